This design comes from an exercise in tuning for small area and few clock cycles on the open sky130 flow, not from production work.
At most, simulation tests tie the RTL to the original design; equivalence was not proved.
Order is by start time. A run may have started before the one above it ended, and the first run may already hold edits.
Not every run is shown, and edits may drop behaviour that the tests do not exercise.
The RTL of runs 2, 3, 16 and 20 to 22 was laid out without a check of its function.
Power is estimated from default activity; no workload was simulated.

### run.sh
#!/bin/bash
# synth_recipe.tcl (not shown) runs the flow's synth.tcl, then flattens the netlist and writes it again
# the make line also repeats each setting of config.mk as NAME=value (left out here)
make -C /OpenROAD-flow-scripts/flow DESIGN_CONFIG=/design/flow/config.mk WORK_HOME=/design/flow/orfs CLKGATE_MAP_FILE= SYNTH_SCRIPT=/design/flow/synth_recipe.tcl finish
### config.mk
export PLATFORM = sky130hd
export DESIGN_NAME = scale_pitch_quantizer_core
export DESIGN_NICKNAME = scale_pitch_quantizer_core
export VERILOG_FILES = /design/flow/design.v
export SDC_FILE = /design/flow/constraint.sdc
export NUM_CORES = 4
export LEC_CHECK = 0
export CAP_MARGIN = 20
export CORE_MARGIN = 2
export CORE_UTILIZATION = 40
export SLEW_MARGIN = 20
### constraint.sdc
create_clock -name core_clock -period 10.0 [get_ports {clock}]
set_input_delay 2.0000 -clock core_clock [delete_from_list [all_inputs] [get_ports {clock}]]
set_output_delay 2.0000 -clock core_clock [all_outputs]
set_load 0.01 [all_outputs]
### design.v
package spq_pkg;
   localparam int NOTE_W    = 7;
   localparam int NOTES     = 2 ** NOTE_W;
   localparam int PATTERN_W = 36;
   localparam int COUNT_W   = 4;
   localparam int IDX_W     = 4;
   localparam int STEP_W    = 4;
   localparam int CSR_IDX_W = 2;
   localparam int CSR_W     = PATTERN_W;
   localparam int REQ_QUEUE_DEPTH = 2;
   localparam int RSP_QUEUE_DEPTH = 4;
   localparam logic [7:0]          NOTE_LIMIT     = 8'd127;
   localparam logic [NOTE_W-1:0]   LOWEST_AUDIBLE = 7'd21;
   localparam logic [NOTE_W-1:0]   OCTAVE_NOTE    = 7'd12;
   localparam logic [STEP_W-1:0]   OCTAVE_STEP    = 4'd12;
   localparam logic [COUNT_W-1:0]  MAX_STEPS      = 4'd12;
   localparam int                  PATTERN_STEPS  = 12;
   localparam logic [NOTE_W-1:0]    BASE_NOTE_RESET    = 7'd0;
   localparam logic [COUNT_W-1:0]   STEP_COUNT_RESET   = 4'd7;
   localparam logic [PATTERN_W-1:0] STEP_PATTERN_RESET = 36'd336978;
   localparam logic [CSR_IDX_W-1:0] CSR_BASE_NOTE    = 2'd0;
   localparam logic [CSR_IDX_W-1:0] CSR_STEP_COUNT   = 2'd1;
   localparam logic [CSR_IDX_W-1:0] CSR_STEP_PATTERN = 2'd2;
endpackage
import spq_pkg::*;
module spq_fifo
#(
   parameter int WIDTH = NOTE_W,
   parameter int DEPTH = REQ_QUEUE_DEPTH
) (
   input  logic                       clock,
   input  logic                       reset,
   input  logic                       push,
   input  logic [WIDTH-1:0]           push_data,
   input  logic                       pop,
   output logic [WIDTH-1:0]           pop_data,
   output logic                       full,
   output logic                       empty,
   output logic [$clog2(DEPTH+1)-1:0] count
);
   localparam int PTR_W = (DEPTH > 1) ? $clog2(DEPTH) : 1;
   localparam int CNT_W = $clog2(DEPTH + 1);
   logic [WIDTH-1:0] slot_ff [DEPTH];
   logic [PTR_W-1:0] wr_ptr_ff, wr_ptr_in;
   logic [PTR_W-1:0] rd_ptr_ff, rd_ptr_in;
   logic [CNT_W-1:0] count_ff, count_in;
   logic             do_push;
   logic             do_pop;
   assign do_push = push && !full;
   assign do_pop  = pop && !empty;
   always_comb begin
      wr_ptr_in = wr_ptr_ff;
      rd_ptr_in = rd_ptr_ff;
      count_in  = count_ff;
      if (do_push) begin
         wr_ptr_in = (wr_ptr_ff == PTR_W'(DEPTH - 1)) ? '0 : wr_ptr_ff + 1'b1;
      end
      if (do_pop) begin
         rd_ptr_in = (rd_ptr_ff == PTR_W'(DEPTH - 1)) ? '0 : rd_ptr_ff + 1'b1;
      end
      if (do_push && !do_pop) begin
         count_in = count_ff + 1'b1;
      end else if (do_pop && !do_push) begin
         count_in = count_ff - 1'b1;
      end
   end
   always_ff @(posedge clock) begin
      if (reset) begin
         wr_ptr_ff <= '0;
         rd_ptr_ff <= '0;
         count_ff  <= '0;
      end else begin
         wr_ptr_ff <= wr_ptr_in;
         rd_ptr_ff <= rd_ptr_in;
         count_ff  <= count_in;
      end
      if (do_push) begin
         slot_ff[wr_ptr_ff] <= push_data;
      end
   end
   assign pop_data = slot_ff[rd_ptr_ff];
   assign full     = (count_ff == CNT_W'(DEPTH));
   assign empty    = (count_ff == '0);
   assign count    = count_ff;
endmodule
import spq_pkg::*;
module spq_note_lookup
#(
   parameter int RSP_DEPTH = RSP_QUEUE_DEPTH
) (
   input  logic              clock,
   input  logic              reset,
   input  logic              tbl_wr_en,
   input  logic [NOTE_W-1:0] tbl_wr_addr,
   input  logic [NOTE_W-1:0] tbl_wr_data,
   input  logic              key_valid,
   input  logic [NOTE_W-1:0] key,
   output logic              key_take,
   input  logic              rsp_pop,
   output logic              rsp_empty,
   output logic [NOTE_W-1:0] rsp_scale_note
);
   localparam int CNT_W = $clog2(RSP_DEPTH + 1);
   logic [NOTE_W-1:0] note_table_ff [NOTES];
   logic [NOTE_W-1:0] rd_data_ff;
   logic              inflight_ff;
   logic [CNT_W-1:0]  rsp_count;
   logic [CNT_W:0]    occupancy;
   assign occupancy = {1'b0, rsp_count} + {{CNT_W{1'b0}}, inflight_ff};
   assign key_take  = key_valid && (occupancy < (CNT_W+1)'(RSP_DEPTH));
   always_ff @(posedge clock) begin
      if (tbl_wr_en) begin
         note_table_ff[tbl_wr_addr] <= tbl_wr_data;
      end
      if (key_take) begin
         rd_data_ff <= note_table_ff[key];
      end
   end
   always_ff @(posedge clock) begin
      if (reset) begin
         inflight_ff <= 1'b0;
      end else begin
         inflight_ff <= key_take;
      end
   end
   spq_fifo #(
      .WIDTH (NOTE_W),
      .DEPTH (RSP_DEPTH)
   ) u_rsp_queue (
      .clock     (clock),
      .reset     (reset),
      .push      (inflight_ff),
      .push_data (rd_data_ff),
      .pop       (rsp_pop),
      .pop_data  (rsp_scale_note),
      .full      (),
      .empty     (rsp_empty),
      .count     (rsp_count)
   );
endmodule
import spq_pkg::*;
module spq_scale_builder
(
   input  logic                 clock,
   input  logic                 reset,
   input  logic                 csr_we,
   input  logic [CSR_IDX_W-1:0] csr_index,
   input  logic [CSR_W-1:0]     csr_wdata,
   output logic                 tbl_wr_en,
   output logic [NOTE_W-1:0]    tbl_wr_addr,
   output logic [NOTE_W-1:0]    tbl_wr_data,
   output logic                 busy
);
   typedef enum logic [2:0] {
      BLD_INIT  = 3'b001,
      BLD_FILL  = 3'b010,
      BLD_READY = 3'b100
   } bld_state_type;
   bld_state_type       state_ff, state_in;
   logic [NOTE_W-1:0]    base_ff;
   logic [COUNT_W-1:0]   count_ff;
   logic [PATTERN_W-1:0] pattern_ff;
   logic [7:0]           cur_ff, cur_in;
   logic [7:0]           nxt_ff, nxt_in;
   logic [IDX_W-1:0]     idx_ff, idx_in;
   logic [NOTE_W-1:0]    key_ff, key_in;
   logic [NOTE_W-1:0]    lowest;
   logic [COUNT_W-1:0]   count_eff;
   logic                 adv;
   logic [7:0]           a_note;
   logic [7:0]           b_note;
   logic                 b_valid;
   logic                 any_note;
   logic [8:0]           pair_sum;
   logic [8:0]           twice_key;
   logic [NOTE_W-1:0]    wr_data;
   function automatic logic [STEP_W-1:0] step_size(logic [PATTERN_W-1:0] pattern,
                                                   logic [IDX_W-1:0] idx);
      logic [2:0] code;
      code = '0;
      for (int i = 0; i < PATTERN_STEPS; i++) begin
         if (idx == IDX_W'(i)) begin
            code = pattern[3*i +: 3];
         end
      end
      if (code >= 3'd1 && code <= 3'd4) begin
         step_size = {1'b0, code};
      end else begin
         step_size = 4'd1;
      end
   endfunction
   function automatic logic [STEP_W-1:0] next_step(logic [COUNT_W-1:0] count,
                                                   logic [PATTERN_W-1:0] pattern,
                                                   logic [IDX_W-1:0] idx);
      if (count == '0) begin
         next_step = OCTAVE_STEP;
      end else begin
         next_step = step_size(pattern, idx);
      end
   endfunction
   function automatic logic [IDX_W-1:0] next_idx(logic [COUNT_W-1:0] count,
                                                 logic [IDX_W-1:0] idx);
      logic [IDX_W:0] inc;
      inc = {1'b0, idx} + 1'b1;
      if (count == '0 || inc >= {1'b0, count}) begin
         next_idx = '0;
      end else begin
         next_idx = inc[IDX_W-1:0];
      end
   endfunction
   always_ff @(posedge clock) begin
      if (reset) begin
         base_ff    <= BASE_NOTE_RESET;
         count_ff   <= STEP_COUNT_RESET;
         pattern_ff <= STEP_PATTERN_RESET;
      end else if (csr_we) begin
         unique case (csr_index)
            CSR_BASE_NOTE:    base_ff    <= csr_wdata[NOTE_W-1:0];
            CSR_STEP_COUNT:   count_ff   <= csr_wdata[COUNT_W-1:0];
            CSR_STEP_PATTERN: pattern_ff <= csr_wdata;
            default: ;
         endcase
      end
   end
   always_comb begin
      if (base_ff >= LOWEST_AUDIBLE) begin
         lowest = base_ff;
      end else if (base_ff + OCTAVE_NOTE >= LOWEST_AUDIBLE) begin
         lowest = base_ff + OCTAVE_NOTE;
      end else begin
         lowest = base_ff + OCTAVE_NOTE + OCTAVE_NOTE;
      end
      count_eff = (count_ff > MAX_STEPS) ? MAX_STEPS : count_ff;
   end
   always_comb begin
      adv      = (nxt_ff < NOTE_LIMIT) && ({1'b0, key_ff} == nxt_ff);
      a_note   = adv ? nxt_ff : cur_ff;
      b_note   = adv ? nxt_ff + {4'b0, next_step(count_eff, pattern_ff, idx_ff)} : nxt_ff;
      b_valid  = b_note < NOTE_LIMIT;
      any_note = cur_ff < NOTE_LIMIT;
      pair_sum  = {1'b0, a_note} + {1'b0, b_note};
      twice_key = {1'b0, key_ff, 1'b0};
      if (!any_note) begin
         wr_data = cur_ff[NOTE_W-1:0];
      end else if ({1'b0, key_ff} <= a_note || !b_valid) begin
         wr_data = a_note[NOTE_W-1:0];
      end else if (twice_key < pair_sum) begin
         wr_data = a_note[NOTE_W-1:0];
      end else begin
         wr_data = b_note[NOTE_W-1:0];
      end
   end
   always_comb begin
      state_in = state_ff;
      cur_in   = cur_ff;
      nxt_in   = nxt_ff;
      idx_in   = idx_ff;
      key_in   = key_ff;
      unique case (state_ff)
         BLD_INIT: begin
            cur_in   = {1'b0, lowest};
            nxt_in   = {1'b0, lowest} + {4'b0, next_step(count_eff, pattern_ff, '0)};
            idx_in   = next_idx(count_eff, '0);
            key_in   = '0;
            state_in = BLD_FILL;
         end
         BLD_FILL: begin
            cur_in = a_note;
            nxt_in = b_note;
            if (adv) begin
               idx_in = next_idx(count_eff, idx_ff);
            end
            key_in = key_ff + 1'b1;
            if (key_ff == NOTE_W'(NOTES - 1)) begin
               state_in = BLD_READY;
            end
         end
         BLD_READY: ;
         default: state_in = BLD_INIT;
      endcase
      if (csr_we) begin
         state_in = BLD_INIT;
      end
   end
   always_ff @(posedge clock) begin
      if (reset) begin
         state_ff <= BLD_INIT;
      end else begin
         state_ff <= state_in;
      end
      cur_ff <= cur_in;
      nxt_ff <= nxt_in;
      idx_ff <= idx_in;
      key_ff <= key_in;
   end
   assign tbl_wr_en   = (state_ff == BLD_FILL);
   assign tbl_wr_addr = key_ff;
   assign tbl_wr_data = wr_data;
   assign busy        = (state_ff != BLD_READY);
endmodule
import spq_pkg::*;
module scale_pitch_quantizer_core
#(
   parameter int REQ_DEPTH = REQ_QUEUE_DEPTH,
   parameter int RSP_DEPTH = RSP_QUEUE_DEPTH
) (
   input  logic                 clock,
   input  logic                 reset,
   input  logic                 req_push,
   output logic                 req_full,
   input  logic [NOTE_W-1:0]    req_key,
   output logic                 rsp_empty,
   input  logic                 rsp_pop,
   output logic [NOTE_W-1:0]    rsp_scale_note,
   input  logic                 csr_we,
   input  logic [CSR_IDX_W-1:0] csr_index,
   input  logic [CSR_W-1:0]     csr_wdata
);
   logic              tbl_wr_en;
   logic [NOTE_W-1:0] tbl_wr_addr;
   logic [NOTE_W-1:0] tbl_wr_data;
   logic              busy;
   logic              req_q_full;
   logic              req_q_empty;
   logic [NOTE_W-1:0] req_q_key;
   logic              key_take;
   assign req_full = req_q_full || busy;
   spq_scale_builder u_builder (
      .clock     (clock),
      .reset     (reset),
      .csr_we    (csr_we),
      .csr_index (csr_index),
      .csr_wdata (csr_wdata),
      .tbl_wr_en   (tbl_wr_en),
      .tbl_wr_addr (tbl_wr_addr),
      .tbl_wr_data (tbl_wr_data),
      .busy      (busy)
   );
   spq_fifo #(
      .WIDTH (NOTE_W),
      .DEPTH (REQ_DEPTH)
   ) u_req_queue (
      .clock     (clock),
      .reset     (reset),
      .push      (req_push && !req_full),
      .push_data (req_key),
      .pop       (key_take),
      .pop_data  (req_q_key),
      .full      (req_q_full),
      .empty     (req_q_empty),
      .count     ()
   );
   spq_note_lookup #(
      .RSP_DEPTH (RSP_DEPTH)
   ) u_lookup (
      .clock          (clock),
      .reset          (reset),
      .tbl_wr_en      (tbl_wr_en),
      .tbl_wr_addr    (tbl_wr_addr),
      .tbl_wr_data    (tbl_wr_data),
      .key_valid      (!req_q_empty),
      .key            (req_q_key),
      .key_take       (key_take),
      .rsp_pop        (rsp_pop),
      .rsp_empty      (rsp_empty),
      .rsp_scale_note (rsp_scale_note)
   );
endmodule
==> out/metrics.csv, run 1 <==
metric;value;unit
clock latency on the worst-skew pair;700;ps
Peak VDD IR;0.192;mV
clock skew;37.0;ps
Syn Nets;2648;
RSZ-0062 raised after global routing;false;
RR Endpoint;u_lookup.note_table_ff[64][3];
CTS max path bufs;3;
Post-CTS Setup Bufs;0;
vias in the first global route;23800;
HP Start;u_builder.pattern_ff[20];
global-route wire length before repair;152;mm
HP Class;flop to flop;
Post-synth top flop;edfxtp_1;
Yosys reg bits;1037;
final core utilization;45.5;%
Placeable Area;0.107;mm²
GRT Total Usage;18.2;%
Cell Area, Placed;0.0452;mm²
CTS Buf Count;106;
routed vias/inst;5.63;
Ant. Diodes;0;
setup TNS;0;ps
DRC;0;
RePlAce Congestion;0.856;
Die Ht;332;µm
routed wire length;101;mm
reg2reg start;u_builder.idx_ff[1];
# setup viols final;0;
crit path max-delay cell type;buf_4;
period utilization;84.9;%
wire length per cell;24.6;µm
ANT nets after route;0;
Reg2Reg Depth;27;
Async SR Flop Fraction;0;%
Syn-to-layout area delta;13.1;%
WHS Path Cells;2;
TritonRoute pass-1 iters;6;
Worst setup EP type;flop;
LEAKAGE;15.4;nW
GRT overflow;0;
largest net degree at the start of global routing;116;
Synth warnings;4;
Post-Syn Area per Cell;16.9;µm²
initial core utilization;40.2;%
fillcell total;9040;
Hold EP;u_builder.pattern_ff[20];
Peak Freq;118;MHz
worst hold slack;455;ps
CP Data Arrival Time;8830;ps
worst slack at placement;1570;ps
Yosys cell types;64;
Syn Std Cell Area;0.0430;mm²
metal2 WL;48.2;mm
Final Worst Setup Slack;1510;ps
Cells after Synth;2545;
DR WL met3;7.77;mm
Met1 Wirelength;42.5;mm
Clk pin slew, worst setup/hold paths;60;ps
I/O pins;59;
Slew headroom;29.9;%
CP Launch Type;flop;
Buffers & Inverters on Critical Path;3;
drt initial violations;2088;
Pwr per Cell Area;224;mW/mm²
critical path class;flop to flop;
die area;0.110;mm²
DR vias;23100;
CTS-repair resized insts;0;
Least-Margin Pin Slew;1050;ps
number of cell rows;120;
CP Max Fanout;96;
CP most frequent cell;ha_1;
H-tree levels;3;
flop2flop setup slack;1510;ps
CP Data Required Time;10330;ps
half-perimeter wire length after detailed placement;61.0;mm
min Tclk post-route;8490;ps
Final Hold Violating Endpoints;0;
post-route cell area;0.0486;mm²
clk sinks;1037;
number of synthesized flops with an enable pin;972;
register area share after synthesis;71.0;%
buffers added on ports;58;
outcome;no timing/DRC/antenna violations;
CP peak stage delay;890;ps
Root Driver;clkbuf_16;
total of max-cap violations;0;
# nets final;2710;
hold-fix buffers at CTS;0;
CTS tree;done;
Top Family by Delay on Critical Path;compound AO/OA/AOI/OAI gates;
top sig layer;met4;
Slew Limit Fails;0;
initial antenna violation count;0;
share of post-route cells with drive strength above 1;17.0;%
Die X;332;µm
## worst reg2reg max path: cells and delay by family (launching register included)
| family | cells | cell delay [ps] |
|---|---|---|
| AOI/OAI and AO/OA | 14 | 3550 |
| muxes | 2 | 620 |
| and+or+nand+nor | 2 | 690 |
| DFF | 1 | 440 |
| buffers and inverters | 3 | 1080 |
| xor gates and xnor gates | 2 | 290 |
| adders and majority gates | 4 | 1430 |
## cell usage after synthesis, drive strengths merged (2+ instances only)
cell / count / area [µm²]
o21a: 4 / 30.0
nand4b: 2 / 17.5
o21ai: 56 / 280
nand3b: 10 / 75.1
a2111oi: 5 / 62.6
a21o: 17 / 128
o21bai: 5 / 37.5
nor2: 195 / 732
dfxtp: 65 / 1300
and2: 55 / 344
and3: 7 / 43.8
ha: 49 / 613
edfxtp: 972 / 29200
xnor2: 12 / 105
a211oi: 69 / 518
nand2b: 13 / 81.3
a311o: 2 / 20.0
a21boi: 3 / 22.5
a211o: 3 / 26.3
nor2b: 17 / 106
nand4: 8 / 50.1
nand2: 252 / 946
mux2i: 33 / 330
o211ai: 13 / 97.6
xor2: 28 / 253
nor4: 6 / 52.6
mux2: 3 / 33.8
or3: 3 / 18.8
inv: 36 / 135
or2: 2 / 12.5
o22ai: 12 / 113
o31ai: 2 / 15.0
nor3: 10 / 50.1
a21oi: 95 / 475
mux4: 233 / 5250
a41oi: 3 / 26.3
a311oi: 21 / 184
nand3: 30 / 155
a31oi: 26 / 163
buf: 59 / 314
clkbuf: 90 / 338
nor3b: 3 / 22.5
fa: 4 / 80.1
## per-layer routing
metal / track usage [%] / up-vias
met3: 3.58 / 135
met1: 25.2 / 12000
li1: - / 10100
met2: 29.4 / 821
met5: 0 / -
met4: 5.35 / 0
## cells by family after synthesis
family | share of synthesized area, %
buf+inv | 1.83
flops | 71.0
xor+xnor | 0.833
mux | 13.1
compound gates | 5.27
fa+ha+maj | 1.61
simple gates | 6.42
## cell type report
class	instances	area, µm²	area share [%]
Multi-Input combinational cell	1323	11900	24.4
Sequential cell	1037	30500	62.8
Inverter	36	135	0.278
Tap cell	1403	1760	3.61
Clock inverter	52	553	1.14
Timing Repair Buffer	103	971	2.00
Clock buffer	143	2830	5.83
## metrics by stage
| stage | cells | power (W) |
|---|---|---|
| floorplan | 2545 | 0.00648 |
| global placement | 3901 | 0.00708 |
| detailed placement | 3901 | 0.00713 |
| CTS | 4096 | 0.0110 |
| global route | 4097 | 0.0113 |
| finish | 4097 | 0.0109 |
## how the worst max path moves through the flow
stage	startpoint	to	slack, ps	cells past startpoint
detailed placement	u_builder.idx_ff[1]	u_lookup.note_table_ff[49][3]	1570	27
CTS	u_builder.idx_ff[1]	u_lookup.note_table_ff[64][3]	1530	27
finish	u_builder.idx_ff[1]	u_lookup.note_table_ff[64][3]	1510	27
global placement	u_builder.idx_ff[1]	u_lookup.note_table_ff[19][3]	1730	27
global route	u_builder.idx_ff[1]	u_lookup.note_table_ff[51][3]	680	27
floorplan	u_builder.idx_ff[1]	u_lookup.note_table_ff[0][3]	1750	31
## layout by cell type, fill, tap and decap left out, drive strengths merged, types with 13 or more instances in the layout
cell type | netlist | routed
and2 | 55 | 55
xor2 | 28 | 28
a311oi | 21 | 21
o21ai | 56 | 56
inv | 36 | 42
nand2 | 252 | 252
clkbuf | 90 | 143
nor2b | 17 | 17
buf | 59 | 46
o211ai | 13 | 13
a211oi | 69 | 69
clkdlybuf4s50 | 0 | 57
nand3 | 30 | 30
nor2 | 195 | 195
edfxtp | 972 | 972
a21oi | 95 | 95
mux2i | 33 | 33
dfxtp | 65 | 65
ha | 49 | 49
mux4 | 233 | 233
a21o | 17 | 17
nand2b | 13 | 13
a31oi | 26 | 26
clkinv | 0 | 39
## flip-flops by register name (all words and copies together), names as in the netlist, named ones only
name                            flops
u_lookup.u_rsp_queue.count_ff       3
u_lookup.rd_data_ff                 7
u_builder.nxt_ff                    8
u_req_queue.count_ff                2
u_req_queue.wr_ptr_ff               1
u_req_queue.slot_ff                14
u_builder.count_ff                  4
u_builder.idx_ff                    4
u_lookup.u_rsp_queue.wr_ptr_ff      2
u_lookup.note_table_ff            896
u_lookup.inflight_ff                1
u_builder.pattern_ff               36
u_builder.base_ff                   7
u_lookup.u_rsp_queue.rd_ptr_ff      2
u_req_queue.rd_ptr_ff               1
u_lookup.u_rsp_queue.slot_ff       28
u_builder.key_ff                    7
u_builder.cur_ff                    8
u_builder.state_ff                  3
## power by group
part,leakage [nW],switching (W),internal [W]
logic,4.46,0.00118,0.000675
registers,9.33,0.0000723,0.00510
clock network,1.64,0.00166,0.00218
Testbench counts, summed over its fixed seeds: cycles 16,022.
==> inputs of run 2 (changes only) <==
==> design.v (replaced) <==
package spq_pkg;
   localparam int NOTE_W    = 7;
   localparam int PATTERN_W = 36;
   localparam int COUNT_W   = 4;
   localparam int CSR_IDX_W = 2;
   localparam int CSR_W     = PATTERN_W;
   localparam int STEPS     = 12;
   localparam logic [NOTE_W-1:0]  LOWEST_RESET  = 7'd24;
   localparam logic [COUNT_W-1:0] COUNT_RESET   = 4'd7;
   localparam logic [2*STEPS-1:0] STEPS_RESET   = 24'h000545;
   localparam logic [CSR_IDX_W-1:0] CSR_BASE_NOTE    = 2'd0;
   localparam logic [CSR_IDX_W-1:0] CSR_STEP_COUNT   = 2'd1;
   localparam logic [CSR_IDX_W-1:0] CSR_STEP_PATTERN = 2'd2;
endpackage
import spq_pkg::*;
module spq_fifo
#(
   parameter int WIDTH = NOTE_W
) (
   input  logic             clock,
   input  logic             reset,
   input  logic             push,
   input  logic [WIDTH-1:0] push_data,
   input  logic             pop,
   output logic [WIDTH-1:0] pop_data,
   output logic             full,
   output logic             empty
);
   logic [WIDTH-1:0] slot0_ff, slot1_ff;
   logic             valid0_ff, valid1_ff;
   logic             do_push;
   logic             do_pop;
   assign do_push = push && !valid1_ff;
   assign do_pop  = pop && valid0_ff;
   always_ff @(posedge clock) begin
      if (reset) begin
         valid0_ff <= 1'b0;
         valid1_ff <= 1'b0;
      end else begin
         valid0_ff <= valid1_ff || do_push || (valid0_ff && !do_pop);
         valid1_ff <= (valid1_ff && !do_pop) || (do_push && valid0_ff && !do_pop);
      end
      if (do_pop && valid1_ff) begin
         slot0_ff <= slot1_ff;
      end else if (do_push && (!valid0_ff || do_pop)) begin
         slot0_ff <= push_data;
      end
      if (do_push) begin
         slot1_ff <= push_data;
      end
   end
   assign pop_data = slot0_ff;
   assign full     = valid1_ff;
   assign empty    = !valid0_ff;
endmodule
import spq_pkg::*;
module spq_note_lookup
(
   input  logic [NOTE_W-1:0]  key,
   input  logic [NOTE_W-1:0]  lowest,
   input  logic [COUNT_W-1:0] count,
   input  logic [2*STEPS-1:0] steps,
   input  logic [5:0]         period,
   output logic [NOTE_W-1:0]  note
);
   logic [NOTE_W-1:0] key_c;
   logic              below;
   logic [NOTE_W-1:0] above;
   logic [NOTE_W-1:0] rem;
   logic [5:0]        step_pos [STEPS];
   logic [STEPS-1:0]  past;
   logic [STEPS-1:0]  hit;
   logic [1:0]        pos_lo;
   logic [1:0]        step_m1;
   logic              octave;
   logic [3:0]        into;
   logic              up;
   logic [NOTE_W:0]   lower;
   logic [NOTE_W:0]   upper;
   assign key_c  = (key == 7'd127) ? 7'd126 : key;
   assign below  = (key_c <= lowest);
   assign above   = key_c - lowest;
   assign octave = (count == '0);
   always_comb begin
      rem = above;
      for (int i = NOTE_W - 1; i >= 0; i--) begin
         if (({7'b0, period} << i) <= {6'b0, rem}) begin
            rem = rem - NOTE_W'({1'b0, period} << i);
         end
      end
   end
   always_comb begin
      step_pos[0] = '0;
      for (int j = 1; j < STEPS; j++) begin
         step_pos[j] = step_pos[j-1] + {4'b0, steps[2*(j-1) +: 2]} + 6'd1;
      end
      past[0] = 1'b1;
      for (int j = 1; j < STEPS; j++) begin
         past[j] = !octave && (rem[5:0] >= step_pos[j]);
      end
      for (int j = 0; j < STEPS; j++) begin
         hit[j] = past[j] && ((j == STEPS - 1) || !past[(j + 1) % STEPS]);
      end
      pos_lo = '0;
      step_m1 = '0;
      for (int j = 0; j < STEPS; j++) begin
         pos_lo = pos_lo | (hit[j] ? step_pos[j][1:0] : 2'b0);
         step_m1 = step_m1 | (hit[j] ? steps[2*j +: 2] : 2'b0);
      end
   end
   always_comb begin
      if (octave) begin
         into = rem[3:0];
         up   = (rem[3:0] >= 4'd6);
      end else begin
         into = {2'b0, rem[1:0] - pos_lo};
         up   = ({into[1:0], 1'b0} > {1'b0, step_m1});
      end
      lower = {1'b0, key_c} - {4'b0, into};
      if (octave) begin
         upper = lower + 8'd12;
      end else begin
         upper = lower + {6'b0, step_m1} + 8'd1;
      end
      if (below) begin
         note = lowest;
      end else if (up && upper < 8'd127) begin
         note = upper[NOTE_W-1:0];
      end else begin
         note = lower[NOTE_W-1:0];
      end
   end
endmodule
import spq_pkg::*;
module spq_scale_builder
(
   input  logic                 clock,
   input  logic                 reset,
   input  logic                 csr_we,
   input  logic [CSR_IDX_W-1:0] csr_index,
   input  logic [CSR_W-1:0]     csr_wdata,
   output logic [NOTE_W-1:0]    lowest,
   output logic [COUNT_W-1:0]   count,
   output logic [2*STEPS-1:0]   steps,
   output logic [5:0]           period
);
   logic [NOTE_W-1:0]  base_w;
   logic [NOTE_W-1:0]  lowest_w;
   logic [COUNT_W-1:0] count_w;
   logic [2*STEPS-1:0] steps_w;
   logic [5:0]         period_w;
   always_comb begin
      base_w = csr_wdata[NOTE_W-1:0];
      if (base_w >= 7'd21) begin
         lowest_w = base_w;
      end else if (base_w >= 7'd9) begin
         lowest_w = base_w + 7'd12;
      end else begin
         lowest_w = base_w + 7'd24;
      end
      count_w = (csr_wdata[3:0] > 4'd12) ? 4'd12 : csr_wdata[3:0];
      for (int i = 0; i < STEPS; i++) begin
         unique case (csr_wdata[3*i +: 3])
            3'd2:    steps_w[2*i +: 2] = 2'd1;
            3'd3:    steps_w[2*i +: 2] = 2'd2;
            3'd4:    steps_w[2*i +: 2] = 2'd3;
            default: steps_w[2*i +: 2] = 2'd0;
         endcase
      end
   end
   always_ff @(posedge clock) begin
      if (reset) begin
         lowest <= LOWEST_RESET;
         count  <= COUNT_RESET;
         steps  <= STEPS_RESET;
      end else if (csr_we) begin
         unique case (csr_index)
            CSR_BASE_NOTE:    lowest <= lowest_w;
            CSR_STEP_COUNT:   count  <= count_w;
            CSR_STEP_PATTERN: steps  <= steps_w;
            default: ;
         endcase
      end
   end
   always_comb begin
      period_w = '0;
      for (int i = 0; i < STEPS; i++) begin
         if (COUNT_W'(i) < count) begin
            period_w = period_w + {4'b0, steps[2*i +: 2]} + 6'd1;
         end
      end
      if (count == '0) begin
         period_w = 6'd12;
      end
   end
   always_ff @(posedge clock) begin
      period <= period_w;
   end
endmodule
import spq_pkg::*;
module scale_pitch_quantizer_core
(
   input  logic                 clock,
   input  logic                 reset,
   input  logic                 req_push,
   output logic                 req_full,
   input  logic [NOTE_W-1:0]    req_key,
   output logic                 rsp_empty,
   input  logic                 rsp_pop,
   output logic [NOTE_W-1:0]    rsp_scale_note,
   input  logic                 csr_we,
   input  logic [CSR_IDX_W-1:0] csr_index,
   input  logic [CSR_W-1:0]     csr_wdata
);
   logic [NOTE_W-1:0]  lowest;
   logic [COUNT_W-1:0] count;
   logic [2*STEPS-1:0] steps;
   logic [5:0]         period;
   logic [NOTE_W-1:0]  head_key;
   spq_scale_builder u_builder (
      .clock     (clock),
      .reset     (reset),
      .csr_we    (csr_we),
      .csr_index (csr_index),
      .csr_wdata (csr_wdata),
      .lowest    (lowest),
      .count     (count),
      .steps     (steps),
      .period    (period)
   );
   spq_fifo #(
      .WIDTH (NOTE_W)
   ) u_req_queue (
      .clock     (clock),
      .reset     (reset),
      .push      (req_push),
      .push_data (req_key),
      .pop       (rsp_pop),
      .pop_data  (head_key),
      .full      (req_full),
      .empty     (rsp_empty)
   );
   spq_note_lookup u_lookup (
      .key    (head_key),
      .lowest (lowest),
      .count  (count),
      .steps  (steps),
      .period (period),
      .note   (rsp_scale_note)
   );
endmodule
==> run 2 against run 1 <==
- now fails the layout checks on setup timing
- critical path depth is 76 higher
- hold slack better by 8.1 ps
- register-to-register slack worse by 1300 ps
- critical path type is now flop to output port
- critical endpoint is now rsp_scale_note[4]
- highest routed layer unchanged
==> out/metrics.csv, run 2 <==
metric;value;unit;change
register area share after synthesis;12.4;%;-59 points
Compound-Gate Fraction of Synth Area;24.1;%;+19 points
Ant. Diodes;0;;unchanged
Final Worst Setup Slack;-9230;ps;-10,740 ps
commonest non-fill, non-tap cell in the layout;buf_4;;
clock latency on the worst-skew pair;340;ps;-360 ps
TritonRoute pass-1 iters;6;;unchanged
number of synthesized flops with an enable pin;14;;-99%
Hold EP;u_builder.steps[6];;
wire length per cell;17.2;µm;-30%
setup TNS;-64160;ps;-64,160 ps
DRC;0;;unchanged
Adder-Cell Fraction of Synth Area;24.1;%;+22 points
Reg with most FFs;u_builder.steps;;
top post-synthesis cells by count;148 x ha_1, 120 x inv_1, 99 x nor2_1;;
Die Ht;165;µm;-50%
Worst setup EP type;output port;;
XOR/XNOR Fraction of Synth Area;9.00;%;+8.2 points
total of max-cap violations;0;;unchanged
CTS tree;done;;
filler-free cell count of the finished design;2147;;-48%
most frequent cells in the layout;459 x buf_4, 128 x ha_1, 110 x inv_1;;
outcome;finished with violations;;
GRT overflow;0;;unchanged
critical path class;flop to output port;;
Final Hold Violating Endpoints;0;;unchanged
largest net degree at the start of global routing;38;;-67%
hold-fix buffers at CTS;0;;unchanged
WHS Path Cells;2;;unchanged
Yosys cell types;97;;+52%
# nets final;2039;;-25%
Yosys reg bits;57;;-95%
die area;0.0272;mm²;-75%
top post-synthesis cells by area;ha_1 18%, dfxtp_1 8.3%, fa_1 5.6%, xnor2_1 5.3%, a21oi_1 4.7%;;
H-tree levels;3;;unchanged
post-synth top area share;17.9;%;-50 points
buffers added on ports;58;;unchanged
initial antenna violation count;0;;unchanged
CTS Buf Count;9;;-92%
clk sinks;57;;-95%
Cells after DPL;2020;;-48%
flop2flop setup slack;200;ps;-1310 ps
RR Endpoint;u_builder.period[5];;
Async SR Flop Fraction;0;%;unchanged
multiplexer share of the synthesized area;4.29;%;-8.8 points
Syn Nets;1535;;-42%
RePlAce Congestion;0.899;;+5.0%
Syn-to-layout area delta;56.7;%;
GRT Total Usage;26.2;%;+8.0 points
number of cell rows;58;;-52%
period utilization;192;%;+110 points
RSZ-0062 raised after global routing;true;;
CP peak stage delay;510;ps;-380 ps
CTS max path bufs;2;;-1
share of post-route cells with drive strength above 1;39.5;%;+22 points
global-route wire length before repair;56.8;mm;-63%
Syn Std Cell Area;0.0103;mm²;-76%
Slew Limit Fails;0;;unchanged
Placeable Area;0.0253;mm²;-76%
initial core utilization;41.0;%;+0.71 points
DR vias;11800;;-49%
Post-Syn Area per Cell;7.91;µm²;-53%
Post-synth top flop;dfxtp_1;;
I/O pins;59;;unchanged
routed wire length;36.9;mm;-63%
Synth warnings;4;;unchanged
HP Start;u_builder.steps[6];;
CP Launch Type;flop;;
Peak Freq;52.0;MHz;-56%
Slew headroom;39.9;%;+10 points
half-perimeter wire length after detailed placement;27.8;mm;-54%
Die X;165;µm;-50%
routed vias/inst;5.48;;-2.7%
leading area contributor after synthesis;ha_1;;
clock skew;6.68;ps;-30.3 ps
SO Viols;setup timing;;
count leader, synth;ha_1;;
crit path max-delay cell type;or4_4;;
Worst Setup SP;u_req_queue.slot0_ff[1];;
Clk pin slew, worst setup/hold paths;60;ps;about the same
vias in the first global route;11600;;-51%
CP Data Required Time;8000;ps;-2330 ps
max reg flops;24;;-97%
Cells after Synth;1308;;-49%
main combinational cell family by area after synthesis;compound AO/OA/AOI/OAI gates;;
drt initial violations;741;;-65%
Reg2Reg Depth;32;;+19%
CP most frequent cell;buf_4;;
CP Max Fanout;4;;-96%
reg2reg start;u_builder.count[3];;
ANT nets after route;0;;unchanged
# setup viols final;7;;+7
simple-gate share of the synthesized area;20.0;%;+14 points
CP Data Arrival Time;17230;ps;+8400 ps
Least-Margin Pin Slew;901;ps;-149 ps
HP Class;flop to flop;;
min Tclk post-route;19230;ps;+10,740 ps
Root Driver;clkbuf_16;;
-- run 2: through the flow --
stage | hold slack, ps | setup WS, ps | utilization (%) | instance area (µm²)
after detailed placement | 455 | -9170 | 56.9 | 14400
after floorplan | 439 | -8400 | - | 10900
after CTS | 469 | -8640 | 61.7 | 15600
final | 463 | -9230 | 64.2 | 16200
after global placement | 451 | -8750 | 56.9 | 14400
after global routing | 505 | -9850 | 64.2 | 16200
-- run 2: final cells by class --
| type | instances | area [µm²] |
|---|---|---|
| multi-input cells | 1086 | 9560 |
| fillers | 2109 | 9050 |
| repair buffers | 532 | 4170 |
| flip-flops and latches | 57 | 1280 |
| inverters | 126 | 473 |
| well taps | 330 | 413 |
| clock buffers | 9 | 225 |
| clock inverters | 7 | 85.1 |
-- run 2: worst max-delay path by stage --
stage / endpoint / slack (ps)
after global placement: rsp_scale_note[0] / -8750
after detailed placement: rsp_scale_note[6] / -9170
after floorplan: rsp_scale_note[6] / -8400
final: rsp_scale_note[4] / -9230
after global routing: rsp_scale_note[4] / -9850
after CTS: rsp_scale_note[0] / -8640
-- run 2: timing repair --
action / CTS / global route
pin swaps: 59 / 65
setup buffers: 86 / 26
gates resized for setup: 91 / 77
endpoints found under the setup margin: 8 / 9
-- run 2: routing by layer --
layer  global-route usage, %  share of wire, %  up-vias
li1                        -                 -     5775
met2                    45.6                48      342
met5                       0                 0        -
met3                    2.79               4.3       98
met1                    33.8                44     5557
met4                    8.97               3.3        0
-- run 2: worst max-delay path: cells and delay by family, from the launching register on --
family,cells,cell delay (ps)
compound gates,29,5270
buf+inv,40,4890
simple gates,21,3600
fa+ha+maj,8,1890
xor+xnor,4,740
flops,1,360
mux,1,80
-- run 2: logic make-up after synthesis --
group | count (synthesis)
xor+xnor | 98
buf+inv | 165
fa+ha+maj | 183
simple gates | 404
mux | 41
flops | 57
compound gates | 359
other cells | 1
Power of run 2 is left out: the tool's default activity adds up to more than one toggle a clock period on the data nets, which glitch-free logic cannot reach.
==> inputs of run 3 (changes only) <==
--- a/design.v
+++ b/design.v
@@ -57,9 +57,17 @@
 module spq_note_lookup
-(
-   input  logic [NOTE_W-1:0]  key,
-   input  logic [NOTE_W-1:0]  lowest,
+#(
+   parameter int SPLIT = 2
+) (
+   input  logic              clock,
+   input  logic              reset,
+   input  logic [NOTE_W-1:0] lowest,
    input  logic [COUNT_W-1:0] count,
    input  logic [2*STEPS-1:0] steps,
-   input  logic [5:0]         period,
-   output logic [NOTE_W-1:0]  note
+   input  logic [STEPS-1:0][5:0] pos,
+   input  logic [5:0]        period,
+   input  logic              key_take,
+   input  logic [NOTE_W-1:0] key,
+   input  logic              note_take,
+   output logic              note_valid,
+   output logic [NOTE_W-1:0] note
 );
@@ -67,5 +75,8 @@
    logic              below;
-   logic [NOTE_W-1:0] above;
+   logic [NOTE_W-1:0] base_in;
+   logic [NOTE_W-1:0] part_in;
+   logic [NOTE_W-1:0] base_ff;
+   logic [NOTE_W-1:0] part_ff;
+   logic              valid_ff;
    logic [NOTE_W-1:0] rem;
-   logic [5:0]        step_pos [STEPS];
    logic [STEPS-1:0]  past;
@@ -79,9 +90,27 @@
    logic [NOTE_W:0]   upper;
-   assign key_c  = (key == 7'd127) ? 7'd126 : key;
-   assign below  = (key_c <= lowest);
-   assign above   = key_c - lowest;
-   assign octave = (count == '0);
-   always_comb begin
-      rem = above;
-      for (int i = NOTE_W - 1; i >= 0; i--) begin
+   always_comb begin
+      key_c   = (key == 7'd127) ? 7'd126 : key;
+      below   = (key_c <= lowest);
+      base_in = below ? lowest : key_c;
+      part_in = below ? '0 : key_c - lowest;
+      for (int i = NOTE_W - 1; i >= SPLIT; i--) begin
+         if (({7'b0, period} << i) <= {6'b0, part_in}) begin
+            part_in = part_in - NOTE_W'({1'b0, period} << i);
+         end
+      end
+   end
+   always_ff @(posedge clock) begin
+      if (reset) begin
+         valid_ff <= 1'b0;
+      end else begin
+         valid_ff <= key_take || (valid_ff && !note_take);
+      end
+      if (key_take) begin
+         base_ff <= base_in;
+         part_ff <= part_in;
+      end
+   end
+   always_comb begin
+      rem = part_ff;
+      for (int i = SPLIT - 1; i >= 0; i--) begin
          if (({7'b0, period} << i) <= {6'b0, rem}) begin
@@ -91,10 +120,7 @@
    end
-   always_comb begin
-      step_pos[0] = '0;
-      for (int j = 1; j < STEPS; j++) begin
-         step_pos[j] = step_pos[j-1] + {4'b0, steps[2*(j-1) +: 2]} + 6'd1;
-      end
+   assign octave = (count == '0);
+   always_comb begin
       past[0] = 1'b1;
       for (int j = 1; j < STEPS; j++) begin
-         past[j] = !octave && (rem[5:0] >= step_pos[j]);
+         past[j] = !octave && (rem[5:0] >= pos[j]);
       end
@@ -103,6 +129,6 @@
       end
-      pos_lo = '0;
+      pos_lo  = '0;
       step_m1 = '0;
       for (int j = 0; j < STEPS; j++) begin
-         pos_lo = pos_lo | (hit[j] ? step_pos[j][1:0] : 2'b0);
+         pos_lo  = pos_lo | (hit[j] ? pos[j][1:0] : 2'b0);
          step_m1 = step_m1 | (hit[j] ? steps[2*j +: 2] : 2'b0);
@@ -118,3 +144,3 @@
       end
-      lower = {1'b0, key_c} - {4'b0, into};
+      lower = {1'b0, base_ff} - {4'b0, into};
       if (octave) begin
@@ -124,5 +150,3 @@
       end
-      if (below) begin
-         note = lowest;
-      end else if (up && upper < 8'd127) begin
+      if (up && upper < 8'd127) begin
          note = upper[NOTE_W-1:0];
@@ -132,2 +156,3 @@
    end
+   assign note_valid = valid_ff;
 endmodule
@@ -144,3 +169,5 @@
    output logic [2*STEPS-1:0]   steps,
-   output logic [5:0]           period
+   output logic [STEPS-1:0][5:0] pos,
+   output logic [5:0]           period,
+   output logic                 settling
 );
@@ -150,2 +177,4 @@
    logic [2*STEPS-1:0] steps_w;
+   logic [STEPS-1:0][5:0] size;
+   logic [STEPS-1:0][5:0] part;
    logic [5:0]         period_w;
@@ -185,10 +214,31 @@
    always_comb begin
-      period_w = '0;
       for (int i = 0; i < STEPS; i++) begin
-         if (COUNT_W'(i) < count) begin
-            period_w = period_w + {4'b0, steps[2*i +: 2]} + 6'd1;
+         size[i] = {4'b0, steps[2*i +: 2]} + 6'd1;
+      end
+      for (int g = 0; g < STEPS; g += 4) begin
+         part[g] = size[g];
+         for (int k = 1; k < 4; k++) begin
+            part[g+k] = part[g+k-1] + size[g+k];
          end
       end
-      if (count == '0) begin
-         period_w = 6'd12;
+      pos[0] = '0;
+      for (int j = 1; j <= 4; j++) begin
+         pos[j] = part[j-1];
+      end
+      for (int j = 5; j <= 8; j++) begin
+         pos[j] = pos[4] + part[j-1];
+      end
+      for (int j = 9; j < STEPS; j++) begin
+         pos[j] = pos[8] + part[j-1];
+      end
+   end
+   always_comb begin
+      period_w = 6'd12;
+      for (int n = 1; n < STEPS; n++) begin
+         if (count == COUNT_W'(n)) begin
+            period_w = pos[n];
+         end
+      end
+      if (count == COUNT_W'(STEPS)) begin
+         period_w = pos[8] + part[STEPS-1];
       end
@@ -196,3 +246,9 @@
    always_ff @(posedge clock) begin
-      period <= period_w;
+      if (reset) begin
+         period   <= 6'd12;
+         settling <= 1'b0;
+      end else begin
+         period   <= period_w;
+         settling <= csr_we;
+      end
    end
@@ -217,4 +273,10 @@
    logic [2*STEPS-1:0] steps;
+   logic [STEPS-1:0][5:0] pos;
    logic [5:0]         period;
-   logic [NOTE_W-1:0]  head_key;
+   logic               key_take;
+   logic               note_valid;
+   logic               note_take;
+   logic [NOTE_W-1:0]  note;
+   logic               rsp_full;
+   logic               settling;
    spq_scale_builder u_builder (
@@ -228,3 +290,22 @@
       .steps     (steps),
-      .period    (period)
+      .pos       (pos),
+      .period    (period),
+      .settling  (settling)
+   );
+   assign req_full  = (note_valid && rsp_full) || settling;
+   assign key_take  = req_push && !req_full;
+   assign note_take = note_valid && !rsp_full;
+   spq_note_lookup u_lookup (
+      .clock      (clock),
+      .reset      (reset),
+      .lowest     (lowest),
+      .count      (count),
+      .steps      (steps),
+      .pos        (pos),
+      .period     (period),
+      .key_take   (key_take),
+      .key        (req_key),
+      .note_take  (note_take),
+      .note_valid (note_valid),
+      .note       (note)
    );
@@ -232,20 +313,12 @@
       .WIDTH (NOTE_W)
-   ) u_req_queue (
+   ) u_rsp_queue (
       .clock     (clock),
       .reset     (reset),
-      .push      (req_push),
-      .push_data (req_key),
+      .push      (note_take),
+      .push_data (note),
       .pop       (rsp_pop),
-      .pop_data  (head_key),
-      .full      (req_full),
+      .pop_data  (rsp_scale_note),
+      .full      (rsp_full),
       .empty     (rsp_empty)
    );
-   spq_note_lookup u_lookup (
-      .key    (head_key),
-      .lowest (lowest),
-      .count  (count),
-      .steps  (steps),
-      .period (period),
-      .note   (rsp_scale_note)
-   );
 endmodule
==> run 3 against run 2 <==
- critical endpoint is now u_rsp_queue.slot0_ff[3]
- sequential share of layout area increased by 4.4 points
- fmax increased by 89%
- final cell count decreased by 11%
- non-clock buffer count decreased by 234
- first-iteration DRC count increased by 19%
- still fails the layout checks on setup timing
==> out/metrics.csv, run 3 <==
metric;value;unit;change
GRT Total Usage;25.6;%;-0.64 points
crit path max-delay cell type;or4b_4;;
Cell Area, Placed;0.0131;mm²;-8.5%
SO Viols;setup timing;;
Root Driver;clkbuf_16;;
worst hold slack;459;ps;-3.33 ps
initial core utilization;40.6;%;-0.38 points
share of post-route cells with drive strength above 1;25.6;%;-14 points
number of synthesized flops with an enable pin;28;;+14
Peak Freq;98.2;MHz;+89%
global-route wire length before repair;56.2;mm;-0.97%
CP Data Arrival Time;10280;ps;-6950 ps
routed vias/inst;5.69;;+3.7%
Syn Std Cell Area;0.0105;mm²;+1.9%
Post-synth top flop;dfxtp_1;;
Top Family by Delay on Critical Path;adder cells;;
CTS max path bufs;2;;unchanged
CP Launch Type;flop;;
CP Data Required Time;10100;ps;+2100 ps
initial antenna violation count;0;;unchanged
Reg with most FFs;u_builder.steps;;
wire length per cell;19.1;µm;+11%
HP Class;flop to flop;;
Async SR Flop Fraction;0;%;unchanged
outcome;finished with violations;;
Cells after DPL;1852;;-8.3%
routed wire length;36.3;mm;-1.4%
period utilization;102;%;-91 points
number of cell rows;59;;+1.7%
Worst setup EP type;flop;;
Final Worst Setup Slack;-181;ps;+9050 ps
Least-Margin Pin Slew;1010;ps;+112 ps
register area share after synthesis;16.5;%;+4.1 points
count leader, synth;ha_1;;
I/O pins;59;;unchanged
vias in the first global route;10300;;-11%
Placeable Area;0.0260;mm²;+2.9%
buffers added on ports;58;;unchanged
clock latency on the worst-skew pair;360;ps;+20 ps
max reg flops;24;;unchanged
clk sinks;73;;+28%
ANT nets after route;0;;unchanged
fillcell total;2457;;+17%
CP peak stage delay;570;ps;+60 ps
flop2flop setup slack;-180;ps;-380 ps
CP Max Fanout;7;;+3
CTS Buf Count;9;;unchanged
post-route cell area;0.0142;mm²;-12%
die area;0.0277;mm²;+1.9%
Syn-to-layout area delta;34.9;%;
top post-synthesis cells by area;ha_1 18%, dfxtp_1 8.5%, edfxtp_1 8.0%, fa_1 5.5%, a21oi_1 4.9%;;
Synth warnings;3;;-1
H-tree levels;3;;unchanged
total of max-cap violations;0;;unchanged
RSZ-0062 raised after global routing;true;;
half-perimeter wire length after detailed placement;29.2;mm;+4.9%
Buffers & Inverters on Critical Path;16;;-60%
RePlAce Congestion;1.01;;+12%
top post-synthesis cells by count;155 x ha_1, 108 x inv_1, 106 x nor2_1;;
Die X;166;µm;+0.94%
CP most frequent cell;buf_4;;
Syn Nets;1530;;-0.33%
DRC;0;;unchanged
commonest non-fill, non-tap cell in the layout;buf_4;;
post-synth top area share;18.4;%;+0.49 points
# nets final;1798;;-12%
Ant. Diodes;0;;unchanged
Yosys cell types;97;;unchanged
TritonRoute pass-1 iters;6;;unchanged
Final Hold Violating Endpoints;0;;unchanged
Cells after Synth;1296;;-0.92%
leading area contributor after synthesis;ha_1;;
most frequent cells in the layout;237 x buf_4, 136 x ha_1, 106 x nor2_1;;
DR vias;10800;;-8.0%
CTS tree;done;;
critical path class;flop to flop;;
GRT overflow;0;;unchanged
largest net degree at the start of global routing;46;;+21%
# setup viols final;11;;+4
Slew Limit Fails;0;;unchanged
filler-free cell count of the finished design;1904;;-11%
Clk pin slew, worst setup/hold paths;60;ps;about the same
min Tclk post-route;10180;ps;-9050 ps
drt initial violations;883;;+19%
Slew headroom;32.5;%;-7.5 points
Yosys reg bits;73;;+28%
clock skew;9.60;ps;+2.93 ps
hold-fix buffers at CTS;0;;unchanged
Die Ht;166;µm;+0.94%
Post-Syn Area per Cell;8.13;µm²;+2.9%
==> run 3: layout make-up <==
class / count / area, µm² / area share [%]
clock inverters: 7 / 103 / 0.721
inverters: 110 / 418 / 2.94
well taps: 335 / 419 / 2.95
flip-flops and latches: 73 / 1750 / 12.3
clock buffers: 9 / 225 / 1.58
multi-input cells: 1072 / 8920 / 62.7
repair buffers: 298 / 2390 / 16.8
==> run 3: logic make-up (layout without fill, tap and decap cells) <==
logic type	count (synthesis)	count (layout)	share of synthesized area, %
AOI/OAI and AO/OA	376	376	24.3
xor gates and xnor gates	94	94	8.09
adders and majority gates	184	184	23.9
buffers and inverters	151	424	5.66
DFF	73	73	16.5
muxes	31	31	3.22
and+or+nand+nor	387	387	18.3
==> run 3: metal layers <==
| layer | vias to the layer above | global-route usage [%] | routed length [µm] |
|---|---|---|---|
| met4 | 0 | 8.85 | 1340 |
| met1 | 5084 | 35.3 | 16300 |
| li1 | 5293 | - | - |
| met5 | - | 0 | 0 |
| met2 | 369 | 40.3 | 16000 |
| met3 | 82 | 4.67 | 2630 |
==> run 3: what timing repair did <==
action	CTS	global route
pin swaps	16	38
resized for setup	22	76
hold endpoints to repair	0	0
setup endpoints to repair	14	19
setup buffers	20	15
==> run 3: worst paths after layout <==
kind              cells after the start                       to                start
setup / recovery                     50  u_rsp_queue.slot0_ff[3]   u_builder.steps[2]
hold / removal                        2      u_builder.lowest[6]  u_builder.lowest[6]
setup reg to reg                     50  u_rsp_queue.slot0_ff[3]   u_builder.steps[2]
hold reg to reg                       2      u_builder.lowest[6]  u_builder.lowest[6]
==> run 3: worst reg2reg max path, delay by kind of cell, from the launching register on <==
kind	cells	cell delay (ps)
adders and majority gates	12	3870
AOI/OAI and AO/OA	12	1930
buffers and inverters	16	1780
DFF	1	340
muxes	2	460
xor gates and xnor gates	5	770
and+or+nand+nor	3	810
==> run 3: through the flow <==
| stage | setup WS, ps | utilization [%] | TNS, ps |
|---|---|---|---|
| final | -181 | 54.7 | -1110 |
| after global routing | -539 | 54.7 | -5800 |
| after CTS | -119 | 52.8 | -342 |
| after detailed placement | -447 | 50.6 | -4830 |
| after global placement | -136 | 50.6 | -795 |
| after floorplan | 50.0 | - | 0 |
Power of run 3 is left out for the same reason.
==> inputs of run 4 (changes only) <==
--- a/design.v
+++ b/design.v
@@ -7,2 +7,3 @@
    localparam int STEPS     = 12;
+   localparam int LEAD_W    = NOTE_W + 3;
    localparam logic [NOTE_W-1:0]  LOWEST_RESET  = 7'd24;
@@ -60,16 +61,23 @@
 ) (
-   input  logic              clock,
-   input  logic              reset,
-   input  logic [NOTE_W-1:0] lowest,
-   input  logic [COUNT_W-1:0] count,
-   input  logic [2*STEPS-1:0] steps,
+   input  logic                  clock,
+   input  logic                  reset,
+   input  logic [NOTE_W-1:0]     lowest,
+   input  logic                  octave,
+   input  logic [2*STEPS-1:0]    steps,
    input  logic [STEPS-1:0][5:0] pos,
-   input  logic [5:0]        period,
-   input  logic              key_take,
-   input  logic [NOTE_W-1:0] key,
-   input  logic              note_take,
-   output logic              note_valid,
-   output logic [NOTE_W-1:0] note
+   input  logic [5:0]            period,
+   input  logic                  key_take,
+   input  logic [NOTE_W-1:0]     key_in,
+   input  logic                  note_take,
+   output logic                  key_valid,
+   output logic                  note_valid,
+   output logic [LEAD_W-1:0]     lead,
+   input  logic [LEAD_W-1:0]     head,
+   output logic [NOTE_W-1:0]     note
 );
+   logic [NOTE_W-1:0] key;
+   logic              key_valid_ff;
+   logic              key_move;
    logic [NOTE_W-1:0] key_c;
+   logic [NOTE_W-1:0] above;
    logic              below;
@@ -85,4 +93,4 @@
    logic [1:0]        step_m1;
-   logic              octave;
    logic [3:0]        into;
+   logic [3:0]        size;
    logic              up;
@@ -90,20 +98,55 @@
    logic [NOTE_W:0]   upper;
+   function automatic logic [NOTE_W-1:0] reduce(input logic [NOTE_W-1:0] part,
+                                                input logic [5:0] per, input int i);
+      logic [NOTE_W-1:0] diff;
+      logic              bw;
+      logic              x;
+      logic              y;
+      logic              fits;
+      bw   = 1'b0;
+      diff = part;
+      fits = 1'b1;
+      for (int b = 0; b < NOTE_W; b++) begin
+         if (b >= i) begin
+            x       = part[b];
+            y       = (b - i < 6) ? per[(b - i) % 6] : 1'b0;
+            diff[b] = x ^ y ^ bw;
+            bw      = (!x & y) | (bw & !(x ^ y));
+         end
+      end
+      for (int b = 0; b < 6; b++) begin
+         if (b + i >= NOTE_W) begin
+            fits = fits & !per[b];
+         end
+      end
+      reduce = (fits && !bw) ? diff : part;
+   endfunction
    always_comb begin
-      key_c   = (key == 7'd127) ? 7'd126 : key;
-      below   = (key_c <= lowest);
+      logic bw;
+      key_c = {key[6:1], key[0] & !(&key[6:1])};
+      bw    = 1'b0;
+      for (int b = 0; b < NOTE_W; b++) begin
+         above[b] = key_c[b] ^ lowest[b] ^ bw;
+         bw       = (!key_c[b] & lowest[b]) | (bw & !(key_c[b] ^ lowest[b]));
+      end
+      below   = bw || (above == '0);
       base_in = below ? lowest : key_c;
-      part_in = below ? '0 : key_c - lowest;
+      part_in = below ? '0 : above;
       for (int i = NOTE_W - 1; i >= SPLIT; i--) begin
-         if (({7'b0, period} << i) <= {6'b0, part_in}) begin
-            part_in = part_in - NOTE_W'({1'b0, period} << i);
-         end
+         part_in = reduce(part_in, period, i);
       end
    end
+   assign key_move = key_valid_ff && (!valid_ff || note_take);
    always_ff @(posedge clock) begin
       if (reset) begin
-         valid_ff <= 1'b0;
+         key_valid_ff <= 1'b0;
+         valid_ff     <= 1'b0;
       end else begin
-         valid_ff <= key_take || (valid_ff && !note_take);
+         key_valid_ff <= key_take || (key_valid_ff && !key_move);
+         valid_ff     <= key_move || (valid_ff && !note_take);
       end
       if (key_take) begin
+         key <= key_in;
+      end
+      if (key_move) begin
          base_ff <= base_in;
@@ -113,14 +156,14 @@
    always_comb begin
+      logic bw;
       rem = part_ff;
       for (int i = SPLIT - 1; i >= 0; i--) begin
-         if (({7'b0, period} << i) <= {6'b0, rem}) begin
-            rem = rem - NOTE_W'({1'b0, period} << i);
-         end
+         rem = reduce(rem, period, i);
       end
-   end
-   assign octave = (count == '0);
-   always_comb begin
       past[0] = 1'b1;
       for (int j = 1; j < STEPS; j++) begin
-         past[j] = !octave && (rem[5:0] >= pos[j]);
+         bw = 1'b0;
+         for (int b = 0; b < 6; b++) begin
+            bw = (!rem[b] & pos[j][b]) | (bw & !(rem[b] ^ pos[j][b]));
+         end
+         past[j] = !bw;
       end
@@ -145,13 +188,14 @@
       lower = {1'b0, base_ff} - {4'b0, into};
-      if (octave) begin
-         upper = lower + 8'd12;
-      end else begin
-         upper = lower + {6'b0, step_m1} + 8'd1;
-      end
-      if (up && upper < 8'd127) begin
+      lead  = {up, step_m1, lower[NOTE_W-1:0]};
+   end
+   always_comb begin
+      size  = octave ? 4'd12 : {2'b0, head[NOTE_W +: 2]} + 4'd1;
+      upper = {1'b0, head[NOTE_W-1:0]} + {4'b0, size};
+      if (head[LEAD_W-1] && upper < 8'd127) begin
          note = upper[NOTE_W-1:0];
       end else begin
-         note = lower[NOTE_W-1:0];
+         note = head[NOTE_W-1:0];
       end
    end
+   assign key_valid  = key_valid_ff;
    assign note_valid = valid_ff;
@@ -161,21 +205,21 @@
 (
-   input  logic                 clock,
-   input  logic                 reset,
-   input  logic                 csr_we,
-   input  logic [CSR_IDX_W-1:0] csr_index,
-   input  logic [CSR_W-1:0]     csr_wdata,
-   output logic [NOTE_W-1:0]    lowest,
-   output logic [COUNT_W-1:0]   count,
-   output logic [2*STEPS-1:0]   steps,
+   input  logic                  clock,
+   input  logic                  reset,
+   input  logic                  csr_we,
+   input  logic [CSR_IDX_W-1:0]  csr_index,
+   input  logic [CSR_W-1:0]      csr_wdata,
+   output logic [NOTE_W-1:0]     lowest,
+   output logic                  octave,
+   output logic [2*STEPS-1:0]    steps,
    output logic [STEPS-1:0][5:0] pos,
-   output logic [5:0]           period,
-   output logic                 settling
+   output logic [5:0]            period
 );
-   logic [NOTE_W-1:0]  base_w;
-   logic [NOTE_W-1:0]  lowest_w;
-   logic [COUNT_W-1:0] count_w;
-   logic [2*STEPS-1:0] steps_w;
-   logic [STEPS-1:0][5:0] size;
-   logic [STEPS-1:0][5:0] part;
-   logic [5:0]         period_w;
+   logic [COUNT_W-1:0]      count;
+   logic [NOTE_W-1:0]       base_w;
+   logic [NOTE_W-1:0]       lowest_w;
+   logic [COUNT_W-1:0]      count_w;
+   logic [2*STEPS-1:0]      steps_w;
+   logic [STEPS-1:0][3:0]   size;
+   logic [STEPS:0][5:0]     sum;
+   logic [STEPS-1:0][5:0]   part;
    always_comb begin
@@ -213,32 +257,50 @@
    end
+   assign octave = (count == '0);
    always_comb begin
       for (int i = 0; i < STEPS; i++) begin
-         size[i] = {4'b0, steps[2*i +: 2]} + 6'd1;
+         if (COUNT_W'(i) < count) begin
+            size[i] = {1'b0, steps[2*i+1] & steps[2*i], steps[2*i+1] ^ steps[2*i], !steps[2*i]};
+         end else begin
+            size[i] = 4'd0;
+         end
+      end
+      if (octave) begin
+         size[0] = 4'd12;
       end
+   end
+   function automatic logic [5:0] add6(input logic [5:0] a, input logic [5:0] b,
+                                       input int w);
+      logic cy;
+      logic x;
+      logic y;
+      cy   = 1'b0;
+      add6 = '0;
+      for (int k = 0; k < 6; k++) begin
+         if (k < w) begin
+            x       = a[k];
+            y       = b[k];
+            add6[k] = x ^ y ^ cy;
+            cy      = (x & y) | (cy & (x ^ y));
+         end
+      end
+   endfunction
+   always_comb begin
       for (int g = 0; g < STEPS; g += 4) begin
-         part[g] = size[g];
+         part[g] = {2'b0, size[g]};
          for (int k = 1; k < 4; k++) begin
-            part[g+k] = part[g+k-1] + size[g+k];
+            part[g+k] = add6(part[g+k-1], {2'b0, size[g+k]}, 5);
          end
       end
-      pos[0] = '0;
+      sum[0] = '0;
       for (int j = 1; j <= 4; j++) begin
-         pos[j] = part[j-1];
+         sum[j] = part[j-1];
       end
       for (int j = 5; j <= 8; j++) begin
-         pos[j] = pos[4] + part[j-1];
-      end
-      for (int j = 9; j < STEPS; j++) begin
-         pos[j] = pos[8] + part[j-1];
+         sum[j] = add6(sum[4], part[j-1], (j < 8) ? 5 : 6);
       end
-   end
-   always_comb begin
-      period_w = 6'd12;
-      for (int n = 1; n < STEPS; n++) begin
-         if (count == COUNT_W'(n)) begin
-            period_w = pos[n];
-         end
+      for (int j = 9; j <= STEPS; j++) begin
+         sum[j] = add6(sum[8], part[j-1], 6);
       end
-      if (count == COUNT_W'(STEPS)) begin
-         period_w = pos[8] + part[STEPS-1];
+      for (int j = 0; j < STEPS; j++) begin
+         pos[j] = sum[j];
       end
@@ -247,7 +309,5 @@
       if (reset) begin
-         period   <= 6'd12;
-         settling <= 1'b0;
+         period <= 6'd12;
       end else begin
-         period   <= period_w;
-         settling <= csr_we;
+         period <= sum[STEPS];
       end
@@ -271,3 +331,3 @@
    logic [NOTE_W-1:0]  lowest;
-   logic [COUNT_W-1:0] count;
+   logic               octave;
    logic [2*STEPS-1:0] steps;
@@ -278,5 +338,6 @@
    logic               note_take;
-   logic [NOTE_W-1:0]  note;
+   logic [LEAD_W-1:0]  lead;
+   logic [LEAD_W-1:0]  head;
    logic               rsp_full;
-   logic               settling;
+   logic               key_valid;
    spq_scale_builder u_builder (
@@ -288,9 +349,8 @@
       .lowest    (lowest),
-      .count     (count),
+      .octave    (octave),
       .steps     (steps),
       .pos       (pos),
-      .period    (period),
-      .settling  (settling)
+      .period    (period)
    );
-   assign req_full  = (note_valid && rsp_full) || settling;
+   assign req_full  = key_valid && note_valid && rsp_full;
    assign key_take  = req_push && !req_full;
@@ -301,3 +361,3 @@
       .lowest     (lowest),
-      .count      (count),
+      .octave     (octave),
       .steps      (steps),
@@ -306,9 +366,12 @@
       .key_take   (key_take),
-      .key        (req_key),
+      .key_in     (req_key),
       .note_take  (note_take),
+      .key_valid  (key_valid),
       .note_valid (note_valid),
-      .note       (note)
+      .lead       (lead),
+      .head       (head),
+      .note       (rsp_scale_note)
    );
    spq_fifo #(
-      .WIDTH (NOTE_W)
+      .WIDTH (LEAD_W)
    ) u_rsp_queue (
@@ -317,5 +380,5 @@
       .push      (note_take),
-      .push_data (note),
+      .push_data (lead),
       .pop       (rsp_pop),
-      .pop_data  (rsp_scale_note),
+      .pop_data  (head),
       .full      (rsp_full),
==> run 4 against run 3 <==
- now clean on timing, DRC and antenna
- register-to-register slack better by 570 ps
- sequential cell count up 13
- clock-buffer cell count unchanged
- sequential share of layout area up 7.9 points
- synthesized cell count down 27%
- wire length down 39%
- final area down 26%
- via count down 35%
- final cell count down 31%
- critical path depth down 14
- worst setup slack better by 570 ps
- core utilization down 6.5 points
==> out/metrics.csv, run 4 <==
metric;value;unit;change
wire length per cell;16.9;µm;-11%
routed vias/inst;5.31;;-6.7%
routed wire length;22.2;mm;-39%
initial antenna violation count;0;;unchanged
Worst setup EP type;flop;;
top post-synthesis cells by count;121 x inv_1, 112 x ha_1, 75 x nor2_1;;
period utilization;96.1;%;-5.7 points
Worst Setup SP;u_lookup.key[6];;
GRT Total Usage;19.3;%;-6.3 points
hold-fix buffers at CTS;0;;unchanged
largest registers;u_builder.steps: 24 flops, u_rsp_queue.slot0_ff: 10 flops, u_rsp_queue.slot1_ff: 10 flops;;
RePlAce Congestion;0.902;;-10%
# nets final;1266;;-30%
Top Family by Delay on Critical Path;adder cells;;
Die X;154;µm;-7.6%
CP most frequent cell;fa_1;;
share of post-route cells with drive strength above 1;12.5;%;-13 points
Final Hold Violating Endpoints;0;;unchanged
TritonRoute pass-1 iters;5;;-1
Syn Nets;1176;;-23%
Async SR Flop Fraction;0;%;unchanged
commonest non-fill, non-tap cell in the layout;inv_1;;
Ant. Diodes;0;;unchanged
HP Start;u_builder.lowest[0];;
count leader, synth;inv_1;;
H-tree levels;3;;unchanged
HP Class;flop to flop;;
final core utilization;48.3;%;-6.5 points
GRT overflow;0;;unchanged
CP Data Arrival Time;9710;ps;-570 ps
Post-Syn Area per Cell;9.53;µm²;+17%
max reg flops;24;;unchanged
outcome;no timing/DRC/antenna violations;;
register area share after synthesis;23.8;%;+7.3 points
Peak Freq;104;MHz;+5.9%
die area;0.0236;mm²;-15%
post-synth top area share;16.3;%;-2.1 points
buffers added on ports;58;;unchanged
number of cell rows;54;;-8.5%
leading area contributor after synthesis;fa_1;;
Yosys cell types;75;;-23%
clock latency on the worst-skew pair;350;ps;about the same
Synth warnings;3;;unchanged
top post-synthesis cells by area;fa_1 16%, ha_1 16%, edfxtp_1 14%, dfxtp_1 10%, inv_1 5.1%;;
Die Ht;154;µm;-7.6%
drt initial violations;321;;-64%
Least-Margin Pin Slew;985;ps;-27.6 ps
DRC;0;;unchanged
DR vias;6986;;-35%
CP Data Required Time;10100;ps;about the same
Buffers & Inverters on Critical Path;6;;-10
CP Launch Type;flop;;
crit path max-delay cell type;edfxtp_1;;
half-perimeter wire length after detailed placement;18.2;mm;-38%
# setup viols final;0;;-11
number of synthesized flops with an enable pin;41;;+46%
CP peak stage delay;450;ps;-120 ps
Post-synth top flop;dfxtp_1;;
Slew headroom;34.1;%;+1.6 points
CTS Buf Count;9;;unchanged
reg2reg start;u_lookup.key[6];;
clk sinks;86;;+18%
Syn Std Cell Area;0.00897;mm²;-15%
Yosys reg bits;86;;+18%
CP Max Fanout;5;;-2
Reg with most FFs;u_builder.steps;;
clock skew;9.18;ps;-0.423 ps
vias in the first global route;6987;;-32%
Root Driver;clkbuf_16;;
Clk pin slew, worst setup/hold paths;70;ps;about the same
min Tclk post-route;9610;ps;-568 ps
CTS tree;done;;
Placeable Area;0.0219;mm²;-16%
Cells after Synth;941;;-27%
initial core utilization;41.0;%;+0.40 points
total of max-cap violations;0;;unchanged
largest net degree at the start of global routing;46;;unchanged
most frequent cells in the layout;118 x inv_1, 112 x ha_1, 74 x nor2_1;;
critical path class;flop to flop;;
I/O pins;59;;unchanged
Syn-to-layout area delta;17.8;%;
Slew Limit Fails;0;;unchanged
global-route wire length before repair;36.6;mm;-35%
ANT nets after route;0;;unchanged
CTS max path bufs;2;;unchanged
[run 4: cells by family after synthesis]
kind of cell | after synthesis | synth area share, %
flip-flops | 86 | 23.8
XOR/XNOR | 33 | 3.22
AND/OR/NAND/NOR | 270 | 15.4
AO/OA/AOI/OAI | 177 | 14.4
multiplexers | 42 | 5.01
adder cells (fa/ha/maj) | 185 | 31.9
buffers and inverters | 148 | 6.36
[run 4: metal layers]
metal / vias to the layer above / global-route usage (%) / share of wire (%)
met5: - / 0 / 0
met4: 0 / 4.06 / 0.96
met3: 13 / 2.09 / 3.1
met2: 133 / 30.8 / 45
met1: 3361 / 28.3 / 51
li1: 3479 / - / -
[run 4: worst paths after layout]
path                         end  slack, ps  cells past startpoint
max          u_lookup.part_ff[6]        390                     36
min          u_builder.lowest[0]        480                      2
max reg2reg  u_lookup.part_ff[6]        390                     36
min reg2reg  u_builder.lowest[0]        480                      2
[run 4: worst min-delay path: cells and delay by family, from the launching register on]
kind / cells / cell delay (ps)
simple gates: 1 / 60
flops: 1 / 330
compound gates: 1 / 50
[run 4: layout make-up]
| type | count | area (µm²) |
|---|---|---|
| fillers | 2155 | 11300 |
| flip-flops and latches | 86 | 2130 |
| clock buffers | 9 | 225 |
| multi-input cells | 707 | 6390 |
| inverters | 123 | 470 |
| repair buffers | 104 | 921 |
| clock inverters | 7 | 78.8 |
| well taps | 280 | 350 |
[run 4: timing repair]
action | in CTS | in global routing
gates cloned | 0 | 0
setup endpoints to repair | 1 | 11
resized for setup | 1 | 37
pin swaps | 0 | 8
setup buffers | 0 | 9
endpoints found under the hold margin | 0 | 0
[run 4: metrics by stage]
| step | TNS (ps) | setup slack [ps] | hold slack, ps | std cells | area, µm² |
|---|---|---|---|---|---|
| after CTS | 0 | 182 | 486 | 1307 | 10400 |
| after detailed placement | 0 | 23.6 | 473 | 1291 | 10100 |
| after floorplan | 0 | 368 | 445 | 941 | 8970 |
| final | 0 | 387 | 483 | 1316 | 10600 |
| after global routing | -19.0 | -19.0 | 517 | 1316 | 10600 |
| after global placement | 0 | 258 | 458 | 1291 | 10100 |
Testbench counts for the RTL of run 4, summed over its fixed seeds: cycles 9,830.
Power of run 4 is left out for the same reason.
==> inputs of run 5 (changes only) <==
--- a/design.v
+++ b/design.v
@@ -66,3 +66,3 @@
    input  logic [2*STEPS-1:0]    steps,
-   input  logic [STEPS-1:0][5:0] pos,
+   input  logic [STEPS/2-1:0][5:0] odd,
    input  logic [5:0]            period,
@@ -89,4 +89,4 @@
    logic [NOTE_W-1:0] rem;
-   logic [STEPS-1:0]  past;
-   logic [STEPS-1:0]  hit;
+   logic [STEPS/2-1:0] past;
+   logic [STEPS/2:0]  hit;
    logic [1:0]        pos_lo;
@@ -157,2 +157,6 @@
       logic bw;
+      logic [2:0] off;
+      logic [1:0] m_a;
+      logic [1:0] m_b;
+      logic [2:0] base3;
       rem = part_ff;
@@ -161,18 +165,30 @@
       end
-      past[0] = 1'b1;
-      for (int j = 1; j < STEPS; j++) begin
+      for (int k = 0; k < STEPS / 2; k++) begin
          bw = 1'b0;
          for (int b = 0; b < 6; b++) begin
-            bw = (!rem[b] & pos[j][b]) | (bw & !(rem[b] ^ pos[j][b]));
+            bw = (!rem[b] & odd[k][b]) | (!rem[b] & bw) | (odd[k][b] & bw);
          end
-         past[j] = !bw;
+         past[k] = !bw;
       end
-      for (int j = 0; j < STEPS; j++) begin
-         hit[j] = past[j] && ((j == STEPS - 1) || !past[(j + 1) % STEPS]);
+      hit[0] = !past[0];
+      for (int k = 0; k < STEPS / 2; k++) begin
+         hit[k+1] = past[k] && ((k == STEPS / 2 - 1) || !past[(k + 1) % (STEPS / 2)]);
+      end
+      base3 = '0;
+      m_a   = hit[0] ? steps[1:0] : 2'b0;
+      m_b   = '0;
+      for (int k = 0; k < STEPS / 2; k++) begin
+         base3 = base3 | (hit[k+1] ? odd[k][2:0] : 3'b0);
+         m_a   = m_a | (hit[k+1] ? steps[2*(2*k+1) +: 2] : 2'b0);
+         if (k < STEPS / 2 - 1) begin
+            m_b = m_b | (hit[k+1] ? steps[2*(2*k+2) +: 2] : 2'b0);
+         end
       end
-      pos_lo  = '0;
-      step_m1 = '0;
-      for (int j = 0; j < STEPS; j++) begin
-         pos_lo  = pos_lo | (hit[j] ? pos[j][1:0] : 2'b0);
-         step_m1 = step_m1 | (hit[j] ? steps[2*j +: 2] : 2'b0);
+      off = rem[2:0] - base3;
+      if (!hit[0] && (off > {1'b0, m_a})) begin
+         pos_lo  = off[1:0] - m_a - 2'd1;
+         step_m1 = m_b;
+      end else begin
+         pos_lo  = off[1:0];
+         step_m1 = m_a;
       end
@@ -184,3 +200,3 @@
       end else begin
-         into = {2'b0, rem[1:0] - pos_lo};
+         into = {2'b0, pos_lo};
          up   = ({into[1:0], 1'b0} > {1'b0, step_m1});
@@ -213,3 +229,3 @@
    output logic [2*STEPS-1:0]    steps,
-   output logic [STEPS-1:0][5:0] pos,
+   output logic [STEPS/2-1:0][5:0] odd,
    output logic [5:0]            period
@@ -222,4 +238,4 @@
    logic [STEPS-1:0][3:0]   size;
-   logic [STEPS:0][5:0]     sum;
-   logic [STEPS-1:0][5:0]   part;
+   logic [STEPS/2-1:0][5:0] pair;
+   logic [5:0]              sum_all;
    always_comb begin
@@ -287,21 +303,9 @@
    always_comb begin
-      for (int g = 0; g < STEPS; g += 4) begin
-         part[g] = {2'b0, size[g]};
-         for (int k = 1; k < 4; k++) begin
-            part[g+k] = add6(part[g+k-1], {2'b0, size[g+k]}, 5);
-         end
-      end
-      sum[0] = '0;
-      for (int j = 1; j <= 4; j++) begin
-         sum[j] = part[j-1];
-      end
-      for (int j = 5; j <= 8; j++) begin
-         sum[j] = add6(sum[4], part[j-1], (j < 8) ? 5 : 6);
-      end
-      for (int j = 9; j <= STEPS; j++) begin
-         sum[j] = add6(sum[8], part[j-1], 6);
-      end
-      for (int j = 0; j < STEPS; j++) begin
-         pos[j] = sum[j];
+      odd[0] = {2'b0, size[0]};
+      for (int k = 1; k < STEPS / 2; k++) begin
+         pair[k]  = add6({2'b0, size[2*k-1]}, {2'b0, size[2*k]}, 4);
+         odd[k]   = add6(odd[k-1], pair[k], (k < 2) ? 4 : (k < 4) ? 5 : 6);
       end
+      pair[0] = '0;
+      sum_all = add6(odd[STEPS/2-1], {2'b0, size[STEPS-1]}, 6);
    end
@@ -311,3 +315,3 @@
       end else begin
-         period <= sum[STEPS];
+         period <= sum_all;
       end
@@ -333,3 +337,3 @@
    logic [2*STEPS-1:0] steps;
-   logic [STEPS-1:0][5:0] pos;
+   logic [STEPS/2-1:0][5:0] odd;
    logic [5:0]         period;
@@ -351,3 +355,3 @@
       .steps     (steps),
-      .pos       (pos),
+      .odd       (odd),
       .period    (period)
@@ -363,3 +367,3 @@
       .steps      (steps),
-      .pos        (pos),
+      .odd        (odd),
       .period     (period),
==> run 5 against run 4 <==
- still clean
- register-to-register slack lost 140 ps
- final area shrank 9.1%
- die area shrank 15%
- area after synthesis shrank 15%
- synthesized cell count shrank 12%
- via count shrank 8.2%
- worst setup slack lost 140 ps
- largest cell class unchanged
==> out/metrics.csv, run 5 <==
metric;value;unit;change
max reg flops;24;;unchanged
Top Family by Delay on Critical Path;adder cells;;
Slew headroom;35.0;%;+0.85 points
clk sinks;86;;unchanged
routed wire length;18.7;mm;-16%
hold-fix buffers at CTS;0;;unchanged
Async SR Flop Fraction;0;%;unchanged
Clk pin slew, worst setup/hold paths;70;ps;about the same
global-route wire length before repair;30.4;mm;-17%
drt initial violations;385;;+20%
CP peak stage delay;580;ps;+130 ps
Buffers & Inverters on Critical Path;8;;+2
I/O pins;59;;unchanged
half-perimeter wire length after detailed placement;14.9;mm;-18%
Reg with most FFs;u_builder.steps;;
initial core utilization;40.7;%;-0.28 points
RePlAce Congestion;0.983;;+9.0%
fillcell total;1741;;-19%
number of synthesized flops with an enable pin;41;;unchanged
top post-synthesis cells by count;88 x nand2_1, 88 x nor2_1, 75 x inv_1;;
Post-synth top flop;dfxtp_1;;
DR vias;6410;;-8.2%
period utilization;97.6;%;+1.4 points
top post-synthesis cells by area;edfxtp_1 16%, fa_1 15%, dfxtp_1 12%, ha_1 9.4%, nand2_1 4.4%;;
Top Usage Layer GRT;met2;;
met2 GRT Util;31.0;%;+0.27 points
post-synth top area share;16.2;%;-0.062 points
clock latency on the worst-skew pair;350;ps;about the same
Yosys reg bits;86;;unchanged
total of max-cap violations;0;;unchanged
CTS Buf Count;9;;unchanged
Root Driver;clkbuf_16;;
RSZ-0062 raised after global routing;true;;
GRT overflow;0;;unchanged
met3 GRT Util;2.50;%;+0.41 points
routed vias/inst;5.34;;+0.54%
TritonRoute pass-1 iters;5;;unchanged
largest registers;u_builder.steps: 24 flops, u_rsp_queue.slot0_ff: 10 flops, u_rsp_queue.slot1_ff: 10 flops;;
DRC;0;;unchanged
Syn-to-layout area delta;26.6;%;
Final Hold Violating Endpoints;0;;unchanged
# setup viols final;0;;unchanged
Stages on worst setup path;45;;+25%
most frequent cells in the layout;85 x nand2_1, 85 x buf_4, 82 x nor2_1;;
H-tree levels;3;;unchanged
register area share after synthesis;28.1;%;+4.3 points
crit path max-delay cell type;fa_2;;
Post-Syn Area per Cell;9.14;µm²;-4.1%
initial antenna violation count;0;;unchanged
WHS Path Cells;2;;unchanged
CTS tree;done;;
Cells after Synth;830;;-12%
CP Max Fanout;4;;-1
min Tclk post-route;9760;ps;+143 ps
critical path class;flop to flop;;
grt met1 use;25.9;%;-2.4 points
clock skew;10.8;ps;+1.59 ps
CP Data Required Time;10110;ps;about the same
CP most frequent cell;fa_2;;
Ant. Diodes;0;;unchanged
setup TNS;0;ps;unchanged
Peak Freq;103;MHz;-1.5%
Die X;142;µm;-7.8%
leading area contributor after synthesis;edfxtp_1;;
CTS max path bufs;2;;unchanged
Worst setup EP type;flop;;
Syn Std Cell Area;0.00758;mm²;-15%
number of cell rows;50;;-7.4%
CP Launch Type;flop;;
Placeable Area;0.0186;mm²;-15%
buffers added on ports;58;;unchanged
outcome;no timing/DRC/antenna violations;;
GRT Total Usage;19.1;%;-0.18 points
wire length per cell;15.6;µm;-7.7%
Die Ht;142;µm;-7.8%
HP Class;flop to flop;;
die area;0.0201;mm²;-15%
largest net degree at the start of global routing;46;;unchanged
vias in the first global route;6135;;-12%
Slew Limit Fails;0;;unchanged
Yosys cell types;72;;-4.0%
Least-Margin Pin Slew;975;ps;-9.78 ps
ANT nets after route;0;;unchanged
Synth warnings;3;;unchanged
# nets final;1124;;-11%
share of post-route cells with drive strength above 1;22.2;%;+9.8 points
Reg2Reg Depth;45;;+25%
Syn Nets;992;;-16%
CP Data Arrival Time;9860;ps;+150 ps
==> run 5: tightest hold or removal path, delay by kind of cell (launching register included) <==
| kind | cells | cell delay (ps) |
|---|---|---|
| and+or+nand+nor | 1 | 60 |
| AOI/OAI and AO/OA | 1 | 50 |
| DFF | 1 | 320 |
==> run 5: stage by stage <==
| stage | utilization (%) | std cells | hold WS [ps] | instance area (µm²) | worst slack, ps |
|---|---|---|---|---|---|
| CTS | 49.7 | 1186 | 476 | 9260 | -16.2 |
| detailed placement | 47.7 | 1165 | 467 | 8880 | -215 |
| global route | 51.5 | 1201 | 494 | 9600 | -123 |
| floorplan | - | 830 | 445 | 7620 | 17.4 |
| finish | 51.5 | 1201 | 474 | 9600 | 245 |
| global placement | 47.7 | 1165 | 458 | 8880 | -45.7 |
==> run 5: worst paths after layout <==
kind / slack (ps) / endpoint / from
worst max register to register: 240 / u_rsp_queue.slot0_ff[6] / u_builder.count[1]
worst min register to register: 470 / u_builder.lowest[1] / u_builder.lowest[1]
worst max-delay path: 240 / u_rsp_queue.slot0_ff[6] / u_builder.count[1]
worst min-delay path: 470 / u_builder.lowest[1] / u_builder.lowest[1]
==> run 5: area by class of cell <==
| class | instances | area (µm²) | share of cell area [%] |
|---|---|---|---|
| Multi-Input combinational cell | 642 | 5320 | 55.4 |
| Sequential cell | 86 | 2140 | 22.3 |
| Timing Repair Buffer | 146 | 1250 | 13.0 |
| Tap cell | 234 | 293 | 3.05 |
| Inverter | 77 | 289 | 3.01 |
| Clock buffer | 9 | 225 | 2.35 |
| Clock inverter | 7 | 82.6 | 0.860 |
==> run 5: per-layer routing <==
metal  vias up  part of all wire, %
met2       181                   46
met4         0                  3.0
met1      3004                   46
met5         -                    0
li1       3184                    -
met3        41                  4.7
==> run 5: kinds of logic after synthesis <==
family                     after synthesis  synth area share [%]
and+or+nand+nor                        279                  17.2
AOI/OAI and AO/OA                      178                  15.9
xor gates and xnor gates                29                  3.35
buffers and inverters                  104                  5.56
adders and majority gates              117                  24.6
DFF                                     86                  28.1
muxes                                   37                  5.34
==> run 5: what timing repair did <==
action / 4_1_cts / 5_1_grt
pin swaps: 13 / 31
resized for setup: 13 / 69
gates cloned: 0 / 2
setup endpoints to repair: 8 / 17
setup buffers: 5 / 13
Testbench counts for the RTL of run 5, summed over its fixed seeds: cycles 9,830.
Power of run 5 is left out for the same reason.
==> inputs of run 6 (changes only) <==
--- a/config.mk
+++ b/config.mk
@@ -7,2 +7,3 @@
 export LEC_CHECK = 0
+export ABC_AREA = 1
 export CAP_MARGIN = 20
==> run 6 against run 5 <==
- still clean
- non-clock buffer count down 38
- via count about the same
- fmax grew 2.6%
- final area decreased by 3.7%
- critical path depth up 1
- sequential cell count did not move
- sequential share of layout area increased by 0.79 points
- global-route usage is 0.38 points lower
==> out/metrics.csv, run 6 <==
metric;value;unit;change
Worst setup EP type;flop;;
Cells after Synth;990;;+19%
CTS max path bufs;2;;unchanged
CP Data Arrival Time;9620;ps;-240 ps
number of synthesized flops with an enable pin;41;;unchanged
Async SR Flop Fraction;0;%;unchanged
worst hold slack;477;ps;+3.34 ps
Post-Syn Area per Cell;7.68;µm²;-16%
Root Driver;clkbuf_16;;
Die Ht;142;µm;+0.12%
Peak Freq;105;MHz;+2.6%
GRT overflow;0;;unchanged
# nets final;1258;;+12%
Slew headroom;42.8;%;+7.8 points
reg2reg start;u_builder.count[1];;
Yosys reg bits;86;;unchanged
initial core utilization;40.6;%;about the same
leading area contributor after synthesis;edfxtp_1;;
top post-synthesis cells by count;245 x nand2_1, 181 x inv_1, 77 x o21ai_0;;
vias in the first global route;6294;;+2.6%
Ant. Diodes;0;;unchanged
max reg flops;24;;unchanged
global-route wire length before repair;30.0;mm;-1.3%
I/O pins;59;;unchanged
Slew Limit Fails;0;;unchanged
total of max-cap violations;0;;unchanged
Least-Margin Pin Slew;855;ps;-120 ps
crit path max-delay cell type;fa_2;;
count leader, synth;nand2_1;;
HP Class;flop to flop;;
register area;0.00214;mm²;-0.29%
clock latency on the worst-skew pair;350;ps;about the same
RePlAce Congestion;0.895;;-9.0%
largest registers;u_builder.steps: 24 flops, u_rsp_queue.slot0_ff: 10 flops, u_rsp_queue.slot1_ff: 10 flops;;
Top Family by Delay on Critical Path;adder cells;;
Syn-to-layout area delta;21.6;%;
GRT Total Usage;18.7;%;-0.38 points
H-tree levels;3;;unchanged
CP Max Fanout;5;;+1
TritonRoute pass-1 iters;7;;+2
Reg with most FFs;u_builder.steps;;
flop2flop setup slack;490;ps;+250 ps
Final Hold Violating Endpoints;0;;unchanged
CP peak stage delay;590;ps;about the same
top post-synthesis cells by area;edfxtp_1 16%, fa_1 14%, nand2_1 12%, dfxtp_1 12%, ha_1 9.4%;;
critical path class;flop to flop;;
Die X;142;µm;+0.12%
Worst Setup SP;u_builder.count[1];;
CP Launch Type;flop;;
clock skew;5.64;ps;-5.12 ps
drt initial violations;343;;-11%
fillcell total;1841;;+5.7%
half-perimeter wire length after detailed placement;14.7;mm;-1.3%
Post-synth top flop;dfxtp_1;;
initial antenna violation count;0;;unchanged
DR vias;6415;;+0.078%
Syn Std Cell Area;0.00760;mm²;+0.25%
die area;0.0201;mm²;+0.24%
clk sinks;86;;unchanged
RSZ-0062 raised after global routing;true;;
DRC;0;;unchanged
ANT nets after route;0;;unchanged
# setup viols final;0;;unchanged
number of cell rows;50;;unchanged
CTS tree;done;;
largest net degree at the start of global routing;28;;-39%
min Tclk post-route;9510;ps;-246 ps
Synth warnings;3;;unchanged
Buffers & Inverters on Critical Path;8;;unchanged
period utilization;95.1;%;-2.5 points
most frequent cells in the layout;242 x nand2_1, 176 x inv_1, 73 x o21ai_0;;
Placeable Area;0.0187;mm²;+0.34%
CP Data Required Time;10110;ps;about the same
wire length per cell;13.3;µm;-15%
Yosys cell types;47;;-35%
Multi-input gate area;0.00484;mm²;-9.0%
commonest non-fill, non-tap cell in the layout;nand2_1;;
Syn Nets;1152;;+16%
post-synth top area share;16.2;%;-0.040 points
buffers added on ports;58;;unchanged
HP Start;u_builder.count[0];;
routed wire length;17.7;mm;-5.3%
outcome;no timing/DRC/antenna violations;;
routed vias/inst;4.81;;-10%
hold-fix buffers at CTS;0;;unchanged
CTS Buf Count;9;;unchanged
Clk pin slew, worst setup/hold paths;70;ps;about the same
register area share after synthesis;28.0;%;-0.069 points
share of post-route cells with drive strength above 1;14.3;%;-8.0 points
==> run 6: cell count changes after synthesis, sizes merged, moves of 8 or more <==
cell / change
inv: +111
o21ai: +60
nand2b: -14
and3: -8
nor3: -12
mux2i: -15
nor2b: -27
nand2: +169
nor2: -35
mux2: -15
nand3: +64
xnor2: -13
a211oi: -19
clkbuf: -9
==> run 6: area by class of cell <==
class | instances | area share [%]
clock inverter | 7 | 0.866
tap | 234 | 3.17
inverter | 189 | 7.73
clock buffer | 9 | 2.44
timing repair buffer | 108 | 10.3
sequential | 86 | 23.1
multi-input combinational | 702 | 52.3
==> run 6: stage by stage <==
step	util [%]	TNS [ps]	area, µm²	cells	setup WS [ps]
after CTS	48.1	0	9000	1320	56.9
final	49.4	0	9250	1335	491
after detailed placement	46.4	-485	8690	1304	-120
after global placement	46.4	0	8690	1304	128
after global routing	49.4	-152	9250	1335	-63.4
after floorplan	-	0	7600	990	36.5
==> run 6: routing by layer <==
layer	GRT usage, %	vias up	wire (µm)
met3	2.50	20	683
met5	0	-	0
met2	31.3	131	8260
met4	5.74	0	270
met1	25.3	2874	8510
li1	-	3390	-
==> run 6: final timing paths <==
kind	end	depth (start not counted)
setup reg to reg	u_rsp_queue.slot0_ff[6]	46
hold reg to reg	u_builder.count[0]	2
setup / recovery	u_rsp_queue.slot0_ff[6]	46
hold / removal	u_builder.count[0]	2
==> run 6: kinds of logic (layout without fill, tap and decap cells) <==
kind of cell	Yosys count	count (layout)	synth area share, %
buf+inv	202	313	10.1
simple gates	403	403	23.0
compound gates	164	164	12.2
flops	86	86	28.0
fa+ha+maj	112	112	23.9
xor+xnor	16	16	1.84
mux	7	7	0.938
==> run 6: tightest hold or removal path, stage by stage (launching register included) <==
cell and delay [ps]:
dfxtp_2 340, a21oi_1 60, nand2_1 50
==> run 6: what timing repair did <==
| item | in CTS | in global routing |
|---|---|---|
| setup buffers | 0 | 15 |
| pin swaps | 0 | 20 |
| hold endpoints to repair | 0 | 0 |
| setup endpoints to repair | 5 | 17 |
| resized for setup | 2 | 53 |
Power of run 6 is left out for the same reason.
==> inputs of run 7 (changes only) <==
--- a/design.v
+++ b/design.v
@@ -66,3 +66,3 @@
    input  logic [2*STEPS-1:0]    steps,
-   input  logic [STEPS/2-1:0][5:0] odd,
+   input  logic [STEPS/2-2:0][5:0] even,
    input  logic [5:0]            period,
@@ -89,4 +89,4 @@
    logic [NOTE_W-1:0] rem;
-   logic [STEPS/2-1:0] past;
-   logic [STEPS/2:0]  hit;
+   logic [STEPS/2-2:0] past;
+   logic [STEPS/2-1:0] hit;
    logic [1:0]        pos_lo;
@@ -125,3 +125,3 @@
       logic bw;
-      key_c = {key[6:1], key[0] & !(&key[6:1])};
+      key_c = key;
       bw    = 1'b0;
@@ -131,3 +131,3 @@
       end
-      below   = bw || (above == '0);
+      below   = bw;
       base_in = below ? lowest : key_c;
@@ -148,3 +148,3 @@
       if (key_take) begin
-         key <= key_in;
+         key <= {key_in[6:1], key_in[0] & !(&key_in[6:1])};
       end
@@ -165,6 +165,6 @@
       end
-      for (int k = 0; k < STEPS / 2; k++) begin
+      for (int k = 0; k < STEPS / 2 - 1; k++) begin
          bw = 1'b0;
          for (int b = 0; b < 6; b++) begin
-            bw = (!rem[b] & odd[k][b]) | (!rem[b] & bw) | (odd[k][b] & bw);
+            bw = (!rem[b] & even[k][b]) | (!rem[b] & bw) | (even[k][b] & bw);
          end
@@ -173,17 +173,17 @@
       hit[0] = !past[0];
-      for (int k = 0; k < STEPS / 2; k++) begin
-         hit[k+1] = past[k] && ((k == STEPS / 2 - 1) || !past[(k + 1) % (STEPS / 2)]);
+      for (int k = 1; k < STEPS / 2; k++) begin
+         hit[k] = past[k-1] && ((k == STEPS / 2 - 1) || !past[k % (STEPS / 2 - 1)]);
       end
       base3 = '0;
-      m_a   = hit[0] ? steps[1:0] : 2'b0;
+      m_a   = '0;
       m_b   = '0;
       for (int k = 0; k < STEPS / 2; k++) begin
-         base3 = base3 | (hit[k+1] ? odd[k][2:0] : 3'b0);
-         m_a   = m_a | (hit[k+1] ? steps[2*(2*k+1) +: 2] : 2'b0);
-         if (k < STEPS / 2 - 1) begin
-            m_b = m_b | (hit[k+1] ? steps[2*(2*k+2) +: 2] : 2'b0);
+         if (k > 0) begin
+            base3 = base3 | (hit[k] ? even[(k + STEPS / 2 - 2) % (STEPS / 2 - 1)][2:0] : 3'b0);
          end
+         m_a = m_a | (hit[k] ? steps[4*k +: 2] : 2'b0);
+         m_b = m_b | (hit[k] ? steps[4*k+2 +: 2] : 2'b0);
       end
       off = rem[2:0] - base3;
-      if (!hit[0] && (off > {1'b0, m_a})) begin
+      if (off > {1'b0, m_a}) begin
          pos_lo  = off[1:0] - m_a - 2'd1;
@@ -229,3 +229,3 @@
    output logic [2*STEPS-1:0]    steps,
-   output logic [STEPS/2-1:0][5:0] odd,
+   output logic [STEPS/2-2:0][5:0] even,
    output logic [5:0]            period
@@ -235,3 +235,2 @@
    logic [NOTE_W-1:0]       lowest_w;
-   logic [COUNT_W-1:0]      count_w;
    logic [2*STEPS-1:0]      steps_w;
@@ -249,3 +248,2 @@
       end
-      count_w = (csr_wdata[3:0] > 4'd12) ? 4'd12 : csr_wdata[3:0];
       for (int i = 0; i < STEPS; i++) begin
@@ -267,3 +265,3 @@
             CSR_BASE_NOTE:    lowest <= lowest_w;
-            CSR_STEP_COUNT:   count  <= count_w;
+            CSR_STEP_COUNT:   count  <= csr_wdata[COUNT_W-1:0];
             CSR_STEP_PATTERN: steps  <= steps_w;
@@ -303,9 +301,10 @@
    always_comb begin
-      odd[0] = {2'b0, size[0]};
-      for (int k = 1; k < STEPS / 2; k++) begin
-         pair[k]  = add6({2'b0, size[2*k-1]}, {2'b0, size[2*k]}, 4);
-         odd[k]   = add6(odd[k-1], pair[k], (k < 2) ? 4 : (k < 4) ? 5 : 6);
+      for (int k = 0; k < STEPS / 2; k++) begin
+         pair[k] = add6({2'b0, size[2*k]}, {2'b0, size[2*k+1]}, 4);
+      end
+      even[0] = pair[0];
+      for (int k = 1; k < STEPS / 2 - 1; k++) begin
+         even[k] = add6(even[k-1], pair[k], (k < 3) ? 5 : 6);
       end
-      pair[0] = '0;
-      sum_all = add6(odd[STEPS/2-1], {2'b0, size[STEPS-1]}, 6);
+      sum_all = add6(even[STEPS/2-2], pair[STEPS/2-1], 6);
    end
@@ -337,3 +336,3 @@
    logic [2*STEPS-1:0] steps;
-   logic [STEPS/2-1:0][5:0] odd;
+   logic [STEPS/2-2:0][5:0] even;
    logic [5:0]         period;
@@ -355,3 +354,3 @@
       .steps     (steps),
-      .odd       (odd),
+      .even      (even),
       .period    (period)
@@ -367,3 +366,3 @@
       .steps      (steps),
-      .odd        (odd),
+      .even       (even),
       .period     (period),
==> run 7 against run 6 <==
- sequential cell count did not move
- core utilization is 2.3 points lower
- area after synthesis down 0.99%
- clock skew increased by 3.9 ps
- still clean
- non-clock buffer count fell by 39
- first-iteration DRC count is 3.5% higher
- register-to-register slack got worse by 60 ps
- critical endpoint is now u_lookup.part_ff[5]
==> out/metrics.csv, run 7 <==
metric;value;unit;change
outcome;no timing/DRC/antenna violations;;
vias in the first global route;5947;;-5.5%
largest net degree at the start of global routing;26;;-7.1%
top post-synthesis cells by count;223 x nand2_1, 171 x inv_1, 58 x o21ai_0;;
register area share after synthesis;28.3;%;+0.28 points
max reg flops;24;;unchanged
period utilization;95.7;%;+0.57 points
leading area contributor after synthesis;edfxtp_1;;
clock skew;9.53;ps;+3.89 ps
# nets final;1181;;-6.1%
crit path max-delay cell type;fa_1;;
CP Data Required Time;10190;ps;+80 ps
Yosys cell types;44;;-6.4%
Synth warnings;3;;unchanged
initial core utilization;40.5;%;-0.13 points
clk sinks;86;;unchanged
Yosys reg bits;86;;unchanged
Worst setup EP type;flop;;
HP Class;flop to flop;;
Reg with most FFs;u_builder.steps;;
CP peak stage delay;450;ps;-140 ps
post-synth top area share;16.4;%;+0.16 points
GRT overflow;0;;unchanged
Syn Nets;1116;;-3.1%
Post-synth top flop;dfxtp_1;;
Post-Syn Area per Cell;7.89;µm²;+2.7%
CTS tree;done;;
H-tree levels;3;;unchanged
die area;0.0199;mm²;-0.96%
initial antenna violation count;0;;unchanged
CP Launch Type;flop;;
I/O pins;59;;unchanged
wire length per cell;14.1;µm;+6.2%
top post-synthesis cells by area;edfxtp_1 16%, fa_1 15%, dfxtp_1 12%, nand2_1 11%, ha_1 9.3%;;
min Tclk post-route;9570;ps;+57.3 ps
WHS Path Cells;2;;unchanged
buffers added on ports;58;;unchanged
Cells after Synth;954;;-3.6%
CP Max Fanout;6;;+1
Root Driver;clkbuf_16;;
Least-Margin Pin Slew;1020;ps;+167 ps
CP Data Arrival Time;9750;ps;+130 ps
Async SR Flop Fraction;0;%;unchanged
largest registers;u_builder.steps: 24 flops, u_rsp_queue.slot0_ff: 10 flops, u_rsp_queue.slot1_ff: 10 flops;;
HP Start;u_lookup.key_valid_ff;;
global-route wire length before repair;29.5;mm;-1.8%
hold-fix buffers at CTS;0;;unchanged
Final Hold Violating Endpoints;0;;unchanged
routed wire length;17.7;mm;about the same
clock latency on the worst-skew pair;340;ps;about the same
CP most frequent cell;fa_1;;
GRT Total Usage;18.5;%;-0.16 points
DRC;0;;unchanged
Slew Limit Fails;0;;unchanged
Syn-to-layout area delta;16.4;%;
Clk pin slew, worst setup/hold paths;70;ps;about the same
reg2reg start;u_lookup.key[0];;
number of synthesized flops with an enable pin;41;;unchanged
DR vias;6235;;-2.8%
Die Ht;141;µm;-0.48%
commonest non-fill, non-tap cell in the layout;nand2_1;;
critical path class;flop to flop;;
CTS Buf Count;9;;unchanged
half-perimeter wire length after detailed placement;14.8;mm;+0.37%
Ant. Diodes;0;;unchanged
CTS max path bufs;2;;unchanged
Reg2Reg Depth;37;;-20%
Worst Setup SP;u_lookup.key[0];;
Slew headroom;31.6;%;-11 points
TritonRoute pass-1 iters;5;;-2
number of cell rows;50;;unchanged
routed vias/inst;4.96;;+3.1%
worst hold slack;495;ps;+17.7 ps
ANT nets after route;0;;unchanged
drt initial violations;355;;+3.5%
count leader, synth;nand2_1;;
# setup viols final;0;;unchanged
share of post-route cells with drive strength above 1;9.77;%;-4.5 points
Die X;141;µm;-0.48%
RePlAce Congestion;0.955;;+6.6%
Peak Freq;105;MHz;-0.60%
Syn Std Cell Area;0.00753;mm²;-0.99%
most frequent cells in the layout;222 x nand2_1, 170 x inv_1, 58 x clkdlybuf4s50_1;;
total of max-cap violations;0;;unchanged
Placeable Area;0.0186;mm²;-0.67%
run 7: metrics by stage:
stage | cells | setup slack [ps] | setup TNS (ps) | cell area [µm²] | util [%]
2_1_floorplan | 954 | 790 | 0 | 7530 | -
3_3_place_gp | 1238 | 503 | 0 | 8400 | 45.2
3_5_place_dp | 1238 | 225 | 0 | 8400 | 45.2
4_1_cts | 1254 | 209 | 0 | 8680 | 46.7
5_1_grt | 1258 | -17.0 | -25.0 | 8760 | 47.1
6_report | 1258 | 433 | 0 | 8760 | 47.1
run 7: layer usage:
layer	up-vias	GRT usage [%]	share of wire, %
met1	2877	25.1	47
met3	20	2.79	4.1
met5	-	0	0
met4	0	5.37	1.7
met2	149	30.9	47
li1	3189	-	-
run 7: path summary, 6_finish.rpt:
| check | end | slack, ps |
|---|---|---|
| worst max-delay path | u_lookup.part_ff[5] | 430 |
| worst min-delay path | u_lookup.valid_ff | 500 |
| worst max register to register | u_lookup.part_ff[5] | 430 |
| worst min register to register | u_lookup.valid_ff | 500 |
run 7: area by class of cell:
| class | instances | area (µm²) |
|---|---|---|
| inverter | 177 | 667 |
| clock buffer | 11 | 243 |
| sequential | 86 | 2130 |
| clock inverter | 5 | 41.3 |
| fill | 1841 | 9820 |
| tap | 234 | 293 |
| multi-input combinational | 676 | 4720 |
| timing repair buffer | 69 | 663 |
run 7: cell families after synthesis:
| logic type | after synthesis | share of synthesized area [%] |
|---|---|---|
| and+or+nand+nor | 395 | 23.5 |
| buffers and inverters | 192 | 9.67 |
| AOI/OAI and AO/OA | 143 | 11.0 |
| adders and majority gates | 112 | 24.2 |
| DFF | 86 | 28.3 |
| xor gates and xnor gates | 15 | 1.74 |
| muxes | 11 | 1.56 |
run 7: critical path, delay by kind of cell, from the launching register on:
family | cells | cell delay (ps)
and+or+nand+nor | 9 | 1510
AOI/OAI and AO/OA | 4 | 400
DFF | 1 | 360
muxes | 1 | 230
adders and majority gates | 18 | 6560
buffers and inverters | 5 | 330
run 7: timing repair:
item / 4_1_cts / 5_1_grt
setup buffers: 0 / 4
gates resized for setup: 0 / 16
endpoints found under the setup margin: 0 / 13
Testbench counts for the RTL of run 7, summed over its fixed seeds: cycles 9,830.
Power of run 7 is left out for the same reason.
==> inputs of run 8 (changes only) <==
==> flow/run.sh (new file) <==
#!/bin/bash
# The standard layout, with the port buffers made of the smallest buffer cell
# (buf_1) instead of the cell buffer_ports picks by default. The make output
# is kept in standard_make.log; the tools' own logs stay under orfs/logs/.
set -euo pipefail
export BUFFER_PORTS_ARGS="-buffer_cell sky130_fd_sc_hd__buf_1"
bash standard.sh > standard_make.log 2>&1
==> standard.sh (new file) <==
#!/bin/bash
# synth_recipe.tcl (not shown) runs the flow's synth.tcl, then flattens the netlist and writes it again
# the make line also repeats each setting of config.mk as NAME=value (left out here)
make -C /OpenROAD-flow-scripts/flow DESIGN_CONFIG=/design/flow/config.mk WORK_HOME=/design/flow/orfs CLKGATE_MAP_FILE= SYNTH_SCRIPT=/design/flow/synth_recipe.tcl "${@:-finish}"
removed: run.sh
==> run 8 against run 7 <==
- still clean on timing, DRC and antenna
- worst setup slack improved by 150 ps
- die area unchanged
- clock skew decreased by 1.5 ps
- wire length about the same
- via count increased by 0.27%
- critical path type unchanged
- largest cell class unchanged
==> out/metrics.csv, run 8 <==
metric;value;unit;change
DR vias;6252;;+0.27%
routed wire length;17.7;mm;about the same
clock latency on the worst-skew pair;350;ps;about the same
CTS Buf Count;9;;unchanged
max reg flops;24;;unchanged
largest registers;u_builder.steps: 24 flops, u_rsp_queue.slot0_ff: 10 flops, u_rsp_queue.slot1_ff: 10 flops;;
hold-fix buffers at CTS;0;;unchanged
Reg2Reg Depth;37;;unchanged
largest net degree at the start of global routing;26;;unchanged
CP Data Arrival Time;9610;ps;-140 ps
outcome;no timing/DRC/antenna violations;;
GRT overflow;0;;unchanged
Async SR Flop Fraction;0;%;unchanged
die area;0.0199;mm²;unchanged
global-route wire length before repair;29.4;mm;-0.12%
routed vias/inst;4.95;;about the same
min Tclk post-route;9420;ps;-146 ps
Top Usage Layer GRT;met2;;
grt met1 use;25.4;%;+0.31 points
I/O pins;59;;unchanged
CP Max Fanout;6;;unchanged
Hold EP;u_lookup.valid_ff;;
Root Driver;clkbuf_16;;
Yosys reg bits;86;;unchanged
top post-synthesis cells by area;edfxtp_1 16%, fa_1 15%, dfxtp_1 12%, nand2_1 11%, ha_1 9.3%;;
period utilization;94.2;%;-1.5 points
Reg with most FFs;u_builder.steps;;
Final Hold Violating Endpoints;0;;unchanged
Synth warnings;3;;unchanged
Clk pin slew, worst setup/hold paths;70;ps;about the same
CTS max path bufs;2;;unchanged
Slew Limit Fails;0;;unchanged
clk sinks;86;;unchanged
register area;0.00213;mm²;unchanged
Adder-Cell Fraction of Synth Area;24.2;%;unchanged
number of synthesized flops with an enable pin;41;;unchanged
ANT nets after route;0;;unchanged
DRC;0;;unchanged
initial core utilization;40.5;%;unchanged
Die Ht;141;µm;unchanged
Worst Setup SP;u_lookup.key[0];;
Die X;141;µm;unchanged
worst hold slack;490;ps;-4.71 ps
CP Data Required Time;10190;ps;about the same
commonest non-fill, non-tap cell in the layout;nand2_1;;
crit path max-delay cell type;fa_1;;
flop2flop setup slack;580;ps;+150 ps
CTS tree;done;;
reg2reg start;u_lookup.key[0];;
Peak Freq;106;MHz;+1.6%
GRT Total Usage;18.6;%;+0.092 points
critical path class;flop to flop;;
Yosys cell types;44;;unchanged
met2 GRT Util;31.1;%;+0.20 points
Placeable Area;0.0186;mm²;unchanged
Post-synth top flop;dfxtp_1;;
H-tree levels;3;;unchanged
Compound-Gate Fraction of Synth Area;11.0;%;unchanged
number of cell rows;50;;unchanged
multiplexer share of the synthesized area;1.56;%;unchanged
Syn-to-layout area delta;11.9;%;
most frequent cells in the layout;222 x nand2_1, 170 x inv_1, 58 x buf_1;;
share of post-route cells with drive strength above 1;10.5;%;+0.74 points
clock skew;8.03;ps;-1.49 ps
main combinational cell family by area after synthesis;adder cells;;
Ant. Diodes;0;;unchanged
Least-Margin Pin Slew;878;ps;-144 ps
Syn Std Cell Area;0.00753;mm²;unchanged
fillcell total;1861;;+1.1%
post-synth top area share;16.4;%;unchanged
TritonRoute pass-1 iters;5;;unchanged
# setup viols final;0;;unchanged
CP Launch Type;flop;;
leading area contributor after synthesis;edfxtp_1;;
vias in the first global route;5973;;+0.44%
total of max-cap violations;0;;unchanged
Post-Syn Area per Cell;7.89;µm²;unchanged
buffers added on ports;58;;unchanged
Worst setup EP type;flop;;
drt initial violations;375;;+5.6%
wire length per cell;14.0;µm;-0.37%
RR Endpoint;u_lookup.part_ff[4];;
Syn Nets;1116;;unchanged
# nets final;1185;;+0.34%
CP most frequent cell;fa_1;;
top post-synthesis cells by count;223 x nand2_1, 171 x inv_1, 58 x o21ai_0;;
Cells after Synth;954;;unchanged
HP Class;flop to flop;;
Multi-input gate area;0.00472;mm²;about the same
half-perimeter wire length after detailed placement;14.8;mm;-0.11%
XOR/XNOR Fraction of Synth Area;1.75;%;unchanged
RePlAce Congestion;0.926;;-3.0%
count leader, synth;nand2_1;;
initial antenna violation count;0;;unchanged
simple-gate share of the synthesized area;23.5;%;unchanged
Slew headroom;41.3;%;+9.7 points
HP Start;u_lookup.key_valid_ff;;
WHS Path Cells;2;;unchanged
CP peak stage delay;430;ps;-20 ps
register area share after synthesis;28.3;%;unchanged
met3 GRT Util;2.28;%;-0.51 points
==> run 8: cell types whose count changed in the layout (fill, tap and decap cells not counted), moves of 2 or more <==
cell,change
buf_4,+4
buf_1,+58
clkdlybuf4s50_1,-58
clkinv_2,+2
nor2_2,+2
clkinv_4,-2
clkinvlp_4,+2
==> run 8: how the worst max path moves through the flow <==
| stage | end | slack [ps] | cells past startpoint |
|---|---|---|---|
| 6_report | u_lookup.part_ff[4] | 580 | 37 |
| 5_1_grt | u_lookup.part_ff[4] | -30 | 37 |
| 4_1_cts | u_lookup.part_ff[4] | 130 | 37 |
| 3_5_place_dp | u_lookup.part_ff[4] | 220 | 37 |
| 3_3_place_gp | u_lookup.part_ff[6] | 490 | 37 |
| 2_1_floorplan | u_rsp_queue.slot0_ff[6] | 790 | 47 |
==> run 8: what timing repair did <==
action                                  4_1_cts  5_1_grt
setup buffers                                 0        3
gates resized for setup                       0       15
endpoints found under the setup margin        0       13
==> run 8: per-layer routing <==
layer / up-vias / wire length [µm]
met1: 2903 / 8540
met3: 27 / 580
met5: - / 0
met2: 127 / 8280
li1: 3195 / -
met4: 0 / 324
==> run 8: cell families after synthesis <==
kind of cell,count (synthesis)
compound gates,143
xor+xnor,15
fa+ha+maj,112
buf+inv,192
flops,86
mux,11
simple gates,395
==> run 8: cell type report <==
| cell class | count | share of cell area (%) |
|---|---|---|
| flip-flops and latches | 86 | 25.3 |
| well taps | 234 | 3.48 |
| inverters | 177 | 7.93 |
| repair buffers | 73 | 3.92 |
| clock buffers | 9 | 2.67 |
| multi-input cells | 676 | 56.0 |
| clock inverters | 7 | 0.683 |
==> run 8: critical path: cells and delay by family (launching register included) <==
family | cells | cell delay, ps
simple gates | 9 | 1500
flops | 1 | 360
compound gates | 4 | 360
fa+ha+maj | 18 | 6480
buf+inv | 5 | 340
mux | 1 | 220
==> run 8: stage by stage <==
step                setup WS [ps]  instances  setup TNS [ps]  instance area, µm²  utilization [%]
finish                        580       1262               0                8420             45.3
global route                -33.7       1262           -33.7                8420             45.3
CTS                           133       1258               0                8350             44.9
detailed placement            216       1242               0                8060             43.4
global placement              492       1242               0                8060             43.4
floorplan                     790        954               0                7530                -
Power of run 8 is left out for the same reason.
==> inputs of run 9 (changes only) <==
--- a/config.mk
+++ b/config.mk
@@ -8,5 +8,6 @@
 export ABC_AREA = 1
-export CAP_MARGIN = 20
+export CAP_MARGIN = 0
 export CORE_MARGIN = 2
 export CORE_UTILIZATION = 40
-export SLEW_MARGIN = 20
+export GPL_TIMING_DRIVEN = 0
+export SLEW_MARGIN = 0
==> run 9 against run 8 <==
- non-clock buffer count up 5
- critical path type unchanged
- global-route usage down 0.87 points
- fmax down 0.62%
- clock skew about the same
- register-to-register slack worse by 60 ps
- via count down 1.1%
- first-iteration DRC count down 21%
- sequential share of layout area down 0.22 points
- critical path depth up 9
- sequential cell count unchanged
- final cell count up 0.48%
- core utilization up 0.51 points
==> out/metrics.csv, run 9 <==
metric;value;unit;change
Die Ht;141;µm;unchanged
CTS max path bufs;2;;unchanged
CTS Buf Count;9;;unchanged
largest registers;u_builder.steps: 24 flops, u_rsp_queue.slot0_ff: 10 flops, u_rsp_queue.slot1_ff: 10 flops;;
top post-synthesis cells by count;223 x nand2_1, 171 x inv_1, 58 x o21ai_0;;
initial antenna violation count;0;;unchanged
initial core utilization;40.5;%;unchanged
ANT nets after route;0;;unchanged
routed vias/inst;4.87;;-1.6%
Yosys cell types;44;;unchanged
RePlAce Congestion;0.916;;-1.1%
GRT Total Usage;17.8;%;-0.87 points
CP most frequent cell;inv_1;;
CP Data Arrival Time;9580;ps;-30 ps
Post-Syn Area per Cell;7.89;µm²;unchanged
TritonRoute pass-1 iters;5;;unchanged
clk sinks;86;;unchanged
Root Driver;clkbuf_16;;
largest net degree at the start of global routing;16;;-38%
register area share after synthesis;28.3;%;unchanged
Syn Nets;1116;;unchanged
# setup viols final;0;;unchanged
filler-free cell count of the finished design;1268;;+0.48%
Syn Std Cell Area;0.00753;mm²;unchanged
global-route wire length before repair;28.2;mm;-4.3%
buffers added on ports;57;;-1.7%
Least-Margin Pin Slew;1020;ps;+147 ps
CP Launch Type;flop;;
total of max-cap violations;0;;unchanged
min Tclk post-route;9480;ps;+59.2 ps
max reg flops;24;;unchanged
number of cell rows;50;;unchanged
post-synth top area share;16.4;%;unchanged
CP peak stage delay;640;ps;+210 ps
# nets final;1191;;+0.51%
top post-synthesis cells by area;edfxtp_1 16%, fa_1 15%, dfxtp_1 12%, nand2_1 11%, ha_1 9.3%;;
leading area contributor after synthesis;edfxtp_1;;
I/O pins;59;;unchanged
crit path max-delay cell type;fa_2;;
GRT overflow;0;;unchanged
Final Hold Violating Endpoints;0;;unchanged
die area;0.0199;mm²;unchanged
CTS tree;done;;
Cells after DPL;1245;;+0.24%
Placeable Area;0.0186;mm²;unchanged
outcome;no timing/DRC/antenna violations;;
clock latency on the worst-skew pair;350;ps;about the same
Ant. Diodes;0;;unchanged
Reg with most FFs;u_builder.steps;;
count leader, synth;nand2_1;;
DR vias;6181;;-1.1%
Synth warnings;3;;unchanged
Async SR Flop Fraction;0;%;unchanged
Yosys reg bits;86;;unchanged
Slew headroom;31.4;%;-9.8 points
vias in the first global route;5707;;-4.5%
Peak Freq;105;MHz;-0.62%
number of synthesized flops with an enable pin;41;;unchanged
wire length per cell;13.5;µm;-3.9%
Die X;141;µm;unchanged
share of post-route cells with drive strength above 1;11.3;%;+0.81 points
half-perimeter wire length after detailed placement;14.2;mm;-3.8%
H-tree levels;3;;unchanged
CP Data Required Time;10100;ps;-90 ps
period utilization;94.8;%;+0.59 points
HP Class;flop to flop;;
Syn-to-layout area delta;13.1;%;
commonest non-fill, non-tap cell in the layout;nand2_1;;
Post-synth top flop;dfxtp_1;;
CP Max Fanout;7;;+1
drt initial violations;295;;-21%
clock skew;7.54;ps;-0.491 ps
Cells after Synth;954;;unchanged
routed wire length;17.1;mm;-3.4%
Worst setup EP type;flop;;
Clk pin slew, worst setup/hold paths;70;ps;about the same
critical path class;flop to flop;;
most frequent cells in the layout;218 x nand2_1, 170 x inv_1, 57 x buf_1;;
Slew Limit Fails;0;;unchanged
DRC;0;;unchanged
[run 9: logic make-up (layout without fill, tap and decap cells)]
family	after synthesis	in the layout	share of synthesized area (%)
compound gates	143	143	11.0
xor+xnor	15	15	1.74
fa+ha+maj	112	112	24.2
buf+inv	192	271	9.67
flops	86	86	28.3
mux	11	11	1.56
simple gates	395	396	23.5
[run 9: cell type report]
cell class              count  area [µm²]
repair buffers             64         267
fillers                  1835       10100
clock inverters             5        40.0
multi-input cells         677        4800
well taps                 234         293
plain buffers              14        60.1
clock buffers              11         253
inverters                 177         668
flip-flops and latches     86        2140
[run 9: through the flow]
stage          setup slack (ps)  hold slack, ps  TNS [ps]  util, %  instance area [µm²]
2_1_floorplan               790             443         0        -                 7530
3_3_place_gp               -604             468     -2650     43.2                 8040
3_5_place_dp               -624             473     -2870     43.2                 8040
4_1_cts                    33.1             486         0     44.9                 8340
5_1_grt                   -9.37             525     -12.6     45.8                 8520
6_report                    520             493         0     45.8                 8520
[run 9: path summary, 6_finish.rpt]
| kind | start | to | slack, ps | depth (start not counted) |
|---|---|---|---|---|
| max | u_builder.count[1] | u_rsp_queue.slot0_ff[6] | 520 | 46 |
| min | u_builder.steps[9] | u_builder.steps[9] | 490 | 2 |
| max reg2reg | u_builder.count[1] | u_rsp_queue.slot0_ff[6] | 520 | 46 |
| min reg2reg | u_builder.steps[9] | u_builder.steps[9] | 490 | 2 |
[run 9: repair_timing]
action / in CTS / in global routing
setup buffers: 1 / 6
pin swaps: 0 / 9
resized for setup: 3 / 36
cloned: 0 / 1
hold buffers: 0 / 0
setup endpoints to repair: 11 / 14
[run 9: layer usage]
layer | part of all wire, % | track usage (%)
met5 | 0 | 0
met4 | 1.3 | 5.11
met3 | 4.4 | 2.51
met2 | 47 | 29.4
met1 | 47 | 24.4
[run 9: critical path: cells and delay by family (launching register included)]
family	cells	cell delay, ps
AOI/OAI and AO/OA	6	850
xor gates and xnor gates	1	130
adders and majority gates	14	5660
buffers and inverters	9	780
DFF	1	410
and+or+nand+nor	16	1420
Power of run 9 is left out for the same reason.
==> inputs of run 10 (changes only) <==
--- a/design.v
+++ b/design.v
@@ -67,3 +67,3 @@
    input  logic [STEPS/2-2:0][5:0] even,
-   input  logic [5:0]            period,
+   input  logic [5:0]            period_n,
    input  logic                  key_take,
@@ -99,5 +99,5 @@
    function automatic logic [NOTE_W-1:0] reduce(input logic [NOTE_W-1:0] part,
-                                                input logic [5:0] per, input int i);
+                                                input logic [5:0] per_n, input int i);
       logic [NOTE_W-1:0] diff;
-      logic              bw;
+      logic              cy;
       logic              x;
@@ -105,3 +105,3 @@
       logic              fits;
-      bw   = 1'b0;
+      cy   = 1'b1;
       diff = part;
@@ -111,5 +111,5 @@
             x       = part[b];
-            y       = (b - i < 6) ? per[(b - i) % 6] : 1'b0;
-            diff[b] = x ^ y ^ bw;
-            bw      = (!x & y) | (bw & !(x ^ y));
+            y       = (b - i < 6) ? per_n[(b - i) % 6] : 1'b1;
+            diff[b] = x ^ y ^ cy;
+            cy      = (x & y) | (cy & (x ^ y));
          end
@@ -118,6 +118,6 @@
          if (b + i >= NOTE_W) begin
-            fits = fits & !per[b];
+            fits = fits & per_n[b];
          end
       end
-      reduce = (fits && !bw) ? diff : part;
+      reduce = (fits && cy) ? diff : part;
    endfunction
@@ -135,3 +135,3 @@
       for (int i = NOTE_W - 1; i >= SPLIT; i--) begin
-         part_in = reduce(part_in, period, i);
+         part_in = reduce(part_in, period_n, i);
       end
@@ -163,3 +163,3 @@
       for (int i = SPLIT - 1; i >= 0; i--) begin
-         rem = reduce(rem, period, i);
+         rem = reduce(rem, period_n, i);
       end
@@ -230,3 +230,3 @@
    output logic [STEPS/2-2:0][5:0] even,
-   output logic [5:0]            period
+   output logic [5:0]            period_n
 );
@@ -311,7 +311,3 @@
    always_ff @(posedge clock) begin
-      if (reset) begin
-         period <= 6'd12;
-      end else begin
-         period <= sum_all;
-      end
+      period_n <= ~sum_all;
    end
@@ -337,3 +333,3 @@
    logic [STEPS/2-2:0][5:0] even;
-   logic [5:0]         period;
+   logic [5:0]         period_n;
    logic               key_take;
@@ -355,3 +351,3 @@
       .even      (even),
-      .period    (period)
+      .period_n  (period_n)
    );
@@ -367,3 +363,3 @@
       .even       (even),
-      .period     (period),
+      .period_n   (period_n),
       .key_take   (key_take),
--- a/config.mk
+++ b/config.mk
@@ -8,6 +8,5 @@
 export ABC_AREA = 1
-export CAP_MARGIN = 0
+export CAP_MARGIN = 20
 export CORE_MARGIN = 2
 export CORE_UTILIZATION = 40
-export GPL_TIMING_DRIVEN = 0
-export SLEW_MARGIN = 0
+export SLEW_MARGIN = 20
==> run 10 against run 9 <==
- still clean
- synthesized cell count down 1.2%
- critical endpoint is now u_lookup.part_ff[6]
- sequential cell count did not move
- global-route usage increased by 0.13 points
- sequential share of layout area grew 0.18 points
- worst setup slack better by 18 ps
- final area down 0.95%
- via count fell by 0.89%
- register-to-register slack gained 20 ps
- hold slack lost 9.1 ps
- clock-buffer cell count fell by 2
- core utilization increased by 0.65 points
- fmax up 0.19%
==> out/metrics.csv, run 10 <==
metric;value;unit;change
setup TNS;0;ps;unchanged
TritonRoute pass-1 iters;5;;unchanged
CP peak stage delay;410;ps;-230 ps
HP Class;flop to flop;;
Syn Nets;1105;;-0.99%
clock skew;10.3;ps;+2.76 ps
# nets final;1179;;-1.0%
Syn-to-layout area delta;13.0;%;
Cells after Synth;943;;-1.2%
half-perimeter wire length after detailed placement;14.3;mm;+0.85%
CP Max Fanout;4;;-3
max reg flops;24;;unchanged
total of max-cap violations;0;;unchanged
most frequent cells in the layout;219 x nand2_1, 178 x inv_1, 64 x o21ai_0;;
DRC;0;;unchanged
largest net degree at the start of global routing;34;;+18
Die X;141;µm;-0.39%
Syn Std Cell Area;0.00747;mm²;-0.80%
global-route wire length before repair;28.3;mm;+0.54%
CP Data Arrival Time;9670;ps;+90 ps
GRT Total Usage;17.9;%;+0.13 points
Top Family by Delay on Critical Path;adder cells;;
Worst setup EP type;flop;;
CTS max path bufs;2;;unchanged
CTS Buf Count;9;;unchanged
RePlAce Congestion;0.917;;about the same
Yosys reg bits;86;;unchanged
Slew headroom;35.2;%;+3.8 points
commonest non-fill, non-tap cell in the layout;nand2_1;;
top post-synthesis cells by count;220 x nand2_1, 180 x inv_1, 67 x o21ai_0;;
Least-Margin Pin Slew;972;ps;-53.1 ps
Reg with most FFs;u_builder.steps;;
Post-synth top flop;dfxtp_1;;
Synth warnings;3;;unchanged
min Tclk post-route;9460;ps;-17.9 ps
ANT nets after route;0;;unchanged
die area;0.0198;mm²;-0.78%
Ant. Diodes;0;;unchanged
clock latency on the worst-skew pair;360;ps;about the same
top post-synthesis cells by area;edfxtp_1 16%, fa_1 15%, dfxtp_1 12%, nand2_1 11%, ha_1 9.2%;;
Async SR Flop Fraction;0;%;unchanged
count leader, synth;nand2_1;;
buffers added on ports;58;;+1.8%
CTS tree;done;;
DR vias;6126;;-0.89%
leading area contributor after synthesis;edfxtp_1;;
H-tree levels;3;;unchanged
Yosys cell types;52;;+18%
Post-Syn Area per Cell;7.92;µm²;+0.36%
Buffers & Inverters on Critical Path;8;;-1
initial antenna violation count;0;;unchanged
share of post-route cells with drive strength above 1;9.30;%;-2.0 points
grt met1 use;25.2;%;+0.81 points
GRT overflow;0;;unchanged
outcome;no timing/DRC/antenna violations;;
number of cell rows;49;;-2.0%
routed wire length;17.1;mm;-0.22%
RSZ-0062 raised after global routing;false;;
met3 GRT Util;3.13;%;+0.61 points
largest registers;u_builder.steps: 24 flops, u_rsp_queue.slot0_ff: 10 flops, u_rsp_queue.slot1_ff: 10 flops;;
critical path class;flop to flop;;
number of synthesized flops with an enable pin;41;;unchanged
Slew Limit Fails;0;;unchanged
Final Hold Violating Endpoints;0;;unchanged
hold-fix buffers at CTS;0;;unchanged
drt initial violations;271;;-8.1%
routed vias/inst;4.90;;+0.46%
Top Usage Layer GRT;met2;;
Clk pin slew, worst setup/hold paths;80;ps;about the same
period utilization;94.6;%;-0.18 points
initial core utilization;41.2;%;+0.64 points
wire length per cell;13.7;µm;+1.1%
Peak Freq;106;MHz;+0.19%
post-synth top area share;16.5;%;+0.13 points
CP Data Required Time;10200;ps;+100 ps
# setup viols final;0;;unchanged
final core utilization;46.5;%;+0.65 points
I/O pins;59;;unchanged
crit path max-delay cell type;fa_1;;
Root Driver;clkbuf_16;;
CP Launch Type;flop;;
Die Ht;141;µm;-0.39%
met2 GRT Util;28.0;%;-1.4 points
register area share after synthesis;28.5;%;+0.23 points
vias in the first global route;5819;;+2.0%
Placeable Area;0.0181;mm²;-2.3%
CP most frequent cell;fa_1;;
clk sinks;86;;unchanged
## run 10: tightest hold or removal path, cell delays in order (launching register included)
cell     delay (ps)
dfxtp_1         340
a21oi_1          60
o21ai_0          60
## run 10: worst paths after layout
check,startpoint,end,slack (ps),cells after the start
setup / recovery,u_lookup.key[0],u_lookup.part_ff[6],540,40
hold / removal,u_builder.lowest[3],u_builder.lowest[3],480,2
hold reg to reg,u_builder.lowest[3],u_builder.lowest[3],480,2
setup reg to reg,u_lookup.key[0],u_lookup.part_ff[6],540,40
## run 10: cells by family after synthesis
group | share of synthesized area, %
muxes | 1.41
adders and majority gates | 24.5
xor gates and xnor gates | 1.52
DFF | 28.5
and+or+nand+nor | 22.1
buffers and inverters | 10.1
AOI/OAI and AO/OA | 11.9
## run 10: per-stage QoR
step	instance area, µm²	setup slack (ps)	hold slack [ps]	instances
CTS	8320	107	489	1247
global placement	8020	231	464	1231
global route	8440	0.949	508	1251
finish	8440	538	484	1251
detailed placement	8020	72.3	473	1231
floorplan	7470	482	443	943
## run 10: what timing repair did
action                                  4_1_cts  5_1_grt
resized for setup                             1       19
pin swaps                                     0        3
setup buffers                                 0        4
endpoints found under the setup margin        1       10
endpoints found under the hold margin         0        0
gates cloned                                  0        0
## run 10: layout make-up
class,count,area [µm²]
repair buffers,75,345
clock buffers,9,225
clock inverters,7,76.3
well taps,229,287
flip-flops and latches,86,2130
multi-input cells,659,4670
inverters,186,698
fillers,1832,9710
## run 10: per-layer routing
| metal | share of wire, % | wire [µm] |
|---|---|---|
| met2 | 45 | 7740 |
| met1 | 48 | 8190 |
| met5 | 0 | 0 |
| met3 | 4.7 | 800 |
| met4 | 2.1 | 353 |
Testbench counts for the RTL of run 10, summed over its fixed seeds: cycles 9,830.
Power of run 10 is left out for the same reason.
==> inputs of run 11 (changes only) <==
--- a/config.mk
+++ b/config.mk
@@ -10,3 +10,4 @@
 export CORE_MARGIN = 2
-export CORE_UTILIZATION = 40
+export CORE_UTILIZATION = 30
+export CTS_BUF_LIST = sky130_fd_sc_hd__clkbuf_8
 export SLEW_MARGIN = 20
==> run 11 against run 10 <==
- wire length is 3.5% higher
- critical path depth stayed put
- synthesized cell count stayed put
- global-route usage is 3.9 points lower
- sequential cell count stayed put
- worst setup slack worse by 22 ps
- clock-buffer cell count is 1 higher
- area after synthesis stayed put
- die area is 32% higher
- final cell count is 7.8% higher
- final area is 0.49% higher
- critical endpoint is now u_lookup.part_ff[4]
==> out/metrics.csv, run 11 <==
metric;value;unit;change
GRT overflow;0;;unchanged
Slew headroom;28.0;%;-7.3 points
WHS Path Cells;2;;unchanged
Clk pin slew, worst setup/hold paths;100;ps;+20 ps
DRC;0;;unchanged
Syn-to-layout area delta;13.5;%;
share of post-route cells with drive strength above 1;9.76;%;+0.46 points
largest net degree at the start of global routing;34;;unchanged
Die X;162;µm;+15%
CP Data Arrival Time;9710;ps;+40 ps
Syn Std Cell Area;0.00747;mm²;unchanged
crit path max-delay cell type;fa_1;;
ANT nets after route;0;;unchanged
XOR/XNOR Fraction of Synth Area;1.52;%;unchanged
Reg2Reg Depth;40;;unchanged
I/O pins;59;;unchanged
Peak Freq;105;MHz;-0.23%
Final Worst Setup Slack;517;ps;-21.8 ps
Post-synth top flop;dfxtp_1;;
fillcell total;2585;;+41%
TritonRoute pass-1 iters;5;;unchanged
Root Driver;clkbuf_8;;
multiplexer share of the synthesized area;1.41;%;unchanged
commonest non-fill, non-tap cell in the layout;nand2_1;;
Slew Limit Fails;0;;unchanged
CP most frequent cell;fa_1;;
routed wire length;17.7;mm;+3.5%
Least-Margin Pin Slew;1080;ps;+105 ps
H-tree levels;3;;unchanged
Compound-Gate Fraction of Synth Area;11.9;%;unchanged
global-route wire length before repair;29.2;mm;+3.2%
count leader, synth;nand2_1;;
number of synthesized flops with an enable pin;41;;unchanged
drt initial violations;263;;-3.0%
Cells after Synth;943;;unchanged
main combinational cell family by area after synthesis;adder cells;;
Async SR Flop Fraction;0;%;unchanged
Multi-input gate area;0.00471;mm²;+0.72%
most frequent cells in the layout;218 x nand2_1, 179 x inv_1, 64 x o21ai_0;;
CP Launch Type;flop;;
clk sinks;86;;unchanged
# setup viols final;0;;unchanged
CTS Buf Count;9;;unchanged
Reg with most FFs;u_builder.steps;;
# nets final;1182;;+0.25%
post-synth top area share;16.5;%;unchanged
initial antenna violation count;0;;unchanged
CTS max path bufs;2;;unchanged
Placeable Area;0.0244;mm²;+34%
Adder-Cell Fraction of Synth Area;24.5;%;unchanged
min Tclk post-route;9480;ps;+21.8 ps
Ant. Diodes;0;;unchanged
leading area contributor after synthesis;edfxtp_1;;
CP Data Required Time;10230;ps;+30 ps
register area;0.00213;mm²;about the same
HP Class;flop to flop;;
number of cell rows;57;;+16%
CTS tree;done;;
simple-gate share of the synthesized area;22.1;%;unchanged
clock latency on the worst-skew pair;390;ps;+30 ps
die area;0.0262;mm²;+32%
Die Ht;162;µm;+15%
largest registers;u_builder.steps: 24 flops, u_rsp_queue.slot0_ff: 10 flops, u_rsp_queue.slot1_ff: 10 flops;;
Synth warnings;3;;unchanged
clock skew;17.8;ps;+7.50 ps
DR vias;6207;;+1.3%
top post-synthesis cells by count;220 x nand2_1, 180 x inv_1, 67 x o21ai_0;;
Yosys reg bits;86;;unchanged
initial core utilization;30.6;%;-11 points
critical path class;flop to flop;;
CP Max Fanout;4;;unchanged
wire length per cell;13.1;µm;-4.0%
total of max-cap violations;0;;unchanged
Worst setup EP type;flop;;
register area share after synthesis;28.5;%;unchanged
routed vias/inst;4.60;;-6.0%
RePlAce Congestion;0.952;;+3.9%
Yosys cell types;52;;unchanged
worst slack at placement;57.7;ps;-14.6 ps
hold-fix buffers at CTS;0;;unchanged
half-perimeter wire length after detailed placement;14.5;mm;+1.4%
GRT Total Usage;14.0;%;-3.9 points
Final Hold Violating Endpoints;0;;unchanged
buffers added on ports;58;;unchanged
Syn Nets;1105;;unchanged
max reg flops;24;;unchanged
top post-synthesis cells by area;edfxtp_1 16%, fa_1 15%, dfxtp_1 12%, nand2_1 11%, ha_1 9.2%;;
outcome;no timing/DRC/antenna violations;;
period utilization;94.8;%;+0.22 points
vias in the first global route;5964;;+2.5%
Post-Syn Area per Cell;7.92;µm²;unchanged
CP peak stage delay;420;ps;about the same
-- run 11: cell counts after synthesis --
Identical to the previous run, type by type.
-- run 11: cell type report --
cell class | instances | area share [%]
multi-input cells | 661 | 55.5
flip-flops and latches | 86 | 25.2
inverters | 186 | 8.28
well taps | 324 | 4.78
repair buffers | 76 | 4.16
clock buffers | 10 | 1.62
clock inverters | 6 | 0.472
-- run 11: timing repair --
item,4_1_cts,5_1_grt
endpoints found under the hold margin,0,0
setup buffers,0,6
endpoints found under the setup margin,0,11
gates resized for setup,0,28
-- run 11: metal layers --
metal	global-route usage, %	share of wire, %	vias to the layer above
li1	-	-	3190
met1	18.7	47	2838
met2	23.1	46	146
met3	2.30	4.1	33
met4	4.59	2.3	0
met5	0	0	-
-- run 11: path summary, 6_finish.rpt --
kind | from | endpoint | slack (ps)
setup / recovery | u_lookup.key[0] | u_lookup.part_ff[4] | 520
hold / removal | u_builder.steps[3] | u_builder.steps[3] | 480
setup reg to reg | u_lookup.key[0] | u_lookup.part_ff[4] | 520
hold reg to reg | u_builder.steps[3] | u_builder.steps[3] | 480
-- run 11: through the flow --
stage	cells	utilization (%)	setup TNS [ps]	hold WS, ps	cell area [µm²]
floorplan	943	-	0	443	7470
global placement	1325	33.3	0	469	8130
detailed placement	1325	33.3	0	467	8130
CTS	1341	34.1	0	481	8310
global route	1349	34.8	-65.8	507	8480
finish	1349	34.8	0	485	8480
-- run 11: cells by family (layout without fill, tap and decap cells) --
kind of cell / count (synthesis) / in the layout
AND/OR/NAND/NOR: 372 / 373
buffers and inverters: 198 / 278
AO/OA/AOI/OAI: 152 / 153
adder cells (fa/ha/maj): 112 / 112
flip-flops: 86 / 86
XOR/XNOR: 13 / 13
multiplexers: 10 / 10
-- run 11: worst max-delay path, delay by kind of cell (launching register included) --
family                   cells  cell delay, ps
flip-flops                   1             370
multiplexers                 2             580
AND/OR/NAND/NOR              9            1400
buffers and inverters        8             670
adder cells (fa/ha/maj)     18            5970
AO/OA/AOI/OAI                3             280
Power of run 11 is left out for the same reason.
==> inputs of run 12 (changes only) <==
--- a/config.mk
+++ b/config.mk
@@ -10,3 +10,3 @@
 export CORE_MARGIN = 2
-export CORE_UTILIZATION = 30
+export CORE_UTILIZATION = 55
 export CTS_BUF_LIST = sky130_fd_sc_hd__clkbuf_8
==> run 12 against run 11 <==
- highest routed layer unchanged
- fmax decreased by 0.89%
- synthesized cell count unchanged
- non-clock buffer count shrank 1
- wire length is 2.7% lower
- via count rose by 0.72%
- register-to-register slack worse by 90 ps
==> out/metrics.csv, run 12 <==
metric;value;unit;change
H-tree levels;3;;unchanged
# setup viols final;0;;unchanged
Cells after DPL;1175;;-11%
clock latency on the worst-skew pair;370;ps;-20 ps
wire length per cell;14.4;µm;+9.6%
flop2flop setup slack;430;ps;-90 ps
reg2reg start;u_lookup.key[0];;
outcome;no timing/DRC/antenna violations;;
fillcell total;1234;;-52%
post-route cell area;0.00828;mm²;-2.3%
WHS Path Cells;2;;unchanged
Peak Freq;105;MHz;-0.89%
global-route wire length before repair;28.7;mm;-1.7%
largest net degree at the start of global routing;34;;unchanged
drt initial violations;376;;+43%
number of cell rows;42;;-26%
Placeable Area;0.0132;mm²;-46%
top post-synthesis cells by area;edfxtp_1 16%, fa_1 15%, dfxtp_1 12%, nand2_1 11%, ha_1 9.2%;;
setup TNS;0;ps;unchanged
# nets final;1179;;-0.25%
Met1 Wirelength;7.88;mm;-5.7%
GRT overflow;0;;unchanged
buffers added on ports;58;;unchanged
Least-Margin Pin Slew;935;ps;-142 ps
GRT Total Usage;25.1;%;+11 points
count leader, synth;nand2_1;;
Final Hold Violating Endpoints;0;;unchanged
routed vias/inst;5.22;;+13%
CTS max path bufs;2;;unchanged
post-synth top area share;16.5;%;unchanged
Async SR Flop Fraction;0;%;unchanged
HP Class;flop to flop;;
Slew headroom;37.7;%;+9.7 points
CP Data Arrival Time;9690;ps;-20 ps
initial antenna violation count;0;;unchanged
HP Start;u_builder.steps[3];;
die area;0.0145;mm²;-44%
Root Driver;clkbuf_8;;
final core utilization;62.5;%;+28 points
largest registers;u_builder.steps: 24 flops, u_rsp_queue.slot0_ff: 10 flops, u_rsp_queue.slot1_ff: 10 flops;;
routed wire length;17.2;mm;-2.7%
CP most frequent cell;fa_1;;
Syn-to-layout area delta;10.9;%;
Reg with most FFs;u_builder.steps;;
RR Endpoint;u_lookup.part_ff[2];;
initial core utilization;56.4;%;+26 points
Slew Limit Fails;0;;unchanged
clock skew;5.77;ps;-12.0 ps
clk sinks;86;;unchanged
Hold EP;u_builder.steps[3];;
CP peak stage delay;410;ps;about the same
CP Max Fanout;5;;+1
metal2 WL;8.04;mm;-1.8%
commonest non-fill, non-tap cell in the layout;nand2_1;;
Syn Std Cell Area;0.00747;mm²;unchanged
CP Data Required Time;10120;ps;-110 ps
register area;0.00213;mm²;unchanged
CTS Buf Count;9;;unchanged
Multi-input gate area;0.00468;mm²;-0.48%
DRC;0;;unchanged
vias in the first global route;6145;;+3.0%
Cell Area, Placed;0.00793;mm²;-2.5%
period utilization;95.7;%;+0.85 points
CP Launch Type;flop;;
Yosys cell types;52;;unchanged
top sig layer;met4;;
min Tclk post-route;9570;ps;+85.5 ps
half-perimeter wire length after detailed placement;14.5;mm;-0.47%
Syn Nets;1105;;unchanged
RePlAce Congestion;0.945;;-0.71%
Yosys reg bits;86;;unchanged
CTS tree;done;;
number of synthesized flops with an enable pin;41;;unchanged
Ant. Diodes;0;;unchanged
critical path class;flop to flop;;
Cells after Synth;943;;unchanged
Die Ht;121;µm;-25%
most frequent cells in the layout;218 x nand2_1, 178 x inv_1, 63 x o21ai_0;;
Post-synth top flop;dfxtp_1;;
total of max-cap violations;0;;unchanged
Worst setup EP type;flop;;
ANT nets after route;0;;unchanged
Post-Syn Area per Cell;7.92;µm²;unchanged
I/O pins;59;;unchanged
share of post-route cells with drive strength above 1;9.78;%;+0.029 points
Clk pin slew, worst setup/hold paths;90;ps;about the same
filler-free cell count of the finished design;1198;;-11%
leading area contributor after synthesis;edfxtp_1;;
Synth warnings;3;;unchanged
crit path max-delay cell type;fa_1;;
DR WL met3;751;µm;+3.7%
register area share after synthesis;28.5;%;unchanged
Die X;121;µm;-25%
TritonRoute pass-1 iters;5;;unchanged
DR vias;6252;;+0.72%
top post-synthesis cells by count;220 x nand2_1, 180 x inv_1, 67 x o21ai_0;;
Reg2Reg Depth;40;;unchanged
max reg flops;24;;unchanged
## run 12: kinds of logic (layout without fill, tap and decap cells)
kind of cell / after synthesis / after routing / synth area share (%)
DFF: 86 / 86 / 28.5
adders and majority gates: 112 / 112 / 24.5
muxes: 10 / 10 / 1.41
buffers and inverters: 198 / 277 / 10.1
xor gates and xnor gates: 13 / 13 / 1.52
and+or+nand+nor: 372 / 372 / 22.1
AOI/OAI and AO/OA: 152 / 152 / 11.9
## run 12: cell type report
| class | instances | area share [%] |
|---|---|---|
| inverters | 186 | 8.48 |
| clock buffers | 9 | 1.50 |
| clock inverters | 7 | 0.861 |
| flip-flops and latches | 86 | 25.8 |
| multi-input cells | 659 | 56.6 |
| well taps | 176 | 2.66 |
| repair buffers | 75 | 4.17 |
## run 12: how the worst max path moves through the flow
stage	startpoint	end	slack (ps)	cells past startpoint
floorplan	u_lookup.key[0]	u_lookup.part_ff[2]	480	39
global placement	u_lookup.key[0]	u_lookup.part_ff[2]	200	40
detailed placement	u_lookup.key[0]	u_lookup.part_ff[2]	10	40
CTS	u_lookup.key[0]	u_lookup.part_ff[2]	70	40
global route	u_lookup.key[0]	u_lookup.part_ff[2]	-80	40
finish	u_lookup.key[0]	u_lookup.part_ff[2]	430	40
## run 12: critical path, delay by kind of cell, from the launching register on
family | cells | cell delay, ps
buf+inv | 9 | 790
fa+ha+maj | 18 | 5810
simple gates | 8 | 1490
compound gates | 4 | 520
mux | 1 | 340
flops | 1 | 360
## run 12: what timing repair did
| action | CTS | global route |
|---|---|---|
| setup buffers | 0 | 7 |
| hold buffers | 0 | 0 |
| pin swaps | 0 | 4 |
| resized for setup | 1 | 27 |
| setup endpoints to repair | 1 | 13 |
## run 12: metal layers
metal	GRT usage, %	up-vias
met4	8.94	0
met1	32.8	2890
met2	42.1	147
li1	-	3180
met3	4.43	35
met5	0	-
## run 12: per-stage QoR
| step | hold slack [ps] | setup slack (ps) |
|---|---|---|
| 6_report | 488 | 431 |
| 5_1_grt | 525 | -83.2 |
| 4_1_cts | 488 | 68.1 |
| 3_5_place_dp | 471 | 11.7 |
| 3_3_place_gp | 463 | 199 |
| 2_1_floorplan | 443 | 482 |
Power of run 12 is left out for the same reason.
==> inputs of run 13 (changes only) <==
--- a/config.mk
+++ b/config.mk
@@ -10,3 +10,3 @@
 export CORE_MARGIN = 2
-export CORE_UTILIZATION = 55
+export CORE_UTILIZATION = 40
 export CTS_BUF_LIST = sky130_fd_sc_hd__clkbuf_8
==> run 13 against run 12 <==
- critical endpoint is now u_lookup.part_ff[6]
- core utilization is 17 points lower
- clock-buffer cell count stayed put
- first-iteration DRC count is 21% lower
- global-route usage is 7.1 points lower
- synthesized cell count stayed put
- die area is 36% higher
- largest cell class unchanged
- clock skew is 11 ps higher
- sequential cell count stayed put
- still clean on timing, DRC and antenna
- highest routed layer unchanged
- final cell count is 4.5% higher
==> out/metrics.csv, run 13 <==
metric;value;unit;change
max reg flops;24;;unchanged
wire length per cell;13.8;µm;-3.6%
Yosys cell types;52;;unchanged
Post-synth top flop;dfxtp_1;;
most frequent cells in the layout;219 x nand2_1, 178 x inv_1, 64 x o21ai_0;;
Slew Limit Fails;0;;unchanged
GRT overflow;0;;unchanged
Yosys reg bits;86;;unchanged
largest registers;u_builder.steps: 24 flops, u_rsp_queue.slot0_ff: 10 flops, u_rsp_queue.slot1_ff: 10 flops;;
CP Data Required Time;10240;ps;+120 ps
largest net degree at the start of global routing;34;;unchanged
Ant. Diodes;0;;unchanged
clock latency on the worst-skew pair;400;ps;+30 ps
buffers added on ports;58;;unchanged
clk sinks;86;;unchanged
number of cell rows;49;;+17%
CTS tree;done;;
count leader, synth;nand2_1;;
Syn Nets;1105;;unchanged
Final Hold Violating Endpoints;0;;unchanged
CTS Buf Count;9;;unchanged
CP most frequent cell;fa_1;;
Adder-Cell Fraction of Synth Area;24.5;%;unchanged
routed vias/inst;4.93;;-5.6%
RSZ-0062 raised after global routing;false;;
Die X;141;µm;+17%
Root Driver;clkbuf_8;;
Worst setup EP type;flop;;
CP Data Arrival Time;9680;ps;about the same
Clk pin slew, worst setup/hold paths;110;ps;+20 ps
setup TNS;0;ps;unchanged
total of max-cap violations;0;;unchanged
top post-synthesis cells by area;edfxtp_1 16%, fa_1 15%, dfxtp_1 12%, nand2_1 11%, ha_1 9.2%;;
Peak Freq;106;MHz;+1.4%
Top Family by Delay on Critical Path;adder cells;;
vias in the first global route;5788;;-5.8%
Die Ht;141;µm;+17%
Syn Std Cell Area;0.00747;mm²;unchanged
Async SR Flop Fraction;0;%;unchanged
# setup viols final;0;;unchanged
Cells after Synth;943;;unchanged
Buffers & Inverters on Critical Path;8;;-1
CP peak stage delay;410;ps;about the same
initial core utilization;41.2;%;-15 points
CTS max path bufs;2;;unchanged
die area;0.0198;mm²;+36%
RePlAce Congestion;0.917;;-3.0%
HP Class;flop to flop;;
Placeable Area;0.0181;mm²;+37%
outcome;no timing/DRC/antenna violations;;
multiplexer share of the synthesized area;1.41;%;unchanged
Least-Margin Pin Slew;979;ps;+44.8 ps
routed wire length;17.3;mm;+0.70%
H-tree levels;3;;unchanged
DRC;0;;unchanged
Synth warnings;3;;unchanged
simple-gate share of the synthesized area;22.1;%;unchanged
CP Max Fanout;4;;-1
DR vias;6167;;-1.4%
initial antenna violation count;0;;unchanged
TritonRoute pass-1 iters;5;;unchanged
top post-synthesis cells by count;220 x nand2_1, 180 x inv_1, 67 x o21ai_0;;
post-synth top area share;16.5;%;unchanged
clock skew;17.2;ps;+11.4 ps
commonest non-fill, non-tap cell in the layout;nand2_1;;
global-route wire length before repair;28.4;mm;-1.2%
number of synthesized flops with an enable pin;41;;unchanged
register area share after synthesis;28.5;%;unchanged
CP Launch Type;flop;;
GRT Total Usage;18.0;%;-7.1 points
share of post-route cells with drive strength above 1;9.38;%;-0.40 points
leading area contributor after synthesis;edfxtp_1;;
main combinational cell family by area after synthesis;adder cells;;
# nets final;1180;;+0.085%
drt initial violations;296;;-21%
hold-fix buffers at CTS;0;;unchanged
half-perimeter wire length after detailed placement;14.3;mm;-0.87%
Slew headroom;34.5;%;-3.2 points
ANT nets after route;0;;unchanged
Compound-Gate Fraction of Synth Area;11.9;%;unchanged
Syn-to-layout area delta;11.7;%;
XOR/XNOR Fraction of Synth Area;1.52;%;unchanged
min Tclk post-route;9430;ps;-135 ps
Reg with most FFs;u_builder.steps;;
crit path max-delay cell type;fa_1;;
critical path class;flop to flop;;
period utilization;94.3;%;-1.3 points
Post-Syn Area per Cell;7.92;µm²;unchanged
I/O pins;59;;unchanged
## run 13: worst paths after layout
path,from,to,slack (ps),depth (start not counted)
max,u_lookup.key[0],u_lookup.part_ff[6],570,40
min,u_builder.lowest[3],u_builder.lowest[3],490,2
max reg2reg,u_lookup.key[0],u_lookup.part_ff[6],570,40
min reg2reg,u_builder.lowest[3],u_builder.lowest[3],490,2
## run 13: metal layers
layer	vias up	part of all wire [%]	global-route usage [%]
li1	3183	-	-
met1	2825	48	25.2
met2	132	45	28.4
met3	27	4.3	3.19
met4	0	2.3	6.00
met5	-	0	0
## run 13: cell families (layout without fill, tap and decap cells)
family          count (synthesis)  after routing
buf+inv                       198            278
fa+ha+maj                     112            112
flops                          86             86
simple gates                  372            372
compound gates                152            152
xor+xnor                       13             13
mux                            10             10
## run 13: cell type report
type,instances,area (µm²)
timing repair buffer,76,353
fill,1845,9800
tap,229,287
inverter,186,698
clock inverter,7,76.3
clock buffer,9,124
multi-input combinational,659,4670
sequential,86,2130
## run 13: what timing repair did
action,4_1_cts,5_1_grt
endpoints found under the setup margin,3,10
resized for setup,1,19
setup buffers,0,5
gates cloned,0,0
pin swaps,0,3
## run 13: per-stage QoR
step / util (%) / instances / setup slack (ps) / hold slack [ps] / cell area (µm²)
3_3_place_gp: 44.2 / 1231 / 231 / 464 / 8020
4_1_cts: 45.3 / 1247 / 74.3 / 496 / 8220
6_report: 46.0 / 1252 / 566 / 492 / 8340
3_5_place_dp: 44.2 / 1231 / 72.3 / 473 / 8020
2_1_floorplan: - / 943 / 482 / 443 / 7470
5_1_grt: 46.0 / 1252 / 2.50 / 513 / 8340
## run 13: tightest hold or removal path, cell delays in order, from the launching register on
cell     delay (ps)
dfxtp_1         350
a21oi_1          60
o21ai_0          60
Power of run 13 is left out for the same reason.
==> inputs of run 14 (changes only) <==
--- a/design.v
+++ b/design.v
@@ -67,3 +67,3 @@
    input  logic [STEPS/2-2:0][5:0] even,
-   input  logic [5:0]            period_n,
+   input  logic [5:0]            period,
    input  logic                  key_take,
@@ -99,5 +99,5 @@
    function automatic logic [NOTE_W-1:0] reduce(input logic [NOTE_W-1:0] part,
-                                                input logic [5:0] per_n, input int i);
+                                                input logic [5:0] per, input int i);
       logic [NOTE_W-1:0] diff;
-      logic              cy;
+      logic              bw;
       logic              x;
@@ -105,3 +105,3 @@
       logic              fits;
-      cy   = 1'b1;
+      bw   = 1'b0;
       diff = part;
@@ -111,5 +111,5 @@
             x       = part[b];
-            y       = (b - i < 6) ? per_n[(b - i) % 6] : 1'b1;
-            diff[b] = x ^ y ^ cy;
-            cy      = (x & y) | (cy & (x ^ y));
+            y       = (b - i < 6) ? per[(b - i) % 6] : 1'b0;
+            diff[b] = x ^ y ^ bw;
+            bw      = (!x & y) | (bw & !(x ^ y));
          end
@@ -118,6 +118,6 @@
          if (b + i >= NOTE_W) begin
-            fits = fits & per_n[b];
+            fits = fits & !per[b];
          end
       end
-      reduce = (fits && cy) ? diff : part;
+      reduce = (fits && !bw) ? diff : part;
    endfunction
@@ -135,3 +135,3 @@
       for (int i = NOTE_W - 1; i >= SPLIT; i--) begin
-         part_in = reduce(part_in, period_n, i);
+         part_in = reduce(part_in, period, i);
       end
@@ -163,3 +163,3 @@
       for (int i = SPLIT - 1; i >= 0; i--) begin
-         rem = reduce(rem, period_n, i);
+         rem = reduce(rem, period, i);
       end
@@ -230,3 +230,3 @@
    output logic [STEPS/2-2:0][5:0] even,
-   output logic [5:0]            period_n
+   output logic [5:0]            period
 );
@@ -311,3 +311,7 @@
    always_ff @(posedge clock) begin
-      period_n <= ~sum_all;
+      if (reset) begin
+         period <= 6'd12;
+      end else begin
+         period <= sum_all;
+      end
    end
@@ -333,3 +337,3 @@
    logic [STEPS/2-2:0][5:0] even;
-   logic [5:0]         period_n;
+   logic [5:0]         period;
    logic               key_take;
@@ -351,3 +355,3 @@
       .even      (even),
-      .period_n  (period_n)
+      .period    (period)
    );
@@ -363,3 +367,3 @@
       .even       (even),
-      .period_n   (period_n),
+      .period     (period),
       .key_take   (key_take),
==> run 14 against run 13 <==
- hold slack improved by 1.6 ps
- sequential share of layout area barely moved
- synthesized cell count rose by 1.2%
- wire length rose by 1.9%
==> out/metrics.csv, run 14 <==
metric;value;unit;change
CP Max Fanout;6;;+2
clock skew;14.8;ps;-2.41 ps
Least-Margin Pin Slew;847;ps;-132 ps
CP Launch Type;flop;;
Slew headroom;43.3;%;+8.8 points
vias in the first global route;5943;;+2.7%
number of cell rows;50;;+2.0%
Reg with most FFs;u_builder.steps;;
number of synthesized flops with an enable pin;41;;unchanged
outcome;no timing/DRC/antenna violations;;
drt initial violations;287;;-3.0%
clock latency on the worst-skew pair;370;ps;-30 ps
Reg2Reg Depth;37;;-7.5%
Root Driver;clkbuf_8;;
top post-synthesis cells by count;223 x nand2_1, 171 x inv_1, 58 x o21ai_0;;
global-route wire length before repair;29.3;mm;+3.1%
reg2reg start;u_lookup.key[0];;
CP peak stage delay;430;ps;+20 ps
CP Data Arrival Time;9630;ps;-50 ps
Syn-to-layout area delta;10.6;%;
most frequent cells in the layout;222 x nand2_1, 170 x inv_1, 58 x buf_1;;
Final Hold Violating Endpoints;0;;unchanged
Adder-Cell Fraction of Synth Area;24.2;%;-0.30 points
worst hold slack;494;ps;+1.62 ps
Syn Std Cell Area;0.00753;mm²;+0.80%
min Tclk post-route;9410;ps;-19.2 ps
H-tree levels;3;;unchanged
main combinational cell family by area after synthesis;adder cells;;
largest net degree at the start of global routing;26;;-24%
wire length per cell;14.0;µm;+1.1%
TritonRoute pass-1 iters;5;;unchanged
leading area contributor after synthesis;edfxtp_1;;
register area share after synthesis;28.3;%;-0.23 points
Yosys cell types;44;;-15%
period utilization;94.1;%;-0.19 points
# nets final;1185;;+0.42%
largest registers;u_builder.steps: 24 flops, u_rsp_queue.slot0_ff: 10 flops, u_rsp_queue.slot1_ff: 10 flops;;
Syn Nets;1116;;+1.0%
CP Data Required Time;10210;ps;-30 ps
CTS max path bufs;2;;unchanged
DR vias;6233;;+1.1%
die area;0.0199;mm²;+0.78%
multiplexer share of the synthesized area;1.56;%;+0.15 points
critical path class;flop to flop;;
Cells after Synth;954;;+1.2%
top post-synthesis cells by area;edfxtp_1 16%, fa_1 15%, dfxtp_1 12%, nand2_1 11%, ha_1 9.3%;;
Synth warnings;3;;unchanged
Placeable Area;0.0186;mm²;+2.4%
# setup viols final;0;;unchanged
GRT overflow;0;;unchanged
total of max-cap violations;0;;unchanged
Async SR Flop Fraction;0;%;unchanged
CTS Buf Count;9;;unchanged
RePlAce Congestion;0.926;;+1.1%
CTS tree;done;;
initial core utilization;40.5;%;-0.64 points
CP most frequent cell;fa_1;;
max reg flops;24;;unchanged
register area;0.00213;mm²;unchanged
half-perimeter wire length after detailed placement;14.8;mm;+3.1%
Peak Freq;106;MHz;+0.20%
ANT nets after route;0;;unchanged
simple-gate share of the synthesized area;23.5;%;+1.4 points
flop2flop setup slack;590;ps;+20 ps
count leader, synth;nand2_1;;
Critical Path Sink;u_lookup.part_ff[4];;
Post-synth top flop;dfxtp_1;;
I/O pins;59;;unchanged
routed wire length;17.6;mm;+1.9%
Post-Syn Area per Cell;7.89;µm²;-0.36%
crit path max-delay cell type;fa_1;;
initial antenna violation count;0;;unchanged
DRC;0;;unchanged
Worst Setup SP;u_lookup.key[0];;
Worst setup EP type;flop;;
clk sinks;86;;unchanged
Clk pin slew, worst setup/hold paths;100;ps;about the same
Die Ht;141;µm;+0.39%
Yosys reg bits;86;;unchanged
Die X;141;µm;+0.39%
Slew Limit Fails;0;;unchanged
commonest non-fill, non-tap cell in the layout;nand2_1;;
Ant. Diodes;0;;unchanged
XOR/XNOR Fraction of Synth Area;1.75;%;+0.22 points
Compound-Gate Fraction of Synth Area;11.0;%;-0.86 points
buffers added on ports;58;;unchanged
routed vias/inst;4.94;;+0.27%
GRT Total Usage;18.5;%;+0.46 points
Multi-input gate area;0.00472;mm²;+1.1%
RR Endpoint;u_lookup.part_ff[4];;
post-synth top area share;16.4;%;-0.13 points
share of post-route cells with drive strength above 1;10.5;%;+1.1 points
fillcell total;1874;;+1.6%
HP Class;flop to flop;;
==> run 14: per-stage QoR <==
stage / instance area (µm²) / setup WS, ps / TNS, ps / util, % / cells
floorplan: 7530 / 790 / 0 / - / 954
global placement: 8060 / 492 / 0 / 43.4 / 1242
detailed placement: 8060 / 216 / 0 / 43.4 / 1242
CTS: 8240 / 154 / 0 / 44.4 / 1258
global route: 8330 / -41.9 / -41.9 / 44.8 / 1262
finish: 8330 / 585 / 0 / 44.8 / 1262
==> run 14: layer usage <==
metal	vias to the layer above	global-route usage (%)	part of all wire, %
met4	0	4.53	1.6
met3	28	2.55	3.8
met2	132	31.0	47
met1	2880	25.3	48
li1	3193	-	-
met5	-	0	0
==> run 14: what timing repair did <==
action	4_1_cts	5_1_grt
endpoints found under the setup margin	0	13
setup buffers	0	3
hold buffers	0	0
gates resized for setup	0	16
==> run 14: final cells by class <==
type / instances / area share, %
tap: 234 / 3.52
clock buffer: 9 / 1.49
inverter: 177 / 8.02
timing repair buffer: 73 / 3.97
sequential: 86 / 25.6
clock inverter: 7 / 0.691
multi-input combinational: 676 / 56.7
==> run 14: worst min path at each step <==
stage / start / end / slack [ps] / depth (start not counted)
6_report: u_lookup.key_valid_ff / u_lookup.valid_ff / 490 / 2
5_1_grt: u_builder.steps[7] / u_builder.steps[7] / 520 / 2
4_1_cts: u_builder.count[0] / u_builder.count[0] / 500 / 2
3_5_place_dp: u_builder.count[0] / u_builder.count[0] / 480 / 2
3_3_place_gp: u_lookup.key_valid_ff / u_lookup.valid_ff / 470 / 2
2_1_floorplan: u_builder.steps[3] / u_builder.steps[3] / 440 / 2
==> run 14: cell families after synthesis <==
kind of cell / count (synthesis)
adder cells (fa/ha/maj): 112
multiplexers: 11
flip-flops: 86
XOR/XNOR: 15
AO/OA/AOI/OAI: 143
AND/OR/NAND/NOR: 395
buffers and inverters: 192
==> run 14: critical path, delay by kind of cell, from the launching register on <==
| family | cells | cell delay, ps |
|---|---|---|
| AOI/OAI and AO/OA | 4 | 360 |
| and+or+nand+nor | 9 | 1500 |
| muxes | 1 | 220 |
| buffers and inverters | 5 | 330 |
| DFF | 1 | 370 |
| adders and majority gates | 18 | 6460 |
Testbench counts for the RTL of run 14, summed over its fixed seeds: cycles 9,830.
Power of run 14 is left out for the same reason.
==> inputs of run 15 (changes only) <==
--- a/design.v
+++ b/design.v
@@ -67,3 +67,3 @@
    input  logic [STEPS/2-2:0][5:0] even,
-   input  logic [5:0]            period,
+   input  logic [5:0]            period_n,
    input  logic                  key_take,
@@ -99,5 +99,5 @@
    function automatic logic [NOTE_W-1:0] reduce(input logic [NOTE_W-1:0] part,
-                                                input logic [5:0] per, input int i);
+                                                input logic [5:0] per_n, input int i);
       logic [NOTE_W-1:0] diff;
-      logic              bw;
+      logic              cy;
       logic              x;
@@ -105,3 +105,3 @@
       logic              fits;
-      bw   = 1'b0;
+      cy   = 1'b1;
       diff = part;
@@ -111,5 +111,5 @@
             x       = part[b];
-            y       = (b - i < 6) ? per[(b - i) % 6] : 1'b0;
-            diff[b] = x ^ y ^ bw;
-            bw      = (!x & y) | (bw & !(x ^ y));
+            y       = (b - i < 6) ? per_n[(b - i) % 6] : 1'b1;
+            diff[b] = x ^ y ^ cy;
+            cy      = (x & y) | (cy & (x ^ y));
          end
@@ -118,6 +118,6 @@
          if (b + i >= NOTE_W) begin
-            fits = fits & !per[b];
+            fits = fits & per_n[b];
          end
       end
-      reduce = (fits && !bw) ? diff : part;
+      reduce = (fits && cy) ? diff : part;
    endfunction
@@ -135,3 +135,3 @@
       for (int i = NOTE_W - 1; i >= SPLIT; i--) begin
-         part_in = reduce(part_in, period, i);
+         part_in = reduce(part_in, period_n, i);
       end
@@ -163,3 +163,3 @@
       for (int i = SPLIT - 1; i >= 0; i--) begin
-         rem = reduce(rem, period, i);
+         rem = reduce(rem, period_n, i);
       end
@@ -230,3 +230,3 @@
    output logic [STEPS/2-2:0][5:0] even,
-   output logic [5:0]            period
+   output logic [5:0]            period_n
 );
@@ -311,7 +311,3 @@
    always_ff @(posedge clock) begin
-      if (reset) begin
-         period <= 6'd12;
-      end else begin
-         period <= sum_all;
-      end
+      period_n <= ~sum_all;
    end
@@ -337,3 +333,3 @@
    logic [STEPS/2-2:0][5:0] even;
-   logic [5:0]         period;
+   logic [5:0]         period_n;
    logic               key_take;
@@ -355,3 +351,3 @@
       .even      (even),
-      .period    (period)
+      .period_n  (period_n)
    );
@@ -367,3 +363,3 @@
       .even       (even),
-      .period     (period),
+      .period_n   (period_n),
       .key_take   (key_take),
--- a/config.mk
+++ b/config.mk
@@ -8,3 +8,3 @@
 export ABC_AREA = 1
-export CAP_MARGIN = 20
+export CAP_MARGIN = 0
 export CORE_MARGIN = 2
@@ -12,2 +12,2 @@
 export CTS_BUF_LIST = sky130_fd_sc_hd__clkbuf_8
-export SLEW_MARGIN = 20
+export SLEW_MARGIN = 0
==> run 15 against run 14 <==
- still clean
- non-clock buffer count is 3 higher
- sequential share of layout area is essentially flat
- area after synthesis is 0.80% lower
- fmax fell by 0.20%
- clock skew grew 2.7 ps
- die area fell by 0.78%
- clock-buffer cell count is the same
- register-to-register slack got worse by 20 ps
- first-iteration DRC count grew 2.1%
- core utilization up 1.1 points
- critical endpoint is now u_lookup.part_ff[6]
==> out/metrics.csv, run 15 <==
metric;value;unit;change
outcome;no timing/DRC/antenna violations;;
CTS tree;done;;
Placeable Area;0.0181;mm²;-2.3%
most frequent cells in the layout;219 x nand2_1, 178 x inv_1, 64 x o21ai_0;;
global-route wire length before repair;28.4;mm;-3.0%
min Tclk post-route;9430;ps;+18.8 ps
Reg with most FFs;u_builder.steps;;
Top Usage Layer GRT;met2;;
Syn Std Cell Area;0.00747;mm²;-0.80%
half-perimeter wire length after detailed placement;14.3;mm;-3.0%
Post-Syn Area per Cell;7.92;µm²;+0.36%
CP Max Fanout;4;;-2
Cells after Synth;943;;-1.2%
commonest non-fill, non-tap cell in the layout;nand2_1;;
initial core utilization;41.2;%;+0.64 points
CP Launch Type;flop;;
fillcell total;1843;;-1.7%
met3 GRT Util;3.19;%;+0.65 points
clock skew;17.5;ps;+2.75 ps
Yosys reg bits;86;;unchanged
share of post-route cells with drive strength above 1;9.29;%;-1.2 points
largest net degree at the start of global routing;34;;+31%
hold-fix buffers at CTS;0;;unchanged
RSZ-0062 raised after global routing;false;;
reg2reg start;u_lookup.key[0];;
HP Start;u_builder.lowest[3];;
leading area contributor after synthesis;edfxtp_1;;
Reg2Reg Depth;40;;+8.1%
Slew Limit Fails;0;;unchanged
DR vias;6155;;-1.3%
number of cell rows;49;;-2.0%
buffers added on ports;58;;unchanged
Ant. Diodes;0;;unchanged
routed wire length;17.3;mm;-1.8%
H-tree levels;3;;unchanged
grt met1 use;25.2;%;-0.11 points
# setup viols final;0;;unchanged
Syn Nets;1105;;-0.99%
routed vias/inst;4.92;;-0.46%
register area share after synthesis;28.5;%;+0.23 points
clk sinks;86;;unchanged
flop2flop setup slack;570;ps;-20 ps
CP Data Required Time;10250;ps;+40 ps
Least-Margin Pin Slew;1090;ps;+246 ps
total of max-cap violations;0;;unchanged
critical path class;flop to flop;;
RePlAce Congestion;0.917;;-1.1%
RR Endpoint;u_lookup.part_ff[6];;
top post-synthesis cells by count;220 x nand2_1, 180 x inv_1, 67 x o21ai_0;;
count leader, synth;nand2_1;;
Async SR Flop Fraction;0;%;unchanged
clock latency on the worst-skew pair;400;ps;+30 ps
die area;0.0198;mm²;-0.78%
GRT overflow;0;;unchanged
setup TNS;0;ps;unchanged
Post-synth top flop;dfxtp_1;;
top post-synthesis cells by area;edfxtp_1 16%, fa_1 15%, dfxtp_1 12%, nand2_1 11%, ha_1 9.2%;;
post-synth top area share;16.5;%;+0.13 points
WHS Path Cells;2;;unchanged
Clk pin slew, worst setup/hold paths;110;ps;about the same
vias in the first global route;5788;;-2.6%
Peak Freq;106;MHz;-0.20%
GRT Total Usage;18.0;%;-0.46 points
Hold EP;u_builder.lowest[3];;
crit path max-delay cell type;fa_1;;
wire length per cell;13.8;µm;-0.99%
Worst Setup SP;u_lookup.key[0];;
HP Class;flop to flop;;
drt initial violations;293;;+2.1%
Die Ht;141;µm;-0.39%
Yosys cell types;52;;+18%
number of synthesized flops with an enable pin;41;;unchanged
Synth warnings;3;;unchanged
DRC;0;;unchanged
period utilization;94.3;%;+0.19 points
Syn-to-layout area delta;11.6;%;
I/O pins;59;;unchanged
CTS max path bufs;2;;unchanged
TritonRoute pass-1 iters;7;;+2
Final Hold Violating Endpoints;0;;unchanged
CTS Buf Count;9;;unchanged
initial antenna violation count;0;;unchanged
# nets final;1180;;-0.42%
CP peak stage delay;410;ps;-20 ps
Worst setup EP type;flop;;
met2 GRT Util;28.4;%;-2.6 points
Slew headroom;26.0;%;-17 points
Root Driver;clkbuf_8;;
ANT nets after route;0;;unchanged
CP Data Arrival Time;9680;ps;+50 ps
CP most frequent cell;fa_1;;
Die X;141;µm;-0.39%
largest registers;u_builder.steps: 24 flops, u_rsp_queue.slot0_ff: 10 flops, u_rsp_queue.slot1_ff: 10 flops;;
max reg flops;24;;unchanged
==> run 15: cell count changes in the layout (fill, tap and decap cells not counted), moves of 5 or more <==
| cell | previous run | this run |
|---|---|---|
| inv_1 | 170 | 178 |
| nand2_2 | 24 | 14 |
| o21ai_0 | 57 | 64 |
| o21ai_2 | 3 | 10 |
| or2_2 | 8 | 3 |
==> run 15: worst max-delay path by stage <==
| stage | endpoint | slack (ps) | cells after the start |
|---|---|---|---|
| floorplan | u_lookup.part_ff[2] | 480 | 39 |
| global placement | u_lookup.part_ff[4] | 230 | 38 |
| detailed placement | u_lookup.part_ff[5] | 70 | 38 |
| CTS | u_lookup.part_ff[5] | 70 | 38 |
| global route | u_lookup.part_ff[2] | 2 | 41 |
| finish | u_lookup.part_ff[6] | 570 | 40 |
==> run 15: layer usage <==
metal  wire [µm]  vias up
li1            -     3184
met1        8410     2826
met2        7890      125
met3         690       20
met4         347        0
met5           0        -
==> run 15: layout make-up <==
class	count	area (µm²)	share of cell area (%)
clock inverter	7	76.3	0.916
clock buffer	9	124	1.49
inverter	186	698	8.38
sequential	86	2130	25.6
multi-input combinational	659	4670	56.0
timing repair buffer	76	353	4.23
tap	229	287	3.44
==> run 15: kinds of logic (layout without fill, tap and decap cells) <==
| logic type | after synthesis | count (layout) | synth area share, % |
|---|---|---|---|
| buffers and inverters | 198 | 278 | 10.1 |
| multiplexers | 10 | 10 | 1.41 |
| XOR/XNOR | 13 | 13 | 1.52 |
| AO/OA/AOI/OAI | 152 | 152 | 11.9 |
| flip-flops | 86 | 86 | 28.5 |
| AND/OR/NAND/NOR | 372 | 372 | 22.1 |
| adder cells (fa/ha/maj) | 112 | 112 | 24.5 |
==> run 15: critical path, delay by kind of cell, from the launching register on <==
family	cells	cell delay, ps
fa+ha+maj	18	5970
simple gates	9	1360
buf+inv	8	690
mux	2	610
flops	1	380
compound gates	3	280
==> run 15: timing repair <==
action / in CTS / in global routing
setup endpoints to repair: 3 / 10
gates resized for setup: 1 / 19
pin swaps: 0 / 3
setup buffers: 0 / 5
==> run 15: metrics by stage <==
stage	cell area [µm²]	cells	hold WS, ps	setup slack, ps	util [%]
floorplan	7470	943	443	482	-
global placement	8020	1231	464	231	44.2
detailed placement	8020	1231	473	72.3	44.2
CTS	8220	1247	496	74.3	45.3
global route	8340	1252	513	2.50	45.9
finish	8340	1252	492	567	45.9
Testbench counts for the RTL of run 15, summed over its fixed seeds: cycles 9,830.
Power of run 15 is left out for the same reason.
==> inputs of run 16 (changes only) <==
--- a/design.v
+++ b/design.v
@@ -63,3 +63,3 @@
    input  logic                  reset,
-   input  logic [NOTE_W-1:0]     lowest,
+   input  logic [NOTE_W-1:0]     lowest_n,
    input  logic                  octave,
@@ -124,11 +124,11 @@
    always_comb begin
-      logic bw;
+      logic cy;
       key_c = key;
-      bw    = 1'b0;
+      cy    = 1'b1;
       for (int b = 0; b < NOTE_W; b++) begin
-         above[b] = key_c[b] ^ lowest[b] ^ bw;
-         bw       = (!key_c[b] & lowest[b]) | (bw & !(key_c[b] ^ lowest[b]));
+         above[b] = key_c[b] ^ lowest_n[b] ^ cy;
+         cy       = (key_c[b] & lowest_n[b]) | (cy & (key_c[b] ^ lowest_n[b]));
       end
-      below   = bw;
-      base_in = below ? lowest : key_c;
+      below   = !cy;
+      base_in = below ? ~lowest_n : key_c;
       part_in = below ? '0 : above;
@@ -226,3 +226,3 @@
    input  logic [CSR_W-1:0]      csr_wdata,
-   output logic [NOTE_W-1:0]     lowest,
+   output logic [NOTE_W-1:0]     lowest_n,
    output logic                  octave,
@@ -259,3 +259,3 @@
       if (reset) begin
-         lowest <= LOWEST_RESET;
+         lowest_n <= ~LOWEST_RESET;
          count  <= COUNT_RESET;
@@ -264,3 +264,3 @@
          unique case (csr_index)
-            CSR_BASE_NOTE:    lowest <= lowest_w;
+            CSR_BASE_NOTE:    lowest_n <= ~lowest_w;
             CSR_STEP_COUNT:   count  <= csr_wdata[COUNT_W-1:0];
@@ -329,3 +329,3 @@
 );
-   logic [NOTE_W-1:0]  lowest;
+   logic [NOTE_W-1:0]  lowest_n;
    logic               octave;
@@ -347,3 +347,3 @@
       .csr_wdata (csr_wdata),
-      .lowest    (lowest),
+      .lowest_n  (lowest_n),
       .octave    (octave),
@@ -359,3 +359,3 @@
       .reset      (reset),
-      .lowest     (lowest),
+      .lowest_n   (lowest_n),
       .octave     (octave),
--- a/config.mk
+++ b/config.mk
@@ -8,3 +8,3 @@
 export ABC_AREA = 1
-export CAP_MARGIN = 0
+export CAP_MARGIN = 20
 export CORE_MARGIN = 2
@@ -12,2 +12,2 @@
 export CTS_BUF_LIST = sky130_fd_sc_hd__clkbuf_8
-export SLEW_MARGIN = 0
+export SLEW_MARGIN = 20
==> run 16 against run 15 <==
- critical path depth is 4 higher
- fmax is 0.57% higher
- final cell count is 0.64% higher
==> out/metrics.csv, run 16 <==
metric;value;unit;change
CP Data Arrival Time;9520;ps;-160 ps
flop2flop setup slack;620;ps;+50 ps
# setup viols final;0;;unchanged
Peak Freq;107;MHz;+0.57%
HP Start;u_builder.lowest_n[0];;
Top Family by Delay on Critical Path;adder cells;;
max reg flops;24;;unchanged
Async SR Flop Fraction;0;%;unchanged
ANT nets after route;0;;unchanged
Slew Limit Fails;0;;unchanged
register area share after synthesis;28.8;%;+0.26 points
die area;0.0196;mm²;-0.86%
leading area contributor after synthesis;edfxtp_1;;
largest registers;u_builder.steps: 24 flops, u_rsp_queue.slot0_ff: 10 flops, u_rsp_queue.slot1_ff: 10 flops;;
CTS tree;done;;
clock latency on the worst-skew pair;390;ps;about the same
Root Driver;clkbuf_8;;
RePlAce Congestion;0.939;;+2.5%
global-route wire length before repair;29.4;mm;+3.4%
Cells after Synth;950;;+0.74%
clk sinks;86;;unchanged
fillcell total;1813;;-1.6%
number of cell rows;49;;unchanged
GRT Total Usage;18.8;%;+0.78 points
setup TNS;0;ps;unchanged
Post-Syn Area per Cell;7.79;µm²;-1.6%
register area;0.00213;mm²;unchanged
Worst Setup SP;u_builder.count[2];;
min Tclk post-route;9380;ps;-53.4 ps
Yosys reg bits;86;;unchanged
period utilization;93.8;%;-0.53 points
top post-synthesis cells by area;edfxtp_1 17%, fa_1 15%, nand2_1 12%, dfxtp_1 12%, ha_1 9.3%;;
buffers added on ports;58;;unchanged
Syn-to-layout area delta;11.4;%;
routed vias/inst;4.89;;-0.57%
HP Class;flop to flop;;
critical path class;flop to flop;;
vias in the first global route;6061;;+4.7%
Placeable Area;0.0181;mm²;-0.34%
top post-synthesis cells by count;245 x nand2_1, 166 x inv_1, 62 x nand3_1, 62 x o21ai_0, 57 x fa_1;;
Multi-input gate area;0.00463;mm²;-0.80%
RR Endpoint;u_rsp_queue.slot0_ff[6];;
CP Max Fanout;8;;+4
Cells after DPL;1240;;+0.73%
CP peak stage delay;590;ps;+180 ps
Die X;140;µm;-0.43%
number of synthesized flops with an enable pin;41;;unchanged
commonest non-fill, non-tap cell in the layout;nand2_1;;
total of max-cap violations;0;;unchanged
drt initial violations;234;;-20%
Syn Std Cell Area;0.00740;mm²;-0.89%
hold-fix buffers at CTS;0;;unchanged
wire length per cell;13.9;µm;+0.19%
Critical Path Sink;u_rsp_queue.slot0_ff[6];;
initial antenna violation count;0;;unchanged
Least-Margin Pin Slew;1060;ps;-35.2 ps
largest net degree at the start of global routing;33;;-2.9%
routed wire length;17.5;mm;+0.83%
GRT overflow;0;;unchanged
Reg2Reg Depth;44;;+10%
post-synth top area share;16.6;%;+0.15 points
count leader, synth;nand2_1;;
crit path max-delay cell type;fa_1;;
CP Launch Type;flop;;
Syn Nets;1112;;+0.63%
most frequent cells in the layout;242 x nand2_1, 166 x inv_1, 62 x nand3_1;;
CP most frequent cell;fa_1;;
Die Ht;140;µm;-0.43%
DR vias;6159;;+0.065%
clock skew;20.4;ps;+2.82 ps
share of post-route cells with drive strength above 1;7.66;%;-1.6 points
# nets final;1188;;+0.68%
half-perimeter wire length after detailed placement;14.4;mm;+0.60%
CTS Buf Count;9;;unchanged
Clk pin slew, worst setup/hold paths;110;ps;about the same
I/O pins;59;;unchanged
initial core utilization;40.9;%;-0.23 points
Buffers & Inverters on Critical Path;9;;+1
TritonRoute pass-1 iters;7;;unchanged
Post-synth top flop;dfxtp_1;;
Synth warnings;3;;unchanged
Worst setup EP type;flop;;
Yosys cell types;47;;-9.6%
DRC;0;;unchanged
Final Hold Violating Endpoints;0;;unchanged
CTS max path bufs;2;;unchanged
Slew headroom;29.2;%;+3.2 points
reg2reg start;u_builder.count[2];;
Stages on worst setup path;44;;+10%
filler-free cell count of the finished design;1260;;+0.64%
outcome;no timing/DRC/antenna violations;;
Ant. Diodes;0;;unchanged
CP Data Required Time;10140;ps;-110 ps
H-tree levels;3;;unchanged
Reg with most FFs;u_builder.steps;;
[run 16: worst min-delay path by stage]
stage	end	cells past startpoint	slack, ps
2_1_floorplan	u_builder.lowest_n[0]	2	450
3_3_place_gp	u_lookup.valid_ff	2	470
3_5_place_dp	u_builder.lowest_n[0]	2	480
4_1_cts	u_builder.steps[5]	2	500
5_1_grt	u_rsp_queue.slot0_ff[9]	2	530
6_report	u_builder.lowest_n[0]	2	500
[run 16: cell type report]
cell class	count	share of cell area, %
tap	229	3.47
inverter	173	7.88
timing repair buffer	78	4.46
sequential	86	25.9
clock buffer	9	1.50
multi-input combinational	678	56.1
clock inverter	7	0.698
[run 16: tightest hold or removal path: stages, from the launching register on]
cell and delay, ps:
dfxtp_1 350, a21oi_1 60, o21ai_0 60
[run 16: through the flow]
stage	worst slack (ps)	instance area, µm²	utilization [%]	hold slack [ps]
floorplan	622	7400	-	453
global placement	329	7980	44.1	470
detailed placement	124	7980	44.1	484
CTS	97.8	8160	45.1	502
global route	-12.8	8250	45.6	533
finish	620	8250	45.6	503
[run 16: repair_timing]
action / 4_1_cts / 5_1_grt
resized for setup: 0 / 20
setup buffers: 0 / 4
endpoints found under the setup margin: 0 / 17
[run 16: logic make-up (layout without fill, tap and decap cells)]
logic type                 count (synthesis)  in the layout  share of synthesized area (%)
xor gates and xnor gates                  13             13                           1.54
buffers and inverters                    186            267                           9.53
and+or+nand+nor                          402            402                           23.5
DFF                                       86             86                           28.8
muxes                                      5              5                          0.676
adders and majority gates                112            112                           24.7
AOI/OAI and AO/OA                        146            146                           11.2
[run 16: per-layer routing]
| metal | wire length (µm) | share of wire, % | vias up | GRT usage [%] |
|---|---|---|---|---|
| met5 | 0 | 0 | - | 0 |
| li1 | - | - | 3208 | - |
| met2 | 8180 | 47 | 118 | 31.0 |
| met3 | 686 | 3.9 | 22 | 2.63 |
| met1 | 8340 | 48 | 2811 | 25.9 |
| met4 | 267 | 1.5 | 0 | 5.53 |
Power of run 16 is left out for the same reason.
==> inputs of run 17 (changes only) <==
--- a/design.v
+++ b/design.v
@@ -123,2 +123,16 @@
    endfunction
+   function automatic logic [NOTE_W:0] addw(input logic [NOTE_W-1:0] a,
+                                            input logic [NOTE_W-1:0] b,
+                                            input logic cin, input int w);
+      logic cy;
+      cy   = cin;
+      addw = '0;
+      for (int k = 0; k < NOTE_W; k++) begin
+         if (k < w) begin
+            addw[k] = a[k] ^ b[k] ^ cy;
+            cy      = (a[k] & b[k]) | (cy & (a[k] ^ b[k]));
+         end
+      end
+      addw[w] = cy;
+   endfunction
    always_comb begin
@@ -157,3 +171,4 @@
       logic bw;
-      logic [2:0] off;
+      logic [NOTE_W:0] off;
+      logic [NOTE_W:0] in_b;
       logic [1:0] m_a;
@@ -186,5 +201,6 @@
       end
-      off = rem[2:0] - base3;
-      if (off > {1'b0, m_a}) begin
-         pos_lo  = off[1:0] - m_a - 2'd1;
+      off  = addw({4'b0, rem[2:0]}, {4'b0, ~base3}, 1'b1, 3);
+      in_b = addw({4'b0, off}, {5'b0011111, ~m_a}, 1'b0, 3);
+      if (in_b[3]) begin
+         pos_lo  = in_b[1:0];
          step_m1 = m_b;
@@ -203,3 +219,3 @@
       end
-      lower = {1'b0, base_ff} - {4'b0, into};
+      lower = addw(base_ff, {3'b111, ~into}, 1'b1, NOTE_W);
       lead  = {up, step_m1, lower[NOTE_W-1:0]};
@@ -208,4 +224,4 @@
       size  = octave ? 4'd12 : {2'b0, head[NOTE_W +: 2]} + 4'd1;
-      upper = {1'b0, head[NOTE_W-1:0]} + {4'b0, size};
-      if (head[LEAD_W-1] && upper < 8'd127) begin
+      upper = addw(head[NOTE_W-1:0], {3'b0, size}, 1'b0, NOTE_W);
+      if (head[LEAD_W-1] && !(upper[NOTE_W] || (&upper[NOTE_W-1:0]))) begin
          note = upper[NOTE_W-1:0];
==> run 17 against run 16 <==
- register-to-register slack hardly changed
- clock-buffer cell count stayed put
- sequential share of layout area is 0.33 points higher
- critical path depth is 10 higher
- core utilization is 0.39 points lower
- synthesized cell count is 3.6% lower
- via count is 4.6% lower
- non-clock buffer count is 11 lower
==> out/metrics.csv, run 17 <==
metric;value;unit;change
Slew headroom;29.1;%;-0.14 points
outcome;no timing/DRC/antenna violations;;
clock skew;8.67;ps;-11.7 ps
CTS max path bufs;2;;unchanged
routed wire length;16.7;mm;-4.4%
Worst setup EP type;flop;;
WHS Path Cells;2;;unchanged
commonest non-fill, non-tap cell in the layout;nand2_1;;
hold-fix buffers at CTS;0;;unchanged
crit path max-delay cell type;fa_1;;
I/O pins;59;;unchanged
RePlAce Congestion;0.969;;+3.2%
clock latency on the worst-skew pair;370;ps;-20 ps
Multi-input gate area;0.00453;mm²;-2.1%
Post-synth top flop;dfxtp_1;;
wire length per cell;13.8;µm;-0.75%
Post-Syn Area per Cell;8.06;µm²;+3.4%
Placeable Area;0.0180;mm²;-0.34%
Top Family by Delay on Critical Path;adder cells;;
Cell Area, Placed;0.00788;mm²;-1.2%
Peak Freq;107;MHz;+0.15%
Syn-to-layout area delta;10.4;%;
total of max-cap violations;0;;unchanged
Ant. Diodes;0;;unchanged
clk sinks;86;;unchanged
most frequent cells in the layout;209 x nand2_1, 170 x inv_1, 60 x fa_1;;
GRT overflow;0;;unchanged
Yosys reg bits;86;;unchanged
largest registers;u_builder.steps: 24 flops, u_rsp_queue.slot0_ff: 10 flops, u_rsp_queue.slot1_ff: 10 flops;;
ANT nets after route;0;;unchanged
Synth warnings;3;;unchanged
Cells after DPL;1196;;-3.5%
Reg2Reg Depth;54;;+23%
Stages on worst setup path;54;;+23%
Worst Setup SP;u_builder.period_n[0];;
largest net degree at the start of global routing;31;;-6.1%
top post-synthesis cells by area;edfxtp_1 17%, fa_1 17%, dfxtp_1 12%, nand2_1 11%, ha_1 9.0%;;
initial core utilization;40.9;%;about the same
Buffers & Inverters on Critical Path;11;;+2
CP most frequent cell;fa_1;;
share of post-route cells with drive strength above 1;8.32;%;+0.66 points
CP Launch Type;flop;;
GRT Total Usage;17.7;%;-1.1 points
Async SR Flop Fraction;0;%;unchanged
drt initial violations;348;;+49%
reg2reg start;u_builder.period_n[0];;
post-synth top area share;16.7;%;+0.048 points
Die Ht;140;µm;-0.14%
max reg flops;24;;unchanged
count leader, synth;nand2_1;;
fillcell total;1864;;+2.8%
CP peak stage delay;420;ps;-170 ps
Yosys cell types;50;;+6.4%
CP Data Required Time;10240;ps;+100 ps
vias in the first global route;5684;;-6.2%
# setup viols final;0;;unchanged
Least-Margin Pin Slew;1060;ps;+2.11 ps
worst slack at placement;221;ps;+96.7 ps
global-route wire length before repair;27.8;mm;-5.2%
DR vias;5878;;-4.6%
Reg with most FFs;u_builder.steps;;
buffers added on ports;58;;unchanged
CP Data Arrival Time;9600;ps;+80 ps
# nets final;1144;;-3.7%
DRC;0;;unchanged
HP Start;u_lookup.key_valid_ff;;
die area;0.0196;mm²;-0.28%
register area;0.00213;mm²;about the same
CTS Buf Count;9;;unchanged
top post-synthesis cells by count;209 x nand2_1, 171 x inv_1, 61 x fa_1;;
Syn Nets;1080;;-2.9%
Final Hold Violating Endpoints;0;;unchanged
number of cell rows;49;;unchanged
filler-free cell count of the finished design;1214;;-3.7%
HP Class;flop to flop;;
critical path class;flop to flop;;
Cells after Synth;916;;-3.6%
Final Worst Setup Slack;634;ps;+14.4 ps
CP Max Fanout;9;;+1
H-tree levels;3;;unchanged
Slew Limit Fails;0;;unchanged
Root Driver;clkbuf_8;;
RSZ-0062 raised after global routing;true;;
TritonRoute pass-1 iters;5;;-2
number of synthesized flops with an enable pin;41;;unchanged
Die X;140;µm;-0.14%
register area share after synthesis;28.9;%;+0.083 points
initial antenna violation count;0;;unchanged
CTS tree;done;;
Clk pin slew, worst setup/hold paths;100;ps;about the same
min Tclk post-route;9370;ps;-14.4 ps
half-perimeter wire length after detailed placement;14.0;mm;-3.0%
Syn Std Cell Area;0.00738;mm²;-0.29%
post-route cell area;0.00815;mm²;-1.2%
period utilization;93.7;%;-0.14 points
routed vias/inst;4.84;;-0.95%
leading area contributor after synthesis;edfxtp_1;;
==> run 17: cell types whose count changed after synthesis, moves of 4 or more <==
cell / change
inv_2: +6
nor2_1: -8
inv_1: +5
nand2_1: -36
a21oi_1: -5
nand2_2: +9
xnor2_1: -4
fa_1: +4
nand3_1: -6
==> run 17: path summary, 6_finish.rpt <==
check                                          endpoint  slack [ps]
worst max-delay path            u_rsp_queue.slot0_ff[6]         630
worst min-delay path                  u_lookup.valid_ff         490
worst max register to register  u_rsp_queue.slot0_ff[6]         630
worst min register to register        u_lookup.valid_ff         490
==> run 17: cell type report <==
type	count	area share, %
multi-input cells	635	55.6
flip-flops and latches	86	26.2
inverters	181	8.39
well taps	229	3.52
repair buffers	67	3.50
clock buffers	9	1.52
clock inverters	7	1.26
==> run 17: repair_timing <==
action / in CTS / in global routing
setup buffers: 0 / 2
endpoints found under the setup margin: 0 / 10
resized for setup: 0 / 9
==> run 17: layer usage <==
metal | up-vias | global-route usage [%] | wire length [µm] | part of all wire (%)
met5 | - | 0 | 0 | 0
met2 | 137 | 29.2 | 7710 | 46
met1 | 2643 | 24.2 | 8040 | 48
met3 | 16 | 3.20 | 720 | 4.3
li1 | 3082 | - | - | -
met4 | 0 | 4.79 | 247 | 1.5
==> run 17: metrics by stage <==
step / TNS, ps / hold slack, ps / utilization, %
after floorplan: 0 / 442 / -
after global placement: 0 / 478 / 43.7
after detailed placement: 0 / 476 / 43.7
after CTS: 0 / 491 / 45.0
after global routing: -21.7 / 536 / 45.2
final: 0 / 486 / 45.2
==> run 17: worst register-to-register path, delay by kind of cell (launching register included) <==
family                   cells  cell delay (ps)
adder cells (fa/ha/maj)     20             5750
AND/OR/NAND/NOR             16             1480
buffers and inverters       11              790
AO/OA/AOI/OAI                6              730
flip-flops                   1              320
XOR/XNOR                     1              180
==> run 17: logic make-up (layout without fill, tap and decap cells) <==
| logic type | Yosys count | count (layout) | share of synthesized area, % |
|---|---|---|---|
| simple gates | 362 | 362 | 22.2 |
| buf+inv | 195 | 264 | 10.1 |
| compound gates | 145 | 145 | 11.5 |
| fa+ha+maj | 114 | 114 | 25.5 |
| flops | 86 | 86 | 28.9 |
| mux | 8 | 8 | 1.14 |
| xor+xnor | 6 | 6 | 0.712 |
Testbench counts for the RTL of run 17, summed over its fixed seeds: cycles 9,830.
Power of run 17 is left out for the same reason.
==> inputs of run 18 (changes only) <==
--- a/design.v
+++ b/design.v
@@ -95,2 +95,3 @@
    logic [3:0]        size;
+   logic [1:0]        m_head;
    logic              up;
@@ -214,6 +215,6 @@
          into = rem[3:0];
-         up   = (rem[3:0] >= 4'd6);
+         up   = rem[3] | (rem[2] & rem[1]);
       end else begin
          into = {2'b0, pos_lo};
-         up   = ({into[1:0], 1'b0} > {1'b0, step_m1});
+         up   = into[1] | (into[0] & !step_m1[1]);
       end
@@ -223,3 +224,4 @@
    always_comb begin
-      size  = octave ? 4'd12 : {2'b0, head[NOTE_W +: 2]} + 4'd1;
+      m_head = head[NOTE_W +: 2];
+      size   = octave ? 4'd12 : {1'b0, m_head[1] & m_head[0], m_head[1] ^ m_head[0], !m_head[0]};
       upper = addw(head[NOTE_W-1:0], {3'b0, size}, 1'b0, NOTE_W);
@@ -251,2 +253,4 @@
    logic [NOTE_W-1:0]       lowest_w;
+   logic [NOTE_W-1:0]       raise;
+   logic                    cy;
    logic [2*STEPS-1:0]      steps_w;
@@ -258,7 +262,12 @@
       if (base_w >= 7'd21) begin
-         lowest_w = base_w;
+         raise = 7'd0;
       end else if (base_w >= 7'd9) begin
-         lowest_w = base_w + 7'd12;
+         raise = 7'd12;
       end else begin
-         lowest_w = base_w + 7'd24;
+         raise = 7'd24;
+      end
+      cy = 1'b0;
+      for (int k = 0; k < NOTE_W; k++) begin
+         lowest_w[k] = base_w[k] ^ raise[k] ^ cy;
+         cy          = (base_w[k] & raise[k]) | (cy & (base_w[k] ^ raise[k]));
       end
==> run 18 against run 17 <==
- still clean
- sequential share of layout area is 0.15 points higher
- die area shrank 1.6%
- fmax shrank 0.24%
- area after synthesis fell by 1.6%
- worst setup slack got worse by 22 ps
- clock-buffer cell count unchanged
- global-route usage rose by 0.33 points
- first-iteration DRC count decreased by 10%
- via count about the same
- sequential cell count unchanged
- critical endpoint unchanged
- largest cell class unchanged
- highest routed layer unchanged
==> out/metrics.csv, run 18 <==
metric;value;unit;change
Syn Nets;1060;;-1.9%
DRC;0;;unchanged
half-perimeter wire length after detailed placement;13.7;mm;-1.8%
RR Endpoint;u_rsp_queue.slot0_ff[6];;
Die Ht;139;µm;-0.79%
Placeable Area;0.0179;mm²;-0.68%
H-tree levels;3;;unchanged
Peak Freq;107;MHz;-0.24%
HP Class;flop to flop;;
Stages on worst setup path;52;;-3.7%
Async SR Flop Fraction;0;%;unchanged
register area share after synthesis;29.4;%;+0.48 points
# setup viols final;0;;unchanged
Top Usage Layer GRT;met2;;
CP Data Required Time;10240;ps;about the same
Reg2Reg Depth;52;;-3.7%
post-synth top area share;17.4;%;+0.69 points
CP peak stage delay;430;ps;about the same
Syn Std Cell Area;0.00726;mm²;-1.6%
grt met1 use;25.2;%;+1.0 points
Post-synth top flop;dfxtp_1;;
RePlAce Congestion;0.921;;-5.0%
Synth warnings;3;;unchanged
# nets final;1135;;-0.79%
worst slack at placement;487;ps;+266 ps
CP Max Fanout;7;;-2
Final Worst Setup Slack;612;ps;-22.2 ps
number of synthesized flops with an enable pin;41;;unchanged
top post-synthesis cells by count;204 x nand2_1, 182 x inv_1, 63 x fa_1;;
multiplexer share of the synthesized area;1.29;%;+0.16 points
Top Family by Delay on Critical Path;adder cells;;
period utilization;93.9;%;+0.22 points
buffers added on ports;58;;unchanged
Adder-Cell Fraction of Synth Area;25.5;%;-0.060 points
Reg with most FFs;u_builder.steps;;
TritonRoute pass-1 iters;5;;unchanged
Yosys cell types;47;;-6.0%
Yosys reg bits;86;;unchanged
outcome;no timing/DRC/antenna violations;;
CP Data Arrival Time;9630;ps;+30 ps
most frequent cells in the layout;203 x nand2_1, 180 x inv_1, 62 x fa_1;;
Slew headroom;40.0;%;+11 points
die area;0.0192;mm²;-1.6%
wire length per cell;13.5;µm;-1.8%
min Tclk post-route;9390;ps;+22.2 ps
GRT Total Usage;18.1;%;+0.33 points
clock latency on the worst-skew pair;380;ps;about the same
flop2flop setup slack;610;ps;-20 ps
max reg flops;24;;unchanged
Ant. Diodes;0;;unchanged
clk sinks;86;;unchanged
initial antenna violation count;0;;unchanged
hold-fix buffers at CTS;0;;unchanged
XOR/XNOR Fraction of Synth Area;0.724;%;+0.012 points
routed vias/inst;4.86;;+0.38%
CP Launch Type;flop;;
fillcell total;1802;;-3.3%
GRT overflow;0;;unchanged
main combinational cell family by area after synthesis;adder cells;;
Cells after Synth;900;;-1.7%
DR vias;5876;;-0.034%
ANT nets after route;0;;unchanged
Critical Path Sink;u_rsp_queue.slot0_ff[6];;
Syn-to-layout area delta;11.5;%;
met3 GRT Util;2.21;%;-0.99 points
CP most frequent cell;fa_1;;
top post-synthesis cells by area;fa_1 17%, edfxtp_1 17%, dfxtp_1 12%, nand2_1 11%, inv_1 9.4%;;
CTS max path bufs;2;;unchanged
Root Driver;clkbuf_8;;
simple-gate share of the synthesized area;21.6;%;-0.53 points
Worst Setup SP;u_builder.period_n[0];;
commonest non-fill, non-tap cell in the layout;nand2_1;;
post-route cell area;0.00809;mm²;-0.65%
I/O pins;59;;unchanged
Worst setup EP type;flop;;
Buffers & Inverters on Critical Path;12;;+1
Die X;139;µm;-0.79%
Compound-Gate Fraction of Synth Area;10.9;%;-0.60 points
routed wire length;16.3;mm;-2.2%
filler-free cell count of the finished design;1209;;-0.41%
Cell Area, Placed;0.00784;mm²;-0.44%
Cells after DPL;1191;;-0.42%
CTS tree;done;;
Slew Limit Fails;0;;unchanged
Least-Margin Pin Slew;899;ps;-161 ps
Post-Syn Area per Cell;8.07;µm²;+0.12%
setup TNS;0;ps;unchanged
initial core utilization;40.6;%;-0.39 points
share of post-route cells with drive strength above 1;8.98;%;+0.65 points
reg2reg start;u_builder.period_n[0];;
drt initial violations;313;;-10%
Clk pin slew, worst setup/hold paths;90;ps;about the same
RSZ-0062 raised after global routing;false;;
number of cell rows;49;;unchanged
Final Hold Violating Endpoints;0;;unchanged
met2 GRT Util;29.9;%;+0.77 points
largest registers;u_builder.steps: 24 flops, u_rsp_queue.slot0_ff: 10 flops, u_rsp_queue.slot1_ff: 10 flops;;
largest net degree at the start of global routing;26;;-16%
clock skew;18.2;ps;+9.57 ps
global-route wire length before repair;28.2;mm;+1.1%
critical path class;flop to flop;;
vias in the first global route;5737;;+0.93%
total of max-cap violations;0;;unchanged
leading area contributor after synthesis;fa_1;;
count leader, synth;nand2_1;;
CTS Buf Count;9;;unchanged
crit path max-delay cell type;fa_1;;
run 18: how the worst min path moves through the flow:
stage | end | startpoint | cells past startpoint | slack (ps)
2_1_floorplan | u_lookup.valid_ff | u_lookup.key_valid_ff | 2 | 460
3_3_place_gp | u_builder.lowest_n[0] | u_builder.lowest_n[0] | 2 | 480
3_5_place_dp | u_builder.steps[5] | u_builder.steps[5] | 2 | 490
4_1_cts | u_builder.steps[7] | u_builder.steps[7] | 2 | 500
5_1_grt | u_builder.steps[5] | u_builder.steps[5] | 2 | 520
6_report | u_builder.steps[5] | u_builder.steps[5] | 2 | 500
run 18: kinds of logic after synthesis:
kind of cell,after synthesis
simple gates,351
fa+ha+maj,110
flops,86
mux,9
buf+inv,202
xor+xnor,6
compound gates,136
run 18: metrics by stage:
stage / hold slack, ps / util (%)
after global placement: 477 / 43.8
after global routing: 520 / 45.2
after floorplan: 457 / -
after CTS: 505 / 45.0
after detailed placement: 486 / 43.8
final: 502 / 45.2
run 18: area by class of cell:
| type | instances | area [µm²] | share of cell area, % |
|---|---|---|---|
| Clock buffer | 9 | 124 | 1.53 |
| Clock inverter | 7 | 88.8 | 1.10 |
| Timing Repair Buffer | 79 | 375 | 4.64 |
| Sequential cell | 86 | 2130 | 26.3 |
| Multi-Input combinational cell | 612 | 4390 | 54.2 |
| Inverter | 187 | 702 | 8.67 |
| Tap cell | 229 | 287 | 3.54 |
run 18: layer usage:
metal / part of all wire (%) / vias to the layer above
li1: - / 3033
met1: 48 / 2700
met2: 47 / 132
met4: 1.2 / 0
met3: 4.4 / 11
met5: 0 / -
run 18: repair_timing:
| action | in CTS | in global routing |
|---|---|---|
| setup endpoints to repair | 0 | 8 |
| gates resized for setup | 0 | 11 |
| setup buffers | 0 | 1 |
run 18: worst reg2reg max path, delay by kind of cell, from the launching register on:
family                   cells  cell delay [ps]
XOR/XNOR                     1              190
AND/OR/NAND/NOR             12             1190
adder cells (fa/ha/maj)     20             5770
buffers and inverters       12              940
AO/OA/AOI/OAI                7              880
flip-flops                   1              330
Testbench counts for the RTL of run 18, summed over its fixed seeds: cycles 9,830.
Power of run 18 is left out for the same reason.
==> inputs of run 19 (changes only) <==
--- a/config.mk
+++ b/config.mk
@@ -12,2 +12,4 @@
 export CTS_BUF_LIST = sky130_fd_sc_hd__clkbuf_8
+export CTS_CLUSTER_DIAMETER = 200
+export CTS_CLUSTER_SIZE = 50
 export SLEW_MARGIN = 20
==> run 19 against run 18 <==
- hold slack stayed put
- first-iteration DRC count stayed put
- final area stayed put
- synthesized cell count stayed put
- sequential share of layout area stayed put
- clock-buffer cell count stayed put
- sequential cell count stayed put
- via count stayed put
- area after synthesis stayed put
- fmax stayed put
- wire length stayed put
- critical path type unchanged
- largest cell class unchanged
==> out/metrics.csv, run 19 <==
metric;value;unit;change
outcome;no timing/DRC/antenna violations;;
crit path max-delay cell type;fa_1;;
DRC;0;;unchanged
Yosys cell types;47;;unchanged
TritonRoute pass-1 iters;5;;unchanged
half-perimeter wire length after detailed placement;13.7;mm;unchanged
largest registers;u_builder.steps: 24 flops, u_rsp_queue.slot0_ff: 10 flops, u_rsp_queue.slot1_ff: 10 flops;;
number of cell rows;49;;unchanged
commonest non-fill, non-tap cell in the layout;nand2_1;;
final core utilization;45.2;%;unchanged
number of synthesized flops with an enable pin;41;;unchanged
fillcell total;1802;;unchanged
hold-fix buffers at CTS;0;;unchanged
GRT overflow;0;;unchanged
Clk pin slew, worst setup/hold paths;90;ps;about the same
GRT Total Usage;18.1;%;unchanged
max reg flops;24;;unchanged
buffers added on ports;58;;unchanged
total of max-cap violations;0;;unchanged
clock latency on the worst-skew pair;380;ps;about the same
Reg with most FFs;u_builder.steps;;
CP peak stage delay;430;ps;about the same
count leader, synth;nand2_1;;
Cells after DPL;1191;;unchanged
Peak Freq;107;MHz;unchanged
CP Data Arrival Time;9630;ps;about the same
CP Max Fanout;7;;unchanged
Die X;139;µm;unchanged
Met1 Wirelength;7.81;mm;unchanged
Reg2Reg Depth;52;;unchanged
top sig layer;met4;;
clk sinks;86;;unchanged
CP most frequent cell;fa_1;;
drt initial violations;313;;unchanged
min Tclk post-route;9390;ps;unchanged
filler-free cell count of the finished design;1209;;unchanged
top post-synthesis cells by count;204 x nand2_1, 182 x inv_1, 63 x fa_1;;
share of post-route cells with drive strength above 1;8.98;%;unchanged
clock skew;18.2;ps;unchanged
flop2flop setup slack;610;ps;about the same
Async SR Flop Fraction;0;%;unchanged
initial core utilization;40.6;%;unchanged
HP Class;flop to flop;;
Slew Limit Fails;0;;unchanged
CTS max path bufs;2;;unchanged
Slew headroom;40.0;%;unchanged
most frequent cells in the layout;203 x nand2_1, 180 x inv_1, 62 x fa_1;;
# setup viols final;0;;unchanged
Post-synth top flop;dfxtp_1;;
CP Launch Type;flop;;
I/O pins;59;;unchanged
# nets final;1135;;unchanged
register area share after synthesis;29.4;%;unchanged
H-tree levels;3;;unchanged
CTS tree;done;;
Worst setup EP type;flop;;
Least-Margin Pin Slew;899;ps;unchanged
Die Ht;139;µm;unchanged
routed vias/inst;4.86;;unchanged
DR WL met3;712;µm;unchanged
reg2reg start;u_builder.period_n[0];;
Yosys reg bits;86;;unchanged
Worst Setup SP;u_builder.period_n[0];;
Syn Std Cell Area;0.00726;mm²;unchanged
die area;0.0192;mm²;unchanged
Root Driver;clkbuf_8;;
Critical Path Sink;u_rsp_queue.slot0_ff[6];;
Syn Nets;1060;;unchanged
top post-synthesis cells by area;fa_1 17%, edfxtp_1 17%, dfxtp_1 12%, nand2_1 11%, inv_1 9.4%;;
leading area contributor after synthesis;fa_1;;
Final Hold Violating Endpoints;0;;unchanged
initial antenna violation count;0;;unchanged
Synth warnings;3;;unchanged
ANT nets after route;0;;unchanged
Post-Syn Area per Cell;8.07;µm²;unchanged
RePlAce Congestion;0.921;;unchanged
Cells after Synth;900;;unchanged
RSZ-0062 raised after global routing;false;;
vias in the first global route;5737;;unchanged
period utilization;93.9;%;unchanged
setup TNS;0;ps;unchanged
DR vias;5876;;unchanged
worst hold slack;502;ps;unchanged
largest net degree at the start of global routing;26;;unchanged
CP Data Required Time;10240;ps;about the same
RR Endpoint;u_rsp_queue.slot0_ff[6];;
Syn-to-layout area delta;11.5;%;unchanged
Ant. Diodes;0;;unchanged
critical path class;flop to flop;;
post-synth top area share;17.4;%;unchanged
CTS Buf Count;9;;unchanged
routed wire length;16.3;mm;unchanged
metal2 WL;7.63;mm;unchanged
global-route wire length before repair;28.2;mm;unchanged
Placeable Area;0.0179;mm²;unchanged
wire length per cell;13.5;µm;unchanged
## run 19: cell counts in the layout (fill, tap and decap cells not counted)
No cell type changed its count.
## run 19: cell families (layout without fill, tap and decap cells)
group / after synthesis / count (layout) / share of synthesized area (%)
XOR/XNOR: 6 / 6 / 0.724
multiplexers: 9 / 9 / 1.29
adder cells (fa/ha/maj): 110 / 110 / 25.5
buffers and inverters: 202 / 282 / 10.6
flip-flops: 86 / 86 / 29.4
AND/OR/NAND/NOR: 351 / 351 / 21.6
AO/OA/AOI/OAI: 136 / 136 / 10.9
## run 19: layer usage
layer / up-vias / global-route usage (%)
li1: 3033 / -
met1: 2700 / 25.2
met2: 132 / 29.9
met3: 11 / 2.21
met4: 0 / 4.89
met5: - / 0
## run 19: timing repair
item                                    4_1_cts  5_1_grt
setup buffers                                 0        1
gates resized for setup                       0       11
endpoints found under the setup margin        0        8
## run 19: critical path, delay by kind of cell, from the launching register on
kind	cells	cell delay, ps
and+or+nand+nor	12	1170
AOI/OAI and AO/OA	7	880
adders and majority gates	20	5770
buffers and inverters	12	940
DFF	1	330
xor gates and xnor gates	1	190
## run 19: final cells by class
type | count | area (µm²) | area share [%]
Tap cell | 229 | 287 | 3.54
Timing Repair Buffer | 79 | 375 | 4.64
Multi-Input combinational cell | 612 | 4390 | 54.2
Clock buffer | 9 | 124 | 1.53
Clock inverter | 7 | 88.8 | 1.10
Inverter | 187 | 702 | 8.67
Sequential cell | 86 | 2130 | 26.3
## run 19: worst min-delay path by stage
| stage | startpoint | to | slack (ps) | depth (start not counted) |
|---|---|---|---|---|
| floorplan | u_lookup.key_valid_ff | u_lookup.valid_ff | 460 | 2 |
| global placement | u_builder.lowest_n[0] | u_builder.lowest_n[0] | 480 | 2 |
| detailed placement | u_builder.steps[5] | u_builder.steps[5] | 490 | 2 |
| CTS | u_builder.steps[7] | u_builder.steps[7] | 500 | 2 |
| global route | u_builder.steps[5] | u_builder.steps[5] | 520 | 2 |
| finish | u_builder.steps[5] | u_builder.steps[5] | 500 | 2 |
## run 19: metrics by stage
step	setup slack, ps	area (µm²)
floorplan	392	7260
global placement	510	7840
detailed placement	487	7840
CTS	435	8060
global route	2.21	8090
finish	612	8090
Power of run 19 is left out for the same reason.
==> inputs of run 20 (changes only) <==
--- a/design.v
+++ b/design.v
@@ -7,3 +7,2 @@
    localparam int STEPS     = 12;
-   localparam int LEAD_W    = NOTE_W + 3;
    localparam logic [NOTE_W-1:0]  LOWEST_RESET  = 7'd24;
@@ -73,4 +72,2 @@
    output logic                  note_valid,
-   output logic [LEAD_W-1:0]     lead,
-   input  logic [LEAD_W-1:0]     head,
    output logic [NOTE_W-1:0]     note
@@ -95,3 +92,2 @@
    logic [3:0]        size;
-   logic [1:0]        m_head;
    logic              up;
@@ -213,2 +209,4 @@
    always_comb begin
+      logic [2:0] gap;
+      logic       past_top;
       if (octave) begin
@@ -216,2 +214,3 @@
          up   = rem[3] | (rem[2] & rem[1]);
+         gap  = addw({3'b0, 4'd12}, {3'b111, ~rem[3:0]}, 1'b1, 3);
       end else begin
@@ -219,14 +218,12 @@
          up   = into[1] | (into[0] & !step_m1[1]);
+         gap  = {1'b0, &step_m1 & pos_lo[1] & !pos_lo[0],
+                 !(&step_m1 & pos_lo[1] & !pos_lo[0])};
       end
       lower = addw(base_ff, {3'b111, ~into}, 1'b1, NOTE_W);
-      lead  = {up, step_m1, lower[NOTE_W-1:0]};
-   end
-   always_comb begin
-      m_head = head[NOTE_W +: 2];
-      size   = octave ? 4'd12 : {1'b0, m_head[1] & m_head[0], m_head[1] ^ m_head[0], !m_head[0]};
-      upper = addw(head[NOTE_W-1:0], {3'b0, size}, 1'b0, NOTE_W);
-      if (head[LEAD_W-1] && !(upper[NOTE_W] || (&upper[NOTE_W-1:0]))) begin
+      upper = addw(base_ff, {4'b0, gap}, 1'b0, NOTE_W);
+      past_top = upper[NOTE_W] || (&upper[NOTE_W-1:0]);
+      if (up && !past_top) begin
          note = upper[NOTE_W-1:0];
       end else begin
-         note = head[NOTE_W-1:0];
+         note = lower[NOTE_W-1:0];
       end
@@ -362,4 +359,3 @@
    logic               note_take;
-   logic [LEAD_W-1:0]  lead;
-   logic [LEAD_W-1:0]  head;
+   logic [NOTE_W-1:0]  note;
    logic               rsp_full;
@@ -394,8 +390,6 @@
       .note_valid (note_valid),
-      .lead       (lead),
-      .head       (head),
-      .note       (rsp_scale_note)
+      .note       (note)
    );
    spq_fifo #(
-      .WIDTH (LEAD_W)
+      .WIDTH (NOTE_W)
    ) u_rsp_queue (
@@ -404,5 +398,5 @@
       .push      (note_take),
-      .push_data (lead),
+      .push_data (note),
       .pop       (rsp_pop),
-      .pop_data  (head),
+      .pop_data  (rsp_scale_note),
       .full      (rsp_full),
--- a/config.mk
+++ b/config.mk
@@ -12,4 +12,2 @@
 export CTS_BUF_LIST = sky130_fd_sc_hd__clkbuf_8
-export CTS_CLUSTER_DIAMETER = 200
-export CTS_CLUSTER_SIZE = 50
 export SLEW_MARGIN = 20
==> run 20 against run 19 <==
- clock-buffer cell count unchanged
- non-clock buffer count increased by 64
- die area decreased by 1.8%
- first-iteration DRC count decreased by 13%
- sequential cell count decreased by 6
- via count increased by 5.0%
- critical path depth decreased by 5
- worst setup slack got worse by 280 ps
- critical endpoint is now u_rsp_queue.slot0_ff[2]
- global-route usage increased by 1.5 points
==> out/metrics.csv, run 20 <==
metric;value;unit;change
outcome;no timing/DRC/antenna violations;;
Die Ht;138;µm;-0.88%
CTS Buf Count;9;;unchanged
Root Driver;clkbuf_8;;
# setup viols final;0;;unchanged
period utilization;96.7;%;+2.8 points
Slew headroom;46.1;%;+6.1 points
CP peak stage delay;610;ps;+180 ps
Reg with most FFs;u_builder.steps;;
Async SR Flop Fraction;0;%;unchanged
DRC;0;;unchanged
register area share after synthesis;27.4;%;-2.0 points
Final Hold Violating Endpoints;0;;unchanged
Slew Limit Fails;0;;unchanged
clock skew;18.3;ps;+0.0152 ps
post-route cell area;0.00868;mm²;+7.3%
commonest non-fill, non-tap cell in the layout;nand2_1;;
total of max-cap violations;0;;unchanged
TritonRoute pass-1 iters;5;;unchanged
setup TNS;0;ps;unchanged
most frequent cells in the layout;188 x nand2_1, 180 x inv_1, 83 x buf_4;;
Peak Freq;103;MHz;-2.9%
ANT nets after route;0;;unchanged
GRT overflow;0;;unchanged
wire length per cell;13.8;µm;+1.8%
largest net degree at the start of global routing;27;;+3.8%
Syn-to-layout area delta;21.8;%;
CP Max Fanout;8;;+1
buffers added on ports;58;;unchanged
H-tree levels;3;;unchanged
CP Launch Type;flop;;
CP Data Arrival Time;9800;ps;+170 ps
clk sinks;80;;-7.0%
DR vias;6167;;+5.0%
initial core utilization;41.1;%;+0.52 points
Worst setup EP type;flop;;
Yosys cell types;44;;-6.4%
GRT Total Usage;19.5;%;+1.5 points
top post-synthesis cells by area;fa_1 18%, edfxtp_1 15%, dfxtp_1 13%, nand2_1 10%, inv_1 9.8%;;
Yosys reg bits;80;;-7.0%
half-perimeter wire length after detailed placement;14.2;mm;+3.3%
clock latency on the worst-skew pair;380;ps;about the same
CTS max path bufs;2;;unchanged
Post-Syn Area per Cell;7.87;µm²;-2.5%
CP most frequent cell;fa_2;;
vias in the first global route;5937;;+3.5%
Cells after Synth;906;;+0.67%
count leader, synth;nand2_1;;
Post-synth top flop;dfxtp_1;;
initial antenna violation count;1;;+1
Cell Area, Placed;0.00810;mm²;+3.2%
share of post-route cells with drive strength above 1;20.4;%;+11 points
routed wire length;17.6;mm;+8.0%
HP Class;flop to flop;;
RePlAce Congestion;0.954;;+3.6%
min Tclk post-route;9670;ps;+283 ps
leading area contributor after synthesis;fa_1;;
max reg flops;24;;unchanged
number of cell rows;48;;-2.0%
critical path class;flop to flop;;
routed vias/inst;4.81;;-1.0%
number of synthesized flops with an enable pin;35;;-15%
hold-fix buffers at CTS;0;;unchanged
drt initial violations;271;;-13%
Clk pin slew, worst setup/hold paths;100;ps;about the same
# nets final;1212;;+6.8%
die area;0.0189;mm²;-1.8%
Synth warnings;3;;unchanged
CTS tree;done;;
global-route wire length before repair;28.7;mm;+1.8%
Die X;138;µm;-0.88%
Least-Margin Pin Slew;806;ps;-93.8 ps
I/O pins;59;;unchanged
post-synth top area share;17.7;%;+0.32 points
Ant. Diodes;0;;unchanged
Placeable Area;0.0174;mm²;-3.0%
Syn Std Cell Area;0.00713;mm²;-1.8%
CP Data Required Time;10130;ps;-110 ps
Syn Nets;1066;;+0.57%
top post-synthesis cells by count;198 x nand2_1, 187 x inv_1, 63 x fa_1;;
crit path max-delay cell type;fa_2;;
## run 20: changes by cell type after synthesis, moves of 4 or more
cell      previous run  this run
nor2_1              39        46
and2_1               1         7
edfxtp_1            41        35
nand2_1            204       198
inv_1              182       187
nand3_1             57        61
o21ai_0             59        55
## run 20: cells by family after synthesis
logic type / after synthesis / share of synthesized area, %
mux: 5 / 0.702
fa+ha+maj: 110 / 25.9
flops: 80 / 27.4
simple gates: 367 / 23.4
xor+xnor: 6 / 0.737
compound gates: 134 / 10.9
buf+inv: 204 / 10.9
## run 20: layer usage
metal | vias to the layer above | routed length, µm | track usage, %
met5 | - | 12 | 0
met4 | 2 | 373 | 5.44
met3 | 28 | 873 | 4.08
met2 | 139 | 8180 | 31.7
met1 | 2814 | 8200 | 26.4
li1 | 3184 | - | -
## run 20: cell type report
class / count / area [µm²]
Fill cell: 1715 / 8670
Multi-Input combinational cell: 625 / 4680
Sequential cell: 80 / 1950
Timing Repair Buffer: 143 / 872
Inverter: 193 / 724
Tap cell: 225 / 282
Clock buffer: 9 / 124
Clock inverter: 7 / 53.8
## run 20: worst paths after layout
check | startpoint | end | slack (ps) | cells after the start
min reg2reg | u_builder.steps[17] | u_builder.steps[17] | 490 | 2
max reg2reg | u_builder.count[3] | u_rsp_queue.slot0_ff[2] | 330 | 47
max | u_builder.count[3] | u_rsp_queue.slot0_ff[2] | 330 | 47
min | u_builder.steps[17] | u_builder.steps[17] | 490 | 2
## run 20: repair_timing
item | in CTS | in global routing
hold endpoints to repair | 0 | 0
cloned | 0 | 3
gates resized for setup | 11 | 65
pin swaps | 7 | 34
setup endpoints to repair | 14 | 19
setup buffers | 2 | 17
## run 20: worst max-delay path: cells and delay by family (launching register included)
kind	cells	cell delay, ps
fa+ha+maj	19	6550
simple gates	17	1690
compound gates	5	370
buf+inv	6	470
flops	1	350
## run 20: metrics by stage
stage | setup slack [ps] | util (%) | hold slack [ps] | instances
2_1_floorplan | 23.8 | - | 453 | 906
3_3_place_gp | -61.4 | 46.6 | 477 | 1244
3_5_place_dp | -214 | 46.6 | 482 | 1244
4_1_cts | 15.7 | 48.1 | 497 | 1262
5_1_grt | -155 | 50.0 | 525 | 1282
6_report | 329 | 50.0 | 493 | 1282
Power of run 20 is left out for the same reason.
==> inputs of run 21 (changes only) <==
--- a/design.v
+++ b/design.v
@@ -92,2 +92,6 @@
    logic [3:0]        size;
+   logic [NOTE_W:0]   lo_dn;
+   logic [NOTE_W:0]   lo_up;
+   logic [3:0]        hi_dn;
+   logic [3:0]        hi_up;
    logic              up;
@@ -208,2 +212,4 @@
    end
+   assign hi_dn = addw({4'b0, base_ff[6:4]}, 7'b1111111, 1'b0, 3);
+   assign hi_up = addw({4'b0, base_ff[6:4]}, 7'b0000000, 1'b1, 3);
    always_comb begin
@@ -221,4 +227,6 @@
       end
-      lower = addw(base_ff, {3'b111, ~into}, 1'b1, NOTE_W);
-      upper = addw(base_ff, {4'b0, gap}, 1'b0, NOTE_W);
+      lo_dn = addw({3'b0, base_ff[3:0]}, {3'b0, ~into}, 1'b1, 4);
+      lo_up = addw({3'b0, base_ff[3:0]}, {4'b0, gap}, 1'b0, 4);
+      lower = {1'b0, lo_dn[4] ? base_ff[6:4] : hi_dn[2:0], lo_dn[3:0]};
+      upper = lo_up[4] ? {hi_up, lo_up[3:0]} : {1'b0, base_ff[6:4], lo_up[3:0]};
       past_top = upper[NOTE_W] || (&upper[NOTE_W-1:0]);
==> run 21 against run 20 <==
- die area down 0.19%
- global-route usage down 0.37 points
- final area down 2.7%
- sequential cell count unchanged
- critical path type unchanged
- register-to-register slack better by 70 ps
- fmax up 0.68%
- synthesized cell count up 0.44%
==> out/metrics.csv, run 21 <==
metric;value;unit;change
initial antenna violation count;1;;unchanged
hold-fix buffers at CTS;0;;unchanged
top post-synthesis cells by area;fa_1 18%, edfxtp_1 15%, dfxtp_1 13%, nand2_1 11%, inv_1 9.7%;;
register area share after synthesis;27.4;%;+0.053 points
CP Data Arrival Time;9850;ps;+50 ps
Ant. Diodes;0;;unchanged
CTS max path bufs;2;;unchanged
DRC;0;;unchanged
RR Endpoint;u_rsp_queue.slot0_ff[3];;
number of synthesized flops with an enable pin;35;;unchanged
Synth warnings;3;;unchanged
Slew Limit Fails;0;;unchanged
share of post-route cells with drive strength above 1;17.0;%;-3.4 points
Peak Freq;104;MHz;+0.68%
metal2 WL;7.79;mm;-4.8%
# nets final;1186;;-2.1%
clock skew;14.5;ps;-3.75 ps
HP Start;u_builder.steps[5];;
CP peak stage delay;610;ps;about the same
initial core utilization;41.0;%;-0.079 points
Placeable Area;0.0174;mm²;unchanged
H-tree levels;3;;unchanged
routed vias/inst;4.84;;+0.67%
I/O pins;59;;unchanged
Syn-to-layout area delta;18.7;%;
Async SR Flop Fraction;0;%;unchanged
leading area contributor after synthesis;fa_1;;
Clk pin slew, worst setup/hold paths;100;ps;about the same
Worst setup EP type;flop;;
Post-Syn Area per Cell;7.82;µm²;-0.63%
commonest non-fill, non-tap cell in the layout;nand2_1;;
Met1 Wirelength;8.34;mm;+1.7%
post-synth top area share;17.7;%;+0.034 points
CTS Buf Count;9;;unchanged
top sig layer;met5;;
Cells after Synth;910;;+0.44%
Die Ht;137;µm;about the same
Yosys cell types;46;;+4.5%
filler-free cell count of the finished design;1258;;-1.9%
total of max-cap violations;0;;unchanged
CP Launch Type;flop;;
GRT Total Usage;19.2;%;-0.37 points
reg2reg start;u_builder.count[3];;
Reg with most FFs;u_builder.steps;;
die area;0.0189;mm²;-0.19%
global-route wire length before repair;28.0;mm;-2.5%
Syn Std Cell Area;0.00712;mm²;-0.19%
Slew headroom;37.4;%;-8.7 points
setup TNS;0;ps;unchanged
GRT overflow;0;;unchanged
count leader, synth;nand2_1;;
most frequent cells in the layout;208 x nand2_1, 175 x inv_1, 58 x buf_1;;
Hold EP;u_builder.steps[5];;
routed wire length;17.1;mm;-2.9%
# setup viols final;0;;unchanged
Least-Margin Pin Slew;935;ps;+130 ps
CTS tree;done;;
Root Driver;clkbuf_8;;
wire length per cell;13.6;µm;-1.0%
period utilization;96.1;%;-0.65 points
HP Class;flop to flop;;
CP most frequent cell;fa_2;;
Post-synth top flop;dfxtp_1;;
Final Hold Violating Endpoints;0;;unchanged
DR vias;6092;;-1.2%
CP Max Fanout;8;;unchanged
min Tclk post-route;9610;ps;-65.1 ps
TritonRoute pass-1 iters;5;;unchanged
buffers added on ports;58;;unchanged
WHS Path Cells;2;;unchanged
CP Data Required Time;10240;ps;+110 ps
clk sinks;80;;unchanged
number of cell rows;48;;unchanged
max reg flops;24;;unchanged
fillcell total;1742;;+1.6%
critical path class;flop to flop;;
Cells after DPL;1221;;-1.8%
Die X;137;µm;about the same
DR WL met3;743;µm;-15%
Reg2Reg Depth;44;;-6.4%
ANT nets after route;0;;unchanged
RePlAce Congestion;0.968;;+1.4%
vias in the first global route;5677;;-4.4%
half-perimeter wire length after detailed placement;14.1;mm;-0.82%
top post-synthesis cells by count;215 x nand2_1, 184 x inv_1, 63 x fa_1;;
flop2flop setup slack;390;ps;+70 ps
Syn Nets;1068;;+0.19%
crit path max-delay cell type;fa_2;;
drt initial violations;334;;+23%
outcome;no timing/DRC/antenna violations;;
clock latency on the worst-skew pair;360;ps;-20 ps
largest net degree at the start of global routing;25;;-7.4%
Yosys reg bits;80;;unchanged
run 21: cell types whose count changed after synthesis, sizes merged, moves of 3 or more:
cell and change:
nand4 +4, a21boi -3, nand3 -6, nand2 +12
run 21: critical path: cells and delay by family, from the launching register on:
kind	cells	cell delay, ps
multiplexers	1	280
flip-flops	1	350
AND/OR/NAND/NOR	16	1540
AO/OA/AOI/OAI	5	880
buffers and inverters	7	620
adder cells (fa/ha/maj)	15	5800
run 21: through the flow:
step | worst slack [ps] | util (%) | cell area, µm² | hold WS (ps)
CTS | 15.5 | 46.7 | 8100 | 498
global placement | -52.9 | 45.4 | 7870 | 473
floorplan | 32.2 | - | 7120 | 453
finish | 394 | 48.7 | 8450 | 494
global route | -53.3 | 48.7 | 8450 | 512
detailed placement | -130 | 45.4 | 7870 | 480
run 21: kinds of logic after synthesis:
group | Yosys count | synth area share [%]
buffers and inverters | 202 | 10.8
adder cells (fa/ha/maj) | 108 | 25.6
flip-flops | 80 | 27.4
AND/OR/NAND/NOR | 376 | 23.9
XOR/XNOR | 8 | 0.985
AO/OA/AOI/OAI | 130 | 10.4
multiplexers | 6 | 0.862
run 21: what timing repair did:
| item | 4_1_cts | 5_1_grt |
|---|---|---|
| hold endpoints to repair | 0 | 0 |
| gates resized for setup | 5 | 67 |
| setup buffers | 0 | 19 |
| pin swaps | 1 | 37 |
| setup endpoints to repair | 14 | 19 |
| gates cloned | 0 | 2 |
run 21: per-layer routing:
metal / track usage (%) / up-vias
met5: 0 / -
li1: - / 3133
met2: 30.4 / 154
met1: 27.5 / 2779
met4: 5.21 / 2
met3: 2.50 / 24
run 21: how the worst max path moves through the flow:
stage	start	to	slack, ps	depth (start not counted)
6_report	u_builder.count[3]	u_rsp_queue.slot0_ff[3]	390	44
5_1_grt	u_builder.count[3]	u_rsp_queue.slot0_ff[1]	-50	46
4_1_cts	u_builder.count[2]	u_rsp_queue.slot0_ff[4]	20	45
3_5_place_dp	u_lookup.part_ff[1]	u_rsp_queue.slot0_ff[6]	-130	49
3_3_place_gp	u_lookup.part_ff[1]	u_rsp_queue.slot0_ff[6]	-50	49
2_1_floorplan	u_builder.count[2]	u_rsp_queue.slot0_ff[6]	30	44
run 21: cell type report:
| type | instances | area, µm² | area share (%) |
|---|---|---|---|
| clock buffer | 9 | 124 | 1.47 |
| tap | 225 | 282 | 3.33 |
| inverter | 192 | 721 | 8.53 |
| sequential | 80 | 1950 | 23.1 |
| multi-input combinational | 630 | 4620 | 54.6 |
| timing repair buffer | 115 | 662 | 7.84 |
| clock inverter | 7 | 88.8 | 1.05 |
Power of run 21 is left out for the same reason.
==> inputs of run 22 (changes only) <==
--- a/design.v
+++ b/design.v
@@ -7,2 +7,3 @@
    localparam int STEPS     = 12;
+   localparam int LEAD_W    = NOTE_W + 2;
    localparam logic [NOTE_W-1:0]  LOWEST_RESET  = 7'd24;
@@ -72,2 +73,4 @@
    output logic                  note_valid,
+   output logic [LEAD_W-1:0]     lead,
+   input  logic [LEAD_W-1:0]     head,
    output logic [NOTE_W-1:0]     note
@@ -92,6 +95,3 @@
    logic [3:0]        size;
-   logic [NOTE_W:0]   lo_dn;
-   logic [NOTE_W:0]   lo_up;
-   logic [3:0]        hi_dn;
-   logic [3:0]        hi_up;
+   logic [1:0]        m_head;
    logic              up;
@@ -212,7 +212,3 @@
    end
-   assign hi_dn = addw({4'b0, base_ff[6:4]}, 7'b1111111, 1'b0, 3);
-   assign hi_up = addw({4'b0, base_ff[6:4]}, 7'b0000000, 1'b1, 3);
    always_comb begin
-      logic [2:0] gap;
-      logic       past_top;
       if (octave) begin
@@ -220,3 +216,2 @@
          up   = rem[3] | (rem[2] & rem[1]);
-         gap  = addw({3'b0, 4'd12}, {3'b111, ~rem[3:0]}, 1'b1, 3);
       end else begin
@@ -224,14 +219,20 @@
          up   = into[1] | (into[0] & !step_m1[1]);
-         gap  = {1'b0, &step_m1 & pos_lo[1] & !pos_lo[0],
-                 !(&step_m1 & pos_lo[1] & !pos_lo[0])};
       end
-      lo_dn = addw({3'b0, base_ff[3:0]}, {3'b0, ~into}, 1'b1, 4);
-      lo_up = addw({3'b0, base_ff[3:0]}, {4'b0, gap}, 1'b0, 4);
-      lower = {1'b0, lo_dn[4] ? base_ff[6:4] : hi_dn[2:0], lo_dn[3:0]};
-      upper = lo_up[4] ? {hi_up, lo_up[3:0]} : {1'b0, base_ff[6:4], lo_up[3:0]};
-      past_top = upper[NOTE_W] || (&upper[NOTE_W-1:0]);
-      if (up && !past_top) begin
+      lower = addw(base_ff, {3'b111, ~into}, 1'b1, NOTE_W);
+      if (!up) begin
+         lead = {2'b00, lower[NOTE_W-1:0]};
+      end else if (octave) begin
+         lead = {2'b11, lower[NOTE_W-1:0]};
+      end else begin
+         lead = {step_m1, lower[NOTE_W-1:0]};
+      end
+   end
+   always_comb begin
+      m_head = head[NOTE_W +: 2];
+      size   = octave ? 4'd12 : {1'b0, m_head[1] & m_head[0], m_head[1] ^ m_head[0], !m_head[0]};
+      upper = addw(head[NOTE_W-1:0], {3'b0, size}, 1'b0, NOTE_W);
+      if ((|m_head) && !(upper[NOTE_W] || (&upper[NOTE_W-1:0]))) begin
          note = upper[NOTE_W-1:0];
       end else begin
-         note = lower[NOTE_W-1:0];
+         note = head[NOTE_W-1:0];
       end
@@ -367,3 +368,4 @@
    logic               note_take;
-   logic [NOTE_W-1:0]  note;
+   logic [LEAD_W-1:0]  lead;
+   logic [LEAD_W-1:0]  head;
    logic               rsp_full;
@@ -398,6 +400,8 @@
       .note_valid (note_valid),
-      .note       (note)
+      .lead       (lead),
+      .head       (head),
+      .note       (rsp_scale_note)
    );
    spq_fifo #(
-      .WIDTH (NOTE_W)
+      .WIDTH (LEAD_W)
    ) u_rsp_queue (
@@ -406,5 +410,5 @@
       .push      (note_take),
-      .push_data (note),
+      .push_data (lead),
       .pop       (rsp_pop),
-      .pop_data  (rsp_scale_note),
+      .pop_data  (head),
       .full      (rsp_full),
==> run 22 against run 21 <==
- still clean
- worst setup slack improved by 130 ps
- final cell count fell by 1.8%
- clock skew down 4.2 ps
- area after synthesis is 1.3% higher
- wire length decreased by 2.7%
- sequential share of layout area is 2.2 points higher
- hold slack worse by 5.9 ps
- final area fell by 3.2%
- critical path depth up 10
- critical path type unchanged
==> out/metrics.csv, run 22 <==
metric;value;unit;change
buffers added on ports;58;;unchanged
commonest non-fill, non-tap cell in the layout;nand2_1;;
die area;0.0191;mm²;+1.2%
CP peak stage delay;440;ps;-170 ps
CP Max Fanout;6;;-2
CTS max path bufs;2;;unchanged
share of post-route cells with drive strength above 1;9.44;%;-7.6 points
routed vias/inst;4.80;;-0.88%
Syn Std Cell Area;0.00721;mm²;+1.3%
vias in the first global route;5698;;+0.37%
register area share after synthesis;28.7;%;+1.3 points
initial antenna violation count;0;;-1
Stages on worst setup path;54;;+23%
number of synthesized flops with an enable pin;39;;+11%
CP Launch Type;flop;;
Cell Area, Placed;0.00777;mm²;-1.3%
global-route wire length before repair;27.6;mm;-1.3%
Least-Margin Pin Slew;1010;ps;+78.5 ps
Worst setup EP type;flop;;
# nets final;1162;;-2.0%
HP Class;flop to flop;;
outcome;no timing/DRC/antenna violations;;
wire length per cell;13.5;µm;-0.90%
Reg with most FFs;u_builder.steps;;
WHS Path Cells;2;;unchanged
RePlAce Congestion;0.907;;-6.4%
Die X;138;µm;+0.62%
total of max-cap violations;0;;unchanged
Peak Freq;105;MHz;+1.3%
Yosys reg bits;84;;+5.0%
drt initial violations;223;;-33%
largest net degree at the start of global routing;35;;+40%
DR vias;5928;;-2.7%
Die Ht;138;µm;+0.62%
max reg flops;24;;unchanged
CTS Buf Count;9;;unchanged
Yosys cell types;43;;-6.5%
most frequent cells in the layout;233 x nand2_1, 177 x inv_1, 59 x nand3_1;;
min Tclk post-route;9480;ps;-127 ps
post-synth top area share;17.5;%;-0.22 points
initial core utilization;40.4;%;-0.60 points
GRT overflow;0;;unchanged
CP Data Arrival Time;9730;ps;-120 ps
leading area contributor after synthesis;fa_1;;
number of cell rows;49;;+2.1%
final core utilization;45.8;%;-2.9 points
CP Data Required Time;10250;ps;about the same
Root Driver;clkbuf_8;;
Slew Limit Fails;0;;unchanged
half-perimeter wire length after detailed placement;13.7;mm;-2.6%
critical path class;flop to flop;;
CTS tree;done;;
I/O pins;59;;unchanged
clock skew;10.3;ps;-4.17 ps
# setup viols final;0;;unchanged
Buffers & Inverters on Critical Path;13;;+6
crit path max-delay cell type;fa_1;;
clock latency on the worst-skew pair;370;ps;about the same
largest registers;u_builder.steps: 24 flops, u_rsp_queue.slot0_ff: 9 flops, u_rsp_queue.slot1_ff: 9 flops;;
RSZ-0062 raised after global routing;false;;
TritonRoute pass-1 iters;5;;unchanged
Async SR Flop Fraction;0;%;unchanged
Syn Nets;1083;;+1.4%
fillcell total;1746;;+0.23%
clk sinks;84;;+5.0%
period utilization;94.8;%;-1.3 points
GRT Total Usage;17.7;%;-1.4 points
top post-synthesis cells by area;fa_1 18%, edfxtp_1 16%, dfxtp_1 13%, nand2_1 12%, inv_1 9.4%;;
routed wire length;16.7;mm;-2.7%
count leader, synth;nand2_1;;
Slew headroom;32.2;%;-5.3 points
setup TNS;0;ps;unchanged
Clk pin slew, worst setup/hold paths;90;ps;about the same
H-tree levels;3;;unchanged
Ant. Diodes;0;;unchanged
Synth warnings;3;;unchanged
Placeable Area;0.0178;mm²;+2.8%
CP most frequent cell;fa_1;;
ANT nets after route;0;;unchanged
Cells after Synth;922;;+1.3%
DRC;0;;unchanged
Top Family by Delay on Critical Path;adder cells;;
Syn-to-layout area delta;13.4;%;
Post-synth top flop;dfxtp_1;;
post-route cell area;0.00817;mm²;-3.2%
Post-Syn Area per Cell;7.82;µm²;about the same
Reg2Reg Depth;54;;+23%
Final Hold Violating Endpoints;0;;unchanged
top post-synthesis cells by count;236 x nand2_1, 181 x inv_1, 63 x fa_1;;
## run 22: kinds of logic after synthesis
logic type,Yosys count,synth area share (%)
xor gates and xnor gates,5,0.608
muxes,9,1.32
AOI/OAI and AO/OA,133,10.5
DFF,84,28.7
adders and majority gates,111,25.8
buffers and inverters,202,10.6
and+or+nand+nor,378,22.4
## run 22: metrics by stage
stage,worst slack [ps],std cells,hold WS (ps)
after floorplan,393,922,451
after detailed placement,297,1211,477
after global placement,350,1211,470
final,521,1235,488
after global routing,1.38,1235,526
after CTS,247,1227,492
## run 22: final cells by class
cell class	count	area (µm²)	share of cell area, %
multi-input cells	637	4490	54.9
well taps	229	287	3.51
repair buffers	79	383	4.68
flip-flops and latches	84	2070	25.4
clock inverters	7	101	1.24
inverters	190	713	8.73
clock buffers	9	124	1.52
## run 22: per-layer routing
layer	global-route usage, %	share of wire (%)
met3	2.32	3.8
met2	29.2	47
met1	24.7	48
met4	5.21	1.1
met5	0	0
## run 22: repair_timing
action                                  4_1_cts  5_1_grt
resized for setup                             0       40
endpoints found under the setup margin        0       13
hold buffers                                  0        0
setup buffers                                 0        7
## run 22: worst paths after layout
kind / slack [ps] / start / endpoint
min: 490 / u_lookup.key_valid_ff / u_lookup.valid_ff
min reg2reg: 490 / u_lookup.key_valid_ff / u_lookup.valid_ff
max reg2reg: 520 / u_lookup.part_ff[1] / u_rsp_queue.slot0_ff[6]
max: 520 / u_lookup.part_ff[1] / u_rsp_queue.slot0_ff[6]
## run 22: worst reg2reg max path, delay by kind of cell, from the launching register on
family / cells / cell delay (ps)
adders and majority gates: 20 / 5910
and+or+nand+nor: 14 / 1280
buffers and inverters: 13 / 970
AOI/OAI and AO/OA: 6 / 630
DFF: 1 / 360
xor gates and xnor gates: 1 / 200
Power of run 22 is left out for the same reason.
==> inputs of run 23 (changes only) <==
--- a/design.v
+++ b/design.v
@@ -7,3 +7,2 @@
    localparam int STEPS     = 12;
-   localparam int LEAD_W    = NOTE_W + 2;
    localparam logic [NOTE_W-1:0]  LOWEST_RESET  = 7'd24;
@@ -59,3 +58,3 @@
 #(
-   parameter int SPLIT = 2
+   parameter int SPLIT = 1
 ) (
@@ -73,4 +72,2 @@
    output logic                  note_valid,
-   output logic [LEAD_W-1:0]     lead,
-   input  logic [LEAD_W-1:0]     head,
    output logic [NOTE_W-1:0]     note
@@ -83,3 +80,4 @@
    logic              below;
-   logic [NOTE_W-1:0] base_in;
+   logic [NOTE_W:0]   base_in;
+   logic [NOTE_W-1:0] gap_in;
    logic [NOTE_W-1:0] part_in;
@@ -95,3 +93,6 @@
    logic [3:0]        size;
-   logic [1:0]        m_head;
+   logic [NOTE_W:0]   lo_dn;
+   logic [NOTE_W:0]   lo_up;
+   logic [3:0]        hi_dn;
+   logic [3:0]        hi_up;
    logic              up;
@@ -140,3 +141,3 @@
       logic cy;
-      key_c = key;
+      key_c = {key_in[6:1], key_in[0] & !(&key_in[6:1])};
       cy    = 1'b1;
@@ -146,5 +147,8 @@
       end
-      below   = !cy;
-      base_in = below ? ~lowest_n : key_c;
-      part_in = below ? '0 : above;
+      below = !cy;
+      gap_in  = below ? '0 : above;
+   end
+   always_comb begin
+      base_in = addw(~lowest_n, key, 1'b0, NOTE_W);
+      part_in = key;
       for (int i = NOTE_W - 1; i >= SPLIT; i--) begin
@@ -163,6 +167,6 @@
       if (key_take) begin
-         key <= {key_in[6:1], key_in[0] & !(&key_in[6:1])};
+         key <= gap_in;
       end
       if (key_move) begin
-         base_ff <= base_in;
+         base_ff <= base_in[NOTE_W-1:0];
          part_ff <= part_in;
@@ -212,3 +216,8 @@
    end
+   assign hi_dn = addw({4'b0, base_ff[6:4]}, 7'b1111111, 1'b0, 3);
+   assign hi_up = addw({4'b0, base_ff[6:4]}, 7'b0000000, 1'b1, 3);
    always_comb begin
+      logic [2:0] gap;
+      logic       past_top;
+      logic       top4;
       if (octave) begin
@@ -216,2 +225,3 @@
          up   = rem[3] | (rem[2] & rem[1]);
+         gap  = addw({3'b0, 4'd12}, {3'b111, ~rem[3:0]}, 1'b1, 3);
       end else begin
@@ -219,20 +229,23 @@
          up   = into[1] | (into[0] & !step_m1[1]);
+         gap  = {1'b0, &step_m1 & pos_lo[1] & !pos_lo[0],
+                 !(&step_m1 & pos_lo[1] & !pos_lo[0])};
       end
-      lower = addw(base_ff, {3'b111, ~into}, 1'b1, NOTE_W);
-      if (!up) begin
-         lead = {2'b00, lower[NOTE_W-1:0]};
-      end else if (octave) begin
-         lead = {2'b11, lower[NOTE_W-1:0]};
-      end else begin
-         lead = {step_m1, lower[NOTE_W-1:0]};
-      end
-   end
-   always_comb begin
-      m_head = head[NOTE_W +: 2];
-      size   = octave ? 4'd12 : {1'b0, m_head[1] & m_head[0], m_head[1] ^ m_head[0], !m_head[0]};
-      upper = addw(head[NOTE_W-1:0], {3'b0, size}, 1'b0, NOTE_W);
-      if ((|m_head) && !(upper[NOTE_W] || (&upper[NOTE_W-1:0]))) begin
+      lo_dn = addw({3'b0, base_ff[3:0]}, {3'b0, ~into}, 1'b1, 4);
+      lo_up = addw({3'b0, base_ff[3:0]}, {4'b0, gap}, 1'b0, 4);
+      lower = {1'b0, lo_dn[4] ? base_ff[6:4] : hi_dn[2:0], lo_dn[3:0]};
+      upper = lo_up[4] ? {hi_up, lo_up[3:0]} : {1'b0, base_ff[6:4], lo_up[3:0]};
+      top4 = &base_ff[6:3];
+      unique case (gap)
+         3'd1:    past_top = top4 & (&base_ff[2:1]);
+         3'd2:    past_top = top4 & base_ff[2] & (base_ff[1] | base_ff[0]);
+         3'd3:    past_top = top4 & base_ff[2];
+         3'd4:    past_top = top4 & (base_ff[2] | (base_ff[1] & base_ff[0]));
+         3'd5:    past_top = top4 & (base_ff[2] | base_ff[1]);
+         3'd6:    past_top = top4 & (|base_ff[2:0]);
+         default: past_top = top4;
+      endcase
+      if (up && !past_top) begin
          note = upper[NOTE_W-1:0];
       end else begin
-         note = head[NOTE_W-1:0];
+         note = lower[NOTE_W-1:0];
       end
@@ -368,4 +381,3 @@
    logic               note_take;
-   logic [LEAD_W-1:0]  lead;
-   logic [LEAD_W-1:0]  head;
+   logic [NOTE_W-1:0]  note;
    logic               rsp_full;
@@ -400,8 +412,6 @@
       .note_valid (note_valid),
-      .lead       (lead),
-      .head       (head),
-      .note       (rsp_scale_note)
+      .note       (note)
    );
    spq_fifo #(
-      .WIDTH (LEAD_W)
+      .WIDTH (NOTE_W)
    ) u_rsp_queue (
@@ -410,5 +420,5 @@
       .push      (note_take),
-      .push_data (lead),
+      .push_data (note),
       .pop       (rsp_pop),
-      .pop_data  (head),
+      .pop_data  (rsp_scale_note),
       .full      (rsp_full),
==> run 23 against run 22 <==
- still clean
- register-to-register slack improved by 50 ps
- sequential cell count decreased by 4
- critical path depth decreased by 10
- hold slack got worse by 22 ps
- core utilization decreased by 0.93 points
- fmax increased by 0.51%
- synthesized cell count increased by 1.6%
- via count about the same
- critical path type unchanged
- critical endpoint unchanged
- highest routed layer unchanged
==> out/metrics.csv, run 23 <==
metric;value;unit;change
outcome;no timing/DRC/antenna violations;;
CP Data Required Time;10130;ps;-120 ps
CP peak stage delay;570;ps;+130 ps
Syn Nets;1099;;+1.5%
buffers added on ports;58;;unchanged
Syn-to-layout area delta;10.8;%;
CP most frequent cell;fa_1;;
Placeable Area;0.0179;mm²;+0.34%
Yosys cell types;41;;-4.7%
clk sinks;80;;-4.8%
top post-synthesis cells by area;fa_1 19%, edfxtp_1 14%, dfxtp_1 12%, nand2_1 12%, inv_1 9.6%;;
count leader, synth;nand2_1;;
half-perimeter wire length after detailed placement;13.9;mm;+1.8%
final core utilization;44.9;%;-0.93 points
GRT overflow;0;;unchanged
most frequent cells in the layout;237 x nand2_1, 184 x inv_1, 64 x fa_1;;
period utilization;94.3;%;-0.49 points
number of synthesized flops with an enable pin;35;;-10%
share of post-route cells with drive strength above 1;7.25;%;-2.2 points
commonest non-fill, non-tap cell in the layout;nand2_1;;
Post-Syn Area per Cell;7.74;µm²;-0.95%
Post-synth top flop;dfxtp_1;;
register area share after synthesis;26.9;%;-1.8 points
H-tree levels;3;;unchanged
drt initial violations;264;;+18%
TritonRoute pass-1 iters;5;;unchanged
Root Driver;clkbuf_8;;
CP Launch Type;flop;;
top post-synthesis cells by count;237 x nand2_1, 185 x inv_1, 68 x fa_1;;
leading area contributor after synthesis;fa_1;;
clock latency on the worst-skew pair;370;ps;about the same
GRT Total Usage;17.8;%;+0.10 points
DRC;0;;unchanged
setup TNS;0;ps;unchanged
CTS max path bufs;2;;unchanged
wire length per cell;13.3;µm;-1.6%
critical path class;flop to flop;;
Die X;139;µm;+0.32%
RSZ-0062 raised after global routing;false;;
CP Max Fanout;8;;+2
worst hold slack;467;ps;-22.0 ps
Cells after Synth;937;;+1.6%
Die Ht;139;µm;+0.32%
initial core utilization;40.5;%;+0.13 points
max reg flops;24;;unchanged
die area;0.0192;mm²;+0.64%
Slew headroom;48.5;%;+16 points
CP Data Arrival Time;9560;ps;-170 ps
number of cell rows;49;;unchanged
total of max-cap violations;0;;unchanged
clock skew;17.2;ps;+6.91 ps
Reg with most FFs;u_builder.steps;;
vias in the first global route;5658;;-0.70%
Synth warnings;3;;unchanged
RePlAce Congestion;0.967;;+6.7%
global-route wire length before repair;27.9;mm;+0.98%
CTS tree;done;;
I/O pins;59;;unchanged
ANT nets after route;0;;unchanged
Ant. Diodes;0;;unchanged
DR vias;5925;;-0.051%
Async SR Flop Fraction;0;%;unchanged
routed wire length;16.4;mm;-1.5%
routed vias/inst;4.79;;-0.13%
Peak Freq;106;MHz;+0.51%
initial antenna violation count;0;;unchanged
Yosys reg bits;80;;-4.8%
Final Hold Violating Endpoints;0;;unchanged
Syn Std Cell Area;0.00725;mm²;+0.66%
Least-Margin Pin Slew;766;ps;-248 ps
Worst setup EP type;flop;;
HP Class;flop to flop;;
Clk pin slew, worst setup/hold paths;90;ps;about the same
crit path max-delay cell type;fa_1;;
Slew Limit Fails;0;;unchanged
# setup viols final;0;;unchanged
min Tclk post-route;9430;ps;-48.5 ps
# nets final;1164;;+0.17%
post-synth top area share;18.8;%;+1.3 points
largest net degree at the start of global routing;30;;-14%
CTS Buf Count;9;;unchanged
-- run 23: cell count changes after synthesis, sizes merged, moves of 5 or more --
cell	delta
o21ai	-17
a21oi	+9
fa	+5
nand2	+14
nor2	+15
-- run 23: critical path: cells and delay by family (launching register included) --
family | cells | cell delay (ps)
compound gates | 5 | 610
fa+ha+maj | 16 | 6240
buf+inv | 10 | 830
flops | 1 | 370
simple gates | 13 | 1150
-- run 23: path summary, 6_finish.rpt --
kind / from / cells past startpoint / slack [ps] / end
worst max-delay path: u_builder.count[2] / 44 / 570 / u_rsp_queue.slot0_ff[6]
worst min-delay path: u_lookup.key[0] / 0 / 470 / u_lookup.part_ff[0]
worst max register to register: u_builder.count[2] / 44 / 570 / u_rsp_queue.slot0_ff[6]
worst min register to register: u_lookup.key[0] / 0 / 470 / u_lookup.part_ff[0]
-- run 23: kinds of logic after synthesis --
group	count (synthesis)	synth area share [%]
muxes	9	1.29
adders and majority gates	112	26.4
and+or+nand+nor	412	25.0
DFF	80	26.9
AOI/OAI and AO/OA	115	8.74
xor gates and xnor gates	11	1.33
buffers and inverters	198	10.4
-- run 23: layout make-up --
| class | instances | area [µm²] |
|---|---|---|
| inverters | 187 | 706 |
| well taps | 229 | 287 |
| multi-input cells | 659 | 4590 |
| fillers | 1843 | 9870 |
| repair buffers | 65 | 270 |
| clock inverters | 7 | 101 |
| clock buffers | 9 | 124 |
| flip-flops and latches | 80 | 1950 |
-- run 23: repair_timing --
action                     CTS  global route
setup buffers                0             2
hold buffers                 0             0
setup endpoints to repair    0            15
gates resized for setup      0            14
-- run 23: per-layer routing --
| metal | global-route usage [%] | vias up | share of wire [%] |
|---|---|---|---|
| li1 | - | 3084 | - |
| met1 | 25.0 | 2700 | 48 |
| met2 | 29.1 | 122 | 46 |
| met3 | 2.59 | 19 | 3.7 |
| met4 | 4.89 | 0 | 1.6 |
| met5 | 0 | - | 0 |
-- run 23: metrics by stage --
step	worst slack (ps)	instances	instance area, µm²
after floorplan	635	937	7250
after global placement	189	1218	7750
after detailed placement	36.0	1218	7750
after CTS	42.6	1234	7980
after global routing	3.54	1236	8040
final	570	1236	8040
Testbench counts for the RTL of run 23, summed over its fixed seeds: cycles 9,830.
Power of run 23 is left out for the same reason.
==> inputs of run 24 (changes only) <==
--- a/design.v
+++ b/design.v
@@ -147,4 +147,4 @@
       end
-      below = !cy;
-      gap_in  = below ? '0 : above;
+      below  = !cy;
+      gap_in = below ? '0 : above;
    end
==> run 24 against run 23 <==
- first-iteration DRC count stayed put
- sequential share of layout area unchanged
- global-route usage unchanged
- critical path type unchanged
- still clean
- via count stayed put
==> out/metrics.csv, run 24 <==
metric;value;unit;change
total of max-cap violations;0;;unchanged
HP Start;u_lookup.key[0];;
initial antenna violation count;0;;unchanged
Post-Syn Area per Cell;7.74;µm²;unchanged
vias in the first global route;5658;;unchanged
Hold EP;u_lookup.part_ff[0];;
Placeable Area;0.0179;mm²;unchanged
clock skew;17.2;ps;unchanged
top post-synthesis cells by area;fa_1 19%, edfxtp_1 14%, dfxtp_1 12%, nand2_1 12%, inv_1 9.6%;;
count leader, synth;nand2_1;;
Yosys cell types;41;;unchanged
ANT nets after route;0;;unchanged
Least-Margin Pin Slew;766;ps;unchanged
Die Ht;139;µm;unchanged
half-perimeter wire length after detailed placement;13.9;mm;unchanged
Buffers & Inverters on Critical Path;10;;unchanged
Slew headroom;48.5;%;unchanged
CP Data Required Time;10130;ps;about the same
clock latency on the worst-skew pair;370;ps;about the same
CTS tree;done;;
GRT Total Usage;17.8;%;unchanged
max reg flops;24;;unchanged
DRC;0;;unchanged
most frequent cells in the layout;237 x nand2_1, 184 x inv_1, 64 x fa_1;;
number of synthesized flops with an enable pin;35;;unchanged
CP Launch Type;flop;;
# nets final;1164;;unchanged
global-route wire length before repair;27.9;mm;unchanged
drt initial violations;264;;unchanged
share of post-route cells with drive strength above 1;7.25;%;unchanged
Reg2Reg Depth;44;;unchanged
Peak Freq;106;MHz;unchanged
WHS Path Cells;0;;unchanged
TritonRoute pass-1 iters;5;;unchanged
# setup viols final;0;;unchanged
Slew Limit Fails;0;;unchanged
Synth warnings;3;;unchanged
Async SR Flop Fraction;0;%;unchanged
initial core utilization;40.5;%;unchanged
Clk pin slew, worst setup/hold paths;90;ps;about the same
Yosys reg bits;80;;unchanged
RSZ-0062 raised after global routing;false;;
I/O pins;59;;unchanged
CP most frequent cell;fa_1;;
reg2reg start;u_builder.count[2];;
Cells after Synth;937;;unchanged
period utilization;94.3;%;unchanged
critical path class;flop to flop;;
buffers added on ports;58;;unchanged
Root Driver;clkbuf_8;;
Worst setup EP type;flop;;
largest net degree at the start of global routing;30;;unchanged
commonest non-fill, non-tap cell in the layout;nand2_1;;
leading area contributor after synthesis;fa_1;;
wire length per cell;13.3;µm;unchanged
Syn Std Cell Area;0.00725;mm²;unchanged
Ant. Diodes;0;;unchanged
Post-synth top flop;dfxtp_1;;
RR Endpoint;u_rsp_queue.slot0_ff[6];;
routed wire length;16.4;mm;unchanged
flop2flop setup slack;570;ps;about the same
Syn-to-layout area delta;10.8;%;unchanged
min Tclk post-route;9430;ps;unchanged
setup TNS;0;ps;unchanged
post-synth top area share;18.8;%;unchanged
CP Data Arrival Time;9560;ps;about the same
register area share after synthesis;26.9;%;unchanged
Top Family by Delay on Critical Path;adder cells;;
routed vias/inst;4.79;;unchanged
number of cell rows;49;;unchanged
CTS Buf Count;9;;unchanged
Die X;139;µm;unchanged
crit path max-delay cell type;fa_1;;
GRT overflow;0;;unchanged
die area;0.0192;mm²;unchanged
worst slack at placement;36.0;ps;unchanged
CTS max path bufs;2;;unchanged
Syn Nets;1099;;unchanged
H-tree levels;3;;unchanged
Final Worst Setup Slack;570;ps;unchanged
HP Class;flop to flop;;
top post-synthesis cells by count;237 x nand2_1, 185 x inv_1, 68 x fa_1;;
CP Max Fanout;8;;unchanged
CP peak stage delay;570;ps;about the same
Reg with most FFs;u_builder.steps;;
DR vias;5925;;unchanged
clk sinks;80;;unchanged
RePlAce Congestion;0.967;;unchanged
outcome;no timing/DRC/antenna violations;;
Final Hold Violating Endpoints;0;;unchanged
[run 24: routing by layer]
| layer | share of wire [%] | wire length [µm] | global-route usage (%) | vias up |
|---|---|---|---|---|
| li1 | - | - | - | 3084 |
| met1 | 48 | 7960 | 25.0 | 2700 |
| met2 | 46 | 7590 | 29.1 | 122 |
| met3 | 3.7 | 612 | 2.59 | 19 |
| met4 | 1.6 | 257 | 4.89 | 0 |
| met5 | 0 | 0 | 0 | - |
[run 24: worst reg2reg max path, delay by kind of cell, from the launching register on]
kind / cells / cell delay, ps
flip-flops: 1 / 370
AND/OR/NAND/NOR: 13 / 1150
adder cells (fa/ha/maj): 16 / 6240
AO/OA/AOI/OAI: 5 / 620
buffers and inverters: 10 / 840
[run 24: through the flow]
step | area, µm² | util (%) | hold slack [ps] | cells
floorplan | 7250 | - | 431 | 937
global placement | 7750 | 43.3 | 436 | 1218
detailed placement | 7750 | 43.3 | 447 | 1218
CTS | 7980 | 44.6 | 467 | 1234
global route | 8040 | 44.9 | 477 | 1236
finish | 8040 | 44.9 | 467 | 1236
[run 24: logic make-up after synthesis]
kind of cell,Yosys count,synth area share [%]
AOI/OAI and AO/OA,115,8.74
and+or+nand+nor,412,25.0
buffers and inverters,198,10.4
muxes,9,1.29
adders and majority gates,112,26.4
xor gates and xnor gates,11,1.33
DFF,80,26.9
[run 24: final cells by class]
cell class / instances / area [µm²]
multi-input combinational: 659 / 4590
clock inverter: 7 / 101
sequential: 80 / 1950
inverter: 187 / 706
timing repair buffer: 65 / 270
tap: 229 / 287
fill: 1843 / 9870
clock buffer: 9 / 124
[run 24: worst max-delay path by stage]
stage / start / endpoint / slack, ps / depth (start not counted)
after floorplan: u_builder.count[3] / u_rsp_queue.slot0_ff[6] / 640 / 45
after global placement: u_builder.count[2] / u_rsp_queue.slot0_ff[6] / 190 / 44
after detailed placement: u_builder.count[2] / u_rsp_queue.slot0_ff[6] / 40 / 44
after CTS: u_builder.count[2] / u_rsp_queue.slot0_ff[6] / 40 / 44
after global routing: u_builder.count[2] / u_rsp_queue.slot0_ff[6] / 4 / 44
final: u_builder.count[2] / u_rsp_queue.slot0_ff[6] / 570 / 44
[run 24: timing repair]
action	4_1_cts	5_1_grt
setup endpoints to repair	0	15
setup buffers	0	2
hold buffers	0	0
gates resized for setup	0	14
Testbench counts for the RTL of run 24, summed over its fixed seeds: cycles 9,830.
Power of run 24 is left out for the same reason.
==> inputs of run 25 (changes only) <==
--- a/config.mk
+++ b/config.mk
@@ -12,2 +12,3 @@
 export CTS_BUF_LIST = sky130_fd_sc_hd__clkbuf_8
+export PLACE_DENSITY = 0.75
 export SLEW_MARGIN = 20
==> run 25 against run 24 <==
- hold slack worse by 4.2 ps
- final area is essentially flat
- register-to-register slack got worse by 60 ps
- global-route usage down 0.24 points
- critical path type unchanged
- worst setup slack worse by 63 ps
==> out/metrics.csv, run 25 <==
metric;value;unit;change
outcome;no timing/DRC/antenna violations;;
number of cell rows;49;;unchanged
Die Ht;139;µm;unchanged
Slew Limit Fails;0;;unchanged
Buffers & Inverters on Critical Path;10;;unchanged
Synth warnings;3;;unchanged
# nets final;1167;;+0.26%
Least-Margin Pin Slew;805;ps;+38.6 ps
share of post-route cells with drive strength above 1;8.22;%;+0.97 points
Worst setup EP type;flop;;
DR vias;5974;;+0.83%
CP Max Fanout;8;;unchanged
top post-synthesis cells by count;237 x nand2_1, 185 x inv_1, 68 x fa_1;;
total of max-cap violations;0;;unchanged
# setup viols final;0;;unchanged
CP Data Arrival Time;9620;ps;+60 ps
register area share after synthesis;26.9;%;unchanged
Yosys cell types;41;;unchanged
die area;0.0192;mm²;unchanged
largest net degree at the start of global routing;30;;unchanged
initial core utilization;40.5;%;unchanged
Peak Freq;105;MHz;-0.67%
DRC;0;;unchanged
I/O pins;59;;unchanged
number of synthesized flops with an enable pin;35;;unchanged
count leader, synth;nand2_1;;
half-perimeter wire length after detailed placement;13.7;mm;-1.9%
Ant. Diodes;0;;unchanged
Yosys reg bits;80;;unchanged
Critical Path Sink;u_rsp_queue.slot0_ff[6];;
min Tclk post-route;9490;ps;+63.2 ps
Slew headroom;45.9;%;-2.6 points
CP most frequent cell;inv_1;;
CP Launch Type;flop;;
CTS Buf Count;9;;unchanged
GRT Total Usage;17.6;%;-0.24 points
reg2reg start;u_builder.count[3];;
TritonRoute pass-1 iters;4;;-1
Reg2Reg Depth;44;;unchanged
Syn Std Cell Area;0.00725;mm²;unchanged
most frequent cells in the layout;237 x nand2_1, 183 x inv_1, 59 x nor2_1;;
CTS max path bufs;2;;unchanged
Stages on worst setup path;44;;unchanged
clock skew;16.7;ps;-0.527 ps
Die X;139;µm;unchanged
CTS tree;done;;
HP Class;flop to flop;;
GRT overflow;0;;unchanged
Placeable Area;0.0179;mm²;unchanged
Post-Syn Area per Cell;7.74;µm²;unchanged
Top Family by Delay on Critical Path;adder cells;;
Cells after Synth;937;;unchanged
Cells after DPL;1217;;-0.082%
clk sinks;80;;unchanged
clock latency on the worst-skew pair;360;ps;about the same
drt initial violations;229;;-13%
final core utilization;44.9;%;about the same
initial antenna violation count;0;;unchanged
commonest non-fill, non-tap cell in the layout;nand2_1;;
ANT nets after route;0;;unchanged
RR Endpoint;u_rsp_queue.slot0_ff[6];;
global-route wire length before repair;27.8;mm;-0.37%
H-tree levels;3;;unchanged
top post-synthesis cells by area;fa_1 19%, edfxtp_1 14%, dfxtp_1 12%, nand2_1 12%, inv_1 9.6%;;
flop2flop setup slack;510;ps;-60 ps
RePlAce Congestion;0.968;;about the same
Post-synth top flop;dfxtp_1;;
Async SR Flop Fraction;0;%;unchanged
filler-free cell count of the finished design;1239;;+0.24%
CP Data Required Time;10120;ps;about the same
Syn-to-layout area delta;10.8;%;about the same
Root Driver;clkbuf_8;;
buffers added on ports;58;;unchanged
post-synth top area share;18.8;%;unchanged
CP peak stage delay;540;ps;-30 ps
max reg flops;24;;unchanged
Final Hold Violating Endpoints;0;;unchanged
Syn Nets;1099;;unchanged
leading area contributor after synthesis;fa_1;;
fillcell total;1825;;-0.98%
routed vias/inst;4.82;;+0.58%
routed wire length;16.2;mm;-1.2%
Clk pin slew, worst setup/hold paths;90;ps;about the same
vias in the first global route;5748;;+1.6%
Worst Setup SP;u_builder.count[3];;
hold-fix buffers at CTS;0;;unchanged
wire length per cell;13.1;µm;-1.4%
RSZ-0062 raised after global routing;false;;
crit path max-delay cell type;fa_1;;
setup TNS;0;ps;unchanged
period utilization;94.9;%;+0.63 points
Reg with most FFs;u_builder.steps;;
critical path class;flop to flop;;
run 25: layout make-up:
type	instances	area, µm²	area share (%)
multi-input combinational	659	4610	57.4
sequential	80	1950	24.3
inverter	187	706	8.78
timing repair buffer	68	293	3.64
tap	229	287	3.56
clock buffer	9	124	1.54
clock inverter	7	63.8	0.794
run 25: per-layer routing:
metal	track usage, %	wire, µm	up-vias
met5	0	0	-
met4	3.62	177	0
met3	3.07	768	15
met2	29.8	7840	137
met1	23.9	7440	2746
li1	-	-	3076
run 25: what timing repair did:
action	CTS	global route
setup buffers	0	6
gates resized for setup	0	23
setup endpoints to repair	0	16
run 25: logic make-up (layout without fill, tap and decap cells):
| group | Yosys count | in the layout | synth area share [%] |
|---|---|---|---|
| AND/OR/NAND/NOR | 412 | 412 | 25.0 |
| buffers and inverters | 198 | 271 | 10.4 |
| AO/OA/AOI/OAI | 115 | 115 | 8.74 |
| adder cells (fa/ha/maj) | 112 | 112 | 26.4 |
| flip-flops | 80 | 80 | 26.9 |
| XOR/XNOR | 11 | 11 | 1.33 |
| multiplexers | 9 | 9 | 1.29 |
run 25: worst min-delay path by stage:
stage	start	end	slack, ps	depth (start not counted)
after CTS	u_lookup.key[0]	u_lookup.part_ff[0]	470	0
after floorplan	u_lookup.key[0]	u_lookup.part_ff[0]	430	0
after global routing	u_lookup.key[0]	u_lookup.part_ff[0]	490	0
final	u_lookup.key[0]	u_lookup.part_ff[0]	460	0
after global placement	u_lookup.key[0]	u_lookup.part_ff[0]	440	0
after detailed placement	u_lookup.key[0]	u_lookup.part_ff[0]	460	0
run 25: metrics by stage:
step	hold WS (ps)	cell area, µm²	worst slack (ps)
after floorplan	431	7250	635
after global placement	438	7740	264
after detailed placement	456	7740	16.7
after CTS	469	7930	24.2
after global routing	487	8040	10.8
final	462	8040	506
run 25: worst register-to-register path, delay by kind of cell, from the launching register on:
family                   cells  cell delay (ps)
AND/OR/NAND/NOR             13             1230
flip-flops                   1              370
adder cells (fa/ha/maj)     16             6230
buffers and inverters       10              810
AO/OA/AOI/OAI                5              650
Power of run 25 is left out for the same reason.
==> inputs of run 26 (changes only) <==
--- a/config.mk
+++ b/config.mk
@@ -11,4 +11,3 @@
 export CORE_UTILIZATION = 40
-export CTS_BUF_LIST = sky130_fd_sc_hd__clkbuf_8
-export PLACE_DENSITY = 0.75
+export CTS_BUF_LIST = sky130_fd_sc_hd__clkbuf_4 sky130_fd_sc_hd__clkbuf_8
 export SLEW_MARGIN = 20
==> run 26 against run 25 <==
- highest routed layer unchanged
- clock skew rose by 0.53 ps
- via count fell by 0.82%
- final area barely moved
- critical path depth did not move
- area after synthesis did not move
- critical endpoint unchanged
- sequential cell count did not move
- largest cell class unchanged
==> out/metrics.csv, run 26 <==
metric;value;unit;change
outcome;no timing/DRC/antenna violations;;
RePlAce Congestion;0.967;;about the same
commonest non-fill, non-tap cell in the layout;nand2_1;;
half-perimeter wire length after detailed placement;13.9;mm;+2.0%
Async SR Flop Fraction;0;%;unchanged
CTS max path bufs;2;;unchanged
Post-Syn Area per Cell;7.74;µm²;unchanged
max reg flops;24;;unchanged
met2 GRT Util;29.1;%;-0.68 points
Post-synth top flop;dfxtp_1;;
Clk pin slew, worst setup/hold paths;90;ps;about the same
grt met1 use;25.0;%;+1.0 points
buffers added on ports;58;;unchanged
global-route wire length before repair;27.9;mm;+0.37%
register area share after synthesis;26.9;%;unchanged
final core utilization;44.9;%;about the same
Cells after Synth;937;;unchanged
DRC;0;;unchanged
Slew Limit Fails;0;;unchanged
GRT Total Usage;17.8;%;+0.24 points
routed wire length;16.4;mm;+1.2%
leading area contributor after synthesis;fa_1;;
post-synth top area share;18.8;%;unchanged
HP Class;flop to flop;;
CP Data Arrival Time;9560;ps;-60 ps
initial antenna violation count;0;;unchanged
ANT nets after route;0;;unchanged
drt initial violations;264;;+15%
total of max-cap violations;0;;unchanged
flop2flop setup slack;570;ps;+60 ps
period utilization;94.3;%;-0.63 points
Syn-to-layout area delta;10.8;%;about the same
Syn Nets;1099;;unchanged
Final Hold Violating Endpoints;0;;unchanged
wire length per cell;13.3;µm;+1.5%
Least-Margin Pin Slew;766;ps;-38.6 ps
DR vias;5925;;-0.82%
vias in the first global route;5658;;-1.6%
number of synthesized flops with an enable pin;35;;unchanged
Yosys reg bits;80;;unchanged
worst hold slack;467;ps;+4.22 ps
XOR/XNOR Fraction of Synth Area;1.33;%;unchanged
Root Driver;clkbuf_8;;
top post-synthesis cells by area;fa_1 19%, edfxtp_1 14%, dfxtp_1 12%, nand2_1 12%, inv_1 9.6%;;
share of post-route cells with drive strength above 1;7.25;%;-0.97 points
number of cell rows;49;;unchanged
top post-synthesis cells by count;237 x nand2_1, 185 x inv_1, 68 x fa_1;;
CP Launch Type;flop;;
clk sinks;80;;unchanged
Reg2Reg Depth;44;;unchanged
GRT overflow;0;;unchanged
simple-gate share of the synthesized area;25.0;%;unchanged
WHS Path Cells;0;;unchanged
CP peak stage delay;570;ps;+30 ps
critical path class;flop to flop;;
CP Max Fanout;8;;unchanged
Yosys cell types;41;;unchanged
main combinational cell family by area after synthesis;adder cells;;
setup TNS;0;ps;unchanged
Die Ht;139;µm;unchanged
largest net degree at the start of global routing;30;;unchanged
Synth warnings;3;;unchanged
Compound-Gate Fraction of Synth Area;8.74;%;unchanged
die area;0.0192;mm²;unchanged
CP Data Required Time;10130;ps;about the same
clock latency on the worst-skew pair;370;ps;about the same
CTS Buf Count;9;;unchanged
Slew headroom;48.5;%;+2.6 points
Adder-Cell Fraction of Synth Area;26.4;%;unchanged
I/O pins;59;;unchanged
most frequent cells in the layout;237 x nand2_1, 184 x inv_1, 64 x fa_1;;
Top Usage Layer GRT;met2;;
crit path max-delay cell type;fa_1;;
RSZ-0062 raised after global routing;false;;
Syn Std Cell Area;0.00725;mm²;unchanged
# nets final;1164;;-0.26%
CP most frequent cell;fa_1;;
Reg with most FFs;u_builder.steps;;
initial core utilization;40.5;%;unchanged
clock skew;17.2;ps;+0.527 ps
Die X;139;µm;unchanged
Placeable Area;0.0179;mm²;unchanged
fillcell total;1843;;+0.99%
TritonRoute pass-1 iters;5;;+1
Worst setup EP type;flop;;
CTS tree;done;;
routed vias/inst;4.79;;-0.58%
# setup viols final;0;;unchanged
count leader, synth;nand2_1;;
min Tclk post-route;9430;ps;-63.2 ps
H-tree levels;3;;unchanged
Ant. Diodes;0;;unchanged
met3 GRT Util;2.59;%;-0.48 points
multiplexer share of the synthesized area;1.29;%;unchanged
Peak Freq;106;MHz;+0.67%
-- run 26: cell count changes in the layout (fill, tap and decap cells not counted), moves of 2 or more --
cell   before  now
buf_4      10    7
fa_1       58   64
inv_2       3    1
fa_2       10    4
-- run 26: cells by family after synthesis --
group / Yosys count
adders and majority gates: 112
buffers and inverters: 198
xor gates and xnor gates: 11
AOI/OAI and AO/OA: 115
DFF: 80
muxes: 9
and+or+nand+nor: 412
-- run 26: per-stage QoR --
stage	worst slack [ps]	std cells	cell area (µm²)
after floorplan	635	937	7250
final	570	1236	8040
after CTS	42.6	1234	7980
after global routing	3.54	1236	8040
after global placement	189	1218	7750
after detailed placement	36.0	1218	7750
-- run 26: repair_timing --
action                                  in CTS  in global routing
gates resized for setup                      0                 14
hold buffers                                 0                  0
endpoints found under the setup margin       0                 15
setup buffers                                0                  2
-- run 26: layer usage --
| layer | vias up | routed length, µm |
|---|---|---|
| met4 | 0 | 257 |
| met3 | 19 | 612 |
| met2 | 122 | 7590 |
| li1 | 3084 | - |
| met1 | 2700 | 7960 |
| met5 | - | 0 |
-- run 26: cell type report --
type                    count  area [µm²]  area share [%]
multi-input cells         659        4590            57.2
flip-flops and latches     80        1950            24.3
inverters                 187         706            8.78
well taps                 229         287            3.57
repair buffers             65         270            3.36
clock buffers               9         124            1.54
clock inverters             7         101            1.26
-- run 26: worst max-delay path, delay by kind of cell, from the launching register on --
family / cells / cell delay, ps
buffers and inverters: 10 / 830
DFF: 1 / 370
adders and majority gates: 16 / 6240
AOI/OAI and AO/OA: 5 / 610
and+or+nand+nor: 13 / 1150
-- run 26: worst paths after layout --
| kind | end | from |
|---|---|---|
| worst max-delay path | u_rsp_queue.slot0_ff[6] | u_builder.count[2] |
| worst min-delay path | u_lookup.part_ff[0] | u_lookup.key[0] |
| worst max register to register | u_rsp_queue.slot0_ff[6] | u_builder.count[2] |
| worst min register to register | u_lookup.part_ff[0] | u_lookup.key[0] |
Power of run 26 is left out for the same reason.

port drivers added, routing unchanged:
The flow's constraints put no driver on any port. The routed layouts listed below were extracted and timed again, unchanged, in two steps.
Step 1 assumes that a clkbuf_16 drives the clock port and a buf_2 every other input.
Step 2, shift: input delay + t, output delay - t, t = (earliest + latest rising clock arrival at the registers) / 2. This alone moves slack from input paths to output paths.
Three values: ideal ports, drivers, drivers and shift; two values: the first two.
run | shift t [ns] | setup slack, ns | worst register clock-pin slew, ns | worst slew at a driven data input, ns | pins driven straight from the clock port
run 1 | 0.739 | 1.505 / 1.505 / 1.505 | 0.07 / 0.07 | 0.04 | 1
run 2 | 0.373 | -9.234 / -9.274 / -8.901 | 0.06 / 0.06 | 0.04 | 1
run 3 | 0.404 | -0.181 / -0.181 / -0.181 | 0.07 / 0.07 | 0.04 | 1
run 4 | 0.389 | 0.387 / 0.387 / 0.387 | 0.07 / 0.07 | 0.04 | 1
run 5 | 0.395 | 0.245 / 0.245 / 0.245 | 0.07 / 0.07 | 0.04 | 1
run 6 | 0.388 | 0.491 / 0.491 / 0.491 | 0.07 / 0.07 | 0.05 | 1
run 7 | 0.383 | 0.433 / 0.433 / 0.433 | 0.07 / 0.07 | 0.04 | 1
run 8 | 0.388 | 0.580 / 0.580 / 0.580 | 0.07 / 0.07 | 0.04 | 1
run 9 | 0.384 | 0.520 / 0.520 / 0.520 | 0.07 / 0.07 | 0.04 | 1
run 10 | 0.397 | 0.538 / 0.538 / 0.538 | 0.08 / 0.08 | 0.04 | 1
run 11 | 0.422 | 0.517 / 0.517 / 0.517 | 0.10 / 0.10 | 0.03 | 1
run 12 | 0.403 | 0.431 / 0.431 / 0.431 | 0.09 / 0.09 | 0.03 | 1
run 13 | 0.425 | 0.566 / 0.566 / 0.566 | 0.11 / 0.11 | 0.05 | 1
run 14 | 0.403 | 0.585 / 0.585 / 0.585 | 0.10 / 0.10 | 0.04 | 1
run 15 | 0.427 | 0.567 / 0.567 / 0.567 | 0.11 / 0.11 | 0.05 | 1
run 16 | 0.420 | 0.620 / 0.620 / 0.620 | 0.11 / 0.11 | 0.03 | 1
run 17 | 0.402 | 0.634 / 0.634 / 0.634 | 0.10 / 0.10 | 0.06 | 1
run 18 | 0.408 | 0.612 / 0.612 / 0.612 | 0.11 / 0.11 | 0.03 | 1
run 19 | 0.408 | 0.612 / 0.612 / 0.612 | 0.11 / 0.11 | 0.03 | 1
run 20 | 0.406 | 0.329 / 0.329 / 0.329 | 0.10 / 0.10 | 0.04 | 1
run 21 | 0.395 | 0.394 / 0.394 / 0.394 | 0.10 / 0.10 | 0.04 | 1
run 22 | 0.401 | 0.521 / 0.521 / 0.521 | 0.09 / 0.09 | 0.04 | 1
run 23 | 0.397 | 0.570 / 0.570 / 0.570 | 0.10 / 0.10 | 0.05 | 1
run 24 | 0.397 | 0.570 / 0.570 / 0.570 | 0.10 / 0.10 | 0.05 | 1
run 25 | 0.391 | 0.506 / 0.506 / 0.506 | 0.09 / 0.09 | 0.05 | 1
run 26 | 0.397 | 0.570 / 0.570 / 0.570 | 0.10 / 0.10 | 0.05 | 1
